Context: an optimization exercise on an open-source flow, tuned for small area, a short achievable clock period and few clock cycles per item. The choices shown serve that exercise and are no tape-out recipe.
Where RTL was checked, it was by simulation tests only, not by an equivalence proof against the original.
Order is by start time. A run may have started before the one above it ended, and the first run may already hold edits.
Some runs may be left out. An edit can pass the tests and still lose a function that they never use.
The RTL of runs 5 to 8, 10 and 11 was laid out without a check of its function.
No activity file was given, so power comes from the tool's default toggle rates.

==> design/flow/design.v <==
`timescale 1ns/100ps
`default_nettype none
module rr_picker #(
    parameter int N = 4,
    localparam int IDX_W = (N > 1) ? $clog2(N) : 1
) (
    input  wire              clk,
    input  wire              rstn,
    input  wire  [N-1:0]     req_i,
    input  wire              advance_i,
    output logic             grant_vld_o,
    output logic [IDX_W-1:0] grant_o
);
    logic [IDX_W-1:0] ptr;
    always_comb begin
        grant_vld_o = 1'b0;
        grant_o     = '0;
        for (int i = N - 1; i >= 0; i--) begin
            if (req_i[(int'(ptr) + i) % N]) begin
                grant_vld_o = 1'b1;
                grant_o     = IDX_W'((int'(ptr) + i) % N);
            end
        end
    end
    always_ff @(posedge clk or negedge rstn) begin
        if (!rstn) begin
            ptr <= '0;
        end else if (advance_i && grant_vld_o) begin
            ptr <= (grant_o == IDX_W'(N - 1)) ? '0 : grant_o + 1'b1;
        end
    end
endmodule
`default_nettype wire
`timescale 1ns/100ps
`default_nettype none
module call_group #(
    parameter int GROUP_BASE = 0
) (
    input  wire                                  clk,
    input  wire                                  rstn,
    input  wire  [4-1:0]             call_vld_i,
    input  wire  [4*($clog2(4) + $clog2(4) + 1 + 16 + 2 * 16)-1:0]   call_req_i,
    output logic [4-1:0]             call_rdy_o,
    input  wire                                  slot_take_i,
    output logic                                 slot_vld_o,
    output logic [($clog2(8) + ($clog2(4) + $clog2(4) + 1 + 16 + 2 * 16))-1:0]                 slot_o
);
    localparam int PICK_W   = $clog2(4);
    localparam int PARENT_W = $clog2(8);
    logic [4-1:0]  buf_vld;
    logic [($clog2(4) + $clog2(4) + 1 + 16 + 2 * 16)-1:0]      buf_req [4];
    logic                      pick_vld;
    logic [PICK_W-1:0]         pick_idx;
    logic                      slot_free;
    logic                      load;
    assign call_rdy_o = ~buf_vld;
    assign slot_free = ~slot_vld_o | slot_take_i;
    assign load      = slot_free & pick_vld;
    rr_picker #(
        .N          (4)
    ) i_rr_picker (
        .clk        (clk),
        .rstn       (rstn),
        .req_i      (buf_vld),
        .advance_i  (load),
        .grant_vld_o(pick_vld),
        .grant_o    (pick_idx)
    );
    always_ff @(posedge clk or negedge rstn) begin
        if (!rstn) begin
            buf_vld <= '0;
        end else begin
            for (int p = 0; p < 4; p++) begin
                if (call_vld_i[p] && call_rdy_o[p]) begin
                    buf_vld[p] <= 1'b1;
                end else if (load && (pick_idx == PICK_W'(p))) begin
                    buf_vld[p] <= 1'b0;
                end
            end
        end
    end
    for (genvar p = 0; p < 4; p++) begin : g_buf
        always_ff @(posedge clk) begin
            if (call_vld_i[p] && call_rdy_o[p]) begin
                buf_req[p] <= call_req_i[p*($clog2(4) + $clog2(4) + 1 + 16 + 2 * 16) +: ($clog2(4) + $clog2(4) + 1 + 16 + 2 * 16)];
            end
        end
    end
    always_ff @(posedge clk or negedge rstn) begin
        if (!rstn) begin
            slot_vld_o <= 1'b0;
        end else if (slot_free) begin
            slot_vld_o <= pick_vld;
        end
    end
    always_ff @(posedge clk) begin
        if (load) begin
            slot_o <= {PARENT_W'(GROUP_BASE + int'(pick_idx)), buf_req[pick_idx]};
        end
    end
endmodule
`default_nettype wire
`timescale 1ns/100ps
`default_nettype none
module child_queue (
    input  wire                                  clk,
    input  wire                                  rstn,
    input  wire                                  push_i,
    input  wire  [$clog2(4)-1:0]               push_child_i,
    input  wire  [($clog2(8) + ($clog2(4) + $clog2(4) + 1 + 16 + 2 * 16))-1:0]                 push_data_i,
    input  wire                                  pop_i,
    input  wire  [$clog2(4)-1:0]               pop_child_i,
    output logic [4-1:0]              q_nonempty_o,
    output logic [4-1:0]              q_full_o,
    output logic [4*($clog2(8) + ($clog2(4) + $clog2(4) + 1 + 16 + 2 * 16))-1:0]    head_o
);
    localparam int DEPTH = 4;
    localparam int PTR_W = (DEPTH > 1) ? $clog2(DEPTH) : 1;
    localparam int CNT_W = $clog2(DEPTH + 1);
    logic [($clog2(8) + ($clog2(4) + $clog2(4) + 1 + 16 + 2 * 16))-1:0]    mem [4][DEPTH];
    logic [PTR_W-1:0]        wr_ptr [4];
    logic [PTR_W-1:0]        rd_ptr [4];
    logic [CNT_W-1:0]        count [4];
    logic [4-1:0] push_sel;
    logic [4-1:0] pop_sel;
    function automatic logic [PTR_W-1:0] ptr_next(input logic [PTR_W-1:0] ptr);
        ptr_next = (ptr == PTR_W'(DEPTH - 1)) ? '0 : ptr + 1'b1;
    endfunction
    always_comb begin
        push_sel = '0;
        pop_sel  = '0;
        if (push_i) begin
            push_sel[push_child_i] = 1'b1;
        end
        if (pop_i) begin
            pop_sel[pop_child_i] = 1'b1;
        end
    end
    always_ff @(posedge clk or negedge rstn) begin
        if (!rstn) begin
            for (int c = 0; c < 4; c++) begin
                wr_ptr[c] <= '0;
                rd_ptr[c] <= '0;
                count[c]  <= '0;
            end
        end else begin
            for (int c = 0; c < 4; c++) begin
                if (push_sel[c]) begin
                    wr_ptr[c] <= ptr_next(wr_ptr[c]);
                end
                if (pop_sel[c]) begin
                    rd_ptr[c] <= ptr_next(rd_ptr[c]);
                end
                count[c] <= count[c] + CNT_W'(push_sel[c]) - CNT_W'(pop_sel[c]);
            end
        end
    end
    for (genvar c = 0; c < 4; c++) begin : g_fifo
        always_ff @(posedge clk) begin
            if (push_sel[c]) begin
                mem[c][wr_ptr[c]] <= push_data_i;
            end
        end
        assign head_o[c*($clog2(8) + ($clog2(4) + $clog2(4) + 1 + 16 + 2 * 16)) +: ($clog2(8) + ($clog2(4) + $clog2(4) + 1 + 16 + 2 * 16))] = mem[c][rd_ptr[c]];
        assign q_nonempty_o[c] = (count[c] != '0);
        assign q_full_o[c]     = (count[c] == CNT_W'(DEPTH));
    end
endmodule
`default_nettype wire
`timescale 1ns/100ps
`default_nettype none
module call_dispatch (
    input  wire                                  clk,
    input  wire                                  rstn,
    input  wire  [2-1:0]                slot_vld_i,
    input  wire  [2*($clog2(8) + ($clog2(4) + $clog2(4) + 1 + 16 + 2 * 16))-1:0]      slot_i,
    output logic [2-1:0]                slot_take_o,
    input  wire  [4-1:0]              child_rdy_i,
    input  wire  [4-1:0]              q_nonempty_i,
    input  wire  [4-1:0]              q_full_i,
    input  wire  [4*($clog2(8) + ($clog2(4) + $clog2(4) + 1 + 16 + 2 * 16))-1:0]    head_i,
    output logic                                 push_o,
    output logic [$clog2(4)-1:0]               push_child_o,
    output logic [($clog2(8) + ($clog2(4) + $clog2(4) + 1 + 16 + 2 * 16))-1:0]                 push_data_o,
    output logic                                 pop_o,
    output logic [$clog2(4)-1:0]               pop_child_o,
    output logic                                 call_vld_o,
    output logic [($clog2(8) + ($clog2(4) + $clog2(4) + 1 + 16 + 2 * 16))-1:0]                 call_o
);
    localparam int GRP_W = (2 > 1) ? $clog2(2) : 1;
    logic                     deq_vld;
    logic [$clog2(4)-1:0]   deq_idx;
    logic                     grp_vld;
    logic [GRP_W-1:0]         grp_idx;
    logic [($clog2(8) + ($clog2(4) + $clog2(4) + 1 + 16 + 2 * 16))-1:0]     sel;
    logic [$clog2(4)-1:0]   sel_child;
    logic                     direct;
    rr_picker #(
        .N          (4)
    ) i_rr_deq (
        .clk        (clk),
        .rstn       (rstn),
        .req_i      (q_nonempty_i & child_rdy_i),
        .advance_i  (deq_vld),
        .grant_vld_o(deq_vld),
        .grant_o    (deq_idx)
    );
    rr_picker #(
        .N          (2)
    ) i_rr_grp (
        .clk        (clk),
        .rstn       (rstn),
        .req_i      (slot_vld_i),
        .advance_i  (grp_vld),
        .grant_vld_o(grp_vld),
        .grant_o    (grp_idx)
    );
    assign sel       = slot_i[grp_idx*($clog2(8) + ($clog2(4) + $clog2(4) + 1 + 16 + 2 * 16)) +: ($clog2(8) + ($clog2(4) + $clog2(4) + 1 + 16 + 2 * 16))];
    assign sel_child = sel[(($clog2(4) + $clog2(4) + 1 + 16 + 2 * 16) - $clog2(4)) +: $clog2(4)];
    assign pop_o        = deq_vld;
    assign pop_child_o  = deq_idx;
    assign push_child_o = sel_child;
    assign push_data_o  = sel;
    always_comb begin
        direct      = 1'b0;
        push_o      = 1'b0;
        slot_take_o = '0;
        if (grp_vld) begin
            if (!deq_vld && child_rdy_i[sel_child] && !q_nonempty_i[sel_child]) begin
                direct = 1'b1;
            end else if (!q_full_i[sel_child]) begin
                push_o = 1'b1;
            end
            slot_take_o[grp_idx] = direct | push_o;
        end
    end
    always_ff @(posedge clk or negedge rstn) begin
        if (!rstn) begin
            call_vld_o <= 1'b0;
        end else begin
            call_vld_o <= deq_vld | direct;
        end
    end
    always_ff @(posedge clk) begin
        if (deq_vld) begin
            call_o <= head_i[deq_idx*($clog2(8) + ($clog2(4) + $clog2(4) + 1 + 16 + 2 * 16)) +: ($clog2(8) + ($clog2(4) + $clog2(4) + 1 + 16 + 2 * 16))];
        end else if (direct) begin
            call_o <= sel;
        end
    end
endmodule
`default_nettype wire
`timescale 1ns/100ps
`default_nettype none
module call_arbiter (
    input  wire                                  clk,
    input  wire                                  rstn,
    input  wire  [8-1:0]               call_vld_i,
    input  wire  [8*($clog2(4) + $clog2(4) + 1 + 16 + 2 * 16)-1:0]     call_req_i,
    output logic [8-1:0]               call_rdy_o,
    input  wire  [4-1:0]              child_rdy_i,
    output logic                                 call_vld_o,
    output logic [($clog2(8) + ($clog2(4) + $clog2(4) + 1 + 16 + 2 * 16))-1:0]                 call_o
);
    logic [2-1:0]                slot_vld;
    logic [2*($clog2(8) + ($clog2(4) + $clog2(4) + 1 + 16 + 2 * 16))-1:0]      slot;
    logic [2-1:0]                slot_take;
    logic                                 push;
    logic [$clog2(4)-1:0]               push_child;
    logic [($clog2(8) + ($clog2(4) + $clog2(4) + 1 + 16 + 2 * 16))-1:0]                 push_data;
    logic                                 pop;
    logic [$clog2(4)-1:0]               pop_child;
    logic [4-1:0]              q_nonempty;
    logic [4-1:0]              q_full;
    logic [4*($clog2(8) + ($clog2(4) + $clog2(4) + 1 + 16 + 2 * 16))-1:0]    head;
    for (genvar g = 0; g < 2; g++) begin : g_group
        call_group #(
            .GROUP_BASE (g * 4)
        ) i_call_group (
            .clk        (clk),
            .rstn       (rstn),
            .call_vld_i (call_vld_i[g*4 +: 4]),
            .call_req_i (call_req_i[g*4*($clog2(4) + $clog2(4) + 1 + 16 + 2 * 16) +: 4*($clog2(4) + $clog2(4) + 1 + 16 + 2 * 16)]),
            .call_rdy_o (call_rdy_o[g*4 +: 4]),
            .slot_take_i(slot_take[g]),
            .slot_vld_o (slot_vld[g]),
            .slot_o     (slot[g*($clog2(8) + ($clog2(4) + $clog2(4) + 1 + 16 + 2 * 16)) +: ($clog2(8) + ($clog2(4) + $clog2(4) + 1 + 16 + 2 * 16))])
        );
    end
    child_queue i_child_queue (
        .clk         (clk),
        .rstn        (rstn),
        .push_i      (push),
        .push_child_i(push_child),
        .push_data_i (push_data),
        .pop_i       (pop),
        .pop_child_i (pop_child),
        .q_nonempty_o(q_nonempty),
        .q_full_o    (q_full),
        .head_o      (head)
    );
    call_dispatch i_call_dispatch (
        .clk         (clk),
        .rstn        (rstn),
        .slot_vld_i  (slot_vld),
        .slot_i      (slot),
        .slot_take_o (slot_take),
        .child_rdy_i (child_rdy_i),
        .q_nonempty_i(q_nonempty),
        .q_full_i    (q_full),
        .head_i      (head),
        .push_o      (push),
        .push_child_o(push_child),
        .push_data_o (push_data),
        .pop_o       (pop),
        .pop_child_o (pop_child),
        .call_vld_o  (call_vld_o),
        .call_o      (call_o)
    );
endmodule
`default_nettype wire
==> design/flow/run.sh <==
#!/bin/bash
# synth_recipe.tcl (not shown) runs the flow's synth.tcl, then flattens the netlist and writes it again
# the make line also repeats each setting of config.mk as NAME=value (left out here)
make -C /OpenROAD-flow-scripts/flow DESIGN_CONFIG=/design/flow/config.mk WORK_HOME=/design/flow/orfs CLKGATE_MAP_FILE= SYNTH_SCRIPT=/design/flow/synth_recipe.tcl finish
==> design/flow/config.mk <==
export PLATFORM = sky130hd
export DESIGN_NAME = call_arbiter
export DESIGN_NICKNAME = call_arbiter
export VERILOG_FILES = /design/flow/design.v
export SDC_FILE = /design/flow/constraint.sdc
export NUM_CORES = 4
export LEC_CHECK = 0
export CAP_MARGIN = 20
export CORE_MARGIN = 2
export CORE_UTILIZATION = 40
export SLEW_MARGIN = 20
==> design/flow/constraint.sdc <==
create_clock -name core_clock -period 4.0 [get_ports {clk}]
set_input_delay 0.8000 -clock core_clock [delete_from_list [all_inputs] [get_ports {clk}]]
set_output_delay 0.8000 -clock core_clock [all_outputs]
set_load 0.01 [all_outputs]
==> reports/results.tsv, run 1 <==
stage	metric	value	unit
logic_synthesis	Synth area leaders	edfxtp_1 (76%), mux4_2 (8.6%), mux2i_1 (2.9%)	
critical_path	Crit Path Category	flip-flop to flip-flop	
critical_path	Worst Path Max Fanout	43	
logic_synthesis	ys async rst share	3.00	%
placement	IO buf count	502	
drt	Via density	5.42	
sta	Max Clock Skew	0.0293	ns
min_path	worst hold path type	primary input to asynchronous set/reset pin	
global_route	largest net degree at the start of global routing	113	
floorplan	Initial Utilization	40.2	%
floorplan	DIE WIDTH	386	um
critical_path	reg-to-reg endpoint	g_group[0].i_call_group.slot_o[32]$_DFFE_PN_	
finish	synth-to-layout area growth	23.2	%
global_route	first-pass GRT wire length	218000	um
clock_network	H-tree levels	4	
drt	DRC	0	
global_route	initial antenna violation count	16	
global_route	vias in the first global route	30767	
logic_synthesis	dominant synthesized flop cell	edfxtp_1	
logic_synthesis	Post-synth EDFFs	1486	
logic_synthesis	sequential area share after synthesis	78.2	%
clock_network	CTS resizes	0	
placement	Final GP Congestion	0.822	
logic_synthesis	Synth top area share	76.3	%
sta	final worst slack	0.562	ns
clock_network	Root Buffer	clkbuf_16	
critical_path	Req. time, crit path	4.45	ns
clock_network	Clock transition at path regs	0.06	ns
critical_path	Largest delay share family, worst path	compound AO/OA/AOI/OAI gates	
finish	Fillers	11758	
logic_synthesis	Post-synth top cells	edfxtp_1 (1486), mux4_2 (224), mux2i_1 (169), inv_1 (157), mux2_2 (109)	
sta	Worst slew margin	26.0	%
clock_network	hold buffer count at cts	0	
floorplan	Die ar.	0.149	mm^2
finish	multi-input logic area	0.0117	mm^2
logic_synthesis	count of different cell masters after synthesis	61	
drt	antenna-violating nets left	0	
finish	fin util	49.6	%
sta	RSZ-0062 raised after global routing	no	
logic_synthesis	Synth Cell Area	0.0585	mm^2
clock_network	CTS Buffer Depth	3	
sta	Final period util	85.9	%
sta	setup TNS	0	ns
critical_path	Worst R2R Setup Slack	0.56	ns
global_route	total gr overflow	0	
logic_synthesis	Synth Instances	2773	
floorplan	placement row count	140	
logic_synthesis	Post-Synthesis Mean Instance Area	21.1	um^2
logic_synthesis	cell with the most instances after synthesis	edfxtp_1	
sta	final hold slack	0.117	ns
pwr	PD cells	744	mW/mm^2
clock_network	CTS sink cnt	1532	
critical_path	Worst Path Arrival	3.88	ns
sta	Max Clk Rate	291	MHz
sta	Worst-Margin Slew	1.11	ns
logic_synthesis	Seq cells post-synth	1532	
clock_network	TritonCTS clock tree	built	
run_status	outcome	timing/DRC/antenna clean	
critical_path	Startpoint Class	flip-flop	
clock_network	TritonCTS Buffers	158	
critical_path	Max stage delay cell, worst path	o31ai_2	
logic_synthesis	Warnings, synthesis	11	
critical_path	path length in cells of the critical path	8	
logic_synthesis	area leader, netlist	edfxtp_1	
critical_path	crit-path max cell delay	0.65	ns
placement	post-DP HPWL	96200	um
clock_network	# Post-CTS Setup Buffers	0	
finish	sequential cell area	0.0458	mm^2
global_route	GRT Total Usage	20.3	%
clock_network	clock latency on the worst-skew pair	0.79	ns
sta	final setup violation count	0	
pwr	Leak	24.0	nW
drt	post-DR wirelength/cell	27.8	um
placement	post-place setup slack	0.151	ns
floorplan	Die H	386	um
critical_path	Crit. End Element	flip-flop	
sta	min cycle time layout	3.44	ns
critical_path	RR Startpoint	g_group[1].i_call_group.slot_vld_o$_DFFE_PN0P_	
sta	Pins Over Slew Limit	0	
critical_path	number of buffers and inverters on the critical path	3	
finish	Final nets	3900	
finish	share of cells above drive strength 1	20.4	%
floorplan	core area	0.145	mm^2
floorplan	IO Pins	503	
drt	routed wire length	152000	um
drt	initial drt markers	2963	
drt	DR pass1 iterations	9	
critical_path	CP cell instances	inv_1, o21ai_0, a21oi_1, o2bb2ai_4, o31ai_2, o41ai_1, inv_2, buf_12	
sta	Hold Fails Final Rpt	0	
critical_path	FF-to-FF path depth	8	
drt	routed vias	29642	
flow_run	Max Cap Violations	0	
pwr	maximum vdd ir drop	0.967	mV
power by group:
part	total, mW	internal [mW]	switching (mW)
Combinational	16.2	7.20	9.00
Sequential	23.0	21.5	1.56
Clock	14.4	8.34	6.08
metal layers:
metal	part of all wire (%)	track usage, %	vias up	routed length [um]
li1	-	-	12760	-
met1	41	27.4	15445	62900
met2	49	32.9	1214	73900
met3	7.2	4.21	211	11000
met4	2.6	6.37	12	3910
met5	0.055	0	-	84
area by class of cell:
| cell class | count | share of cell area [%] |
|---|---|---|
| clock buffer | 203 | 5.84 |
| inverter | 157 | 0.818 |
| multi-input combinational | 946 | 16.2 |
| timing repair buffer | 621 | 9.06 |
| antenna | 7 | 0.0243 |
| tap | 1917 | 3.33 |
| clock inverter | 81 | 1.15 |
| sequential | 1532 | 63.5 |
metrics by stage:
| step | total power [mW] | area (um^2) | std cells |
|---|---|---|---|
| 2_1_floorplan | 32.7 | 58500 | 2773 |
| 3_3_place_gp | 39.7 | 67000 | 5173 |
| 3_5_place_dp | 39.9 | 67000 | 5173 |
| 4_1_cts | 54.3 | 72000 | 5457 |
| 5_1_grt | 56.1 | 72100 | 5462 |
| 6_report | 53.6 | 72100 | 5464 |
layout by cell type, fill, tap and decap left out, types with 4 or more instances in the layout:
master           netlist  layout
mux2_2               109     109
nor3_1                 9       9
clkbuf_16              0     161
nand2_1               16      15
dfrtp_2                0       4
ha_2                   0       6
buf_12                 0      49
a21oi_1               62      62
nor2b_4                0       8
a222oi_1             107     107
o22ai_1               56      56
edfxtp_1            1486    1486
dfrtp_4                0       4
o31ai_2                5       5
bufinv_16              0      14
dfrtp_1               46      38
buf_4                 13      70
xnor2_1                5       5
nor2_1                23      23
mux2_1                15      15
inv_6                  0       4
ha_1                  42      34
clkdlybuf4s50_1        0     501
fa_1                   4       4
a31oi_1               10      10
clkinv_8               0       6
o21ai_0                8       7
mux2i_1              169     169
clkinv_1               0      41
clkinv_2               0      11
inv_1                157     154
diode_2                0       7
and2_2                 4      10
and2_4                 0       6
mux4_2               224     224
clkbuf_1             100      40
a21o_1                 6       6
cell families (layout without fill, tap and decap cells):
kind of cell / after synthesis / after routing / synth area share [%]
AOI/OAI and AO/OA: 275 / 275 / 3.69
xor gates and xnor gates: 8 / 8 / 0.120
adders and majority gates: 46 / 46 / 1.04
buffers and inverters: 295 / 1062 / 2.01
DFF: 1532 / 1532 / 78.2
muxes: 517 / 517 / 13.9
other: 0 / 7 / 0
and+or+nand+nor: 100 / 100 / 0.992
worst max-delay path by stage:
stage | start | endpoint
2_1_floorplan | child_rdy_i[2] | i_child_queue.mem[5][0]$_DFFE_PP_
3_3_place_gp | child_rdy_i[2] | i_child_queue.count[1][2]$_DFF_PN0_
3_5_place_dp | child_rdy_i[2] | i_child_queue.count[1][2]$_DFF_PN0_
4_1_cts | g_group[1].i_call_group.slot_vld_o$_DFFE_PN0P_ | g_group[0].i_call_group.slot_o[40]$_DFFE_PN_
5_1_grt | g_group[1].i_call_group.slot_vld_o$_DFFE_PN0P_ | g_group[0].i_call_group.slot_o[30]$_DFFE_PN_
6_report | g_group[1].i_call_group.slot_vld_o$_DFFE_PN0P_ | g_group[0].i_call_group.slot_o[32]$_DFFE_PN_
sequential cells by signal, indices dropped and copies added, names as in the netlist:
register                              count
g_group.i_call_group.buf_req            424
g_group.i_call_group.buf_vld              8
g_group.i_call_group.i_rr_picker.ptr      4
g_group.i_call_group.slot_o             110
g_group.i_call_group.slot_vld_o           2
i_call_dispatch.call_o                   56
i_call_dispatch.call_vld_o                1
i_call_dispatch.i_rr_deq.ptr              2
i_call_dispatch.i_rr_grp.ptr              1
i_child_queue.count                      12
i_child_queue.mem                       896
i_child_queue.rd_ptr                      8
i_child_queue.wr_ptr                      8
Testbench counts, summed over its fixed seeds: cycles 3,943, calls 3,072.
==> run 2, diff against run 1 <==
==> design/flow/design.v (replaced) <==
`timescale 1ns/100ps
`default_nettype none
module call_arbiter (
    input  wire                                  clk,
    input  wire                                  rstn,
    input  wire  [8-1:0]               call_vld_i,
    input  wire  [8*($clog2(4) + $clog2(4) + 1 + 16 + 2 * 16)-1:0]     call_req_i,
    output logic [8-1:0]               call_rdy_o,
    input  wire  [4-1:0]              child_rdy_i,
    output logic                                 call_vld_o,
    output logic [($clog2(8) + ($clog2(4) + $clog2(4) + 1 + 16 + 2 * 16))-1:0]                 call_o
);
    localparam int NP = 8;
    logic [NP-1:0]          elig;
    logic [NP-1:0]          grant;
    logic [NP-1:0]          mask;
    logic [NP-1:0]          hi;
    logic [($clog2(8) + ($clog2(4) + $clog2(4) + 1 + 16 + 2 * 16))-1:0]   sel;
    always_comb begin
        for (int p = 0; p < NP; p++) begin
            elig[p] = call_vld_i[p] &
                      child_rdy_i[call_req_i[p*($clog2(4) + $clog2(4) + 1 + 16 + 2 * 16) + (($clog2(4) + $clog2(4) + 1 + 16 + 2 * 16) - $clog2(4)) +: $clog2(4)]];
        end
    end
    always_comb begin
        hi    = elig & mask;
        grant = '0;
        if (hi != '0) begin
            grant = hi & (~hi + 1'b1);
        end else begin
            grant = elig & (~elig + 1'b1);
        end
    end
    assign call_rdy_o = grant;
    always_comb begin
        sel = '0;
        for (int p = 0; p < NP; p++) begin
            sel = sel | ({($clog2(8) + ($clog2(4) + $clog2(4) + 1 + 16 + 2 * 16)){grant[p]}} &
                         {$clog2(8)'(p), call_req_i[p*($clog2(4) + $clog2(4) + 1 + 16 + 2 * 16) +: ($clog2(4) + $clog2(4) + 1 + 16 + 2 * 16)]});
        end
    end
    always_ff @(posedge clk or negedge rstn) begin
        if (!rstn) begin
            call_vld_o <= 1'b0;
            mask       <= '1;
        end else begin
            call_vld_o <= elig != '0;
            if (elig != '0) begin
                mask <= ~((grant << 1) - 1'b1);
            end
        end
    end
    always_ff @(posedge clk) begin
        call_o <= sel;
    end
endmodule
`default_nettype wire
==> run 2 against run 1 <==
Against the previous run:
- the run now fails in I/O pin placement
- synthesized area fell by 93%
- synthesized cell count fell by 84%
==> reports/results.tsv, run 2 <==
stage	metric	value	unit
logic_synthesis	Synth area leaders	dfxtp_1 (27%), a222oi_1 (26%), a22oi_1 (9.7%)	
logic_synthesis	Synth Cell Area	0.00411	mm^2
floorplan	DIE WIDTH	105	um
run_status	failing step	I/O pin placement	
logic_synthesis	Post-synth EDFFs	0	
run_status	Error	[ERROR PPL-0024] Number of IO pins (503) exceeds maximum number of available positions (374). Increase the die perimeter from 421.60um to 684.08um.	
logic_synthesis	ys async rst share	13.8	%
logic_synthesis	Post-synth top cells	a222oi_1 (105), nand3_1 (60), dfxtp_1 (56), a22oi_1 (53), buf_2 (21)	
logic_synthesis	Seq cells post-synth	65	
logic_synthesis	cell with the most instances after synthesis	a222oi_1	
logic_synthesis	Warnings, synthesis	1	
floorplan	Die H	105	um
logic_synthesis	area leader, netlist	dfxtp_1	
logic_synthesis	Post-Synthesis Mean Instance Area	9.54	um^2
run_status	outcome	stopped before the end	
logic_synthesis	sequential area share after synthesis	33.0	%
floorplan	Initial Utilization	40.6	%
logic_synthesis	dominant synthesized flop cell	dfxtp_1	
floorplan	placement row count	37	
logic_synthesis	Synth Instances	431	
logic_synthesis	Synth top area share	27.3	%
logic_synthesis	count of different cell masters after synthesis	56	
==> run 2: cell count changes after synthesis, moves of 14 or more <==
cell / before / now
a21oi_1: 62 / 2
mux2_2: 109 / 2
inv_1: 157 / 4
nand3_1: 3 / 60
o22ai_1: 56 / 2
clkbuf_1: 100 / 18
mux4_2: 224 / 3
edfxtp_1: 1486 / 0
dfxtp_1: 0 / 56
mux2i_1: 169 / 9
mux2_1: 15 / 1
dfrtp_1: 46 / 1
ha_1: 42 / 1
a22oi_1: 0 / 53
==> run 2: cell families after synthesis <==
kind of cell / Yosys count / share of synthesized area [%]
compound gates: 184 / 40.5
simple gates: 116 / 15.5
flops: 65 / 33.0
buf+inv: 48 / 5.66
mux: 15 / 4.65
xor+xnor: 2 / 0.426
fa+ha+maj: 1 / 0.304
Testbench counts for the RTL of run 2, summed over its fixed seeds: cycles 3,319, calls 3,072.
==> run 3, diff against run 2 <==
--- a/design/flow/config.mk
+++ b/design/flow/config.mk
@@ -8,4 +8,4 @@
 export CAP_MARGIN = 20
-export CORE_MARGIN = 2
-export CORE_UTILIZATION = 40
+export CORE_AREA = 2.5 2.5 177.5 177.5
+export DIE_AREA = 0 0 180 180
 export SLEW_MARGIN = 20
==> run 3 against run 2 <==
Against the previous run:
- the run now finishes clean
- synthesized cell count is the same
- synthesized area stayed put
==> reports/results.tsv, run 3 <==
stage	metric	value	unit
logic_synthesis	count of different cell masters after synthesis	56	
drt	DRC	0	
floorplan	Die H	180	um
global_route	GRT Total Usage	17.5	%
sta	Worst-Margin Slew	0.768	ns
logic_synthesis	Post-Synthesis Mean Instance Area	9.54	um^2
placement	IO buf count	502	
pwr	switch share	35.2	%
global_route	total gr overflow	0	
critical_path	Worst Path Arrival	3.09	ns
clock_network	TritonCTS clock tree	built	
finish	Final nets	1383	
logic_synthesis	Synth Cell Area	0.00411	mm^2
floorplan	Die ar.	0.0324	mm^2
critical_path	Crit Path Category	primary input to primary output	
logic_synthesis	cell with the most instances after synthesis	a222oi_1	
finish	most common cell after layout, fill and taps aside	clkdlybuf4s50_1	
sta	Pins Over Slew Limit	0	
floorplan	Initial Utilization	13.6	%
drt	DR pass1 iterations	7	
critical_path	FF-to-FF path depth	11	
sta	Max Clk Rate	257	MHz
global_route	initial antenna violation count	5	
global_route	first-pass GRT wire length	43500	um
sta	RSZ-0062 raised after global routing	no	
global_route	largest net degree at the start of global routing	58	
pwr	Combinational Power Share	54.8	%
drt	routed wire length	29700	um
sta	Hold Fails Final Rpt	0	
pwr	Leak	3.73	nW
sta	setup TNS	0	ns
drt	antenna-violating nets left	0	
critical_path	Worst Path Max Fanout	4	
critical_path	Crit. End Element	primary output	
placement	post-DP HPWL	23100	um
logic_synthesis	Synth top area share	27.3	%
flow_run	Max Cap Violations	0	
finish	fin util	33.3	%
pwr	Total Power	4.33	mW
clock_network	H-tree levels	3	
drt	Via density	4.89	
pwr	Flop pwr share	25.7	%
min_path	WHS Path Cells	2	
pwr	Clk pwr share	19.5	%
logic_synthesis	sequential area share after synthesis	33.0	%
logic_synthesis	ys async rst share	13.8	%
sta	final hold slack	0.510	ns
clock_network	Root Buffer	clkbuf_16	
critical_path	Req. time, crit path	3.20	ns
sta	min cycle time layout	3.89	ns
drt	initial drt markers	896	
logic_synthesis	area leader, netlist	dfxtp_1	
floorplan	core area	0.0303	mm^2
pwr	maximum vdd ir drop	0.254	mV
finish	synth-to-layout area growth	146	%
critical_path	Startpoint Class	primary input	
drt	post-DR wirelength/cell	22.0	um
finish	post-route insts no fill	1351	
pwr	internal power	2.80	mW
global_route	vias in the first global route	6901	
logic_synthesis	Seq cells post-synth	65	
min_path	worst hold path type	flip-flop to flip-flop	
logic_synthesis	dominant synthesized flop cell	dfxtp_1	
run_status	outcome	timing/DRC/antenna clean	
finish	max FFs per register	56	
sta	Max Clock Skew	0.0100	ns
finish	most frequent cells in the layout	clkdlybuf4s50_1 (494), a222oi_1 (105), nand3_1 (60)	
floorplan	DIE WIDTH	180	um
placement	Final GP Congestion	0.893	
floorplan	placement row count	64	
logic_synthesis	Post-synth top cells	a222oi_1 (105), nand3_1 (60), dfxtp_1 (56), a22oi_1 (53), buf_2 (21)	
clock_network	Clock transition at path regs	0.06	ns
logic_synthesis	Post-synth EDFFs	0	
sta	final setup violation count	0	
floorplan	IO Pins	503	
logic_synthesis	Synth Instances	431	
clock_network	CTS Buffer Depth	2	
finish	share of cells above drive strength 1	9.48	%
clock_network	clock latency on the worst-skew pair	0.34	ns
clock_network	TritonCTS Buffers	9	
logic_synthesis	Synth area leaders	dfxtp_1 (27%), a222oi_1 (26%), a22oi_1 (9.7%)	
drt	routed vias	6610	
sta	Final period util	97.3	%
pwr	Sw Pwr	1.52	mW
sta	Worst slew margin	48.8	%
placement	placed insts	1325	
logic_synthesis	Warnings, synthesis	1	
clock_network	CTS sink cnt	65	
pwr	PD cells	428	mW/mm^2
## run 3: critical path, cell delays in order
cell and delay [ns]:
clkdlybuf4s50_1 0.50, mux4_2 0.51, and2_4 0.20, a22oi_4 0.22, buf_4 0.16, nand4_1 0.17, a21oi_4 0.20, dlygate4sd2_1 0.31
## run 3: metrics by stage
step,instance area [um^2],setup slack (ns)
3_3_place_gp,9750,-0.155
6_report,10100,0.107
3_5_place_dp,9750,-0.175
5_1_grt,10100,0.00390
4_1_cts,10100,0.0293
2_1_floorplan,4110,0.711
## run 3: worst paths after layout
| check | slack (ns) | from | end |
|---|---|---|---|
| hold / removal | 0.51 | mask[1]$_DFFE_PN1P_ | mask[1]$_DFFE_PN1P_ |
| setup / recovery | 0.11 | call_req_i[210] | call_rdy_o[2] |
| min in group asynchronous | 0.76 | rstn | call_vld_o$_DFF_PN0_ |
| setup reg to reg | 1.22 | mask[6]$_DFFE_PN1P_ | mask[7]$_DFFE_PN1P_ |
| hold reg to reg | 0.51 | mask[1]$_DFFE_PN1P_ | mask[1]$_DFFE_PN1P_ |
| max in group asynchronous | 2.92 | rstn | mask[0]$_DFFE_PN1P_ |
## run 3: cell type report
class	count	area, um^2
multi-input combinational	318	2580
inverter	4	15.0
fill	3133	20200
clock inverter	5	55.1
timing repair buffer	546	5350
sequential	65	1360
antenna	6	15.0
clock buffer	11	243
tap	396	495
## run 3: power by group through the flow
| stage | registers [mW] | clock network (mW) | logic, mW |
|---|---|---|---|
| 3_5_place_dp | 1.12 | 0 | 2.36 |
| 6_report | 1.11 | 0.846 | 2.37 |
| 2_1_floorplan | 1.24 | 0 | 0.785 |
| 3_3_place_gp | 1.11 | 0 | 2.36 |
| 4_1_cts | 1.11 | 0.878 | 2.38 |
| 5_1_grt | 1.15 | 0.906 | 2.53 |
## run 3: kinds of logic (layout without fill, tap and decap cells)
| logic type | count (synthesis) | count (layout) | share of synthesized area (%) |
|---|---|---|---|
| flops | 65 | 65 | 33.0 |
| xor+xnor | 2 | 2 | 0.426 |
| compound gates | 184 | 184 | 40.5 |
| fa+ha+maj | 1 | 1 | 0.304 |
| mux | 15 | 15 | 4.65 |
| other cells | 0 | 6 | 0 |
| buf+inv | 48 | 566 | 5.66 |
| simple gates | 116 | 116 | 15.5 |
## run 3: what timing repair did
action / 4_1_cts / 5_1_grt
setup buffers: 4 / 0
hold endpoints to repair: 0 / 0
hold buffers: 0 / 0
resized for setup: 10 / 3
pin swaps: 1 / 0
endpoints found under the setup margin: 7 / 1
## run 3: metal layers
metal | track usage, % | vias up | routed length, um
li1 | - | 2973 | -
met4 | 8.41 | 0 | 1160
met3 | 4.62 | 59 | 2710
met2 | 29.3 | 433 | 14200
met5 | 0 | - | 0
met1 | 20.8 | 3145 | 11600
==> run 4, diff against run 3 <==
--- a/design/flow/config.mk
+++ b/design/flow/config.mk
@@ -7,2 +7,3 @@
 export LEC_CHECK = 0
+export ABC_CLOCK_PERIOD_IN_PS = 2000
 export CAP_MARGIN = 20
@@ -10,2 +11,3 @@
 export DIE_AREA = 0 0 180 180
+export SETUP_SLACK_MARGIN = 1.5
 export SLEW_MARGIN = 20
==> run 4 against run 3 <==
Against the previous run:
- still clean on timing, DRC and antenna
- wire length increased by 26%
- flip-flop and latch count is the same
- count of clock-buffer cells in the layout increased by 2
- critical path type unchanged
- largest power group unchanged
==> reports/results.tsv, run 4 <==
stage	metric	value	unit
global_route	largest net degree at the start of global routing	55	
pwr	Total Power	5.00	mW
global_route	first-pass GRT wire length	47800	um
finish	fin util	37.8	%
critical_path	number of buffers and inverters on the critical path	3	
critical_path	Crit. End Element	primary output	
logic_synthesis	count of different cell masters after synthesis	56	
critical_path	crit-path max cell delay	0.52	ns
sta	Max Clock Skew	0.0178	ns
critical_path	FF-to-FF path depth	13	
logic_synthesis	ys async rst share	13.8	%
drt	DR pass1 iterations	9	
pwr	maximum vdd ir drop	0.193	mV
logic_synthesis	Seq cells post-synth	65	
placement	Final GP Congestion	0.922	
floorplan	Die H	180	um
finish	max FFs per register	56	
sta	Hold Fails Final Rpt	0	
global_route	total gr overflow	0	
drt	routed vias	7040	
sta	Worst slew margin	67.9	%
logic_synthesis	sequential area share after synthesis	33.0	%
finish	synth-to-layout area growth	179	%
pwr	Leak	4.32	nW
clock_network	clock latency on the worst-skew pair	0.35	ns
finish	share of cells above drive strength 1	20.0	%
clock_network	H-tree levels	3	
floorplan	placement row count	64	
floorplan	Initial Utilization	13.6	%
floorplan	DIE WIDTH	180	um
logic_synthesis	dominant synthesized flop cell	dfxtp_1	
placement	IO buf count	502	
floorplan	core area	0.0303	mm^2
drt	Via density	5.01	
pwr	Flop pwr share	22.8	%
finish	Fillers	3007	
run_status	outcome	timing/DRC/antenna clean	
pwr	Clk pwr share	16.8	%
logic_synthesis	Synth Instances	431	
drt	routed wire length	37400	um
critical_path	Worst Path Arrival	2.53	ns
pwr	switch share	36.3	%
min_path	WHS Path Cells	2	
min_path	hold path endpoint	mask[1]$_DFFE_PN1P_	
logic_synthesis	Post-synth EDFFs	0	
sta	RSZ-0062 raised after global routing	yes	
floorplan	Die ar.	0.0324	mm^2
critical_path	Req. time, crit path	3.20	ns
drt	initial drt markers	980	
flow_run	Max Cap Violations	0	
clock_network	Root Buffer	clkbuf_16	
logic_synthesis	Post-synth top cells	a222oi_1 (105), nand3_1 (60), dfxtp_1 (56), a22oi_1 (53), buf_2 (21)	
critical_path	Crit Path Category	primary input to primary output	
critical_path	Worst R2R Setup Slack	1.11	ns
sta	Worst-Margin Slew	0.480	ns
sta	Pins Over Slew Limit	0	
clock_network	CTS sink cnt	65	
pwr	internal power	3.18	mW
min_path	Worst Hold Launch	mask[1]$_DFFE_PN1P_	
logic_synthesis	cell with the most instances after synthesis	a222oi_1	
finish	most common cell after layout, fill and taps aside	clkdlybuf4s50_1	
global_route	initial antenna violation count	5	
critical_path	RR Startpoint	mask[6]$_DFFE_PN1P_	
critical_path	Startpoint Class	primary input	
critical_path	Worst Path Max Fanout	4	
critical_path	Max stage delay cell, worst path	mux4_2	
critical_path	origin of the worst setup path	child_rdy_i[3]	
pwr	Sw Pwr	1.81	mW
placement	post-DP HPWL	23500	um
drt	post-DR wirelength/cell	26.6	um
global_route	vias in the first global route	7139	
finish	Final nets	1440	
floorplan	IO Pins	503	
logic_synthesis	Synth area leaders	dfxtp_1 (27%), a222oi_1 (26%), a22oi_1 (9.7%)	
sta	final hold slack	0.516	ns
sta	final worst slack	0.671	ns
logic_synthesis	Synth Cell Area	0.00411	mm^2
clock_network	TritonCTS clock tree	built	
drt	antenna-violating nets left	0	
sta	Final period util	83.2	%
pwr	Combinational Power Share	60.5	%
clock_network	Clock transition at path regs	0.05	ns
clock_network	CTS Buffer Depth	2	
pwr	PD cells	436	mW/mm^2
placement	post-place setup slack	-0.203	ns
global_route	GRT Total Usage	19.9	%
logic_synthesis	area leader, netlist	dfxtp_1	
sta	setup TNS	0	ns
critical_path	CP cell instances	buf_8, buf_4, mux4_2, nand3_2, and4_4, nand4_1, a21oi_4, buf_6	
clock_network	TritonCTS Buffers	9	
logic_synthesis	Warnings, synthesis	1	
sta	min cycle time layout	3.33	ns
sta	final setup violation count	0	
critical_path	Largest delay share family, worst path	simple AND/OR/NAND/NOR gates	
critical_path	reg-to-reg endpoint	call_o[15]$_DFF_P_	
min_path	worst hold path type	flip-flop to flip-flop	
finish	most frequent cells in the layout	clkdlybuf4s50_1 (467), a222oi_1 (105), nand3_1 (56), dfxtp_1 (56), a22oi_1 (52)	
sta	Max Clk Rate	300	MHz
logic_synthesis	Synth top area share	27.3	%
drt	DRC	0	
logic_synthesis	Post-Synthesis Mean Instance Area	9.54	um^2
run 4: cell counts after synthesis:
Identical to the previous run, type by type.
run 4: cell type report:
class / instances / area [um^2] / area share [%]
timing repair buffer: 603 / 6410 / 56.0
multi-input combinational: 318 / 2870 / 25.1
antenna: 4 / 10.0 / 0.0874
clock buffer: 13 / 250 / 2.18
sequential: 65 / 1360 / 11.8
tap: 396 / 495 / 4.32
clock inverter: 3 / 40.0 / 0.349
inverter: 4 / 20.0 / 0.175
run 4: tightest hold or removal path: cells and delay by family (launching register included):
kind	cells	cell delay (ns)
DFF	1	0.40
and+or+nand+nor	2	0.12
run 4: routing by layer:
layer / wire length [um] / vias up / track usage, %
met5: 10 / - / 0
met4: 1060 / 2 / 8.13
met3: 3250 / 55 / 4.96
met2: 18000 / 472 / 34.0
met1: 15000 / 3401 / 24.0
li1: - / 3110 / -
run 4: metrics by stage:
| step | instances | area, um^2 |
|---|---|---|
| after floorplan | 431 | 4200 |
| after global placement | 1323 | 9740 |
| after detailed placement | 1323 | 9740 |
| after CTS | 1373 | 10800 |
| after global routing | 1406 | 11500 |
| final | 1406 | 11500 |
run 4: worst max path at each step:
stage | endpoint | cells after the start | slack, ns
5_1_grt | call_rdy_o[7] | 7 | 0.59
6_report | call_rdy_o[2] | 8 | 0.67
4_1_cts | call_rdy_o[7] | 7 | 0.72
3_3_place_gp | call_rdy_o[7] | 7 | -0.21
3_5_place_dp | call_rdy_o[7] | 7 | -0.20
2_1_floorplan | call_rdy_o[2] | 6 | 0.83
run 4: cell families (layout without fill, tap and decap cells):
kind of cell / after synthesis / in the layout / synth area share, %
and+or+nand+nor: 116 / 116 / 15.5
adders and majority gates: 1 / 1 / 0.304
other: 0 / 4 / 0
DFF: 65 / 65 / 33.0
buffers and inverters: 48 / 623 / 5.66
muxes: 15 / 15 / 4.65
xor gates and xnor gates: 2 / 2 / 0.426
AOI/OAI and AO/OA: 184 / 184 / 40.5
run 4: repair_timing:
item | CTS | global route
hold endpoints to repair | 0 | 0
resized for setup | 192 | 80
hold buffers | 0 | 0
cloned | 8 | 11
setup buffers | 26 | 18
pin swaps | 70 | 75
setup endpoints to repair | 73 | 70
run 4: power groups by stage:
stage	clock [mW]	sequential (mW)	combinational, mW
2_1_floorplan	0	1.24	0.823
3_3_place_gp	0	1.13	2.34
3_5_place_dp	0	1.14	2.35
4_1_cts	0.865	1.13	2.73
5_1_grt	0.893	1.16	3.17
6_report	0.839	1.14	3.02
==> run 5, diff against run 4 <==
--- a/design/flow/design.v
+++ b/design/flow/design.v
@@ -14,5 +14,6 @@
     logic [NP-1:0]          elig;
+    logic [NP-1:0]          kill;
     logic [NP-1:0]          grant;
     logic [NP-1:0]          mask;
-    logic [NP-1:0]          hi;
+    logic [NP-1:0]          mask_next;
     logic [($clog2(8) + ($clog2(4) + $clog2(4) + 1 + 16 + 2 * 16))-1:0]   sel;
@@ -20,4 +21,5 @@
         for (int p = 0; p < NP; p++) begin
-            elig[p] = call_vld_i[p] &
-                      child_rdy_i[call_req_i[p*($clog2(4) + $clog2(4) + 1 + 16 + 2 * 16) + (($clog2(4) + $clog2(4) + 1 + 16 + 2 * 16) - $clog2(4)) +: $clog2(4)]];
+            logic [$clog2(4)-1:0] c;
+            c = call_req_i[p*($clog2(4) + $clog2(4) + 1 + 16 + 2 * 16) + (($clog2(4) + $clog2(4) + 1 + 16 + 2 * 16) - $clog2(4)) +: $clog2(4)];
+            elig[p] = call_vld_i[p] & child_rdy_i[c];
         end
@@ -25,8 +27,12 @@
     always_comb begin
-        hi    = elig & mask;
-        grant = '0;
-        if (hi != '0) begin
-            grant = hi & (~hi + 1'b1);
-        end else begin
-            grant = elig & (~elig + 1'b1);
+        for (int p = 0; p < NP; p++) begin
+            kill[p] = 1'b0;
+            for (int q = 0; q < NP; q++) begin
+                if (q < p) begin
+                    kill[p] = kill[p] | (elig[q] & ~(~mask[q] & mask[p]));
+                end else if (q > p) begin
+                    kill[p] = kill[p] | (elig[q] & mask[q] & ~mask[p]);
+                end
+            end
+            grant[p] = elig[p] & ~kill[p];
         end
@@ -34,2 +40,10 @@
     assign call_rdy_o = grant;
+    always_comb begin
+        for (int q = 0; q < NP; q++) begin
+            mask_next[q] = 1'b0;
+            for (int p = 0; p < q; p++) begin
+                mask_next[q] = mask_next[q] | grant[p];
+            end
+        end
+    end
     always_comb begin
@@ -48,3 +62,3 @@
             if (elig != '0) begin
-                mask <= ~((grant << 1) - 1'b1);
+                mask <= mask_next;
             end
==> design/flow/flow/run.sh (new file) <==
#!/bin/bash
# standard layout, but with plain buffers on the ports instead of the delay
# cells buffer_ports picks by default
set -euo pipefail
export BUFFER_PORTS_ARGS="-buffer_cell sky130_fd_sc_hd__buf_1"
bash standard.sh > flow_make.log 2>&1
==> design/flow/standard.sh (new file) <==
#!/bin/bash
# synth_recipe.tcl (not shown) runs the flow's synth.tcl, then flattens the netlist and writes it again
# the make line also repeats each setting of config.mk as NAME=value (left out here)
make -C /OpenROAD-flow-scripts/flow DESIGN_CONFIG=/design/flow/config.mk WORK_HOME=/design/flow/orfs CLKGATE_MAP_FILE= SYNTH_SCRIPT=/design/flow/synth_recipe.tcl "${@:-finish}"
--- a/design/flow/config.mk
+++ b/design/flow/config.mk
@@ -7,3 +7,3 @@
 export LEC_CHECK = 0
-export ABC_CLOCK_PERIOD_IN_PS = 2000
+export ABC_CLOCK_PERIOD_IN_PS = 1000
 export CAP_MARGIN = 20
removed: design/flow/run.sh
==> run 5 against run 4 <==
Against the previous run:
- clock power fell by 2%
- critical path type unchanged
- die area unchanged
- synthesized cell count up 21%
- total power fell by 15%
- sequential power shrank 9%
==> reports/results.tsv, run 5 <==
stage	metric	value	unit
finish	Fillers	3180	
drt	DR WL met2	17500	um
logic_synthesis	Post-Synthesis Mean Instance Area	9.04	um^2
placement	IO buf count	502	
drt	post-DR wirelength/cell	25.5	um
sta	setup TNS	0	ns
clock_network	Clock transition at path regs	0.06	ns
logic_synthesis	area leader, netlist	dfxtp_1	
logic_synthesis	dominant synthesized flop cell	dfxtp_1	
logic_synthesis	Warnings, synthesis	1	
floorplan	Die H	180	um
global_route	initial antenna violation count	3	
pwr	maximum vdd ir drop	0.200	mV
sta	Max Clock Skew	0.0113	ns
critical_path	Crit Path Category	primary input to primary output	
critical_path	Max stage delay cell, worst path	mux4_2	
critical_path	Worst Path Arrival	2.59	ns
pwr	PD cells	456	mW/mm^2
sta	min cycle time layout	3.39	ns
drt	highest metal used	met4	
logic_synthesis	cell with the most instances after synthesis	a221oi_1	
critical_path	CP cell instances	buf_12, mux4_2, and3_4, or2_4, o41ai_4, buf_2	
clock_network	clock latency on the worst-skew pair	0.35	ns
sta	Final period util	84.6	%
logic_synthesis	Seq cells post-synth	65	
drt	routed wire length	37700	um
finish	most common cell after layout, fill and taps aside	buf_1	
finish	synth-to-layout area growth	97.3	%
drt	initial drt markers	657	
logic_synthesis	ys async rst share	13.8	%
critical_path	Startpoint Class	primary input	
placement	Final GP Congestion	1.01	
global_route	largest net degree at the start of global routing	52	
logic_synthesis	Synth top area share	23.8	%
sta	Hold Fails Final Rpt	0	
finish	most frequent cells in the layout	buf_1 (481), nand2_1 (70), a221oi_2 (57)	
logic_synthesis	Post-synth top cells	a221oi_1 (103), nand2_1 (73), dfxtp_1 (56), a22o_1 (51), a32o_1 (51)	
finish	share of cells above drive strength 1	26.0	%
sta	Worst-Margin Slew	0.634	ns
critical_path	Worst Path Max Fanout	5	
critical_path	crit-path max cell delay	0.51	ns
clock_network	Root Buffer	clkbuf_16	
logic_synthesis	Synth Instances	521	
finish	fin util	30.6	%
min_path	worst hold path type	primary input to asynchronous set/reset pin	
global_route	vias in the first global route	7150	
floorplan	IO Pins	503	
flow_run	Max Cap Violations	0	
sta	final hold slack	0.399	ns
global_route	GRT Total Usage	19.1	%
clock_network	CTS Buffer Depth	2	
floorplan	core area	0.0303	mm^2
sta	Max Clk Rate	295	MHz
clock_network	CTS sink cnt	65	
sta	RSZ-0062 raised after global routing	yes	
clock_network	TritonCTS clock tree	built	
logic_synthesis	Synth Cell Area	0.00471	mm^2
pwr	Leak	3.40	nW
global_route	total gr overflow	0	
logic_synthesis	Synth area leaders	dfxtp_1 (24%), a221oi_1 (19%), a32o_1 (11%)	
drt	DRC	0	
critical_path	number of buffers and inverters on the critical path	2	
finish	multi-input logic area	0.00388	mm^2
critical_path	Largest delay share family, worst path	multiplexers	
logic_synthesis	Post-synth EDFFs	0	
finish	sequential cell area	0.00136	mm^2
logic_synthesis	sequential area share after synthesis	28.8	%
clock_network	TritonCTS Buffers	9	
finish	max FFs per register	56	
clock_network	H-tree levels	3	
floorplan	Die ar.	0.0324	mm^2
clock_network	hold buffer count at cts	0	
floorplan	placement row count	64	
drt	antenna-violating nets left	0	
sta	Worst slew margin	57.4	%
drt	DR pass1 iterations	5	
run_status	outcome	timing/DRC/antenna clean	
drt	routed vias	7891	
drt	met1 wire length	14500	um
drt	metal3 WL	3520	um
critical_path	Req. time, crit path	3.20	ns
finish	Final nets	1512	
floorplan	Initial Utilization	15.5	%
drt	Via density	5.34	
sta	Pins Over Slew Limit	0	
placement	post-DP HPWL	23000	um
logic_synthesis	count of different cell masters after synthesis	57	
critical_path	Crit. End Element	primary output	
sta	final setup violation count	0	
floorplan	DIE WIDTH	180	um
global_route	first-pass GRT wire length	46100	um
-- run 5: changes by cell type after synthesis, sizes merged, moves of 5 or more --
cell / change
nand2: +55
a22o: +51
a222oi: -104
clkbuf: -5
nand2b: +5
a221oi: +102
a22oi: -53
buf: +17
nand3: -51
o22ai: +5
a32o: +51
-- run 5: logic make-up (layout without fill, tap and decap cells) --
kind of cell           Yosys count  in the layout  synth area share [%]
AOI/OAI and AO/OA              240            240                  46.1
and+or+nand+nor                141            141                  14.4
DFF                             65             65                  28.8
buffers and inverters           59            617                  7.02
muxes                           16             16                  3.72
other                            0              2                     0
-- run 5: cell type report --
cell class	count	area share, %
clock buffer	13	2.69
timing repair buffer	598	35.0
sequential	65	14.6
clock inverter	3	0.431
multi-input combinational	397	41.7
inverter	3	0.121
antenna	2	0.0539
tap	396	5.33
-- run 5: path summary, 6_finish.rpt --
check                                    start              endpoint  slack, ns  cells past startpoint
max                             child_rdy_i[3]         call_rdy_o[0]       0.61                      6
min                                       rstn  call_vld_o$_DFF_PN0_       0.40                      1
max reg2reg                mask[1]$_DFFE_PN1P_    call_o[40]$_DFF_P_       0.87                     15
min reg2reg                mask[0]$_DFFE_PN1P_   mask[0]$_DFFE_PN1P_       0.54                      2
max in group asynchronous                 rstn   mask[7]$_DFFE_PN1P_       3.23                      1
min in group core_clock    mask[0]$_DFFE_PN1P_   mask[0]$_DFFE_PN1P_       0.54                      2
-- run 5: repair_timing --
item / in CTS / in global routing
pin swaps: 16 / 37
gates resized for setup: 96 / 156
endpoints found under the setup margin: 71 / 73
cloned: 7 / 7
setup buffers: 26 / 36
-- run 5: power breakdown --
part	internal [mW]	total [mW]	switching [mW]
clock	0.499	0.825	0.326
sequential	0.930	1.04	0.111
combinational	1.02	2.37	1.36
total	2.45	4.24	1.79
-- run 5: through the flow --
stage,std cells,cell area [um^2],setup WS (ns),total power [mW]
3_5_place_dp,1383,7050,0.357,2.72
2_1_floorplan,521,4810,0.613,2.01
5_1_grt,1477,9290,0.593,4.44
3_3_place_gp,1383,7050,0.420,2.71
4_1_cts,1432,8160,0.674,3.89
6_report,1477,9290,0.614,4.24
-- run 5: worst register-to-register path, cell delays in order (launching register included) --
cell      delay, ns
dfstp_2        0.56
inv_1          0.09
o32a_1         0.40
buf_6          0.15
buf_6          0.11
buf_6          0.11
nand4b_1       0.17
o31ai_4        0.15
buf_4          0.17
buf_12         0.14
buf_16         0.15
buf_6          0.14
buf_6          0.12
a32o_1         0.21
a221oi_2       0.22
nand2_1        0.10
-- run 5: layer usage --
metal  vias to the layer above  GRT usage [%]
li1                       3347              -
met1                      3770           23.6
met2                       643           30.0
met3                       131           5.31
met4                         0           10.6
met5                         -              0
==> run 6, diff against run 5 <==
==> design/flow/design.v (replaced) <==
`timescale 1ns/100ps
`default_nettype none
module rr_picker (
    input  wire  [8-1:0]               call_vld_i,
    input  wire  [8*$clog2(4)-1:0]   child_i,
    input  wire  [4-1:0]              child_rdy_i,
    input  wire  [8-1:0]               mask_i,
    output logic                                 any_o,
    output logic [8-1:0]               grant_o
);
    localparam int NP = 8;
    logic [NP-1:0] elig;
    logic [NP-1:0] kill;
    always_comb begin
        for (int p = 0; p < NP; p++) begin
            elig[p] = call_vld_i[p] & child_rdy_i[child_i[p*$clog2(4) +: $clog2(4)]];
        end
    end
    always_comb begin
        for (int p = 0; p < NP; p++) begin
            kill[p] = 1'b0;
            for (int q = 0; q < NP; q++) begin
                if (q < p) begin
                    kill[p] = kill[p] | (elig[q] & ~(~mask_i[q] & mask_i[p]));
                end else if (q > p) begin
                    kill[p] = kill[p] | (elig[q] & mask_i[q] & ~mask_i[p]);
                end
            end
            grant_o[p] = elig[p] & ~kill[p];
        end
    end
    assign any_o = elig != '0;
endmodule
`default_nettype wire
`timescale 1ns/100ps
`default_nettype none
module call_arbiter (
    input  wire                                  clk,
    input  wire                                  rstn,
    input  wire  [8-1:0]               call_vld_i,
    input  wire  [8*($clog2(4) + $clog2(4) + 1 + 16 + 2 * 16)-1:0]     call_req_i,
    output logic [8-1:0]               call_rdy_o,
    input  wire  [4-1:0]              child_rdy_i,
    output logic                                 call_vld_o,
    output logic [($clog2(8) + ($clog2(4) + $clog2(4) + 1 + 16 + 2 * 16))-1:0]                 call_o
);
    localparam int NP = 8;
    logic [NP*$clog2(4)-1:0]  child;
    logic [NP-1:0]              grant;
    logic                       any;
    logic [NP-1:0]              mask;
    logic [NP-1:0]              mask_next;
    logic [($clog2(8) + ($clog2(4) + $clog2(4) + 1 + 16 + 2 * 16))-1:0]       sel;
    always_comb begin
        for (int p = 0; p < NP; p++) begin
            child[p*$clog2(4) +: $clog2(4)] =
                call_req_i[p*($clog2(4) + $clog2(4) + 1 + 16 + 2 * 16) + (($clog2(4) + $clog2(4) + 1 + 16 + 2 * 16) - $clog2(4)) +: $clog2(4)];
        end
    end
    rr_picker i_pick_rdy (
        .call_vld_i (call_vld_i),
        .child_i    (child),
        .child_rdy_i(child_rdy_i),
        .mask_i     (mask),
        .any_o      (),
        .grant_o    (call_rdy_o)
    );
    rr_picker i_pick (
        .call_vld_i (call_vld_i),
        .child_i    (child),
        .child_rdy_i(child_rdy_i),
        .mask_i     (mask),
        .any_o      (any),
        .grant_o    (grant)
    );
    always_comb begin
        sel = '0;
        for (int p = 0; p < NP; p++) begin
            sel = sel | ({($clog2(8) + ($clog2(4) + $clog2(4) + 1 + 16 + 2 * 16)){grant[p]}} &
                         {$clog2(8)'(p), call_req_i[p*($clog2(4) + $clog2(4) + 1 + 16 + 2 * 16) +: ($clog2(4) + $clog2(4) + 1 + 16 + 2 * 16)]});
        end
    end
    always_comb begin
        for (int q = 0; q < NP; q++) begin
            mask_next[q] = 1'b0;
            for (int p = 0; p < q; p++) begin
                mask_next[q] = mask_next[q] | grant[p];
            end
        end
    end
    always_ff @(posedge clk or negedge rstn) begin
        if (!rstn) begin
            call_vld_o <= 1'b0;
            mask       <= '1;
        end else begin
            call_vld_o <= any;
            if (any) begin
                mask <= mask_next;
            end
        end
    end
    always_ff @(posedge clk) begin
        call_o <= sel;
    end
endmodule
`default_nettype wire
--- a/design/flow/config.mk
+++ b/design/flow/config.mk
@@ -7,3 +7,2 @@
 export LEC_CHECK = 0
-export ABC_CLOCK_PERIOD_IN_PS = 1000
 export CAP_MARGIN = 20
@@ -13 +12,2 @@
 export SLEW_MARGIN = 20
+export SYNTH_HIERARCHICAL = 1
==> run 6 against run 5 <==
Against the previous run:
- critical path depth up 1
- critical path type unchanged
- die area did not move
- final cell count grew 5.1%
- still clean
- wire length increased by 17%
- flip-flop and latch count did not move
- combinational power grew 14%
- setup slack gained 0.21 ns
- sequential share of layout area fell by 1.3 points
- count of clock-buffer cells in the layout shrank 4
- largest cell class unchanged
- critical endpoint is now call_rdy_o[3]
- clock skew is 0.0018 ns lower
- register-to-register slack improved by 0.24 ns
- non-clock buffer count up 16
==> reports/results.tsv, run 6 <==
stage	metric	value	unit
finish	fin util	33.5	%
critical_path	Startpoint Class	primary input	
placement	area post-placement	0.00756	mm^2
finish	max FFs per register	56	
floorplan	core area	0.0303	mm^2
global_route	largest net degree at the start of global routing	29	
drt	post-DR wirelength/cell	28.4	um
floorplan	placement row count	64	
sta	Max Clk Rate	315	MHz
critical_path	Worst R2R Setup Slack	1.11	ns
floorplan	Die H	180	um
finish	multi-input logic area	0.00415	mm^2
critical_path	Crit. End Element	primary output	
critical_path	number of buffers and inverters on the critical path	2	
critical_path	Worst Path Arrival	2.38	ns
sta	Worst-Margin Slew	0.529	ns
critical_path	Crit Path Category	primary input to primary output	
logic_synthesis	Post-Synthesis Mean Instance Area	8.58	um^2
clock_network	hold buffer count at cts	0	
drt	antenna-violating nets left	0	
critical_path	reg-to-reg endpoint	call_o[53]$_DFF_P_	
sta	RSZ-0062 raised after global routing	yes	
sta	min cycle time layout	3.18	ns
placement	IO buf count	502	
logic_synthesis	Warnings, synthesis	8	
finish	most common cell after layout, fill and taps aside	buf_1	
global_route	total gr overflow	0	
drt	DRC	0	
pwr	PD cells	467	mW/mm^2
floorplan	IO Pins	503	
finish	final instance area	0.0102	mm^2
critical_path	CP cell instances	buf_12, mux4_2, and3_4, nor4_4, a32oi_1, nor3b_2, buf_2	
global_route	vias in the first global route	8068	
clock_network	CTS Buffer Depth	2	
sta	final setup violation count	0	
drt	routed vias	8172	
pwr	Clk pwr share	19.2	%
finish	most frequent cells in the layout	buf_1 (482), a22oi_1 (107), a22oi_2 (107)	
sta	setup TNS	0	ns
floorplan	Initial Utilization	15.9	%
pwr	switch share	41.8	%
clock_network	TritonCTS Buffers	9	
pwr	maximum vdd ir drop	0.279	mV
finish	synth-to-layout area growth	112	%
sta	Worst slew margin	64.7	%
pwr	internal power	2.77	mW
drt	Via density	5.26	
sta	Max Clock Skew	0.00954	ns
critical_path	FF-to-FF path depth	11	
sta	Pins Over Slew Limit	0	
drt	routed wire length	44200	um
min_path	worst hold path type	primary input to asynchronous set/reset pin	
clock_network	Root Buffer	clkbuf_16	
global_route	first-pass GRT wire length	57800	um
sta	Hold Fails Final Rpt	0	
floorplan	Die ar.	0.0324	mm^2
critical_path	Req. time, crit path	3.20	ns
critical_path	origin of the worst setup path	child_rdy_i[3]	
critical_path	Largest delay share family, worst path	simple AND/OR/NAND/NOR gates	
run_status	outcome	timing/DRC/antenna clean	
global_route	GRT Total Usage	24.9	%
pwr	Flop pwr share	24.1	%
critical_path	Max stage delay cell, worst path	mux4_2	
pwr	Leak	3.34	nW
placement	post-DP HPWL	29100	um
finish	Fillers	3190	
clock_network	TritonCTS clock tree	built	
sta	Final period util	79.5	%
clock_network	CTS sink cnt	65	
flow_run	Max Cap Violations	0	
placement	placed insts	1431	
finish	Final nets	1582	
clock_network	clock latency on the worst-skew pair	0.36	ns
placement	Final GP Congestion	0.951	
critical_path	Worst Path Max Fanout	5	
critical_path	RR Startpoint	mask[5]$_DFFE_PN1P_	
pwr	Sw Pwr	1.99	mW
finish	post-route insts no fill	1553	
finish	sequential cell area	0.00136	mm^2
logic_synthesis	Synth Cell Area	0.00481	mm^2
drt	DR pass1 iterations	7	
drt	initial drt markers	667	
pwr	Total Power	4.75	mW
pwr	Combinational Power Share	56.7	%
critical_path	crit-path max cell delay	0.51	ns
logic_synthesis	Synth Instances	561	
finish	share of cells above drive strength 1	28.5	%
global_route	initial antenna violation count	28	
clock_network	Clock transition at path regs	0.07	ns
clock_network	H-tree levels	3	
floorplan	DIE WIDTH	180	um
==> run 6: layer usage <==
| layer | up-vias | routed length, um | track usage [%] |
|---|---|---|---|
| met5 | - | 222 | 0 |
| met4 | 34 | 1610 | 8.88 |
| met3 | 111 | 5650 | 12.3 |
| met2 | 544 | 19600 | 38.1 |
| met1 | 3931 | 17000 | 30.2 |
| li1 | 3552 | - | - |
==> run 6: worst max-delay path by stage <==
stage | endpoint | depth (start not counted)
CTS | call_rdy_o[3] | 7
floorplan | call_rdy_o[3] | 5
global route | call_rdy_o[6] | 9
global placement | call_rdy_o[3] | 7
detailed placement | call_o[46]$_DFF_P_ | 9
finish | call_rdy_o[3] | 7
==> run 6: repair_timing <==
item	in CTS	in global routing
endpoints found under the setup margin	71	73
resized for setup	172	60
gates cloned	23	8
setup buffers	63	4
pin swaps	50	53
==> run 6: worst register-to-register path: stages (launching register included) <==
cell,delay [ns]
dfstp_2,0.62
nand2_1,0.11
nor3b_1,0.47
nor4_4,0.09
buf_4,0.18
buf_6,0.12
a32oi_4,0.20
nor3b_4,0.07
buf_6,0.15
buf_12,0.13
buf_16,0.13
or4_1,0.50
==> run 6: power groups by stage <==
stage	clock network [mW]	logic, mW	registers (mW)
after floorplan	0	0.922	1.23
after global placement	0	1.77	1.13
after detailed placement	0	1.79	1.13
after CTS	0.934	2.50	1.14
after global routing	0.956	2.84	1.17
final	0.911	2.70	1.14
==> run 6: through the flow <==
stage / hold WS [ns] / setup slack (ns)
5_1_grt: 0.395 / 0.747
6_report: 0.384 / 0.821
4_1_cts: 0.370 / 0.765
2_1_floorplan: 0.488 / 1.13
3_3_place_gp: 0.506 / 0.554
3_5_place_dp: 0.513 / 0.517
==> run 6: final cells by class <==
cell class	count	area share, %
diodes	8	0.197
clock inverters	7	0.934
well taps	396	4.87
multi-input cells	449	40.8
clock buffers	9	2.21
flip-flops and latches	65	13.3
repair buffers	614	37.5
inverters	5	0.184
==> run 7, diff against run 6 <==
--- a/design/flow/design.v
+++ b/design/flow/design.v
@@ -13,5 +13,9 @@
     logic [NP-1:0] kill;
+    logic [4-1:0] dec [NP];
     always_comb begin
         for (int p = 0; p < NP; p++) begin
-            elig[p] = call_vld_i[p] & child_rdy_i[child_i[p*$clog2(4) +: $clog2(4)]];
+            for (int c = 0; c < 4; c++) begin
+                dec[p][c] = call_vld_i[p] & (child_i[p*$clog2(4) +: $clog2(4)] == $clog2(4)'(c));
+            end
+            elig[p] = (dec[p] & child_rdy_i) != '0;
         end
@@ -93,3 +97,3 @@
             call_vld_o <= 1'b0;
-            mask       <= '1;
+            mask       <= '0;
         end else begin
--- a/design/flow/config.mk
+++ b/design/flow/config.mk
@@ -10,3 +10,3 @@
 export DIE_AREA = 0 0 180 180
-export SETUP_SLACK_MARGIN = 1.5
+export SETUP_SLACK_MARGIN = 1.0
 export SLEW_MARGIN = 20
==> run 7 against run 6 <==
Against the previous run:
- sequential power down 7%
- flip-flop and latch count down 1
- non-clock buffer count down 46
- still clean on timing, DRC and antenna
- largest cell class unchanged
- critical endpoint is now call_rdy_o[5]
- core utilization down 5.7 points
- highest routed layer unchanged
- synthesized cell count unchanged
- die area unchanged
- clock skew down 0.0043 ns
- via count down 3.0%
- clock power down 7.4%
==> reports/results.tsv, run 7 <==
stage	metric	value	unit
run_status	outcome	timing/DRC/antenna clean	
finish	final instance area	0.00845	mm^2
floorplan	placement row count	64	
sta	Max Clk Rate	303	MHz
global_route	GRT Total Usage	20.1	%
finish	Final nets	1533	
finish	share of cells above drive strength 1	14.5	%
clock_network	hold buffer count at cts	0	
critical_path	Startpoint Class	primary input	
global_route	initial antenna violation count	24	
sta	Worst-Margin Slew	0.584	ns
finish	most common cell after layout, fill and taps aside	buf_1	
floorplan	Die H	180	um
placement	post-DP HPWL	26800	um
logic_synthesis	Post-Synthesis Mean Instance Area	8.60	um^2
drt	post-DR wirelength/cell	24.5	um
placement	IO buf count	502	
sta	RSZ-0062 raised after global routing	yes	
drt	DRC	0	
sta	setup TNS	0	ns
critical_path	Req. time, crit path	3.20	ns
flow_run	Max Cap Violations	0	
pwr	PD cells	438	mW/mm^2
sta	Hold Fails Final Rpt	0	
clock_network	CTS Buffer Depth	2	
sta	final setup violation count	0	
min_path	worst hold path type	primary input to asynchronous set/reset pin	
drt	routed wire length	36900	um
placement	Final GP Congestion	1.04	
sta	Pins Over Slew Limit	0	
floorplan	Die ar.	0.0324	mm^2
placement	area post-placement	0.00729	mm^2
floorplan	IO Pins	503	
drt	routed vias	7926	
pwr	maximum vdd ir drop	0.174	mV
critical_path	Worst Path Arrival	2.50	ns
finish	max FFs per register	56	
global_route	total gr overflow	0	
finish	most frequent cells in the layout	buf_1 (481), a22oi_1 (214), nand4_1 (56), dfxtp_1 (56), buf_4 (46)	
critical_path	Crit. End Element	primary output	
floorplan	Initial Utilization	15.9	%
global_route	largest net degree at the start of global routing	56	
logic_synthesis	Synth Instances	561	
drt	initial drt markers	836	
sta	min cycle time layout	3.30	ns
clock_network	TritonCTS Buffers	9	
sta	Final period util	82.5	%
clock_network	CTS sink cnt	64	
logic_synthesis	Warnings, synthesis	9	
floorplan	DIE WIDTH	180	um
drt	DR pass1 iterations	7	
drt	antenna-violating nets left	0	
sta	Max Clock Skew	0.00520	ns
logic_synthesis	Synth Cell Area	0.00482	mm^2
critical_path	Crit Path Category	primary input to primary output	
sta	final hold slack	0.363	ns
sta	Worst slew margin	60.9	%
critical_path	Worst Path Max Fanout	6	
clock_network	clock latency on the worst-skew pair	0.34	ns
global_route	first-pass GRT wire length	48600	um
clock_network	H-tree levels	3	
global_route	vias in the first global route	7477	
drt	Via density	5.27	
critical_path	Worst R2R Setup Slack	1.20	ns
floorplan	core area	0.0303	mm^2
clock_network	TritonCTS clock tree	built	
pwr	Leak	2.80	nW
clock_network	Root Buffer	clkbuf_16	
clock_network	Clock transition at path regs	0.06	ns
finish	synth-to-layout area growth	75.2	%
## run 7: what timing repair did
| action | 4_1_cts | 5_1_grt |
|---|---|---|
| resized for setup | 59 | 44 |
| gates cloned | 1 | 4 |
| endpoints found under the setup margin | 69 | 54 |
| pin swaps | 12 | 17 |
| setup buffers | 20 | 17 |
## run 7: worst max-delay path: stages
cell	delay (ns)
buf_12	0.11
buf_4	0.14
mux4_2	0.55
nand2_2	0.15
a32oi_2	0.12
a2111oi_2	0.42
buf_2	0.20
## run 7: metal layers
layer / share of wire (%) / vias up / global-route usage (%)
li1: - / 3440 / -
met1: 37 / 3716 / 24.3
met4: 3.4 / 30 / 7.02
met5: 0.53 / - / 0
met3: 14 / 120 / 9.24
met2: 45 / 620 / 31.4
## run 7: power breakdown
part / switching [mW] / internal (mW)
combinational: 1.08 / 0.721
clock: 0.329 / 0.515
sequential: 0.158 / 0.902
## run 7: final cells by class
cell class,count,area [um^2]
repair buffers,568,2700
diodes,7,17.5
clock buffers,11,253
inverters,5,18.8
multi-input cells,447,3590
flip-flops and latches,64,1320
fillers,3342,21900
well taps,396,495
clock inverters,5,55.1
## run 7: worst paths after layout
check | from | end | cells past startpoint
worst max-delay path | child_rdy_i[3] | call_rdy_o[5] | 7
worst min-delay path | rstn | mask[1]$_DFFE_PN0P_ | 1
worst max register to register | mask[7]$_DFFE_PN0P_ | call_o[38]$_DFF_P_ | 10
worst min register to register | mask[1]$_DFFE_PN0P_ | mask[1]$_DFFE_PN0P_ | 1
max in group asynchronous | rstn | mask[6]$_DFFE_PN0P_ | 1
min in group core_clock | mask[1]$_DFFE_PN0P_ | mask[1]$_DFFE_PN0P_ | 1
## run 7: metrics by stage
stage          utilization [%]  std cells  power (mW)  setup slack [ns]
4_1_cts                   26.4       1475        3.59             0.764
3_5_place_dp              24.0       1438        2.62            -0.128
5_1_grt                   27.8       1501        3.90             0.688
3_3_place_gp              24.0       1438        2.60           -0.0309
6_report                  27.8       1503        3.70             0.698
2_1_floorplan                -        564        1.85              1.02
==> run 8, diff against run 7 <==
--- a/design/flow/config.mk
+++ b/design/flow/config.mk
@@ -10,4 +10,5 @@
 export DIE_AREA = 0 0 180 180
-export SETUP_SLACK_MARGIN = 1.0
+export SETUP_SLACK_MARGIN = 1.3
 export SLEW_MARGIN = 20
 export SYNTH_HIERARCHICAL = 1
+export TNS_END_PERCENT = 0
==> run 8 against run 7 <==
Against the previous run:
- still clean on timing, DRC and antenna
- via count decreased by 3.3%
- non-clock buffer count decreased by 22
- maximum frequency increased by 0.16%
- count of clock-buffer cells in the layout increased by 1
- combinational power decreased by 9%
- wire length decreased by 7.5%
- flip-flop and latch count unchanged
- global-route usage decreased by 0.46 points
- core utilization decreased by 1.4 points
- synthesized area unchanged
- die area unchanged
- hold slack improved by 0.0021 ns
- critical path type unchanged
- critical endpoint unchanged
- largest cell class unchanged
==> reports/results.tsv, run 8 <==
stage	metric	value	unit
sta	Pins Over Slew Limit	0	
floorplan	DIE WIDTH	180	um
clock_network	CTS Buffer Depth	2	
finish	share of cells above drive strength 1	11.5	%
drt	initial drt markers	662	
critical_path	RR Startpoint	mask[6]$_DFFE_PN0P_	
logic_synthesis	Post-Synthesis Mean Instance Area	8.60	um^2
global_route	total gr overflow	0	
sta	min cycle time layout	3.30	ns
global_route	initial antenna violation count	26	
finish	Final nets	1510	
global_route	GRT Total Usage	19.6	%
finish	max FFs per register	56	
placement	Final GP Congestion	0.953	
finish	synth-to-layout area growth	66.2	%
floorplan	Die H	180	um
clock_network	Clock transition at path regs	0.07	ns
floorplan	placement row count	64	
sta	Hold Fails Final Rpt	0	
critical_path	Worst Path Arrival	2.50	ns
global_route	largest net degree at the start of global routing	56	
run_status	outcome	timing/DRC/antenna clean	
sta	RSZ-0062 raised after global routing	yes	
critical_path	Crit Path Category	primary input to primary output	
floorplan	core area	0.0303	mm^2
clock_network	TritonCTS Buffers	9	
clock_network	clock latency on the worst-skew pair	0.34	ns
global_route	vias in the first global route	7647	
sta	Final period util	82.4	%
floorplan	IO Pins	503	
drt	Via density	5.18	
sta	Max Clk Rate	303	MHz
clock_network	Root Buffer	clkbuf_16	
global_route	first-pass GRT wire length	47700	um
placement	post-place setup slack	0.329	ns
critical_path	Startpoint Class	primary input	
clock_network	CTS sink cnt	64	
pwr	PD cells	435	mW/mm^2
sta	Worst slew margin	46.5	%
floorplan	Die ar.	0.0324	mm^2
flow_run	Max Cap Violations	0	
critical_path	Worst Path Max Fanout	7	
placement	post-DP HPWL	26700	um
logic_synthesis	Synth Instances	561	
logic_synthesis	Synth Cell Area	0.00482	mm^2
min_path	worst hold path type	primary input to asynchronous set/reset pin	
sta	Max Clock Skew	0.0105	ns
critical_path	origin of the worst setup path	child_rdy_i[2]	
sta	final setup violation count	0	
logic_synthesis	Warnings, synthesis	9	
sta	final worst slack	0.704	ns
floorplan	Initial Utilization	15.9	%
finish	most frequent cells in the layout	buf_1 (486), a22oi_1 (215), nand4_1 (56), dfxtp_1 (56), buf_4 (39)	
sta	setup TNS	0	ns
finish	final instance area	0.00802	mm^2
drt	antenna-violating nets left	0	
critical_path	Req. time, crit path	3.20	ns
placement	area post-placement	0.00724	mm^2
placement	IO buf count	502	
clock_network	TritonCTS clock tree	built	
finish	post-route insts no fill	1480	
sta	final hold slack	0.365	ns
drt	DR pass1 iterations	6	
pwr	Leak	2.58	nW
drt	routed vias	7663	
critical_path	Crit. End Element	primary output	
clock_network	H-tree levels	3	
sta	Worst-Margin Slew	0.803	ns
drt	routed wire length	34100	um
drt	post-DR wirelength/cell	23.0	um
placement	placed insts	1434	
drt	DRC	0	
finish	most common cell after layout, fill and taps aside	buf_1	
pwr	maximum vdd ir drop	0.205	mV
run 8: layer usage:
layer	GRT usage [%]	vias to the layer above	wire length (um)
met4	7.69	28	1110
met2	31.4	619	15500
met1	22.4	3531	12100
met3	9.85	93	5120
met5	0	-	184
li1	-	3392	-
run 8: report_power, final:
group / total (mW) / switching, mW / internal, mW / leakage [nW]
logic: 1.64 / 0.992 / 0.649 / 1.88
clock network: 0.790 / 0.340 / 0.450 / 0.134
registers: 1.06 / 0.158 / 0.902 / 0.564
run 8: final timing paths:
check	slack [ns]	cells after the start	endpoint
worst min-delay path	0.36	1	call_vld_o$_DFF_PN0_
worst min register to register	0.66	2	mask[5]$_DFFE_PN0P_
max in group asynchronous	3.32	1	mask[6]$_DFFE_PN0P_
worst max register to register	1.40	9	call_o[26]$_DFF_P_
min in group core_clock	0.66	2	mask[5]$_DFFE_PN0P_
worst max-delay path	0.70	7	call_rdy_o[5]
run 8: cell type report:
class                           instances  area, um^2
Fill cell                            3376       22300
Tap cell                              396         495
Antenna cell                            8        20.0
Inverter                                5        18.8
Clock inverter                          3        17.5
Clock buffer                           12         256
Multi-Input combinational cell        446        3520
Timing Repair Buffer                  546        2360
Sequential cell                        64        1320
run 8: per-stage QoR:
stage	total power [mW]	utilization, %
after floorplan	1.85	-
after global placement	2.57	23.8
after detailed placement	2.60	23.8
after CTS	3.45	25.5
after global routing	3.70	26.4
final	3.49	26.4
run 8: repair_timing:
item / CTS / global route
setup endpoints to repair: 71 / 72
gates resized for setup: 36 / 39
setup buffers: 17 / 6
pin swaps: 4 / 10
hold buffers: 0 / 0
run 8: worst max-delay path, cell delays in order:
cell and delay (ns):
buf_12 0.11, buf_4 0.16, mux4_2 0.55, nand3_4 0.15, nand3_1 0.13, a2111oi_4 0.39
buf_2 0.20
==> run 9, diff against run 8 <==
==> design/flow/design.v (replaced) <==
`timescale 1ns/100ps
`default_nettype none
module call_arbiter (
    input  wire                                  clk,
    input  wire                                  rstn,
    input  wire  [8-1:0]               call_vld_i,
    input  wire  [8*($clog2(4) + $clog2(4) + 1 + 16 + 2 * 16)-1:0]     call_req_i,
    output logic [8-1:0]               call_rdy_o,
    input  wire  [4-1:0]              child_rdy_i,
    output logic                                 call_vld_o,
    output logic [($clog2(8) + ($clog2(4) + $clog2(4) + 1 + 16 + 2 * 16))-1:0]                 call_o
);
    localparam int NP = 8;
    logic [NP-1:0]          elig;
    logic [NP-1:0]          grant;
    logic [NP-1:0]          mask;
    logic [NP-1:0]          hi;
    logic [($clog2(8) + ($clog2(4) + $clog2(4) + 1 + 16 + 2 * 16))-1:0]   sel;
    always_comb begin
        for (int p = 0; p < NP; p++) begin
            elig[p] = call_vld_i[p] &
                      child_rdy_i[call_req_i[p*($clog2(4) + $clog2(4) + 1 + 16 + 2 * 16) + (($clog2(4) + $clog2(4) + 1 + 16 + 2 * 16) - $clog2(4)) +: $clog2(4)]];
        end
    end
    always_comb begin
        hi    = elig & mask;
        grant = '0;
        if (hi != '0) begin
            grant = hi & (~hi + 1'b1);
        end else begin
            grant = elig & (~elig + 1'b1);
        end
    end
    assign call_rdy_o = grant;
    always_comb begin
        sel = '0;
        for (int p = 0; p < NP; p++) begin
            sel = sel | ({($clog2(8) + ($clog2(4) + $clog2(4) + 1 + 16 + 2 * 16)){grant[p]}} &
                         {$clog2(8)'(p), call_req_i[p*($clog2(4) + $clog2(4) + 1 + 16 + 2 * 16) +: ($clog2(4) + $clog2(4) + 1 + 16 + 2 * 16)]});
        end
    end
    always_ff @(posedge clk or negedge rstn) begin
        if (!rstn) begin
            call_vld_o <= 1'b0;
            mask       <= '1;
        end else begin
            call_vld_o <= elig != '0;
            if (elig != '0) begin
                mask <= ~((grant << 1) - 1'b1);
            end
        end
    end
    always_ff @(posedge clk) begin
        call_o <= sel;
    end
endmodule
`default_nettype wire
--- a/design/flow/config.mk
+++ b/design/flow/config.mk
@@ -7,2 +7,3 @@
 export LEC_CHECK = 0
+export ABC_CLOCK_PERIOD_IN_PS = 2000
 export CAP_MARGIN = 20
@@ -10,5 +11,3 @@
 export DIE_AREA = 0 0 180 180
-export SETUP_SLACK_MARGIN = 1.3
+export SETUP_SLACK_MARGIN = 1.5
 export SLEW_MARGIN = 20
-export SYNTH_HIERARCHICAL = 1
-export TNS_END_PERCENT = 0
==> run 9 against run 8 <==
Against the previous run:
- still clean
- final cell count fell by 8.1%
- critical path type unchanged
- highest routed layer is now met4
- clock power rose by 5.1%
- register-to-register slack got worse by 0.36 ns
- critical endpoint is now call_rdy_o[2]
- hold slack improved by 0.041 ns
- synthesized area fell by 15%
- largest power group unchanged
- wire length fell by 8.6%
- clock skew fell by 0.0038 ns
- synthesized cell count fell by 23%
- global-route usage fell by 3.2 points
==> reports/results.tsv, run 9 <==
stage	metric	value	unit
run_status	outcome	timing/DRC/antenna clean	
critical_path	crit-path max cell delay	0.52	ns
global_route	total gr overflow	0	
drt	routed vias	6912	
global_route	GRT Total Usage	16.5	%
pwr	Leak	2.60	nW
drt	DR pass1 iterations	9	
floorplan	Die H	180	um
pwr	PD cells	523	mW/mm^2
sta	Hold Fails Final Rpt	0	
logic_synthesis	Synth Cell Area	0.00411	mm^2
logic_synthesis	ys async rst share	13.8	%
global_route	largest net degree at the start of global routing	58	
critical_path	Req. time, crit path	3.20	ns
clock_network	Root Buffer	clkbuf_16	
logic_synthesis	Synth area leaders	dfxtp_1 (27%), a222oi_1 (26%), a22oi_1 (9.7%)	
finish	most frequent cells in the layout	buf_1 (485), a222oi_1 (105), nand3_1 (56), dfxtp_1 (56), a22oi_1 (53)	
clock_network	Clock transition at path regs	0.06	ns
floorplan	Die ar.	0.0324	mm^2
min_path	worst hold path type	primary input to asynchronous set/reset pin	
clock_network	H-tree levels	3	
critical_path	Crit Path Category	primary input to primary output	
sta	Final period util	82.5	%
placement	post-place setup slack	0.391	ns
logic_synthesis	sequential area share after synthesis	33.0	%
logic_synthesis	count of different cell masters after synthesis	56	
finish	Fillers	3318	
critical_path	Crit. End Element	primary output	
global_route	vias in the first global route	6527	
sta	Worst slew margin	59.1	%
floorplan	placement row count	64	
finish	synth-to-layout area growth	86.0	%
logic_synthesis	Synth top area share	27.3	%
critical_path	Startpoint Class	primary input	
finish	max FFs per register	56	
critical_path	Worst Path Arrival	2.50	ns
logic_synthesis	cell with the most instances after synthesis	a222oi_1	
critical_path	CP cell instances	buf_8, buf_4, mux4_2, nand3_2, and4_4, nand4_1, a21oi_4, buf_6	
logic_synthesis	Warnings, synthesis	1	
clock_network	TritonCTS clock tree	built	
critical_path	FF-to-FF path depth	12	
floorplan	IO Pins	503	
placement	Final GP Congestion	1.02	
logic_synthesis	Seq cells post-synth	65	
floorplan	DIE WIDTH	180	um
drt	DRC	0	
critical_path	Worst Path Max Fanout	4	
sta	RSZ-0062 raised after global routing	yes	
drt	Via density	5.08	
global_route	initial antenna violation count	1	
critical_path	reg-to-reg endpoint	call_o[24]$_DFF_P_	
floorplan	Initial Utilization	13.6	%
clock_network	CTS Buffer Depth	2	
drt	routed wire length	31100	um
sta	Max Clock Skew	0.00665	ns
critical_path	Max stage delay cell, worst path	mux4_2	
logic_synthesis	Post-Synthesis Mean Instance Area	9.54	um^2
clock_network	hold buffer count at cts	0	
clock_network	CTS sink cnt	65	
sta	final hold slack	0.406	ns
finish	most common cell after layout, fill and taps aside	buf_1	
drt	post-DR wirelength/cell	22.9	um
flow_run	Max Cap Violations	0	
placement	placed insts	1297	
pwr	maximum vdd ir drop	0.177	mV
sta	Max Clk Rate	303	MHz
placement	post-DP HPWL	21400	um
global_route	first-pass GRT wire length	40700	um
sta	final worst slack	0.698	ns
floorplan	core area	0.0303	mm^2
finish	Final nets	1397	
clock_network	TritonCTS Buffers	9	
logic_synthesis	dominant synthesized flop cell	dfxtp_1	
critical_path	RR Startpoint	mask[6]$_DFFE_PN1P_	
pwr	Total Power	4.00	mW
placement	IO buf count	502	
clock_network	clock latency on the worst-skew pair	0.34	ns
sta	Worst-Margin Slew	0.614	ns
logic_synthesis	area leader, netlist	dfxtp_1	
sta	min cycle time layout	3.30	ns
sta	setup TNS	0	ns
drt	antenna-violating nets left	0	
sta	final setup violation count	0	
finish	post-route insts no fill	1360	
drt	initial drt markers	1124	
sta	Pins Over Slew Limit	0	
logic_synthesis	Post-synth EDFFs	0	
finish	share of cells above drive strength 1	14.6	%
logic_synthesis	Post-synth top cells	a222oi_1 (105), nand3_1 (60), dfxtp_1 (56), a22oi_1 (53), buf_2 (21)	
critical_path	Worst R2R Setup Slack	1.04	ns
logic_synthesis	Synth Instances	431	
## run 9: through the flow
step	area [um^2]	util (%)
after floorplan	4200	-
after global placement	6410	21.1
after detailed placement	6410	21.1
after CTS	7230	23.8
after global routing	7650	25.2
final	7650	25.2
## run 9: critical path, delay by kind of cell
family	cells	cell delay [ns]
buffers and inverters	3	0.38
AND/OR/NAND/NOR	3	0.57
multiplexers	1	0.52
AO/OA/AOI/OAI	1	0.23
## run 9: logic make-up (layout without fill, tap and decap cells)
| family | count (synthesis) | in the layout | synth area share, % |
|---|---|---|---|
| fa+ha+maj | 1 | 1 | 0.304 |
| xor+xnor | 2 | 2 | 0.426 |
| mux | 15 | 15 | 4.65 |
| simple gates | 116 | 116 | 15.5 |
| flops | 65 | 65 | 33.0 |
| other cells | 0 | 1 | 0 |
| compound gates | 184 | 184 | 40.5 |
| buf+inv | 48 | 580 | 5.66 |
## run 9: worst max-delay path by stage
| stage | start | end | slack, ns | cells after the start |
|---|---|---|---|---|
| after floorplan | call_req_i[210] | call_rdy_o[2] | 0.83 | 6 |
| after global placement | call_req_i[52] | call_o[24]$_DFF_P_ | 0.45 | 9 |
| after detailed placement | child_rdy_i[3] | call_o[24]$_DFF_P_ | 0.39 | 9 |
| after CTS | child_rdy_i[3] | call_rdy_o[6] | 0.70 | 7 |
| after global routing | child_rdy_i[0] | call_rdy_o[6] | 0.66 | 7 |
| final | child_rdy_i[3] | call_rdy_o[2] | 0.70 | 8 |
## run 9: repair_timing
| action | in CTS | in global routing |
|---|---|---|
| cloned | 1 | 6 |
| endpoints found under the setup margin | 70 | 70 |
| resized for setup | 71 | 50 |
| setup buffers | 26 | 13 |
| pin swaps | 19 | 58 |
## run 9: per-layer routing
metal / global-route usage (%) / share of wire, % / vias up / routed length (um)
met2: 27.3 / 47 / 574 / 14700
li1: - / - / 3005 / -
met4: 5.89 / 3.6 / 0 / 1120
met5: 0 / 0 / - / 0
met1: 20.2 / 38 / 3252 / 11700
met3: 5.00 / 12 / 81 / 3600
## run 9: layout make-up
type                       instances  area, um^2  area share, %
multi-input combinational        318        2790           36.4
sequential                        65        1360           17.7
antenna                            1        2.50         0.0327
clock inverter                     3        40.0          0.523
timing repair buffer             560        2700           35.4
inverter                           4        15.0          0.196
clock buffer                      13         250           3.27
tap                              396         495           6.48
## run 9: power by group
group / internal [mW] / total (mW) / switching (mW)
Combinational: 0.845 / 2.02 / 1.18
Clock: 0.499 / 0.830 / 0.330
Sequential: 0.989 / 1.15 / 0.157
Total: 2.33 / 4.00 / 1.67
Testbench counts for the RTL of run 9, summed over its fixed seeds: cycles 3,319, calls 3,072.
==> run 10, diff against run 9 <==
==> design/flow/design.v (replaced) <==
`timescale 1ns/100ps
`default_nettype none
module rr_picker (
    input  wire  [8-1:0]               call_vld_i,
    input  wire  [8*$clog2(4)-1:0]   child_i,
    input  wire  [4-1:0]              child_rdy_i,
    input  wire  [8-1:0]               mask_i,
    output logic                                 any_o,
    output logic [8-1:0]               grant_o
);
    localparam int NP = 8;
    logic [NP-1:0] elig;
    logic [NP-1:0] kill;
    logic [4-1:0] dec [NP];
    always_comb begin
        for (int p = 0; p < NP; p++) begin
            for (int c = 0; c < 4; c++) begin
                dec[p][c] = call_vld_i[p] & (child_i[p*$clog2(4) +: $clog2(4)] == $clog2(4)'(c));
            end
            elig[p] = (dec[p] & child_rdy_i) != '0;
        end
    end
    always_comb begin
        for (int p = 0; p < NP; p++) begin
            kill[p] = 1'b0;
            for (int q = 0; q < NP; q++) begin
                if (q < p) begin
                    kill[p] = kill[p] | (elig[q] & ~(~mask_i[q] & mask_i[p]));
                end else if (q > p) begin
                    kill[p] = kill[p] | (elig[q] & mask_i[q] & ~mask_i[p]);
                end
            end
            grant_o[p] = elig[p] & ~kill[p];
        end
    end
    assign any_o = elig != '0;
endmodule
`default_nettype wire
`timescale 1ns/100ps
`default_nettype none
module call_dispatch (
    input  wire  [8-1:0]               call_vld_i,
    input  wire  [8*$clog2(4)-1:0]   child_i,
    input  wire  [4-1:0]              child_rdy_i,
    input  wire  [8-1:0]               mask_i,
    output logic                                 any_o,
    output logic [8-1:0]               grant_o
);
    localparam int NP = 8;
    logic [NP-1:0] elig;
    logic [NP-1:0] kill;
    logic [4-1:0] dec [NP];
    always_comb begin
        for (int p = 0; p < NP; p++) begin
            for (int c = 0; c < 4; c++) begin
                dec[p][c] = call_vld_i[p] & (child_i[p*$clog2(4) +: $clog2(4)] == $clog2(4)'(c));
            end
            elig[p] = (dec[p] & child_rdy_i) != '0;
        end
    end
    always_comb begin
        for (int p = 0; p < NP; p++) begin
            kill[p] = 1'b0;
            for (int q = 0; q < NP; q++) begin
                if (q < p) begin
                    kill[p] = kill[p] | (elig[q] & ~(~mask_i[q] & mask_i[p]));
                end else if (q > p) begin
                    kill[p] = kill[p] | (elig[q] & mask_i[q] & ~mask_i[p]);
                end
            end
            grant_o[p] = elig[p] & ~kill[p];
        end
    end
    assign any_o = elig != '0;
endmodule
`default_nettype wire
`timescale 1ns/100ps
`default_nettype none
module call_arbiter (
    input  wire                                  clk,
    input  wire                                  rstn,
    input  wire  [8-1:0]               call_vld_i,
    input  wire  [8*($clog2(4) + $clog2(4) + 1 + 16 + 2 * 16)-1:0]     call_req_i,
    output logic [8-1:0]               call_rdy_o,
    input  wire  [4-1:0]              child_rdy_i,
    output logic                                 call_vld_o,
    output logic [($clog2(8) + ($clog2(4) + $clog2(4) + 1 + 16 + 2 * 16))-1:0]                 call_o
);
    localparam int NP = 8;
    logic [NP*$clog2(4)-1:0]  child;
    logic [NP-1:0]              grant;
    logic                       any;
    logic [NP-1:0]              mask;
    logic [NP-1:0]              mask_next;
    logic [($clog2(8) + ($clog2(4) + $clog2(4) + 1 + 16 + 2 * 16))-1:0]       sel;
    always_comb begin
        for (int p = 0; p < NP; p++) begin
            child[p*$clog2(4) +: $clog2(4)] =
                call_req_i[p*($clog2(4) + $clog2(4) + 1 + 16 + 2 * 16) + (($clog2(4) + $clog2(4) + 1 + 16 + 2 * 16) - $clog2(4)) +: $clog2(4)];
        end
    end
    rr_picker i_pick_rdy (
        .call_vld_i (call_vld_i),
        .child_i    (child),
        .child_rdy_i(child_rdy_i),
        .mask_i     (mask),
        .any_o      (),
        .grant_o    (call_rdy_o)
    );
    call_dispatch i_pick (
        .call_vld_i (call_vld_i),
        .child_i    (child),
        .child_rdy_i(child_rdy_i),
        .mask_i     (mask),
        .any_o      (any),
        .grant_o    (grant)
    );
    always_comb begin
        sel = '0;
        for (int p = 0; p < NP; p++) begin
            sel = sel | ({($clog2(8) + ($clog2(4) + $clog2(4) + 1 + 16 + 2 * 16)){grant[p]}} &
                         {$clog2(8)'(p), call_req_i[p*($clog2(4) + $clog2(4) + 1 + 16 + 2 * 16) +: ($clog2(4) + $clog2(4) + 1 + 16 + 2 * 16)]});
        end
    end
    always_comb begin
        for (int q = 0; q < NP; q++) begin
            mask_next[q] = 1'b0;
            for (int p = 0; p < q; p++) begin
                mask_next[q] = mask_next[q] | grant[p];
            end
        end
    end
    always_ff @(posedge clk or negedge rstn) begin
        if (!rstn) begin
            call_vld_o <= 1'b0;
            mask       <= '0;
        end else begin
            call_vld_o <= any;
            if (any) begin
                mask <= mask_next;
            end
        end
    end
    always_ff @(posedge clk) begin
        call_o <= sel;
    end
endmodule
`default_nettype wire
==> design/flow/flow/run.sh (replaced) <==
#!/bin/bash
# The standard layout (standard.sh), with two changes:
# - synthesis maps the rr_picker module (the pick behind call_rdy_o) with a
#   delay-oriented ABC script, see my_synth.tcl; all else as standard
# - port buffers are plain buf_1 cells instead of the delay cells that
#   buffer_ports picks by default
set -euo pipefail
export BUFFER_PORTS_ARGS="-buffer_cell sky130_fd_sc_hd__buf_1"
sed "s#SYNTH_SCRIPT=[^ ]*#SYNTH_SCRIPT=$PWD/flow/my_synth.tcl#" standard.sh > own_standard.sh
grep -q "SYNTH_SCRIPT=$PWD/flow/my_synth.tcl" own_standard.sh
bash own_standard.sh > flow_make.log 2>&1
==> design/flow/flow/fast.script (new file) <==
strash
dch
map -p
buffer -c
topo
stime -c
upsize -c
dnsize -c
==> design/flow/flow/my_synth.tcl (new file) <==
# The standard synthesis (synth_recipe.tcl, sourced unchanged), except that
# ABC first maps the round-robin pick module with a delay-oriented script;
# the second call then maps the rest as the standard synthesis does
set own_dir [file dirname [file normalize [info script]]]
set fast_script [file join $own_dir fast.script]
proc abc {args} {
  set i [lsearch -exact $args -script]
  set fast_args [lreplace $args [expr {$i + 1}] [expr {$i + 1}] $::fast_script]
  yosys abc {*}$fast_args rr_picker
  yosys abc {*}$args
}
source [file join [file dirname $own_dir] synth_recipe.tcl]
--- a/design/flow/config.mk
+++ b/design/flow/config.mk
@@ -7,3 +7,2 @@
 export LEC_CHECK = 0
-export ABC_CLOCK_PERIOD_IN_PS = 2000
 export CAP_MARGIN = 20
@@ -11,3 +10,5 @@
 export DIE_AREA = 0 0 180 180
-export SETUP_SLACK_MARGIN = 1.5
+export SETUP_SLACK_MARGIN = 1.3
 export SLEW_MARGIN = 20
+export SYNTH_HIERARCHICAL = 1
+export TNS_END_PERCENT = 0
==> run 10 against run 9 <==
Against the previous run:
- still clean
- flip-flop and latch count fell by 1
- core utilization rose by 1.5 points
- final cell count rose by 13%
- clock skew rose by 0.0063 ns
- critical path depth rose by 1
- hold slack got worse by 0.013 ns
- largest power group unchanged
==> reports/results.tsv, run 10 <==
stage	metric	value	unit
run_status	outcome	timing/DRC/antenna clean	
critical_path	Worst Path Arrival	3.16	ns
pwr	Combinational Power Share	46.7	%
critical_path	most frequent CP cell	nand2_1	
global_route	GRT Total Usage	20.5	%
drt	routed wire length	36000	um
pwr	maximum vdd ir drop	0.218	mV
finish	synth-to-layout area growth	60.4	%
floorplan	placement row count	64	
finish	share of cells above drive strength 1	10.8	%
critical_path	RR Startpoint	mask[6]$_DFFE_PN0P_	
finish	most frequent cells in the layout	buf_1 (476), a22oi_1 (215), nand4_1 (96)	
critical_path	CP endpoint	call_o[11]$_DFF_P_	
floorplan	Die ar.	0.0324	mm^2
finish	post-route insts no fill	1530	
clock_network	Clock transition at path regs	0.07	ns
drt	antenna-violating nets left	0	
drt	DR pass1 iterations	5	
drt	Via density	5.24	
finish	most common cell after layout, fill and taps aside	buf_1	
pwr	Sw Pwr	1.57	mW
sta	RSZ-0062 raised after global routing	yes	
floorplan	IO Pins	503	
pwr	switch share	44.2	%
clock_network	clock latency on the worst-skew pair	0.34	ns
critical_path	Max stage delay cell, worst path	o22ai_1	
clock_network	CTS Buffer Depth	2	
clock_network	TritonCTS clock tree	built	
critical_path	origin of the worst setup path	call_vld_i[1]	
placement	Final GP Congestion	0.967	
placement	post-DP HPWL	28400	um
finish	multi-input logic area	0.00350	mm^2
sta	Max Clk Rate	338	MHz
finish	Fillers	3407	
logic_synthesis	Post-Synthesis Mean Instance Area	8.22	um^2
sta	Hold Fails Final Rpt	0	
finish	final instance area	0.00812	mm^2
critical_path	Crit. End Element	flip-flop	
clock_network	TritonCTS Buffers	9	
sta	min cycle time layout	2.96	ns
finish	sequential cell area	0.00132	mm^2
sta	Final period util	74.0	%
pwr	PD cells	437	mW/mm^2
min_path	worst hold path type	primary input to asynchronous set/reset pin	
critical_path	Worst R2R Setup Slack	1.26	ns
flow_run	Max Cap Violations	0	
clock_network	CTS sink cnt	64	
global_route	initial antenna violation count	19	
global_route	first-pass GRT wire length	49800	um
pwr	internal power	1.98	mW
critical_path	Startpoint Class	primary input	
sta	Worst slew margin	57.5	%
critical_path	crit-path max cell delay	0.50	ns
finish	max FFs per register	56	
global_route	total gr overflow	0	
critical_path	Worst Path Max Fanout	28	
floorplan	Initial Utilization	16.7	%
drt	post-DR wirelength/cell	23.5	um
critical_path	Req. time, crit path	4.20	ns
critical_path	FF-to-FF path depth	8	
global_route	vias in the first global route	7819	
logic_synthesis	Synth Cell Area	0.00506	mm^2
placement	area post-placement	0.00747	mm^2
pwr	Clk pwr share	22.8	%
floorplan	Die H	180	um
finish	Final nets	1563	
sta	final hold slack	0.393	ns
drt	DRC	0	
critical_path	reg-to-reg endpoint	call_o[11]$_DFF_P_	
clock_network	H-tree levels	3	
logic_synthesis	Warnings, synthesis	11	
pwr	Flop pwr share	30.5	%
clock_network	Root Buffer	clkbuf_16	
floorplan	DIE WIDTH	180	um
critical_path	Crit Path Category	primary input to flip-flop	
drt	routed vias	8010	
sta	final setup violation count	0	
placement	placed insts	1488	
floorplan	core area	0.0303	mm^2
sta	setup TNS	0	ns
global_route	largest net degree at the start of global routing	34	
sta	Max Clock Skew	0.0130	ns
pwr	Leak	2.68	nW
sta	Pins Over Slew Limit	0	
critical_path	CP cell instances	buf_1, nand2_1, o22ai_1, nand2_1, a32oi_1, nor2_4, buf_4, a22oi_1, nand4_1	
drt	initial drt markers	702	
logic_synthesis	Synth Instances	616	
sta	Worst-Margin Slew	0.638	ns
placement	IO buf count	502	
==> run 10: area by class of cell <==
type	instances	share of cell area [%]
antenna	4	0.123
clock buffer	10	2.94
clock inverter	6	0.524
inverter	26	1.25
multi-input combinational	480	43.1
sequential	64	16.3
tap	396	6.10
timing repair buffer	544	29.7
==> run 10: how the worst min path moves through the flow <==
stage,slack (ns),cells after the start,endpoint,from
global route,0.41,1,mask[4]$_DFFE_PN0P_,rstn
finish,0.39,1,mask[4]$_DFFE_PN0P_,rstn
floorplan,0.50,0,call_vld_o$_DFF_PN0_,rstn
global placement,0.68,2,mask[5]$_DFFE_PN0P_,mask[5]$_DFFE_PN0P_
detailed placement,0.68,2,mask[5]$_DFFE_PN0P_,mask[5]$_DFFE_PN0P_
CTS,0.40,1,mask[4]$_DFFE_PN0P_,rstn
==> run 10: timing repair <==
| action | in CTS | in global routing |
|---|---|---|
| hold buffers | 0 | 0 |
| setup endpoints to repair | 71 | 71 |
| cloned | 1 | 1 |
| pin swaps | 15 | 13 |
| setup buffers | 11 | 9 |
| hold endpoints to repair | 0 | 0 |
| gates resized for setup | 56 | 11 |
==> run 10: through the flow <==
step | power [mW] | setup WS (ns) | utilization [%]
floorplan | 1.87 | 1.31 | -
global placement | 2.65 | 0.340 | 24.6
detailed placement | 2.67 | 0.267 | 24.6
CTS | 3.55 | 1.11 | 26.4
global route | 3.76 | 1.03 | 26.7
finish | 3.54 | 1.04 | 26.7
==> run 10: critical path, delay by kind of cell <==
kind                   cells  cell delay (ns)
AOI/OAI and AO/OA          3             1.29
buffers and inverters      2             0.47
and+or+nand+nor            4             0.55
==> run 10: power groups by stage <==
stage | sequential [mW] | clock [mW] | combinational, mW
finish | 1.08 | 0.808 | 1.66
detailed placement | 1.09 | 0 | 1.59
global placement | 1.09 | 0 | 1.56
floorplan | 1.15 | 0 | 0.724
global route | 1.10 | 0.865 | 1.79
CTS | 1.08 | 0.842 | 1.64
==> run 10: layer usage <==
| layer | GRT usage [%] | routed length (um) |
|---|---|---|
| met4 | 8.25 | 1510 |
| met1 | 24.2 | 13300 |
| met3 | 5.77 | 3910 |
| met5 | 0 | 136 |
| met2 | 35.1 | 17100 |
==> run 11, diff against run 10 <==
--- a/design/flow/flow/run.sh
+++ b/design/flow/flow/run.sh
@@ -2,4 +2,5 @@
 # The standard layout (standard.sh), with two changes:
-# - synthesis maps the rr_picker module (the pick behind call_rdy_o) with a
-#   delay-oriented ABC script, see my_synth.tcl; all else as standard
+# - synthesis maps the rr_picker and call_dispatch modules (the picks behind
+#   call_rdy_o and call_o) with a delay-oriented ABC script, see my_synth.tcl;
+#   all else as standard
 # - port buffers are plain buf_1 cells instead of the delay cells that
==> design/flow/flow/my_synth.tcl (replaced) <==
# The standard synthesis (synth_recipe.tcl, sourced unchanged), except that
# ABC first maps the two round-robin pick modules (rr_picker, which drives
# call_rdy_o, and call_dispatch, which drives call_o) with a delay-oriented
# script; the second call then maps the rest as the standard synthesis does
set own_dir [file dirname [file normalize [info script]]]
set fast_script [file join $own_dir fast.script]
proc abc {args} {
  set i [lsearch -exact $args -script]
  set fast_args [lreplace $args [expr {$i + 1}] [expr {$i + 1}] $::fast_script]
  foreach m {rr_picker call_dispatch} {
    yosys abc {*}$fast_args $m
  }
  yosys abc {*}$args
}
source [file join [file dirname $own_dir] synth_recipe.tcl]
==> run 11 against run 10 <==
Against the previous run:
- non-clock buffer count increased by 2
- synthesized area is 4.8% higher
- sequential share of layout area down 0.74 points
- critical path depth shrank 1
- still clean on timing, DRC and antenna
- total power up 9.1%
- largest cell class unchanged
- setup slack improved by 0.062 ns
==> reports/results.tsv, run 11 <==
stage	metric	value	unit
run_status	outcome	timing/DRC/antenna clean	
pwr	maximum vdd ir drop	0.261	mV
drt	DR pass1 iterations	6	
sta	Worst-Margin Slew	0.560	ns
clock_network	Clock transition at path regs	0.05	ns
global_route	vias in the first global route	8301	
flow_run	Max Cap Violations	0	
placement	placed insts	1541	
sta	final setup violation count	0	
critical_path	Worst Path Arrival	2.10	ns
placement	IO buf count	502	
critical_path	Startpoint Class	primary input	
floorplan	Initial Utilization	17.5	%
sta	setup TNS	0	ns
critical_path	Req. time, crit path	3.20	ns
finish	share of cells above drive strength 1	11.5	%
sta	final hold slack	0.379	ns
placement	post-place setup slack	0.357	ns
logic_synthesis	Synth Cell Area	0.00530	mm^2
sta	RSZ-0062 raised after global routing	yes	
sta	Pins Over Slew Limit	0	
global_route	first-pass GRT wire length	55400	um
clock_network	CTS sink cnt	64	
finish	synth-to-layout area growth	60.4	%
drt	DRC	0	
min_path	worst hold path type	primary input to asynchronous set/reset pin	
pwr	PD cells	455	mW/mm^2
floorplan	DIE WIDTH	180	um
global_route	initial antenna violation count	30	
drt	initial drt markers	880	
finish	final instance area	0.00851	mm^2
finish	Final nets	1618	
logic_synthesis	Post-Synthesis Mean Instance Area	7.90	um^2
critical_path	Crit Path Category	primary input to primary output	
placement	area post-placement	0.00768	mm^2
logic_synthesis	Synth Instances	671	
sta	Max Clock Skew	0.00858	ns
placement	Final GP Congestion	1.01	
drt	routed wire length	39900	um
critical_path	Worst R2R Setup Slack	1.79	ns
pwr	Leak	2.86	nW
placement	post-DP HPWL	32100	um
finish	post-route insts no fill	1591	
finish	most frequent cells in the layout	buf_1 (467), a22oi_1 (216), nand4_1 (135)	
drt	routed vias	8555	
drt	Via density	5.38	
sta	final worst slack	1.10	ns
clock_network	hold buffer count at cts	0	
clock_network	clock latency on the worst-skew pair	0.34	ns
sta	Hold Fails Final Rpt	0	
floorplan	IO Pins	503	
clock_network	TritonCTS clock tree	built	
clock_network	CTS Buffer Depth	2	
critical_path	Crit. End Element	primary output	
global_route	largest net degree at the start of global routing	36	
floorplan	placement row count	64	
clock_network	Root Buffer	clkbuf_16	
finish	max FFs per register	56	
sta	Final period util	72.4	%
sta	Max Clk Rate	345	MHz
drt	post-DR wirelength/cell	25.1	um
finish	most common cell after layout, fill and taps aside	buf_1	
floorplan	Die H	180	um
logic_synthesis	Warnings, synthesis	11	
floorplan	core area	0.0303	mm^2
clock_network	TritonCTS Buffers	9	
sta	Worst slew margin	62.7	%
sta	min cycle time layout	2.90	ns
floorplan	Die ar.	0.0324	mm^2
drt	antenna-violating nets left	0	
critical_path	Worst Path Max Fanout	18	
global_route	total gr overflow	0	
global_route	GRT Total Usage	23.1	%
clock_network	H-tree levels	3	
[run 11: worst paths after layout]
| path | startpoint | endpoint | cells past startpoint |
|---|---|---|---|
| max in group asynchronous | rstn | mask[6]$_DFFE_PN0P_ | 1 |
| max reg2reg | mask[1]$_DFFE_PN0P_ | call_o[8]$_DFF_P_ | 7 |
| min in group core_clock | call_req_i[184] | call_o[25]$_DFF_P_ | 3 |
| max | child_rdy_i[0] | call_rdy_o[6] | 8 |
| min | rstn | call_vld_o$_DFF_PN0_ | 1 |
| min reg2reg | mask[5]$_DFFE_PN0P_ | mask[5]$_DFFE_PN0P_ | 2 |
[run 11: repair_timing]
item | in CTS | in global routing
pin swaps | 5 | 29
gates cloned | 0 | 3
setup buffers | 9 | 12
endpoints found under the setup margin | 71 | 70
gates resized for setup | 30 | 97
[run 11: per-stage QoR]
stage | utilization, % | power (mW)
after global placement | 25.3 | 2.83
after detailed placement | 25.3 | 2.84
final | 28.0 | 3.87
after floorplan | - | 1.99
after global routing | 28.0 | 4.09
after CTS | 26.8 | 3.84
[run 11: layer usage]
metal	share of wire, %	global-route usage [%]	vias up
li1	-	-	3801
met1	39	27.2	4082
met2	48	39.2	548
met3	9.2	7.01	98
met4	4.1	9.57	26
met5	0.42	0	-
[run 11: worst max-delay path: stages]
cell	delay (ns)
buf_12	0.13
nand4_1	0.07
nand4_1	0.31
buf_4	0.27
a21oi_2	0.12
nand4_1	0.11
a21oi_1	0.13
buf_2	0.14
[run 11: final cells by class]
cell class                      count  area [um^2]
Tap cell                          396          495
Fill cell                        3394        21800
Inverter                           47          179
Antenna cell                       10         25.0
Clock inverter                      7          110
Clock buffer                        9          225
Timing Repair Buffer              546         2500
Sequential cell                    64         1320
Multi-Input combinational cell    512         3650
[run 11: where the power goes]
group          internal [mW]  leakage [nW]  switching, mW  total, mW
registers              0.920         0.564          0.203       1.12
clock network          0.605         0.169          0.334      0.939
logic                  0.680          2.13           1.12       1.80
total                   2.21          2.86           1.66       3.87
==> run 12, diff against run 11 <==
--- a/design/flow/design.v
+++ b/design/flow/design.v
@@ -13,2 +13,4 @@
     logic [NP-1:0] kill;
+    logic [NP-1:0] mask;
+    assign mask = {mask_i[NP-1:1], 1'b0};
     logic [4-1:0] dec [NP];
@@ -27,5 +29,5 @@
                 if (q < p) begin
-                    kill[p] = kill[p] | (elig[q] & ~(~mask_i[q] & mask_i[p]));
+                    kill[p] = kill[p] | (elig[q] & ~(~mask[q] & mask[p]));
                 end else if (q > p) begin
-                    kill[p] = kill[p] | (elig[q] & mask_i[q] & ~mask_i[p]);
+                    kill[p] = kill[p] | (elig[q] & mask[q] & ~mask[p]);
                 end
@@ -51,2 +53,4 @@
     logic [NP-1:0] kill;
+    logic [NP-1:0] mask;
+    assign mask = {mask_i[NP-1:1], 1'b0};
     logic [4-1:0] dec [NP];
@@ -65,5 +69,5 @@
                 if (q < p) begin
-                    kill[p] = kill[p] | (elig[q] & ~(~mask_i[q] & mask_i[p]));
+                    kill[p] = kill[p] | (elig[q] & ~(~mask[q] & mask[p]));
                 end else if (q > p) begin
-                    kill[p] = kill[p] | (elig[q] & mask_i[q] & ~mask_i[p]);
+                    kill[p] = kill[p] | (elig[q] & mask[q] & ~mask[p]);
                 end
--- a/design/flow/config.mk
+++ b/design/flow/config.mk
@@ -10,3 +10,3 @@
 export DIE_AREA = 0 0 180 180
-export SETUP_SLACK_MARGIN = 1.3
+export SETUP_SLACK_MARGIN = 1.7
 export SLEW_MARGIN = 20
==> run 12 against run 11 <==
Against the previous run:
- still clean on timing, DRC and antenna
- clock power shrank 9.4%
- maximum frequency grew 1.0%
- synthesized area shrank 0.92%
- critical path type unchanged
- critical endpoint is now call_rdy_o[5]
==> reports/results.tsv, run 12 <==
stage	metric	value	unit
floorplan	Die H	180	um
global_route	vias in the first global route	8189	
pwr	Clk pwr share	20.9	%
critical_path	Worst Path Arrival	2.07	ns
sta	Hold Fails Final Rpt	0	
pwr	Combinational Power Share	49.9	%
min_path	worst hold path type	primary input to asynchronous set/reset pin	
global_route	first-pass GRT wire length	53700	um
clock_network	TritonCTS Buffers	9	
sta	setup TNS	0	ns
finish	share of cells above drive strength 1	14.5	%
pwr	Leak	2.89	nW
logic_synthesis	Warnings, synthesis	11	
clock_network	Clock transition at path regs	0.07	ns
critical_path	Worst R2R Setup Slack	1.54	ns
finish	Final nets	1591	
pwr	switch share	45.1	%
sta	Max Clk Rate	349	MHz
placement	Final GP Congestion	0.976	
floorplan	core area	0.0303	mm^2
global_route	initial antenna violation count	27	
sta	Max Clock Skew	0.0127	ns
sta	Worst slew margin	51.1	%
critical_path	Req. time, crit path	3.20	ns
drt	post-DR wirelength/cell	24.6	um
drt	routed wire length	38400	um
finish	fin util	27.9	%
clock_network	CTS sink cnt	64	
placement	post-DP HPWL	29800	um
clock_network	hold buffer count at cts	0	
finish	multi-input logic area	0.00360	mm^2
sta	RSZ-0062 raised after global routing	yes	
clock_network	CTS Buffer Depth	2	
pwr	Flop pwr share	29.1	%
logic_synthesis	Synth Instances	642	
placement	placed insts	1505	
sta	min cycle time layout	2.87	ns
pwr	internal power	2.23	mW
finish	most frequent cells in the layout	buf_1 (468), a22oi_1 (216), nand4_1 (127)	
floorplan	DIE WIDTH	180	um
drt	antenna-violating nets left	0	
flow_run	Max Cap Violations	0	
clock_network	TritonCTS clock tree	built	
finish	post-route insts no fill	1561	
critical_path	Crit. End Element	primary output	
drt	Via density	5.37	
pwr	Sw Pwr	1.84	mW
global_route	largest net degree at the start of global routing	35	
clock_network	clock latency on the worst-skew pair	0.34	ns
pwr	PD cells	481	mW/mm^2
global_route	GRT Total Usage	22.4	%
critical_path	Worst Path Max Fanout	8	
clock_network	Root Buffer	clkbuf_16	
floorplan	IO Pins	503	
drt	routed vias	8386	
drt	DRC	0	
finish	sequential cell area	0.00132	mm^2
sta	final setup violation count	0	
run_status	outcome	timing/DRC/antenna clean	
floorplan	placement row count	64	
pwr	maximum vdd ir drop	0.191	mV
sta	Pins Over Slew Limit	0	
floorplan	Die ar.	0.0324	mm^2
sta	Final period util	71.7	%
placement	IO buf count	502	
floorplan	Initial Utilization	17.3	%
finish	most common cell after layout, fill and taps aside	buf_1	
finish	max FFs per register	56	
finish	synth-to-layout area growth	60.9	%
global_route	total gr overflow	0	
sta	Worst-Margin Slew	0.732	ns
critical_path	Crit Path Category	primary input to primary output	
drt	initial drt markers	826	
logic_synthesis	Synth Cell Area	0.00526	mm^2
logic_synthesis	Post-Synthesis Mean Instance Area	8.19	um^2
critical_path	Startpoint Class	primary input	
finish	Fillers	3331	
drt	DR pass1 iterations	5	
clock_network	H-tree levels	3	
[run 12: final timing paths]
| path | start | endpoint | depth (start not counted) |
|---|---|---|---|
| setup / recovery | call_req_i[423] | call_rdy_o[5] | 9 |
| hold / removal | rstn | mask[2]$_DFFE_PN0P_ | 1 |
| setup reg to reg | mask[7]$_DFFE_PN0P_ | call_o[32]$_DFF_P_ | 6 |
| hold reg to reg | mask[5]$_DFFE_PN0P_ | mask[5]$_DFFE_PN0P_ | 2 |
| max in group asynchronous | rstn | mask[5]$_DFFE_PN0P_ | 1 |
| min in group core_clock | call_req_i[416] | call_o[45]$_DFF_P_ | 3 |
[run 12: timing repair]
action | CTS | global route
setup buffers | 21 | 9
cloned | 3 | 0
hold endpoints to repair | 0 | 0
pin swaps | 33 | 12
setup endpoints to repair | 71 | 72
resized for setup | 92 | 3
[run 12: routing by layer]
metal | vias up | global-route usage, % | wire [um]
met5 | - | 0 | 240
met4 | 34 | 8.47 | 1500
met3 | 101 | 9.83 | 5050
met2 | 600 | 36.7 | 17600
met1 | 3943 | 25.7 | 14000
li1 | 3708 | - | -
[run 12: critical path, cell delays in order]
cell and delay (ns):
buf_1 0.13, buf_6 0.16, inv_1 0.07, nand4_1 0.07, nand4_1 0.10, a22oi_2 0.24
nand4_1 0.17, a21oi_2 0.18, buf_2 0.15
[run 12: stage by stage]
step	instance area (um^2)	setup WS, ns	power [mW]	hold slack (ns)
6_report	8450	1.13	4.07	0.382
5_1_grt	8450	1.06	4.29	0.399
4_1_cts	8360	1.20	4.06	0.385
3_5_place_dp	7590	0.259	3.05	0.689
3_3_place_gp	7590	0.287	3.04	0.665
2_1_floorplan	5270	1.51	2.15	0.504
[run 12: area by class of cell]
type	count	share of cell area [%]
multi-input combinational	476	42.6
timing repair buffer	555	30.0
sequential	64	15.6
tap	396	5.86
clock buffer	12	3.03
inverter	47	2.15
clock inverter	3	0.503
antenna	8	0.237
[run 12: power by group through the flow]
stage	Sequential [mW]	Clock [mW]	Combinational, mW
3_5_place_dp	1.19	0	1.87
5_1_grt	1.22	0.899	2.17
6_report	1.19	0.851	2.03
3_3_place_gp	1.19	0	1.85
2_1_floorplan	1.27	0	0.884
4_1_cts	1.18	0.883	2.00
Testbench counts for the RTL of run 12, summed over its fixed seeds: cycles 3,319, calls 3,072.
==> run 13, diff against run 12 <==
--- a/design/flow/config.mk
+++ b/design/flow/config.mk
@@ -10,3 +10,3 @@
 export DIE_AREA = 0 0 180 180
-export SETUP_SLACK_MARGIN = 1.7
+export SETUP_SLACK_MARGIN = 1.3
 export SLEW_MARGIN = 20
==> run 13 against run 12 <==
Against the previous run:
- largest power group unchanged
- synthesized area unchanged
- critical path depth decreased by 1
- synthesized cell count unchanged
- clock skew decreased by 0.0040 ns
- clock power decreased by 2%
- combinational power about the same
- sequential share of layout area increased by 0.42 points
- final cell count decreased by 1.4%
- maximum frequency decreased by 1.6%
- sequential power about the same
- first-iteration DRC count decreased by 14%
==> reports/results.tsv, run 13 <==
stage	metric	value	unit
global_route	initial antenna violation count	16	
critical_path	Worst Path Arrival	2.11	ns
pwr	Total Power	4.01	mW
logic_synthesis	Warnings, synthesis	11	
clock_network	Clock transition at path regs	0.06	ns
drt	Via density	5.34	
sta	setup TNS	0	ns
floorplan	Die ar.	0.0324	mm^2
critical_path	Crit Path Category	primary input to primary output	
logic_synthesis	Synth Cell Area	0.00526	mm^2
critical_path	Max stage delay cell, worst path	a211oi_2	
drt	routed vias	8217	
finish	most common cell after layout, fill and taps aside	buf_1	
critical_path	Startpoint Class	primary input	
sta	Hold Fails Final Rpt	0	
clock_network	CTS Buffer Depth	2	
placement	IO buf count	502	
critical_path	CP cell instances	buf_4, buf_6, nand4_1, nand4_4, nor2_4, nand3_2, a211oi_2, buf_2	
floorplan	Die H	180	um
critical_path	Worst Path Max Fanout	6	
floorplan	placement row count	64	
finish	max FFs per register	56	
sta	final hold slack	0.394	ns
sta	Worst-Margin Slew	0.619	ns
clock_network	clock latency on the worst-skew pair	0.34	ns
sta	Max Clk Rate	343	MHz
sta	Worst slew margin	58.7	%
drt	antenna-violating nets left	0	
flow_run	Max Cap Violations	0	
critical_path	RR Startpoint	mask[7]$_DFFE_PN0P_	
global_route	vias in the first global route	8024	
drt	DR pass1 iterations	8	
global_route	total gr overflow	0	
placement	post-DP HPWL	29000	um
sta	Pins Over Slew Limit	0	
critical_path	Crit. End Element	primary output	
floorplan	core area	0.0303	mm^2
global_route	GRT Total Usage	21.7	%
pwr	Leak	2.74	nW
critical_path	Worst R2R Setup Slack	1.63	ns
finish	synth-to-layout area growth	56.7	%
floorplan	Initial Utilization	17.3	%
logic_synthesis	Synth Instances	642	
pwr	maximum vdd ir drop	0.182	mV
clock_network	H-tree levels	3	
finish	share of cells above drive strength 1	11.9	%
floorplan	DIE WIDTH	180	um
clock_network	TritonCTS clock tree	built	
logic_synthesis	Post-Synthesis Mean Instance Area	8.19	um^2
sta	Max Clock Skew	0.00874	ns
min_path	worst hold path type	primary input to asynchronous set/reset pin	
critical_path	Req. time, crit path	3.20	ns
critical_path	origin of the worst setup path	child_rdy_i[2]	
drt	routed wire length	37400	um
placement	Final GP Congestion	0.955	
critical_path	crit-path max cell delay	0.27	ns
critical_path	reg-to-reg endpoint	call_o[41]$_DFF_P_	
finish	Final nets	1572	
global_route	first-pass GRT wire length	52900	um
drt	initial drt markers	711	
critical_path	FF-to-FF path depth	6	
sta	Final period util	72.9	%
drt	DRC	0	
global_route	largest net degree at the start of global routing	58	
floorplan	IO Pins	503	
finish	most frequent cells in the layout	buf_1 (479), a22oi_1 (216), nand4_1 (127)	
clock_network	TritonCTS Buffers	9	
drt	post-DR wirelength/cell	24.3	um
pwr	PD cells	487	mW/mm^2
run_status	outcome	timing/DRC/antenna clean	
finish	Fillers	3380	
sta	final setup violation count	0	
sta	RSZ-0062 raised after global routing	yes	
clock_network	CTS sink cnt	64	
clock_network	Root Buffer	clkbuf_16	
sta	min cycle time layout	2.91	ns
==> run 13: stage by stage <==
step	std cells	worst slack (ns)	utilization, %	area, um^2
floorplan	642	1.49	-	5260
global placement	1505	0.368	25.1	7620
detailed placement	1505	0.277	25.1	7620
CTS	1534	1.11	26.8	8140
global route	1539	1.01	27.1	8230
finish	1539	1.09	27.1	8230
==> run 13: per-layer routing <==
| layer | up-vias | global-route usage [%] | share of wire, % |
|---|---|---|---|
| met5 | - | 0 | 0.37 |
| li1 | 3664 | - | - |
| met1 | 3907 | 26.3 | 39 |
| met2 | 567 | 37.1 | 48 |
| met4 | 20 | 7.12 | 2.8 |
| met3 | 59 | 6.24 | 11 |
==> run 13: worst max-delay path, delay by kind of cell <==
family                 cells  cell delay, ns
AOI/OAI and AO/OA          1            0.27
buffers and inverters      3            0.44
and+or+nand+nor            4            0.60
==> run 13: cell type report <==
type	instances	area (um^2)	share of cell area, %
Multi-Input combinational cell	476	3620	44.0
Timing Repair Buffer	536	2300	28.0
Sequential cell	64	1320	16.0
Tap cell	396	495	6.02
Clock buffer	11	243	2.95
Inverter	47	181	2.20
Clock inverter	5	56.3	0.684
Antenna cell	4	10.0	0.122
==> run 13: repair_timing <==
item	in CTS	in global routing
resized for setup	43	14
hold buffers	0	0
setup buffers	11	1
endpoints found under the setup margin	69	69
pin swaps	12	7
gates cloned	2	0
==> run 13: worst max-delay path by stage <==
stage	endpoint	depth (start not counted)	slack [ns]
final	call_rdy_o[6]	8	1.09
after global routing	call_rdy_o[5]	9	1.01
after CTS	call_rdy_o[0]	9	1.11
after detailed placement	call_o[33]$_DFF_P_	10	0.28
after global placement	mask[4]$_DFFE_PN0P_	10	0.37
after floorplan	call_rdy_o[0]	6	1.49
==> run 13: report_power, final <==
part | leakage (nW) | total, mW | switching (mW) | internal, mW
clock network | 0.146 | 0.837 | 0.337 | 0.500
registers | 0.565 | 1.17 | 0.204 | 0.961
logic | 2.02 | 2.01 | 1.28 | 0.732
==> run 14, diff against run 13 <==
==> design/flow/flow/fast.script (replaced) <==
strash
dch
map -p
mfs2
strash
dch
map -p
buffer -c
topo
stime -c
upsize -c
dnsize -c
==> run 14 against run 13 <==
Against the previous run:
- still clean
- count of clock-buffer cells in the layout did not move
- final cell count fell by 0.71%
- design area fell by 1.1%
- combinational power fell by 5%
==> reports/results.tsv, run 14 <==
stage	metric	value	unit
sta	Max Clk Rate	356	MHz
pwr	Total Power	3.89	mW
clock_network	H-tree levels	3	
pwr	Leak	2.71	nW
placement	area post-placement	0.00741	mm^2
clock_network	TritonCTS Buffers	9	
clock_network	Clock transition at path regs	0.06	ns
finish	most common cell after layout, fill and taps aside	buf_1	
critical_path	Crit. End Element	primary output	
drt	routed vias	7991	
finish	post-route insts no fill	1528	
floorplan	DIE WIDTH	180	um
sta	Max Clock Skew	0.00938	ns
clock_network	CTS sink cnt	64	
sta	Worst-Margin Slew	0.544	ns
critical_path	Worst Path Max Fanout	8	
critical_path	crit-path max cell delay	0.20	ns
clock_network	TritonCTS clock tree	built	
finish	most frequent cells in the layout	buf_1 (470), a22oi_1 (215), nand4_1 (113)	
placement	IO buf count	502	
run_status	outcome	timing/DRC/antenna clean	
placement	placed insts	1491	
global_route	initial antenna violation count	28	
global_route	total gr overflow	0	
finish	synth-to-layout area growth	61.8	%
clock_network	CTS Buffer Depth	2	
floorplan	Die H	180	um
floorplan	Die ar.	0.0324	mm^2
logic_synthesis	Warnings, synthesis	11	
floorplan	placement row count	64	
critical_path	Largest delay share family, worst path	buffers and inverters	
clock_network	Root Buffer	clkbuf_16	
critical_path	Worst Path Arrival	2.01	ns
finish	final instance area	0.00814	mm^2
critical_path	number of buffers and inverters on the critical path	3	
logic_synthesis	Synth Cell Area	0.00503	mm^2
global_route	GRT Total Usage	21.2	%
sta	setup TNS	0	ns
critical_path	CP cell instances	buf_1, nand4_1, nand4_4, a22oi_2, buf_4, nand2_2, o21ai_2, buf_2	
sta	final setup violation count	0	
global_route	largest net degree at the start of global routing	57	
finish	max FFs per register	56	
logic_synthesis	Post-Synthesis Mean Instance Area	8.06	um^2
sta	Pins Over Slew Limit	0	
floorplan	Initial Utilization	16.6	%
sta	Worst slew margin	62.8	%
drt	antenna-violating nets left	0	
pwr	PD cells	478	mW/mm^2
min_path	worst hold path type	primary input to asynchronous set/reset pin	
drt	Via density	5.23	
critical_path	Crit Path Category	primary input to primary output	
sta	final worst slack	1.19	ns
placement	post-DP HPWL	29700	um
logic_synthesis	Synth Instances	624	
sta	min cycle time layout	2.81	ns
finish	share of cells above drive strength 1	12.2	%
critical_path	Max stage delay cell, worst path	a22oi_2	
finish	Final nets	1557	
finish	fin util	26.8	%
sta	Final period util	70.2	%
critical_path	Startpoint Class	primary input	
drt	initial drt markers	708	
pwr	maximum vdd ir drop	0.187	mV
clock_network	hold buffer count at cts	0	
global_route	first-pass GRT wire length	51100	um
clock_network	clock latency on the worst-skew pair	0.34	ns
drt	post-DR wirelength/cell	23.8	um
placement	post-place setup slack	0.698	ns
sta	Hold Fails Final Rpt	0	
drt	routed wire length	36400	um
global_route	vias in the first global route	7685	
floorplan	IO Pins	503	
flow_run	Max Cap Violations	0	
sta	final hold slack	0.384	ns
critical_path	Req. time, crit path	3.20	ns
drt	DR pass1 iterations	5	
drt	DRC	0	
placement	Final GP Congestion	0.979	
sta	RSZ-0062 raised after global routing	yes	
floorplan	core area	0.0303	mm^2
run 14: changes by cell type in the layout (fill, tap and decap cells not counted), moves of 7 or more:
cell	before	now
buf_1	479	470
buf_4	24	35
buf_2	18	11
nand4_1	127	113
run 14: timing repair:
item / in CTS / in global routing
setup buffers: 9 / 2
gates resized for setup: 91 / 9
gates cloned: 2 / 0
endpoints found under the setup margin: 68 / 68
pin swaps: 37 / 17
run 14: path summary, 6_finish.rpt:
check / endpoint / slack [ns] / cells after the start / startpoint
worst max register to register: call_o[15]$_DFF_P_ / 1.63 / 8 / mask[7]$_DFFE_PN0P_
max in group asynchronous: mask[5]$_DFFE_PN0P_ / 3.31 / 1 / rstn
min in group core_clock: mask[1]$_DFFE_PN0P_ / 0.68 / 1 / mask[1]$_DFFE_PN0P_
worst min register to register: mask[1]$_DFFE_PN0P_ / 0.68 / 1 / mask[1]$_DFFE_PN0P_
worst min-delay path: call_vld_o$_DFF_PN0_ / 0.38 / 1 / rstn
worst max-delay path: call_rdy_o[1] / 1.19 / 8 / call_vld_i[5]
run 14: final cells by class:
class | count | area [um^2]
inverter | 41 | 154
fill | 3364 | 22200
clock inverter | 5 | 56.3
multi-input combinational | 466 | 3450
tap | 396 | 495
antenna | 8 | 20.0
sequential | 64 | 1320
timing repair buffer | 537 | 2400
clock buffer | 11 | 243
run 14: metal layers:
metal  track usage [%]  up-vias  wire (um)
li1                  -     3584          -
met3              7.72       71       4310
met5                 0        -        170
met2              34.5      565      16800
met1              26.5     3747      14300
met4              5.70       24        823
run 14: power breakdown:
part / leakage [nW] / internal (mW) / switching, mW
Combinational: 2.00 / 0.714 / 1.19
Sequential: 0.565 / 0.961 / 0.199
Clock: 0.146 / 0.500 / 0.330
run 14: worst register-to-register path: stages, from the launching register on:
cell and delay [ns]:
dfrtp_1 0.50, inv_1 0.18, a31oi_1 0.07, a22oi_2 0.30, nand2_1 0.16, nor3b_4 0.22
buf_4 0.41, a22oi_1 0.32, nand4_1 0.15
==> run 15, diff against run 14 <==
--- a/design/flow/design.v
+++ b/design/flow/design.v
@@ -3,42 +3,2 @@
 module rr_picker (
-    input  wire  [8-1:0]               call_vld_i,
-    input  wire  [8*$clog2(4)-1:0]   child_i,
-    input  wire  [4-1:0]              child_rdy_i,
-    input  wire  [8-1:0]               mask_i,
-    output logic                                 any_o,
-    output logic [8-1:0]               grant_o
-);
-    localparam int NP = 8;
-    logic [NP-1:0] elig;
-    logic [NP-1:0] kill;
-    logic [NP-1:0] mask;
-    assign mask = {mask_i[NP-1:1], 1'b0};
-    logic [4-1:0] dec [NP];
-    always_comb begin
-        for (int p = 0; p < NP; p++) begin
-            for (int c = 0; c < 4; c++) begin
-                dec[p][c] = call_vld_i[p] & (child_i[p*$clog2(4) +: $clog2(4)] == $clog2(4)'(c));
-            end
-            elig[p] = (dec[p] & child_rdy_i) != '0;
-        end
-    end
-    always_comb begin
-        for (int p = 0; p < NP; p++) begin
-            kill[p] = 1'b0;
-            for (int q = 0; q < NP; q++) begin
-                if (q < p) begin
-                    kill[p] = kill[p] | (elig[q] & ~(~mask[q] & mask[p]));
-                end else if (q > p) begin
-                    kill[p] = kill[p] | (elig[q] & mask[q] & ~mask[p]);
-                end
-            end
-            grant_o[p] = elig[p] & ~kill[p];
-        end
-    end
-    assign any_o = elig != '0;
-endmodule
-`default_nettype wire
-`timescale 1ns/100ps
-`default_nettype none
-module call_dispatch (
     input  wire  [8-1:0]               call_vld_i,
@@ -105,11 +65,3 @@
     end
-    rr_picker i_pick_rdy (
-        .call_vld_i (call_vld_i),
-        .child_i    (child),
-        .child_rdy_i(child_rdy_i),
-        .mask_i     (mask),
-        .any_o      (),
-        .grant_o    (call_rdy_o)
-    );
-    call_dispatch i_pick (
+    rr_picker i_pick (
         .call_vld_i (call_vld_i),
@@ -121,2 +73,3 @@
     );
+    assign call_rdy_o = grant;
     always_comb begin
--- a/design/flow/flow/run.sh
+++ b/design/flow/flow/run.sh
@@ -2,5 +2,5 @@
 # The standard layout (standard.sh), with two changes:
-# - synthesis maps the rr_picker and call_dispatch modules (the picks behind
-#   call_rdy_o and call_o) with a delay-oriented ABC script, see my_synth.tcl;
-#   all else as standard
+# - synthesis maps the rr_picker module (the pick behind call_rdy_o and
+#   call_o) with a delay-oriented ABC script, see my_synth.tcl; all else as
+#   standard
 # - port buffers are plain buf_1 cells instead of the delay cells that
==> design/flow/flow/my_synth.tcl (replaced) <==
# The standard synthesis (synth_recipe.tcl, sourced unchanged), except that
# ABC first maps the round-robin pick module (rr_picker, which drives
# call_rdy_o and the call_o multiplexer) with a delay-oriented script; the
# second call then maps the rest as the standard synthesis does
set own_dir [file dirname [file normalize [info script]]]
set fast_script [file join $own_dir fast.script]
proc abc {args} {
  set i [lsearch -exact $args -script]
  set fast_args [lreplace $args [expr {$i + 1}] [expr {$i + 1}] $::fast_script]
  yosys abc {*}$fast_args rr_picker
  yosys abc {*}$args
}
source [file join [file dirname $own_dir] synth_recipe.tcl]
==> run 15 against run 14 <==
Against the previous run:
- non-clock buffer count shrank 7
- wire length fell by 20%
- core utilization fell by 2.7 points
- largest cell class unchanged
- combinational power fell by 8%
- largest power group unchanged
- register-to-register slack got worse by 0.23 ns
- hold slack worse by 0.017 ns
- clock power fell by 6.6%
==> reports/results.tsv, run 15 <==
stage	metric	value	unit
sta	Hold Fails Final Rpt	0	
drt	routed wire length	29200	um
floorplan	IO Pins	503	
sta	Max Clk Rate	345	MHz
floorplan	Initial Utilization	14.3	%
global_route	vias in the first global route	6785	
sta	Max Clock Skew	0.0118	ns
logic_synthesis	Warnings, synthesis	9	
drt	post-DR wirelength/cell	20.7	um
pwr	Sw Pwr	1.55	mW
finish	max FFs per register	56	
min_path	worst hold path type	primary input to asynchronous set/reset pin	
critical_path	Req. time, crit path	3.20	ns
clock_network	CTS sink cnt	64	
logic_synthesis	Post-Synthesis Mean Instance Area	8.42	um^2
sta	Worst-Margin Slew	0.848	ns
global_route	total gr overflow	0	
floorplan	DIE WIDTH	180	um
sta	min cycle time layout	2.90	ns
drt	routed vias	6826	
finish	most frequent cells in the layout	buf_1 (474), a22oi_1 (213), nand4_1 (83)	
pwr	Combinational Power Share	48.0	%
pwr	Leak	2.35	nW
finish	Final nets	1442	
clock_network	H-tree levels	3	
pwr	Flop pwr share	30.6	%
pwr	Clk pwr share	21.4	%
logic_synthesis	Synth Cell Area	0.00433	mm^2
finish	synth-to-layout area growth	69.0	%
global_route	GRT Total Usage	16.9	%
clock_network	TritonCTS clock tree	built	
floorplan	Die ar.	0.0324	mm^2
clock_network	Clock transition at path regs	0.06	ns
sta	Pins Over Slew Limit	0	
flow_run	Max Cap Violations	0	
global_route	first-pass GRT wire length	41500	um
run_status	outcome	timing/DRC/antenna clean	
pwr	internal power	2.06	mW
clock_network	TritonCTS Buffers	9	
critical_path	Crit. End Element	primary output	
pwr	PD cells	494	mW/mm^2
pwr	switch share	43.0	%
placement	post-DP HPWL	22400	um
clock_network	Root Buffer	clkbuf_16	
drt	initial drt markers	467	
logic_synthesis	Synth Instances	514	
global_route	initial antenna violation count	11	
placement	IO buf count	502	
critical_path	Worst Path Max Fanout	6	
pwr	maximum vdd ir drop	0.204	mV
floorplan	core area	0.0303	mm^2
critical_path	Crit Path Category	primary input to primary output	
sta	setup TNS	0	ns
drt	Via density	4.84	
critical_path	Startpoint Class	primary input	
sta	Final period util	72.5	%
clock_network	clock latency on the worst-skew pair	0.34	ns
critical_path	Worst Path Arrival	2.10	ns
drt	antenna-violating nets left	0	
drt	DR pass1 iterations	7	
floorplan	placement row count	64	
sta	RSZ-0062 raised after global routing	yes	
clock_network	CTS Buffer Depth	2	
finish	share of cells above drive strength 1	10.6	%
finish	most common cell after layout, fill and taps aside	buf_1	
floorplan	Die H	180	um
sta	final setup violation count	0	
global_route	largest net degree at the start of global routing	58	
critical_path	RR Startpoint	mask[7]$_DFFE_PN0P_	
critical_path	origin of the worst setup path	call_req_i[423]	
placement	Final GP Congestion	0.956	
sta	Worst slew margin	43.4	%
sta	final hold slack	0.367	ns
drt	DRC	0	
clock_network	hold buffer count at cts	0	
==> run 15: cell count changes in the layout (fill, tap and decap cells not counted), moves of 5 or more <==
| cell | delta |
|---|---|
| o21ai_0 | -5 |
| buf_4 | -7 |
| nand2_1 | -7 |
| nand3_1 | -5 |
| nand4_1 | -30 |
| inv_1 | -21 |
| nand2b_1 | -5 |
==> run 15: repair_timing <==
| action | 4_1_cts | 5_1_grt |
|---|---|---|
| endpoints found under the setup margin | 58 | 68 |
| setup buffers | 12 | 5 |
| endpoints found under the hold margin | 0 | 0 |
| gates resized for setup | 62 | 20 |
| pin swaps | 29 | 19 |
==> run 15: stage by stage <==
step                total power, mW  instances  area, um^2  util, %  worst slack, ns
floorplan                      1.98        514        4330        -             1.40
global placement               2.76       1372        6660     21.9            0.807
detailed placement             2.77       1372        6660     21.9            0.784
CTS                            3.63       1399        7210     23.8             1.12
global route                   3.85       1406        7310     24.1             1.02
finish                         3.61       1409        7320     24.1             1.10
==> run 15: power by group through the flow <==
stage | clock [mW] | sequential, mW | combinational, mW
2_1_floorplan | 0 | 1.23 | 0.745
3_3_place_gp | 0 | 1.11 | 1.65
3_5_place_dp | 0 | 1.12 | 1.66
4_1_cts | 0.818 | 1.11 | 1.70
5_1_grt | 0.835 | 1.14 | 1.88
6_report | 0.775 | 1.10 | 1.74
==> run 15: worst paths after layout <==
kind / to / slack, ns / depth (start not counted)
max: call_rdy_o[5] / 1.10 / 7
min: mask[3]$_DFFE_PN0P_ / 0.37 / 1
max reg2reg: call_o[26]$_DFF_P_ / 1.40 / 8
min reg2reg: mask[1]$_DFFE_PN0P_ / 0.58 / 1
max in group asynchronous: mask[1]$_DFFE_PN0P_ / 3.34 / 1
min in group core_clock: mask[1]$_DFFE_PN0P_ / 0.58 / 1
==> run 15: area by class of cell <==
class,instances,area (um^2)
antenna,5,12.5
multi-input combinational,378,2850
clock inverter,3,17.5
timing repair buffer,530,2280
fill,3387,23000
tap,396,495
inverter,21,78.8
clock buffer,12,256
sequential,64,1320
==> run 15: per-layer routing <==
metal / up-vias / global-route usage [%] / share of wire (%)
li1: 3139 / - / -
met1: 3169 / 20.8 / 39
met2: 454 / 27.6 / 46
met3: 58 / 5.23 / 11
met4: 6 / 6.80 / 3.4
met5: - / 0 / 0.15
==> run 15: critical path: stages <==
cell and delay [ns]:
buf_4 0.10, a21boi_2 0.16, a21oi_2 0.09, a22oi_2 0.33, nand4_1 0.25, a21oi_4 0.24
buf_6 0.13
Testbench counts for the RTL of run 15, summed over its fixed seeds: cycles 3,319, calls 3,072.
==> run 16, diff against run 15 <==
==> design/flow/flow/fast.script (replaced) <==
strash
dch
map -p
buffer -c
topo
stime -c
upsize -c
dnsize -c
==> run 16 against run 15 <==
Against the previous run:
- still clean on timing, DRC and antenna
- clock skew rose by 0.0017 ns
- total power up 6.5%
- non-clock buffer count did not move
- critical endpoint is now call_rdy_o[3]
- largest cell class unchanged
==> reports/results.tsv, run 16 <==
stage	metric	value	unit
critical_path	origin of the worst setup path	call_req_i[370]	
critical_path	number of buffers and inverters on the critical path	3	
sta	setup TNS	0	ns
critical_path	Crit Path Category	primary input to primary output	
pwr	internal power	2.24	mW
critical_path	Max stage delay cell, worst path	a22oi_2	
drt	met1 wire length	11800	um
pwr	Flop pwr share	29.3	%
critical_path	crit-path max cell delay	0.23	ns
floorplan	Die ar.	0.0324	mm^2
drt	routed vias	7189	
logic_synthesis	Warnings, synthesis	9	
floorplan	Initial Utilization	14.6	%
finish	max FFs per register	56	
clock_network	CTS Buffer Depth	2	
critical_path	Crit. End Element	primary output	
logic_synthesis	Post-Synthesis Mean Instance Area	8.49	um^2
clock_network	H-tree levels	3	
global_route	GRT Total Usage	17.5	%
drt	routed wire length	30700	um
placement	IO buf count	502	
run_status	outcome	timing/DRC/antenna clean	
drt	highest metal used	met5	
clock_network	CTS sink cnt	64	
clock_network	Clock transition at path regs	0.07	ns
drt	Via density	5.07	
finish	most common cell after layout, fill and taps aside	buf_1	
sta	Final period util	70.7	%
flow_run	Max Cap Violations	0	
drt	post-DR wirelength/cell	21.6	um
clock_network	hold buffer count at cts	0	
placement	Final GP Congestion	0.974	
global_route	total gr overflow	0	
finish	most frequent cells in the layout	buf_1 (469), a22oi_1 (213), nand4_1 (90)	
pwr	PD cells	511	mW/mm^2
finish	fin util	24.8	%
sta	Hold Fails Final Rpt	0	
pwr	Combinational Power Share	45.6	%
floorplan	IO Pins	503	
floorplan	Die H	180	um
global_route	vias in the first global route	6967	
floorplan	DIE WIDTH	180	um
finish	final instance area	0.00753	mm^2
clock_network	TritonCTS Buffers	9	
critical_path	Worst Path Max Fanout	5	
drt	DRC	0	
placement	post-DP HPWL	23800	um
logic_synthesis	Synth Cell Area	0.00444	mm^2
placement	area post-placement	0.00671	mm^2
global_route	largest net degree at the start of global routing	58	
clock_network	TritonCTS clock tree	built	
sta	Pins Over Slew Limit	0	
min_path	worst hold path type	primary input to asynchronous set/reset pin	
sta	min cycle time layout	2.83	ns
critical_path	most frequent CP cell	nand4_1	
sta	Worst slew margin	45.9	%
global_route	first-pass GRT wire length	43300	um
sta	Worst-Margin Slew	0.811	ns
pwr	maximum vdd ir drop	0.187	mV
drt	metal3 WL	3790	um
finish	synth-to-layout area growth	69.7	%
pwr	switch share	41.9	%
drt	DR WL met2	13900	um
drt	DR pass1 iterations	6	
critical_path	CP cell instances	buf_4, inv_1, nand4_1, nand4_4, a22oi_2, nand4_1, a21oi_4, buf_2	
sta	Max Clk Rate	353	MHz
clock_network	Root Buffer	clkbuf_16	
pwr	Total Power	3.85	mW
sta	final setup violation count	0	
pwr	Leak	2.47	nW
floorplan	core area	0.0303	mm^2
pwr	Sw Pwr	1.61	mW
sta	Max Clock Skew	0.0135	ns
critical_path	Req. time, crit path	3.20	ns
critical_path	Startpoint Class	primary input	
clock_network	clock latency on the worst-skew pair	0.35	ns
global_route	initial antenna violation count	15	
drt	antenna-violating nets left	0	
floorplan	placement row count	64	
finish	share of cells above drive strength 1	11.9	%
pwr	Clk pwr share	25.1	%
drt	initial drt markers	617	
logic_synthesis	Synth Instances	523	
critical_path	Largest delay share family, worst path	simple AND/OR/NAND/NOR gates	
critical_path	Worst Path Arrival	2.03	ns
critical_path	RR Startpoint	mask[7]$_DFFE_PN0P_	
finish	Final nets	1449	
sta	RSZ-0062 raised after global routing	yes	
-- run 16: cell types whose count changed in the layout (fill, tap and decap cells not counted), sizes merged, moves of 2 or more --
cell	previous run	this run
o21ai	5	3
clkbuf	14	12
diode	5	7
bufinv	0	2
a21oi	8	5
inv	21	24
buf	528	530
nand3b	3	0
nand4	88	98
and2	2	0
nand2	11	13
-- run 16: power by group through the flow --
stage               combinational (mW)  sequential (mW)  clock [mW]
floorplan                        0.759             1.24           0
global placement                  1.63             1.13           0
detailed placement                1.65             1.13           0
CTS                               1.72             1.12        1.02
global route                      1.89             1.16        1.04
finish                            1.76             1.13       0.967
-- run 16: timing repair --
item	4_1_cts	5_1_grt
setup buffers	11	4
endpoints found under the setup margin	66	67
resized for setup	98	11
pin swaps	46	17
gates cloned	1	0
-- run 16: metrics by stage --
step / std cells / setup slack (ns) / hold slack (ns)
3_3_place_gp: 1380 / 0.814 / 0.574
6_report: 1419 / 1.17 / 0.371
5_1_grt: 1418 / 1.11 / 0.389
4_1_cts: 1408 / 1.20 / 0.368
3_5_place_dp: 1380 / 0.767 / 0.592
2_1_floorplan: 523 / 1.39 / 0.504
-- run 16: worst reg2reg max path, cell delays in order, from the launching register on --
cell and delay [ns]:
dfrtp_1 0.50, nand4_4 0.18, buf_4 0.14, nand2_1 0.08
o31ai_4 0.30, buf_4 0.68, a22oi_1 0.27, nand4_1 0.16
-- run 16: area by class of cell --
cell class	instances	area, um^2
fillers	3378	22800
multi-input cells	382	2910
repair buffers	530	2340
flip-flops and latches	64	1320
well taps	396	495
clock buffers	12	278
inverters	24	95.1
clock inverters	4	72.6
diodes	7	17.5
-- run 16: metal layers --
metal / GRT usage, % / vias up
li1: - / 3177
met2: 27.8 / 546
met5: 0 / -
met3: 6.81 / 83
met4: 7.28 / 12
met1: 21.2 / 3371
-- run 16: worst paths after layout --
path,end,slack (ns),depth (start not counted)
worst max register to register,call_o[46]$_DFF_P_,1.64,7
worst max-delay path,call_rdy_o[3],1.17,8
worst min register to register,mask[1]$_DFFE_PN0P_,0.60,1
max in group asynchronous,mask[2]$_DFFE_PN0P_,3.32,1
min in group core_clock,mask[1]$_DFFE_PN0P_,0.60,1
worst min-delay path,call_vld_o$_DFF_PN0_,0.37,1
==> run 17, diff against run 16 <==
==> design/flow/flow/fast.script (replaced) <==
strash
dch
map -p
mfs2
strash
dch
map -p
buffer -c
topo
stime -c
upsize -c
dnsize -c
--- a/design/flow/config.mk
+++ b/design/flow/config.mk
@@ -9,2 +9,3 @@
 export CORE_AREA = 2.5 2.5 177.5 177.5
+export CTS_BUF_LIST = sky130_fd_sc_hd__clkbuf_8
 export DIE_AREA = 0 0 180 180
==> run 17 against run 16 <==
Against the previous run:
- sequential power about the same
- largest cell class unchanged
- global-route usage decreased by 0.68 points
- combinational power about the same
- flip-flop and latch count unchanged
- setup slack got worse by 0.081 ns
- die area unchanged
- count of clock-buffer cells in the layout decreased by 1
- critical path type unchanged
- synthesized cell count decreased by 1.7%
- critical path depth decreased by 1
- non-clock buffer count unchanged
- maximum frequency decreased by 2.8%
- largest power group unchanged
- design area decreased by 4.2%
==> reports/results.tsv, run 17 <==
stage	metric	value	unit
floorplan	Initial Utilization	14.3	%
finish	synth-to-layout area growth	66.7	%
critical_path	Crit Path Category	primary input to primary output	
sta	setup TNS	0	ns
critical_path	Crit. End Element	primary output	
sta	final worst slack	1.09	ns
drt	DRC	0	
placement	post-DP HPWL	22400	um
pwr	Clk pwr share	16.3	%
run_status	outcome	timing/DRC/antenna clean	
global_route	largest net degree at the start of global routing	58	
drt	Via density	4.86	
drt	DR pass1 iterations	7	
clock_network	hold buffer count at cts	0	
critical_path	RR Startpoint	mask[7]$_DFFE_PN0P_	
global_route	M3 GR Usage	5.53	%
clock_network	CTS sink cnt	64	
floorplan	placement row count	64	
sta	RSZ-0062 raised after global routing	yes	
finish	max FFs per register	56	
global_route	met2 Track Usage GR	27.6	%
critical_path	Worst R2R Setup Slack	1.37	ns
flow_run	Max Cap Violations	0	
drt	antenna-violating nets left	0	
clock_network	H-tree levels	3	
sta	Pins Over Slew Limit	0	
finish	Fillers	3398	
critical_path	FF-to-FF path depth	8	
placement	area post-placement	0.00666	mm^2
placement	IO buf count	502	
global_route	vias in the first global route	6777	
pwr	maximum vdd ir drop	0.204	mV
placement	post-place setup slack	0.784	ns
finish	final instance area	0.00722	mm^2
global_route	total gr overflow	0	
drt	routed vias	6847	
global_route	GRT Total Usage	16.9	%
clock_network	TritonCTS clock tree	built	
clock_network	clock latency on the worst-skew pair	0.37	ns
pwr	PD cells	470	mW/mm^2
floorplan	DIE WIDTH	180	um
sta	Hold Fails Final Rpt	0	
floorplan	Die H	180	um
global_route	first-pass GRT wire length	41500	um
finish	most frequent cells in the layout	buf_1 (474), a22oi_1 (213), nand4_1 (83)	
finish	Final nets	1442	
sta	final setup violation count	0	
sta	Max Clk Rate	344	MHz
pwr	Flop pwr share	32.5	%
critical_path	Startpoint Class	primary input	
finish	multi-input logic area	0.00285	mm^2
pwr	switch share	45.0	%
sta	Worst-Margin Slew	0.858	ns
clock_network	CTS Buffer Depth	2	
placement	placed insts	1372	
clock_network	Clock transition at path regs	0.08	ns
drt	post-DR wirelength/cell	20.7	um
finish	share of cells above drive strength 1	10.6	%
floorplan	core area	0.0303	mm^2
global_route	initial antenna violation count	12	
global_route	GR peak layer	met2	
finish	sequential cell area	0.00132	mm^2
sta	Worst slew margin	42.8	%
critical_path	Req. time, crit path	3.20	ns
logic_synthesis	Warnings, synthesis	9	
critical_path	reg-to-reg endpoint	call_o[26]$_DFF_P_	
pwr	Sw Pwr	1.52	mW
sta	min cycle time layout	2.91	ns
pwr	Leak	2.30	nW
critical_path	Worst Path Arrival	2.11	ns
floorplan	IO Pins	503	
finish	most common cell after layout, fill and taps aside	buf_1	
clock_network	TritonCTS Buffers	9	
drt	routed wire length	29100	um
placement	Final GP Congestion	0.956	
critical_path	Worst Path Max Fanout	6	
drt	initial drt markers	480	
logic_synthesis	Synth Cell Area	0.00433	mm^2
pwr	Combinational Power Share	51.2	%
floorplan	Die ar.	0.0324	mm^2
finish	post-route insts no fill	1409	
sta	Max Clock Skew	0.0172	ns
pwr	internal power	1.86	mW
logic_synthesis	Post-Synthesis Mean Instance Area	8.42	um^2
clock_network	Root Buffer	clkbuf_8	
logic_synthesis	Synth Instances	514	
sta	Final period util	72.8	%
min_path	worst hold path type	primary input to asynchronous set/reset pin	
global_route	M1 GR Usage	20.6	%
==> run 17: what timing repair did <==
action	CTS	global route
hold endpoints to repair	0	0
cloned	0	0
setup buffers	12	5
resized for setup	62	20
endpoints found under the setup margin	18	67
pin swaps	29	19
==> run 17: worst max path at each step <==
stage                               start                  to  slack, ns  cells past startpoint
after floorplan            child_rdy_i[0]       call_rdy_o[1]       1.40                      6
after global placement     child_rdy_i[1]  call_o[26]$_DFF_P_       0.81                      9
after detailed placement   child_rdy_i[2]  call_o[29]$_DFF_P_       0.78                      9
after CTS                  child_rdy_i[2]       call_rdy_o[4]       1.12                      7
after global routing      call_req_i[316]       call_rdy_o[2]       1.02                      8
final                       call_vld_i[6]       call_rdy_o[5]       1.09                      7
==> run 17: per-stage QoR <==
step | hold WS [ns] | power, mW | util (%)
final | 0.339 | 3.39 | 23.8
after global routing | 0.333 | 3.63 | 23.8
after CTS | 0.306 | 3.40 | 23.4
after detailed placement | 0.528 | 2.77 | 21.9
after global placement | 0.527 | 2.76 | 21.9
after floorplan | 0.504 | 1.98 | -
==> run 17: power groups by stage <==
| stage | Sequential (mW) | Clock, mW | Combinational, mW |
|---|---|---|---|
| floorplan | 1.23 | 0 | 0.745 |
| detailed placement | 1.12 | 0 | 1.66 |
| global route | 1.14 | 0.611 | 1.88 |
| global placement | 1.11 | 0 | 1.65 |
| CTS | 1.10 | 0.594 | 1.70 |
| finish | 1.10 | 0.551 | 1.74 |
==> run 17: cell type report <==
class / count / area share, %
well taps: 396 / 6.87
diodes: 5 / 0.173
clock buffers: 11 / 2.10
multi-input cells: 378 / 39.5
inverters: 21 / 1.09
flip-flops and latches: 64 / 18.3
repair buffers: 530 / 31.7
clock inverters: 4 / 0.295
==> run 17: critical path, stage by stage <==
cell      delay [ns]
clkbuf_2        0.11
nand4_1         0.10
nand4_2         0.15
a22oi_2         0.32
nand4_1         0.26
a21oi_4         0.24
buf_6           0.13
==> run 17: layer usage <==
metal	share of wire, %	wire length (um)
met1	39	11400
met2	46	13500
met3	11	3200
met4	3.4	978
met5	0.20	57
==> run 18, diff against run 17 <==
--- a/design/flow/config.mk
+++ b/design/flow/config.mk
@@ -11,2 +11,3 @@
 export DIE_AREA = 0 0 180 180
+export PLACE_DENSITY = 0.9
 export SETUP_SLACK_MARGIN = 1.3
==> run 18 against run 17 <==
Against the previous run:
- still clean on timing, DRC and antenna
- die area is the same
- maximum frequency grew 0.79%
- global-route usage shrank 0.18 points
- via count grew 5.4%
- non-clock buffer count grew 3
- count of clock-buffer cells in the layout grew 2
- highest routed layer unchanged
==> reports/results.tsv, run 18 <==
stage	metric	value	unit
run_status	outcome	timing/DRC/antenna clean	
drt	met1 wire length	10600	um
finish	synth-to-layout area growth	69.0	%
floorplan	placement row count	64	
global_route	largest net degree at the start of global routing	58	
sta	Pins Over Slew Limit	0	
min_path	worst hold path type	primary input to asynchronous set/reset pin	
global_route	initial antenna violation count	12	
logic_synthesis	Warnings, synthesis	9	
critical_path	most frequent CP cell	nand4_1	
global_route	total gr overflow	0	
sta	Max Clock Skew	0.00909	ns
critical_path	Crit Path Category	primary input to primary output	
drt	highest metal used	met5	
floorplan	IO Pins	503	
pwr	Clk pwr share	16.7	%
pwr	switch share	44.5	%
drt	metal3 WL	3960	um
finish	max FFs per register	56	
sta	setup TNS	0	ns
logic_synthesis	Post-Synthesis Mean Instance Area	8.42	um^2
finish	Final nets	1445	
floorplan	Die H	180	um
floorplan	DIE WIDTH	180	um
global_route	GRT Total Usage	16.7	%
placement	Final GP Congestion	0.923	
pwr	Leak	2.35	nW
floorplan	Initial Utilization	14.3	%
finish	most common cell after layout, fill and taps aside	buf_1	
critical_path	Startpoint Class	primary input	
pwr	Sw Pwr	1.54	mW
finish	most frequent cells in the layout	buf_1 (472), a22oi_1 (212), nand4_1 (83)	
logic_synthesis	Synth Cell Area	0.00433	mm^2
drt	routed vias	7215	
drt	antenna-violating nets left	0	
logic_synthesis	Synth Instances	514	
global_route	first-pass GRT wire length	41000	um
clock_network	Root Buffer	clkbuf_8	
critical_path	Req. time, crit path	3.20	ns
finish	share of cells above drive strength 1	11.5	%
drt	initial drt markers	958	
drt	DRC	0	
clock_network	Clock transition at path regs	0.08	ns
clock_network	TritonCTS clock tree	built	
critical_path	crit-path max cell delay	0.19	ns
sta	Worst-Margin Slew	0.799	ns
sta	Final period util	72.2	%
sta	Hold Fails Final Rpt	0	
placement	post-DP HPWL	22800	um
pwr	PD cells	473	mW/mm^2
critical_path	Max stage delay cell, worst path	a21oi_4	
clock_network	CTS sink cnt	64	
critical_path	Worst Path Max Fanout	4	
clock_network	clock latency on the worst-skew pair	0.37	ns
sta	Worst slew margin	46.7	%
pwr	maximum vdd ir drop	0.162	mV
critical_path	CP cell instances	buf_1, nand4_1, nand4_2, buf_4, o21ai_0, nand4_1, a21oi_4, buf_6	
sta	RSZ-0062 raised after global routing	yes	
sta	min cycle time layout	2.89	ns
flow_run	Max Cap Violations	0	
floorplan	Die ar.	0.0324	mm^2
critical_path	Crit. End Element	primary output	
clock_network	TritonCTS Buffers	9	
clock_network	CTS Buffer Depth	2	
placement	IO buf count	502	
clock_network	H-tree levels	3	
floorplan	core area	0.0303	mm^2
critical_path	Worst Path Arrival	2.09	ns
drt	DR WL met2	13200	um
drt	Via density	5.10	
sta	Max Clk Rate	346	MHz
sta	final setup violation count	0	
pwr	Combinational Power Share	51.4	%
drt	routed wire length	29300	um
pwr	Total Power	3.46	mW
drt	DR pass1 iterations	6	
pwr	Flop pwr share	31.9	%
drt	post-DR wirelength/cell	20.7	um
global_route	vias in the first global route	6757	
pwr	internal power	1.92	mW
## run 18: per-stage QoR
step / setup WS [ns] / instances / cell area, um^2 / hold slack, ns / utilization, %
after floorplan: 1.40 / 514 / 4330 / 0.504 / -
after global placement: 0.795 / 1373 / 6640 / 0.529 / 21.9
after detailed placement: 0.756 / 1373 / 6640 / 0.570 / 21.9
after CTS: 1.11 / 1397 / 7060 / 0.308 / 23.3
after global routing: 1.06 / 1411 / 7310 / 0.328 / 24.1
final: 1.11 / 1414 / 7310 / 0.325 / 24.1
## run 18: final cells by class
class / instances / area (um^2)
fillers: 3317 / 23000
multi-input cells: 378 / 2850
repair buffers: 533 / 2350
flip-flops and latches: 64 / 1320
well taps: 396 / 495
clock buffers: 13 / 179
inverters: 21 / 83.8
diodes: 7 / 17.5
clock inverters: 2 / 12.5
## run 18: worst paths after layout
path,cells past startpoint,end,start,slack (ns)
min in group core_clock,2,mask[3]$_DFFE_PN0P_,mask[3]$_DFFE_PN0P_,0.61
worst min register to register,2,mask[3]$_DFFE_PN0P_,mask[3]$_DFFE_PN0P_,0.61
worst max register to register,9,call_o[42]$_DFF_P_,mask[7]$_DFFE_PN0P_,1.49
worst max-delay path,8,call_rdy_o[7],call_vld_i[6],1.11
worst min-delay path,1,mask[4]$_DFFE_PN0P_,rstn,0.32
max in group asynchronous,1,mask[5]$_DFFE_PN0P_,rstn,3.39
## run 18: power groups by stage
stage | clock network (mW) | registers (mW) | logic [mW]
2_1_floorplan | 0 | 1.23 | 0.745
3_3_place_gp | 0 | 1.11 | 1.60
3_5_place_dp | 0 | 1.11 | 1.64
4_1_cts | 0.611 | 1.10 | 1.68
5_1_grt | 0.639 | 1.14 | 1.90
6_report | 0.579 | 1.10 | 1.78
## run 18: timing repair
item,in CTS,in global routing
pin swaps,24,31
gates resized for setup,55,49
setup endpoints to repair,13,16
hold buffers,0,0
setup buffers,9,10
## run 18: worst max-delay path, delay by kind of cell
kind            cells  cell delay, ns
simple gates        3            0.47
buf+inv             3            0.44
compound gates      2            0.37
## run 18: metal layers
layer	GRT usage [%]	vias up
met5	0	-
met4	8.16	8
met3	6.50	102
met2	26.6	634
met1	19.6	3320
li1	-	3151
==> run 19, diff against run 18 <==
--- a/design/flow/config.mk
+++ b/design/flow/config.mk
@@ -11,4 +11,3 @@
 export DIE_AREA = 0 0 180 180
-export PLACE_DENSITY = 0.9
-export SETUP_SLACK_MARGIN = 1.3
+export SETUP_SLACK_MARGIN = 1.6
 export SLEW_MARGIN = 20
==> run 19 against run 18 <==
Against the previous run:
- critical path depth rose by 1
- first-iteration DRC count fell by 44%
- synthesized cell count did not move
- non-clock buffer count fell by 3
- total power fell by 2.3%
- maximum frequency fell by 0.79%
- combinational power fell by 4%
- global-route usage rose by 0.16 points
- highest routed layer unchanged
==> reports/results.tsv, run 19 <==
stage	metric	value	unit
run_status	outcome	timing/DRC/antenna clean	
sta	Max Clk Rate	344	MHz
sta	Pins Over Slew Limit	0	
logic_synthesis	Post-Synthesis Mean Instance Area	8.42	um^2
sta	final setup violation count	0	
global_route	largest net degree at the start of global routing	58	
clock_network	CTS sink cnt	64	
clock_network	TritonCTS clock tree	built	
sta	final hold slack	0.333	ns
logic_synthesis	Synth Instances	514	
floorplan	Die ar.	0.0324	mm^2
placement	placed insts	1372	
critical_path	reg-to-reg endpoint	call_o[29]$_DFF_P_	
logic_synthesis	Synth Cell Area	0.00433	mm^2
floorplan	Die H	180	um
finish	max FFs per register	56	
sta	RSZ-0062 raised after global routing	yes	
finish	most common cell after layout, fill and taps aside	buf_1	
pwr	PD cells	472	mW/mm^2
drt	initial drt markers	533	
clock_network	clock latency on the worst-skew pair	0.38	ns
pwr	Leak	2.29	nW
finish	post-route insts no fill	1408	
drt	routed vias	7073	
flow_run	Max Cap Violations	0	
drt	Via density	5.02	
floorplan	IO Pins	503	
min_path	worst hold path type	primary input to asynchronous set/reset pin	
critical_path	FF-to-FF path depth	10	
finish	most frequent cells in the layout	buf_1 (476), a22oi_1 (213), nand4_1 (83)	
sta	Hold Fails Final Rpt	0	
placement	post-DP HPWL	22100	um
critical_path	Crit Path Category	primary input to primary output	
floorplan	core area	0.0303	mm^2
drt	routed wire length	29100	um
clock_network	Clock transition at path regs	0.09	ns
floorplan	placement row count	64	
global_route	vias in the first global route	6688	
floorplan	Initial Utilization	14.3	%
drt	post-DR wirelength/cell	20.7	um
finish	Fillers	3424	
floorplan	DIE WIDTH	180	um
clock_network	TritonCTS Buffers	9	
critical_path	Startpoint Class	primary input	
sta	Max Clock Skew	0.0126	ns
placement	Final GP Congestion	0.912	
global_route	total gr overflow	0	
sta	setup TNS	0	ns
clock_network	Root Buffer	clkbuf_8	
drt	antenna-violating nets left	0	
pwr	Total Power	3.38	mW
clock_network	CTS Buffer Depth	2	
critical_path	Req. time, crit path	3.20	ns
sta	Final period util	72.8	%
finish	share of cells above drive strength 1	10.6	%
critical_path	Crit. End Element	primary output	
sta	Worst slew margin	45.7	%
drt	DRC	0	
sta	min cycle time layout	2.91	ns
drt	DR pass1 iterations	7	
global_route	GRT Total Usage	16.8	%
logic_synthesis	Warnings, synthesis	9	
placement	IO buf count	502	
sta	Worst-Margin Slew	0.814	ns
pwr	maximum vdd ir drop	0.157	mV
global_route	first-pass GRT wire length	41400	um
clock_network	hold buffer count at cts	0	
critical_path	Worst Path Max Fanout	4	
critical_path	Worst Path Arrival	2.11	ns
critical_path	RR Startpoint	mask[7]$_DFFE_PN0P_	
global_route	initial antenna violation count	12	
critical_path	origin of the worst setup path	call_req_i[370]	
clock_network	H-tree levels	3	
finish	synth-to-layout area growth	65.6	%
critical_path	Worst R2R Setup Slack	1.33	ns
finish	Final nets	1442	
[run 19: where the power goes]
| group | internal [mW] | leakage (nW) | total (mW) | switching, mW |
|---|---|---|---|---|
| clock | 0.221 | 0.0880 | 0.541 | 0.320 |
| sequential | 0.960 | 0.565 | 1.13 | 0.166 |
| combinational | 0.641 | 1.64 | 1.71 | 1.07 |
| total | 1.82 | 2.29 | 3.38 | 1.56 |
[run 19: worst max path at each step]
stage               slack (ns)  cells after the start           endpoint
floorplan                 1.46                      6      call_rdy_o[0]
global placement          0.80                     10  call_o[3]$_DFF_P_
detailed placement        0.77                      9  call_o[3]$_DFF_P_
CTS                       1.09                      7      call_rdy_o[1]
global route              0.98                      8      call_rdy_o[7]
finish                    1.09                      9      call_rdy_o[7]
[run 19: area by class of cell]
cell class / count / area (um^2) / share of cell area, %
diodes: 3 / 7.51 / 0.105
clock buffers: 9 / 124 / 1.73
clock inverters: 7 / 41.3 / 0.576
inverters: 21 / 78.8 / 1.10
multi-input cells: 378 / 2880 / 40.1
flip-flops and latches: 64 / 1320 / 18.4
well taps: 396 / 495 / 6.91
repair buffers: 530 / 2220 / 31.0
[run 19: worst max-delay path, stage by stage]
cell and delay (ns):
buf_2 0.12, inv_1 0.06, nand4_1 0.10, nand4_2 0.14
buf_4 0.17, o21ai_0 0.21, nand4_1 0.17, a21oi_4 0.17
buf_1 0.17
[run 19: what timing repair did]
action | CTS | global route
endpoints found under the setup margin | 71 | 71
pin swaps | 27 | 24
resized for setup | 47 | 26
setup buffers | 11 | 6
[run 19: through the flow]
step | util, % | setup slack [ns] | area (um^2)
6_report | 23.6 | 1.09 | 7170
5_1_grt | 23.6 | 0.979 | 7160
4_1_cts | 23.3 | 1.09 | 7060
3_5_place_dp | 21.9 | 0.767 | 6650
3_3_place_gp | 21.9 | 0.798 | 6650
2_1_floorplan | - | 1.46 | 4380
[run 19: layer usage]
metal	vias up	global-route usage [%]	wire length, um	share of wire, %
met4	10	6.30	863	3.0
met1	3345	21.1	11400	39
li1	3132	-	-	-
met3	57	5.85	3490	12
met2	529	26.7	13300	46
met5	-	0	57	0.20
==> run 20, diff against run 19 <==
--- a/design/flow/config.mk
+++ b/design/flow/config.mk
@@ -8,8 +8,6 @@
 export CAP_MARGIN = 20
-export CORE_AREA = 2.5 2.5 177.5 177.5
+export CORE_AREA = 2.5 2.5 169.5 169.5
 export CTS_BUF_LIST = sky130_fd_sc_hd__clkbuf_8
-export DIE_AREA = 0 0 180 180
-export SETUP_SLACK_MARGIN = 1.6
+export DIE_AREA = 0 0 172 172
 export SLEW_MARGIN = 20
 export SYNTH_HIERARCHICAL = 1
-export TNS_END_PERCENT = 0
==> run 20 against run 19 <==
Against the previous run:
- critical endpoint is now call_rdy_o[1]
- via count down 1.7%
- non-clock buffer count down 16
- clock power up 11%
- largest power group unchanged
==> reports/results.tsv, run 20 <==
stage	metric	value	unit
run_status	outcome	timing/DRC/antenna clean	
floorplan	Die H	172	um
sta	Worst slew margin	45.8	%
placement	area post-placement	0.00660	mm^2
sta	Pins Over Slew Limit	0	
clock_network	clock latency on the worst-skew pair	0.37	ns
global_route	initial antenna violation count	16	
drt	post-DR wirelength/cell	20.6	um
sta	final worst slack	0.834	ns
clock_network	CTS Buffer Depth	2	
finish	Final nets	1426	
critical_path	Req. time, crit path	3.20	ns
sta	setup TNS	0	ns
drt	Via density	5.04	
global_route	largest net degree at the start of global routing	58	
sta	min cycle time layout	3.17	ns
drt	DRC	0	
finish	share of cells above drive strength 1	5.14	%
sta	final hold slack	0.342	ns
pwr	Total Power	3.35	mW
sta	Max Clk Rate	316	MHz
placement	post-place setup slack	0.773	ns
logic_synthesis	Synth Cell Area	0.00433	mm^2
drt	routed wire length	28400	um
finish	most frequent cells in the layout	buf_1 (502), a22oi_1 (214), nand4_1 (83)	
clock_network	TritonCTS clock tree	built	
floorplan	placement row count	61	
clock_network	# Post-CTS Setup Buffers	0	
clock_network	H-tree levels	3	
pwr	PD cells	492	mW/mm^2
sta	final setup violation count	0	
flow_run	Max Cap Violations	0	
critical_path	FF-to-FF path depth	8	
logic_synthesis	Post-Synthesis Mean Instance Area	8.42	um^2
floorplan	core area	0.0276	mm^2
sta	RSZ-0062 raised after global routing	no	
clock_network	Clock transition at path regs	0.08	ns
floorplan	Die ar.	0.0296	mm^2
logic_synthesis	Warnings, synthesis	9	
critical_path	reg-to-reg endpoint	call_o[42]$_DFF_P_	
sta	Max Clock Skew	0.0206	ns
clock_network	Root Buffer	clkbuf_8	
sta	Worst-Margin Slew	0.812	ns
floorplan	Initial Utilization	15.7	%
global_route	total gr overflow	0	
finish	synth-to-layout area growth	57.4	%
clock_network	hold buffer count at cts	0	
drt	antenna-violating nets left	0	
critical_path	Crit Path Category	primary input to primary output	
finish	fin util	24.7	%
clock_network	CTS resizes	0	
pwr	Leak	2.09	nW
placement	post-DP HPWL	22200	um
critical_path	RR Startpoint	mask[7]$_DFFE_PN0P_	
critical_path	Worst Path Max Fanout	9	
critical_path	Worst Path Arrival	2.37	ns
finish	post-route insts no fill	1379	
critical_path	Startpoint Class	primary input	
global_route	first-pass GRT wire length	36400	um
drt	DR pass1 iterations	6	
finish	most common cell after layout, fill and taps aside	buf_1	
placement	IO buf count	502	
drt	routed vias	6952	
sta	Final period util	79.1	%
placement	placed insts	1355	
sta	Hold Fails Final Rpt	0	
clock_network	CTS sink cnt	64	
finish	final instance area	0.00681	mm^2
finish	max FFs per register	56	
placement	Final GP Congestion	0.862	
logic_synthesis	Synth Instances	514	
critical_path	Crit. End Element	primary output	
drt	initial drt markers	708	
critical_path	Worst R2R Setup Slack	1.44	ns
min_path	worst hold path type	primary input to asynchronous set/reset pin	
global_route	GRT Total Usage	16.8	%
pwr	maximum vdd ir drop	0.195	mV
clock_network	TritonCTS Buffers	9	
floorplan	IO Pins	503	
floorplan	DIE WIDTH	172	um
global_route	vias in the first global route	6037	
==> run 20: critical path, stage by stage <==
cell,delay [ns]
buf_1,0.20
nand4_1,0.15
nand4_1,0.24
a41oi_1,0.26
nand4_1,0.17
o21ai_4,0.33
buf_1,0.19
==> run 20: layout make-up <==
type | instances | area [um^2]
fill | 3144 | 20800
multi-input combinational | 378 | 2750
timing repair buffer | 514 | 1970
sequential | 64 | 1320
tap | 378 | 473
clock buffer | 10 | 138
inverter | 21 | 78.8
clock inverter | 6 | 60.1
antenna | 8 | 20.0
==> run 20: layer usage <==
metal / global-route usage, % / up-vias / routed length [um]
li1: - / 3102 / -
met1: 19.4 / 3261 / 10200
met2: 27.5 / 515 / 13300
met3: 7.05 / 60 / 3870
met4: 6.72 / 14 / 864
met5: 0 / - / 80
==> run 20: how the worst max path moves through the flow <==
stage                    start                 end
4_1_cts         child_rdy_i[2]       call_rdy_o[1]
5_1_grt         child_rdy_i[2]       call_rdy_o[1]
2_1_floorplan   child_rdy_i[0]       call_rdy_o[1]
3_5_place_dp   call_req_i[104]  call_o[42]$_DFF_P_
3_3_place_gp    child_rdy_i[2]  call_o[42]$_DFF_P_
6_report        child_rdy_i[2]       call_rdy_o[1]
==> run 20: report_power, final <==
part           total [mW]  switching, mW  internal, mW
clock network       0.600          0.298         0.302
registers            1.09          0.129         0.960
logic                1.66           1.08         0.583
total                3.35           1.51          1.85
==> run 21, diff against run 20 <==
==> design/flow/flow/fast.script (replaced) <==
strash
if -g
strash
dch
map -p
buffer -c
topo
stime -c
upsize -c
dnsize -c
--- a/design/flow/config.mk
+++ b/design/flow/config.mk
@@ -11,3 +11,5 @@
 export DIE_AREA = 0 0 172 172
+export SETUP_SLACK_MARGIN = 1.3
 export SLEW_MARGIN = 20
 export SYNTH_HIERARCHICAL = 1
+export TNS_END_PERCENT = 0
==> run 21 against run 20 <==
Against the previous run:
- maximum frequency up 13%
- design area rose by 11%
- largest cell class unchanged
- sequential power hardly changed
- final cell count up 3.8%
- critical path depth is the same
- register-to-register slack better by 0.31 ns
- clock power shrank 7.5%
- total power increased by 1.3%
==> reports/results.tsv, run 21 <==
stage	metric	value	unit
drt	routed wire length	31000	um
placement	post-place setup slack	0.774	ns
floorplan	IO Pins	503	
drt	Via density	5.09	
global_route	vias in the first global route	6426	
sta	Worst-Margin Slew	0.506	ns
critical_path	Startpoint Class	primary input	
floorplan	core area	0.0276	mm^2
sta	min cycle time layout	2.80	ns
global_route	total gr overflow	0	
sta	Hold Fails Final Rpt	0	
critical_path	Worst Path Arrival	2.00	ns
logic_synthesis	Synth Instances	548	
flow_run	Max Cap Violations	0	
finish	share of cells above drive strength 1	12.6	%
pwr	PD cells	449	mW/mm^2
run_status	outcome	timing/DRC/antenna clean	
floorplan	DIE WIDTH	172	um
drt	routed vias	7290	
global_route	GRT Total Usage	18.6	%
finish	most common cell after layout, fill and taps aside	buf_1	
pwr	Leak	2.49	nW
critical_path	Req. time, crit path	3.20	ns
global_route	M3 GR Usage	6.41	%
sta	Max Clk Rate	357	MHz
clock_network	H-tree levels	3	
placement	post-DP HPWL	23100	um
logic_synthesis	Post-Synthesis Mean Instance Area	8.30	um^2
sta	Max Clock Skew	0.0201	ns
sta	Final period util	70.1	%
clock_network	hold buffer count at cts	0	
critical_path	Crit Path Category	primary input to primary output	
finish	fin util	27.4	%
finish	most frequent cells in the layout	buf_1 (469), a22oi_1 (212), nand4_1 (89)	
global_route	M1 GR Usage	23.8	%
sta	final setup violation count	0	
clock_network	Clock transition at path regs	0.09	ns
clock_network	TritonCTS Buffers	9	
drt	post-DR wirelength/cell	21.7	um
global_route	largest net degree at the start of global routing	58	
sta	Worst slew margin	66.3	%
clock_network	TritonCTS clock tree	built	
placement	IO buf count	502	
placement	Final GP Congestion	0.880	
logic_synthesis	Warnings, synthesis	9	
global_route	GR peak layer	met2	
logic_synthesis	Synth Cell Area	0.00455	mm^2
clock_network	Root Buffer	clkbuf_8	
pwr	maximum vdd ir drop	0.153	mV
sta	setup TNS	0	ns
floorplan	placement row count	61	
drt	DRC	0	
placement	placed insts	1387	
floorplan	Die ar.	0.0296	mm^2
global_route	initial antenna violation count	11	
finish	Fillers	3096	
drt	DR pass1 iterations	5	
finish	synth-to-layout area growth	66.3	%
critical_path	Worst Path Max Fanout	9	
critical_path	Crit. End Element	primary output	
global_route	first-pass GRT wire length	40300	um
sta	final hold slack	0.341	ns
sta	final worst slack	1.20	ns
finish	max FFs per register	56	
floorplan	Initial Utilization	16.5	%
drt	initial drt markers	791	
clock_network	CTS Buffer Depth	2	
global_route	met2 Track Usage GR	28.8	%
min_path	worst hold path type	primary input to asynchronous set/reset pin	
sta	Pins Over Slew Limit	0	
finish	Final nets	1485	
drt	antenna-violating nets left	0	
clock_network	CTS sink cnt	64	
sta	RSZ-0062 raised after global routing	yes	
clock_network	clock latency on the worst-skew pair	0.35	ns
floorplan	Die H	172	um
finish	post-route insts no fill	1431	
-- run 21: stage by stage --
stage	instance area (um^2)	total power, mW
floorplan	4550	1.95
global placement	6820	2.69
detailed placement	6820	2.70
CTS	7430	3.38
global route	7570	3.62
finish	7570	3.40
-- run 21: final cells by class --
| cell class | count | area [um^2] | share of cell area (%) |
|---|---|---|---|
| antenna | 2 | 5.00 | 0.0661 |
| clock buffer | 11 | 151 | 2.00 |
| clock inverter | 4 | 22.5 | 0.298 |
| inverter | 24 | 92.6 | 1.22 |
| multi-input combinational | 406 | 3000 | 39.7 |
| sequential | 64 | 1320 | 17.5 |
| tap | 378 | 473 | 6.25 |
| timing repair buffer | 542 | 2500 | 33.0 |
-- run 21: routing by layer --
metal,vias up,share of wire [%]
met4,12,2.4
met3,59,12
li1,3272,-
met5,-,0.27
met2,570,46
met1,3377,39
-- run 21: where the power goes --
group / total, mW / switching [mW] / internal (mW)
sequential: 1.11 / 0.172 / 0.937
combinational: 1.73 / 1.07 / 0.667
clock: 0.555 / 0.301 / 0.253
total: 3.40 / 1.54 / 1.86
-- run 21: repair_timing --
| item | 4_1_cts | 5_1_grt |
|---|---|---|
| cloned | 2 | 0 |
| setup buffers | 18 | 7 |
| resized for setup | 85 | 26 |
| endpoints found under the setup margin | 8 | 8 |
| pin swaps | 35 | 28 |
-- run 21: worst paths after layout --
kind / to / cells after the start / from / slack (ns)
setup / recovery: call_rdy_o[7] / 7 / child_rdy_i[2] / 1.20
hold / removal: call_vld_o$_DFF_PN0_ / 1 / rstn / 0.34
setup reg to reg: call_o[24]$_DFF_P_ / 8 / mask[7]$_DFFE_PN0P_ / 1.75
hold reg to reg: mask[5]$_DFFE_PN0P_ / 2 / mask[5]$_DFFE_PN0P_ / 0.70
max in group asynchronous: mask[3]$_DFFE_PN0P_ / 1 / rstn / 3.35
min in group core_clock: call_o[10]$_DFF_P_ / 3 / call_req_i[328] / 0.66
-- run 21: worst max-delay path, stage by stage --
cell and delay [ns]:
buf_6 0.12, nand4_1 0.18, nand4_4 0.18, buf_4 0.18, o21a_1 0.12, nor3_4 0.24, buf_2 0.17
==> run 22, diff against run 21 <==
==> design/flow/flow/fast.script (replaced) <==
strash
dch
map -p
mfs2
strash
dch
map -p
buffer -c
topo
stime -c
upsize -c
dnsize -c
==> run 22 against run 21 <==
Against the previous run:
- critical endpoint is now call_rdy_o[6]
- setup slack got worse by 0.049 ns
- sequential share of layout area rose by 0.69 points
- count of clock-buffer cells in the layout fell by 1
- combinational power rose by 2%
- total power rose by 1.6%
- clock skew fell by 0.0041 ns
- wire length fell by 6.1%
==> reports/results.tsv, run 22 <==
stage	metric	value	unit
drt	Via density	5.05	
critical_path	Req. time, crit path	3.20	ns
floorplan	Initial Utilization	15.7	%
sta	setup TNS	0	ns
sta	Final period util	71.3	%
sta	Worst-Margin Slew	0.805	ns
clock_network	Root Buffer	clkbuf_8	
finish	final instance area	0.00728	mm^2
run_status	outcome	timing/DRC/antenna clean	
drt	DR pass1 iterations	5	
critical_path	Startpoint Class	primary input	
global_route	largest net degree at the start of global routing	58	
pwr	Leak	2.36	nW
pwr	internal power	1.92	mW
drt	routed wire length	29100	um
sta	Max Clock Skew	0.0160	ns
drt	initial drt markers	688	
global_route	initial antenna violation count	16	
logic_synthesis	Synth Instances	514	
critical_path	Worst Path Arrival	2.05	ns
finish	post-route insts no fill	1399	
finish	Final nets	1446	
floorplan	Die H	172	um
global_route	GRT Total Usage	17.2	%
critical_path	RR Startpoint	mask[7]$_DFFE_PN0P_	
flow_run	Max Cap Violations	0	
sta	Worst slew margin	46.3	%
floorplan	core area	0.0276	mm^2
logic_synthesis	Warnings, synthesis	9	
global_route	total gr overflow	0	
pwr	Combinational Power Share	51.1	%
clock_network	clock latency on the worst-skew pair	0.36	ns
drt	DRC	0	
pwr	switch share	44.4	%
placement	IO buf count	502	
global_route	vias in the first global route	6237	
drt	routed vias	7070	
clock_network	TritonCTS Buffers	9	
pwr	maximum vdd ir drop	0.194	mV
critical_path	CP cell instances	clkbuf_2, and2_0, a211o_1, nand3_4, nand3_2, a211oi_4, buf_6	
floorplan	IO Pins	503	
critical_path	Crit Path Category	primary input to primary output	
critical_path	Worst Path Max Fanout	5	
global_route	first-pass GRT wire length	37400	um
pwr	Flop pwr share	31.6	%
drt	antenna-violating nets left	0	
critical_path	Worst R2R Setup Slack	1.32	ns
finish	share of cells above drive strength 1	11.5	%
critical_path	Max stage delay cell, worst path	a211o_1	
critical_path	reg-to-reg endpoint	call_o[42]$_DFF_P_	
placement	placed insts	1355	
floorplan	DIE WIDTH	172	um
pwr	Sw Pwr	1.53	mW
min_path	worst hold path type	primary input to asynchronous set/reset pin	
finish	synth-to-layout area growth	68.1	%
placement	post-DP HPWL	22200	um
critical_path	crit-path max cell delay	0.30	ns
pwr	Total Power	3.45	mW
placement	area post-placement	0.00660	mm^2
finish	most common cell after layout, fill and taps aside	buf_1	
sta	RSZ-0062 raised after global routing	yes	
clock_network	Clock transition at path regs	0.08	ns
sta	Pins Over Slew Limit	0	
critical_path	Crit. End Element	primary output	
floorplan	Die ar.	0.0296	mm^2
logic_synthesis	Post-Synthesis Mean Instance Area	8.42	um^2
clock_network	hold buffer count at cts	0	
logic_synthesis	Synth Cell Area	0.00433	mm^2
pwr	PD cells	475	mW/mm^2
clock_network	TritonCTS clock tree	built	
critical_path	origin of the worst setup path	call_req_i[211]	
sta	min cycle time layout	2.85	ns
floorplan	placement row count	61	
sta	final setup violation count	0	
clock_network	CTS sink cnt	64	
sta	Hold Fails Final Rpt	0	
clock_network	CTS Buffer Depth	2	
finish	most frequent cells in the layout	buf_1 (472), a22oi_1 (213), nand4_1 (83)	
sta	Max Clk Rate	351	MHz
critical_path	FF-to-FF path depth	8	
pwr	Clk pwr share	17.3	%
finish	max FFs per register	56	
drt	post-DR wirelength/cell	20.8	um
clock_network	H-tree levels	3	
placement	Final GP Congestion	0.862	
## run 22: repair_timing
| item | CTS | global route |
|---|---|---|
| setup buffers | 16 | 4 |
| gates resized for setup | 71 | 30 |
| pin swaps | 25 | 28 |
| endpoints found under the setup margin | 21 | 61 |
## run 22: critical path, delay by kind of cell
kind / cells / cell delay [ns]
AND/OR/NAND/NOR: 3 / 0.44
buffers and inverters: 2 / 0.26
AO/OA/AOI/OAI: 2 / 0.55
## run 22: how the worst max path moves through the flow
stage	to	slack, ns	cells after the start
after floorplan	call_rdy_o[1]	1.40	6
after global placement	call_o[42]$_DFF_P_	0.82	9
after detailed placement	call_o[42]$_DFF_P_	0.77	10
after CTS	call_rdy_o[4]	1.16	7
after global routing	call_rdy_o[5]	1.09	7
final	call_rdy_o[6]	1.15	7
## run 22: metal layers
metal | part of all wire, % | routed length, um | up-vias | GRT usage (%)
li1 | - | - | 3149 | -
met1 | 36 | 10400 | 3302 | 19.9
met2 | 47 | 13800 | 528 | 28.5
met3 | 13 | 3800 | 77 | 6.96
met4 | 3.5 | 1010 | 14 | 6.82
met5 | 0.30 | 86 | - | 0
## run 22: layout make-up
class	instances	area [um^2]
fillers	3095	20400
multi-input cells	378	2860
repair buffers	534	2330
flip-flops and latches	64	1320
well taps	378	473
clock buffers	10	138
inverters	21	78.8
clock inverters	6	60.1
diodes	8	20.0
## run 22: through the flow
step	hold WS (ns)	setup WS, ns	utilization, %
finish	0.342	1.15	26.3
global route	0.349	1.09	26.3
CTS	0.321	1.16	25.8
detailed placement	0.540	0.773	23.9
global placement	0.539	0.824	23.9
floorplan	0.504	1.40	-
## run 22: power by group through the flow
stage | logic, mW | clock network (mW) | registers (mW)
floorplan | 0.745 | 0 | 1.23
global placement | 1.62 | 0 | 1.10
detailed placement | 1.64 | 0 | 1.11
CTS | 1.71 | 0.642 | 1.09
global route | 1.89 | 0.662 | 1.12
finish | 1.77 | 0.598 | 1.09
==> run 23, diff against run 22 <==
--- a/design/flow/config.mk
+++ b/design/flow/config.mk
@@ -14,2 +14,2 @@
 export SYNTH_HIERARCHICAL = 1
-export TNS_END_PERCENT = 0
+export TNS_END_PERCENT = 100
==> run 23 against run 22 <==
Against the previous run:
- design area is 1.9% higher
- highest routed layer unchanged
- die area stayed put
- global-route usage is 0.063 points higher
- sequential power hardly changed
- still clean on timing, DRC and antenna
==> reports/results.tsv, run 23 <==
stage	metric	value	unit
critical_path	origin of the worst setup path	child_rdy_i[1]	
finish	Final nets	1451	
clock_network	clock latency on the worst-skew pair	0.36	ns
critical_path	number of buffers and inverters on the critical path	2	
sta	Worst slew margin	44.1	%
floorplan	Die H	172	um
finish	most common cell after layout, fill and taps aside	buf_1	
global_route	GRT Total Usage	17.3	%
sta	Max Clk Rate	351	MHz
critical_path	Crit. End Element	primary output	
global_route	initial antenna violation count	16	
sta	RSZ-0062 raised after global routing	yes	
critical_path	crit-path max cell delay	0.31	ns
critical_path	Max stage delay cell, worst path	a22oi_2	
critical_path	path length in cells of the critical path	7	
floorplan	DIE WIDTH	172	um
global_route	vias in the first global route	6279	
sta	Pins Over Slew Limit	0	
finish	most frequent cells in the layout	buf_1 (469), a22oi_1 (212), nand4_1 (83)	
sta	Max Clock Skew	0.0164	ns
clock_network	Clock transition at path regs	0.08	ns
floorplan	Initial Utilization	15.7	%
critical_path	reg-to-reg endpoint	call_o[39]$_DFF_P_	
clock_network	CTS sink cnt	64	
sta	Hold Fails Final Rpt	0	
logic_synthesis	Synth Instances	514	
global_route	first-pass GRT wire length	37600	um
critical_path	Crit Path Category	primary input to primary output	
logic_synthesis	Warnings, synthesis	9	
clock_network	CTS Buffer Depth	2	
drt	initial drt markers	617	
critical_path	FF-to-FF path depth	8	
critical_path	Req. time, crit path	3.20	ns
floorplan	IO Pins	503	
sta	min cycle time layout	2.85	ns
critical_path	Worst Path Max Fanout	8	
drt	antenna-violating nets left	0	
clock_network	TritonCTS Buffers	9	
finish	share of cells above drive strength 1	12.9	%
drt	post-DR wirelength/cell	20.9	um
placement	Final GP Congestion	0.862	
logic_synthesis	Post-Synthesis Mean Instance Area	8.42	um^2
finish	max FFs per register	56	
sta	Worst-Margin Slew	0.839	ns
floorplan	placement row count	61	
sta	final setup violation count	0	
placement	post-DP HPWL	22200	um
min_path	worst hold path type	primary input to asynchronous set/reset pin	
global_route	largest net degree at the start of global routing	58	
sta	Final period util	71.2	%
drt	DRC	0	
drt	DR pass1 iterations	5	
clock_network	H-tree levels	3	
drt	routed vias	7184	
clock_network	hold buffer count at cts	0	
drt	Via density	5.12	
logic_synthesis	Synth Cell Area	0.00433	mm^2
placement	IO buf count	502	
pwr	maximum vdd ir drop	0.195	mV
critical_path	Startpoint Class	primary input	
drt	routed wire length	29300	um
critical_path	CP endpoint	call_rdy_o[5]	
critical_path	RR Startpoint	mask[7]$_DFFE_PN0P_	
sta	setup TNS	0	ns
flow_run	Max Cap Violations	0	
pwr	Leak	2.42	nW
finish	synth-to-layout area growth	71.3	%
pwr	Total Power	3.49	mW
critical_path	Largest delay share family, worst path	compound AO/OA/AOI/OAI gates	
critical_path	CP cell instances	buf_12, nand4_1, nand4_2, a22oi_2, nand4_1, a21oi_4, buf_6	
clock_network	TritonCTS clock tree	built	
critical_path	Worst Path Arrival	2.05	ns
finish	Fillers	3076	
floorplan	core area	0.0276	mm^2
clock_network	Root Buffer	clkbuf_8	
critical_path	Worst R2R Setup Slack	1.31	ns
run_status	outcome	timing/DRC/antenna clean	
global_route	total gr overflow	0	
floorplan	Die ar.	0.0296	mm^2
pwr	PD cells	470	mW/mm^2
critical_path	most frequent CP cell	nand4_1	
[run 23: worst min path at each step]
| stage | to | slack (ns) | cells past startpoint |
|---|---|---|---|
| floorplan | call_vld_o$_DFF_PN0_ | 0.50 | 0 |
| global placement | mask[1]$_DFFE_PN0P_ | 0.54 | 1 |
| detailed placement | mask[1]$_DFFE_PN0P_ | 0.54 | 1 |
| CTS | call_vld_o$_DFF_PN0_ | 0.32 | 1 |
| global route | call_vld_o$_DFF_PN0_ | 0.35 | 1 |
| finish | call_vld_o$_DFF_PN0_ | 0.35 | 1 |
[run 23: report_power, final]
group          internal, mW  switching (mW)
registers             0.960           0.130
logic                 0.681            1.12
clock network         0.302           0.297
total                  1.94            1.54
[run 23: layout make-up]
class | count | area, um^2 | share of cell area (%)
Sequential cell | 64 | 1320 | 17.8
Timing Repair Buffer | 539 | 2420 | 32.6
Clock buffer | 10 | 138 | 1.86
Inverter | 21 | 81.3 | 1.10
Clock inverter | 6 | 60.1 | 0.810
Tap cell | 378 | 473 | 6.38
Multi-Input combinational cell | 378 | 2900 | 39.1
Antenna cell | 8 | 20.0 | 0.270
[run 23: what timing repair did]
| item | in CTS | in global routing |
|---|---|---|
| setup endpoints to repair | 21 | 65 |
| pin swaps | 31 | 40 |
| setup buffers | 20 | 5 |
| resized for setup | 85 | 45 |
[run 23: metal layers]
layer / GRT usage [%] / part of all wire [%] / up-vias
li1: - / - / 3157
met1: 19.8 / 35 / 3356
met2: 28.7 / 47 / 562
met3: 7.10 / 13 / 95
met4: 6.82 / 3.8 / 14
met5: 0 / 0.27 / -
[run 23: per-stage QoR]
| step | std cells | hold WS, ns | cell area [um^2] | utilization, % | worst slack, ns |
|---|---|---|---|---|---|
| 5_1_grt | 1401 | 0.349 | 7410 | 26.8 | 1.07 |
| 6_report | 1404 | 0.345 | 7420 | 26.8 | 1.15 |
| 4_1_cts | 1391 | 0.321 | 7200 | 26.0 | 1.16 |
| 3_3_place_gp | 1355 | 0.539 | 6600 | 23.9 | 0.824 |
| 2_1_floorplan | 514 | 0.504 | 4330 | - | 1.40 |
| 3_5_place_dp | 1355 | 0.540 | 6600 | 23.9 | 0.773 |
==> run 24, diff against run 23 <==
--- a/design/flow/config.mk
+++ b/design/flow/config.mk
@@ -11,5 +11,5 @@
 export DIE_AREA = 0 0 172 172
-export SETUP_SLACK_MARGIN = 1.3
+export SETUP_SLACK_MARGIN = 1.5
 export SLEW_MARGIN = 20
 export SYNTH_HIERARCHICAL = 1
-export TNS_END_PERCENT = 100
+export TNS_END_PERCENT = 10
==> run 24 against run 23 <==
Against the previous run:
- core utilization fell by 0.10 points
- flip-flop and latch count stayed put
- final cell count down 0.36%
- synthesized area is the same
- critical path depth rose by 4
- critical endpoint is now call_o[0]$_DFF_P_
- largest cell class unchanged
==> reports/results.tsv, run 24 <==
stage	metric	value	unit
drt	routed wire length	29500	um
clock_network	CTS sink cnt	64	
global_route	vias in the first global route	6349	
drt	metal3 WL	4000	um
sta	final setup violation count	0	
clock_network	CTS Buffer Depth	2	
drt	DRC	0	
floorplan	Initial Utilization	15.7	%
finish	share of cells above drive strength 1	12.5	%
logic_synthesis	Synth Cell Area	0.00433	mm^2
critical_path	most frequent CP cell	buf_4	
floorplan	Die H	172	um
sta	RSZ-0062 raised after global routing	yes	
sta	Pins Over Slew Limit	0	
finish	max FFs per register	56	
global_route	GRT Total Usage	17.8	%
pwr	PD cells	473	mW/mm^2
floorplan	IO Pins	503	
critical_path	Req. time, crit path	4.30	ns
pwr	Flop pwr share	31.4	%
critical_path	Worst Path Arrival	3.17	ns
critical_path	reg-to-reg endpoint	call_o[13]$_DFF_P_	
logic_synthesis	Synth Instances	514	
logic_synthesis	Post-Synthesis Mean Instance Area	8.42	um^2
drt	DR WL met2	13600	um
pwr	maximum vdd ir drop	0.170	mV
clock_network	H-tree levels	3	
clock_network	clock latency on the worst-skew pair	0.36	ns
drt	met1 wire length	10800	um
drt	routed vias	7138	
sta	Final period util	71.8	%
placement	post-DP HPWL	22300	um
pwr	Sw Pwr	1.57	mW
clock_network	TritonCTS clock tree	built	
clock_network	Root Buffer	clkbuf_8	
critical_path	Crit. End Element	flip-flop	
drt	Via density	5.10	
finish	fin util	26.7	%
floorplan	core area	0.0276	mm^2
critical_path	CP cell instances	buf_12, nand4_1, nand4_4, nor2_4, nand3_4, a211oi_4, buf_4, buf_4, buf_4, a22oi_1, nand4_1	
floorplan	Die ar.	0.0296	mm^2
run_status	outcome	timing/DRC/antenna clean	
pwr	Combinational Power Share	50.7	%
sta	Hold Fails Final Rpt	0	
pwr	switch share	44.9	%
critical_path	crit-path max cell delay	0.59	ns
critical_path	Crit Path Category	primary input to flip-flop	
sta	Max Clk Rate	348	MHz
critical_path	Worst R2R Setup Slack	1.44	ns
global_route	total gr overflow	0	
drt	initial drt markers	647	
sta	Max Clock Skew	0.0129	ns
global_route	first-pass GRT wire length	38800	um
clock_network	hold buffer count at cts	0	
finish	synth-to-layout area growth	70.7	%
sta	setup TNS	0	ns
clock_network	TritonCTS Buffers	9	
drt	highest metal used	met5	
sta	Worst-Margin Slew	0.790	ns
critical_path	Max stage delay cell, worst path	buf_4	
finish	most common cell after layout, fill and taps aside	buf_1	
sta	min cycle time layout	2.87	ns
drt	post-DR wirelength/cell	21.1	um
flow_run	Max Cap Violations	0	
pwr	Clk pwr share	17.9	%
critical_path	Startpoint Class	primary input	
placement	Final GP Congestion	0.871	
global_route	initial antenna violation count	10	
drt	DR pass1 iterations	5	
drt	antenna-violating nets left	0	
critical_path	FF-to-FF path depth	9	
finish	Final nets	1449	
logic_synthesis	Warnings, synthesis	9	
critical_path	RR Startpoint	mask[7]$_DFFE_PN0P_	
sta	Worst slew margin	47.3	%
critical_path	Worst Path Max Fanout	55	
global_route	largest net degree at the start of global routing	58	
min_path	worst hold path type	primary input to asynchronous set/reset pin	
clock_network	Clock transition at path regs	0.10	ns
pwr	Leak	2.39	nW
floorplan	placement row count	61	
floorplan	DIE WIDTH	172	um
finish	most frequent cells in the layout	buf_1 (471), a22oi_1 (213), nand4_1 (83)	
pwr	internal power	1.93	mW
placement	IO buf count	502	
-- run 24: metal layers --
layer	vias to the layer above	global-route usage, %
li1	3151	-
met1	3342	21.0
met2	550	28.1
met3	83	8.01
met4	12	6.86
met5	-	0
-- run 24: final cells by class --
type,count,area [um^2]
fill,3078,20200
multi-input combinational,378,2890
timing repair buffer,537,2420
sequential,64,1320
tap,378,473
clock buffer,9,124
inverter,21,81.3
clock inverter,7,71.3
antenna,5,12.5
-- run 24: worst max-delay path by stage --
stage	start	end	slack [ns]	cells past startpoint
finish	child_rdy_i[2]	call_o[0]$_DFF_P_	1.13	11
global route	call_req_i[51]	call_rdy_o[4]	1.07	9
CTS	child_rdy_i[3]	call_rdy_o[5]	1.14	8
detailed placement	child_rdy_i[2]	call_o[38]$_DFF_P_	0.82	9
global placement	child_rdy_i[2]	call_o[38]$_DFF_P_	0.86	9
floorplan	child_rdy_i[0]	call_rdy_o[0]	1.46	6
-- run 24: critical path, delay by kind of cell --
kind	cells	cell delay, ns
AND/OR/NAND/NOR	5	0.82
AO/OA/AOI/OAI	2	0.54
buffers and inverters	4	0.95
-- run 24: power groups by stage --
stage	registers [mW]	logic (mW)	clock network, mW
floorplan	1.23	0.765	0
finish	1.10	1.77	0.625
global placement	1.10	1.62	0
detailed placement	1.11	1.63	0
global route	1.13	1.91	0.682
CTS	1.10	1.71	0.669
-- run 24: through the flow --
| step | hold slack (ns) | worst slack [ns] | total power [mW] | instance area (um^2) | cells |
|---|---|---|---|---|---|
| after floorplan | 0.504 | 1.46 | 2.00 | 4380 | 514 |
| after global routing | 0.328 | 1.07 | 3.72 | 7380 | 1395 |
| after CTS | 0.299 | 1.14 | 3.47 | 7220 | 1388 |
| after detailed placement | 0.564 | 0.822 | 2.73 | 6620 | 1354 |
| final | 0.324 | 1.13 | 3.49 | 7390 | 1399 |
| after global placement | 0.578 | 0.862 | 2.73 | 6620 | 1354 |
-- run 24: timing repair --
| action | 4_1_cts | 5_1_grt |
|---|---|---|
| pin swaps | 40 | 25 |
| setup buffers | 18 | 6 |
| endpoints found under the hold margin | 0 | 0 |
| gates resized for setup | 89 | 27 |
| endpoints found under the setup margin | 69 | 72 |
==> run 25, diff against run 24 <==
==> design/flow/flow/fast.script (replaced) <==
strash
dch
map -p
mfs2
strash
dch
map -p
buffer -c
topo
stime -c
upsize -c
--- a/design/flow/config.mk
+++ b/design/flow/config.mk
@@ -11,5 +11,5 @@
 export DIE_AREA = 0 0 172 172
-export SETUP_SLACK_MARGIN = 1.5
+export SETUP_SLACK_MARGIN = 1.3
 export SLEW_MARGIN = 20
 export SYNTH_HIERARCHICAL = 1
-export TNS_END_PERCENT = 10
+export TNS_END_PERCENT = 0
==> run 25 against run 24 <==
Against the previous run:
- still clean
- flip-flop and latch count is the same
- total power decreased by 2.3%
- clock skew fell by 0.0015 ns
- wire length is 1.4% higher
- register-to-register slack worse by 0.02 ns
- critical path depth down 4
- sequential power about the same
- via count down 0.69%
- first-iteration DRC count fell by 2.8%
- non-clock buffer count fell by 2
- critical endpoint is now call_rdy_o[7]
- largest cell class unchanged
==> reports/results.tsv, run 25 <==
stage	metric	value	unit
global_route	vias in the first global route	6242	
drt	initial drt markers	629	
critical_path	Req. time, crit path	3.20	ns
sta	Worst slew margin	48.2	%
floorplan	core area	0.0276	mm^2
drt	DRC	0	
sta	Worst-Margin Slew	0.776	ns
critical_path	RR Startpoint	mask[7]$_DFFE_PN0P_	
critical_path	Crit Path Category	primary input to primary output	
critical_path	crit-path max cell delay	0.28	ns
flow_run	Max Cap Violations	0	
clock_network	clock latency on the worst-skew pair	0.36	ns
floorplan	DIE WIDTH	172	um
sta	min cycle time layout	2.92	ns
sta	RSZ-0062 raised after global routing	yes	
sta	setup TNS	0	ns
global_route	GRT Total Usage	17.6	%
critical_path	most frequent CP cell	nand4_1	
finish	Final nets	1447	
finish	max FFs per register	56	
pwr	maximum vdd ir drop	0.175	mV
placement	IO buf count	502	
drt	post-DR wirelength/cell	21.5	um
critical_path	Worst Path Max Fanout	8	
critical_path	origin of the worst setup path	child_rdy_i[1]	
min_path	worst hold path type	primary input to asynchronous set/reset pin	
floorplan	Initial Utilization	15.8	%
logic_synthesis	Warnings, synthesis	9	
finish	synth-to-layout area growth	65.7	%
global_route	total gr overflow	0	
sta	Final period util	73.0	%
clock_network	Clock transition at path regs	0.08	ns
drt	routed wire length	29900	um
sta	Hold Fails Final Rpt	0	
floorplan	placement row count	61	
sta	Pins Over Slew Limit	0	
critical_path	Crit. End Element	primary output	
clock_network	CTS Buffer Depth	2	
clock_network	H-tree levels	3	
pwr	Leak	2.35	nW
critical_path	FF-to-FF path depth	10	
drt	DR pass1 iterations	6	
drt	routed vias	7089	
critical_path	Worst R2R Setup Slack	1.42	ns
global_route	largest net degree at the start of global routing	58	
critical_path	Startpoint Class	primary input	
clock_network	hold buffer count at cts	0	
run_status	outcome	timing/DRC/antenna clean	
global_route	initial antenna violation count	11	
critical_path	number of buffers and inverters on the critical path	2	
floorplan	Die H	172	um
sta	final setup violation count	0	
finish	most frequent cells in the layout	buf_1 (474), a22oi_1 (213), nand4_1 (83)	
clock_network	TritonCTS Buffers	9	
finish	most common cell after layout, fill and taps aside	buf_1	
finish	share of cells above drive strength 1	11.6	%
critical_path	Max stage delay cell, worst path	a22oi_2	
clock_network	Root Buffer	clkbuf_8	
logic_synthesis	Post-Synthesis Mean Instance Area	8.49	um^2
finish	Fillers	3064	
pwr	Total Power	3.41	mW
sta	Max Clk Rate	343	MHz
placement	Final GP Congestion	0.887	
floorplan	IO Pins	503	
placement	post-DP HPWL	22800	um
sta	Max Clock Skew	0.0114	ns
drt	antenna-violating nets left	0	
critical_path	reg-to-reg endpoint	call_o[13]$_DFF_P_	
clock_network	TritonCTS clock tree	built	
critical_path	Largest delay share family, worst path	simple AND/OR/NAND/NOR gates	
global_route	first-pass GRT wire length	38300	um
pwr	PD cells	472	mW/mm^2
logic_synthesis	Synth Cell Area	0.00437	mm^2
critical_path	Worst Path Arrival	2.12	ns
clock_network	CTS sink cnt	64	
critical_path	CP cell instances	clkbuf_4, nand4_1, nand4_4, a22oi_2, nand4_1, a21oi_4, buf_2	
logic_synthesis	Synth Instances	514	
drt	Via density	5.08	
floorplan	Die ar.	0.0296	mm^2
[run 25: metrics by stage]
step	cells	hold WS (ns)	setup WS [ns]	utilization, %	cell area, um^2
4_1_cts	1383	0.329	1.12	25.5	7030
2_1_floorplan	514	0.504	1.42	-	4370
3_3_place_gp	1355	0.535	0.659	24.1	6650
5_1_grt	1394	0.355	1.08	26.2	7230
6_report	1395	0.356	1.08	26.2	7230
3_5_place_dp	1355	0.546	0.650	24.1	6650
[run 25: worst max path at each step]
stage / endpoint / slack, ns / cells past startpoint
global route: call_rdy_o[5] / 1.08 / 7
detailed placement: call_o[13]$_DFF_P_ / 0.65 / 9
global placement: call_o[13]$_DFF_P_ / 0.66 / 9
floorplan: call_rdy_o[1] / 1.42 / 6
CTS: call_rdy_o[2] / 1.12 / 7
finish: call_rdy_o[7] / 1.08 / 7
[run 25: metal layers]
layer	GRT usage, %	part of all wire (%)	vias up
li1	-	-	3140
met1	21.2	37	3271
met2	28.6	47	591
met3	6.41	12	77
met4	7.28	3.0	10
met5	0	0.23	-
[run 25: cell type report]
type                       instances  area, um^2  share of cell area [%]
inverter                          21        78.8                    1.09
sequential                        64        1320                    18.3
clock buffer                      10         138                    1.90
timing repair buffer             535        2280                    31.5
tap                              378         473                    6.54
multi-input combinational        378        2910                    40.2
antenna                            4        10.0                   0.138
clock inverter                     5        26.3                   0.363
[run 25: where the power goes]
part           internal (mW)  total [mW]  leakage (nW)  switching, mW
combinational          0.662        1.77          1.69           1.11
sequential             0.961        1.12         0.565          0.157
clock                  0.234       0.523        0.0891          0.290
total                   1.86        3.41          2.35           1.56
[run 25: worst reg2reg max path, delay by kind of cell (launching register included)]
| kind | cells | cell delay [ns] |
|---|---|---|
| AO/OA/AOI/OAI | 3 | 0.67 |
| buffers and inverters | 4 | 0.92 |
| flip-flops | 1 | 0.44 |
| AND/OR/NAND/NOR | 3 | 0.49 |
[run 25: timing repair]
item	4_1_cts	5_1_grt
endpoints found under the hold margin	0	0
setup buffers	13	8
setup endpoints to repair	30	64
pin swaps	21	24
resized for setup	44	36
==> run 26, diff against run 25 <==
==> design/flow/flow/fast.script (replaced) <==
strash
dch
map -p
mfs2
strash
dch
map -p
buffer -c
topo
stime -c
upsize -c
dnsize -c
--- a/design/flow/config.mk
+++ b/design/flow/config.mk
@@ -11,2 +11,3 @@
 export DIE_AREA = 0 0 172 172
+export PLACE_DENSITY = 0.45
 export SETUP_SLACK_MARGIN = 1.3
==> run 26 against run 25 <==
Against the previous run:
- still clean
- synthesized area shrank 0.83%
- core utilization grew 0.068 points
- sequential power about the same
- via count fell by 2.4%
- total power is 1.2% higher
- non-clock buffer count down 3
- maximum frequency down 0.86%
- count of clock-buffer cells in the layout unchanged
- setup slack worse by 0.025 ns
- largest power group unchanged
==> reports/results.tsv, run 26 <==
stage	metric	value	unit
drt	routed wire length	29000	um
finish	max FFs per register	56	
global_route	vias in the first global route	6504	
critical_path	number of buffers and inverters on the critical path	4	
global_route	total gr overflow	0	
run_status	outcome	timing/DRC/antenna clean	
flow_run	Max Cap Violations	0	
clock_network	Root Buffer	clkbuf_8	
sta	RSZ-0062 raised after global routing	yes	
drt	post-DR wirelength/cell	20.8	um
sta	setup TNS	0	ns
floorplan	DIE WIDTH	172	um
critical_path	Largest delay share family, worst path	buffers and inverters	
global_route	largest net degree at the start of global routing	58	
finish	Final nets	1444	
logic_synthesis	Warnings, synthesis	9	
sta	Worst-Margin Slew	0.834	ns
sta	min cycle time layout	2.95	ns
clock_network	Clock transition at path regs	0.09	ns
clock_network	clock latency on the worst-skew pair	0.36	ns
placement	IO buf count	502	
pwr	maximum vdd ir drop	0.150	mV
drt	Via density	4.97	
sta	Hold Fails Final Rpt	0	
sta	Final period util	73.6	%
critical_path	Worst Path Max Fanout	8	
floorplan	placement row count	61	
finish	share of cells above drive strength 1	10.5	%
global_route	first-pass GRT wire length	39100	um
floorplan	Die ar.	0.0296	mm^2
sta	Worst slew margin	44.4	%
global_route	GRT Total Usage	17.7	%
critical_path	Crit Path Category	primary input to primary output	
min_path	worst hold path type	primary input to asynchronous set/reset pin	
finish	most common cell after layout, fill and taps aside	buf_1	
critical_path	Startpoint Class	primary input	
logic_synthesis	Synth Instances	514	
clock_network	TritonCTS Buffers	9	
critical_path	Worst Path Arrival	2.15	ns
floorplan	Initial Utilization	15.7	%
pwr	PD cells	477	mW/mm^2
drt	routed vias	6922	
clock_network	TritonCTS clock tree	built	
sta	Pins Over Slew Limit	0	
finish	most frequent cells in the layout	buf_1 (474), a22oi_1 (213), nand4_1 (83)	
pwr	Leak	2.35	nW
critical_path	crit-path max cell delay	0.18	ns
finish	Fillers	3154	
clock_network	H-tree levels	3	
drt	DRC	0	
clock_network	CTS sink cnt	64	
critical_path	Max stage delay cell, worst path	buf_4	
drt	DR pass1 iterations	5	
clock_network	CTS Buffer Depth	2	
pwr	Total Power	3.46	mW
drt	antenna-violating nets left	0	
sta	Max Clock Skew	0.00979	ns
sta	Max Clk Rate	340	MHz
floorplan	IO Pins	503	
critical_path	CP cell instances	buf_12, nand4_1, buf_4, nand4_4, buf_4, a22oi_2, nand4_1, a21oi_4, buf_2	
drt	initial drt markers	617	
finish	synth-to-layout area growth	67.5	%
critical_path	Crit. End Element	primary output	
floorplan	Die H	172	um
logic_synthesis	Synth Cell Area	0.00433	mm^2
placement	post-DP HPWL	21000	um
logic_synthesis	Post-Synthesis Mean Instance Area	8.42	um^2
global_route	initial antenna violation count	4	
placement	Final GP Congestion	0.887	
sta	final setup violation count	0	
floorplan	core area	0.0276	mm^2
critical_path	Worst R2R Setup Slack	1.34	ns
critical_path	Req. time, crit path	3.20	ns
-- run 26: final timing paths --
| check | end | startpoint | cells after the start |
|---|---|---|---|
| setup / recovery | call_rdy_o[7] | child_rdy_i[2] | 9 |
| hold / removal | mask[1]$_DFFE_PN0P_ | rstn | 1 |
| setup reg to reg | call_o[30]$_DFF_P_ | mask[7]$_DFFE_PN0P_ | 8 |
| hold reg to reg | mask[6]$_DFFE_PN0P_ | mask[6]$_DFFE_PN0P_ | 2 |
| max in group asynchronous | mask[5]$_DFFE_PN0P_ | rstn | 1 |
| min in group core_clock | mask[6]$_DFFE_PN0P_ | mask[6]$_DFFE_PN0P_ | 2 |
-- run 26: cell type report --
class                   instances  area (um^2)  share of cell area [%]
clock inverters                 6         52.6                   0.725
clock buffers                  10          138                    1.90
flip-flops and latches         64         1320                    18.2
repair buffers                532         2300                    31.7
well taps                     378          473                    6.52
multi-input cells             378         2880                    39.7
inverters                      21         78.8                    1.09
diodes                          4         10.0                   0.138
-- run 26: per-layer routing --
| metal | track usage (%) | vias to the layer above | part of all wire [%] |
|---|---|---|---|
| met2 | 30.8 | 478 | 50 |
| li1 | - | 3142 | - |
| met5 | 0 | - | 0 |
| met3 | 3.89 | 50 | 9.2 |
| met1 | 21.4 | 3252 | 39 |
| met4 | 6.15 | 0 | 2.5 |
-- run 26: per-stage QoR --
| step | cells | worst slack (ns) | hold slack (ns) | instance area, um^2 | util, % |
|---|---|---|---|---|---|
| finish | 1393 | 1.05 | 0.343 | 7250 | 26.2 |
| global route | 1392 | 0.997 | 0.355 | 7250 | 26.2 |
| CTS | 1383 | 1.14 | 0.339 | 7130 | 25.8 |
| detailed placement | 1352 | 0.721 | 0.546 | 6610 | 23.9 |
| global placement | 1352 | 0.744 | 0.536 | 6610 | 23.9 |
| floorplan | 514 | 1.40 | 0.504 | 4330 | - |
-- run 26: power breakdown --
part | total [mW] | switching [mW] | leakage (nW) | internal [mW]
logic | 1.76 | 1.11 | 1.67 | 0.658
clock network | 0.601 | 0.303 | 0.108 | 0.298
registers | 1.09 | 0.130 | 0.565 | 0.959
-- run 26: what timing repair did --
action | in CTS | in global routing
setup buffers | 15 | 6
hold buffers | 0 | 0
gates resized for setup | 65 | 19
setup endpoints to repair | 40 | 65
pin swaps | 30 | 20
==> run 27, diff against run 26 <==
--- a/design/flow/config.mk
+++ b/design/flow/config.mk
@@ -10,4 +10,5 @@
 export CTS_BUF_LIST = sky130_fd_sc_hd__clkbuf_8
+export CTS_CLUSTER_DIAMETER = 250
+export CTS_CLUSTER_SIZE = 40
 export DIE_AREA = 0 0 172 172
-export PLACE_DENSITY = 0.45
 export SETUP_SLACK_MARGIN = 1.3
==> run 27 against run 26 <==
Against the previous run:
- flip-flop and latch count stayed put
- maximum frequency is 3.2% higher
- still clean on timing, DRC and antenna
- core utilization is 0.095 points higher
- die area stayed put
==> reports/results.tsv, run 27 <==
stage	metric	value	unit
pwr	Leak	2.36	nW
clock_network	CTS sink cnt	64	
clock_network	H-tree levels	3	
floorplan	Die H	172	um
floorplan	DIE WIDTH	172	um
drt	antenna-violating nets left	0	
drt	routed wire length	29100	um
critical_path	Startpoint Class	primary input	
critical_path	Crit Path Category	primary input to primary output	
critical_path	Max stage delay cell, worst path	a211o_1	
finish	max FFs per register	56	
sta	min cycle time layout	2.85	ns
placement	Final GP Congestion	0.862	
drt	post-DR wirelength/cell	20.8	um
placement	placed insts	1355	
clock_network	TritonCTS clock tree	built	
sta	Worst-Margin Slew	0.805	ns
sta	final worst slack	1.15	ns
drt	DR pass1 iterations	5	
critical_path	Worst Path Max Fanout	5	
global_route	first-pass GRT wire length	37400	um
finish	Fillers	3095	
placement	post-place setup slack	0.773	ns
global_route	GRT Total Usage	17.2	%
critical_path	CP cell instances	clkbuf_2, and2_0, a211o_1, nand3_4, nand3_2, a211oi_4, buf_6	
drt	routed vias	7070	
floorplan	Initial Utilization	15.7	%
finish	most common cell after layout, fill and taps aside	buf_1	
finish	post-route insts no fill	1399	
global_route	vias in the first global route	6237	
finish	synth-to-layout area growth	68.1	%
flow_run	Max Cap Violations	0	
sta	Hold Fails Final Rpt	0	
floorplan	placement row count	61	
critical_path	Worst Path Arrival	2.05	ns
critical_path	crit-path max cell delay	0.30	ns
pwr	Total Power	3.45	mW
sta	Pins Over Slew Limit	0	
clock_network	CTS Buffer Depth	2	
min_path	worst hold path type	primary input to asynchronous set/reset pin	
placement	IO buf count	502	
clock_network	Clock transition at path regs	0.08	ns
finish	share of cells above drive strength 1	11.5	%
sta	setup TNS	0	ns
logic_synthesis	Post-Synthesis Mean Instance Area	8.42	um^2
run_status	outcome	timing/DRC/antenna clean	
sta	Max Clock Skew	0.0160	ns
finish	most frequent cells in the layout	buf_1 (472), a22oi_1 (213), nand4_1 (83)	
logic_synthesis	Warnings, synthesis	9	
drt	initial drt markers	688	
clock_network	TritonCTS Buffers	9	
critical_path	Req. time, crit path	3.20	ns
placement	post-DP HPWL	22200	um
pwr	PD cells	475	mW/mm^2
sta	Max Clk Rate	351	MHz
drt	DRC	0	
clock_network	hold buffer count at cts	0	
floorplan	IO Pins	503	
critical_path	Crit. End Element	primary output	
sta	Worst slew margin	46.3	%
global_route	total gr overflow	0	
sta	final hold slack	0.342	ns
drt	Via density	5.05	
pwr	maximum vdd ir drop	0.194	mV
global_route	largest net degree at the start of global routing	58	
logic_synthesis	Synth Instances	514	
sta	final setup violation count	0	
floorplan	core area	0.0276	mm^2
critical_path	FF-to-FF path depth	8	
sta	Final period util	71.3	%
logic_synthesis	Synth Cell Area	0.00433	mm^2
floorplan	Die ar.	0.0296	mm^2
sta	RSZ-0062 raised after global routing	yes	
clock_network	clock latency on the worst-skew pair	0.36	ns
global_route	initial antenna violation count	16	
clock_network	Root Buffer	clkbuf_8	
finish	Final nets	1446	
-- run 27: cell count changes in the layout (fill, tap and decap cells not counted), sizes merged --
cell	change
diode	+4
clkbuf	+2
inv	-1
clkinvlp	+1
-- run 27: what timing repair did --
item | in CTS | in global routing
gates cloned | 0 | 0
setup buffers | 16 | 4
endpoints found under the setup margin | 21 | 61
pin swaps | 25 | 28
gates resized for setup | 71 | 30
-- run 27: power breakdown --
part	switching (mW)	leakage (nW)	internal, mW
clock	0.295	0.103	0.302
sequential	0.130	0.565	0.960
combinational	1.11	1.69	0.659
-- run 27: final timing paths --
path                                     startpoint                   end  slack (ns)
min in group core_clock         mask[1]$_DFFE_PN0P_   mask[1]$_DFFE_PN0P_        0.60
worst max-delay path                call_req_i[211]         call_rdy_o[6]        1.15
worst max register to register  mask[7]$_DFFE_PN0P_    call_o[42]$_DFF_P_        1.32
worst min register to register  mask[1]$_DFFE_PN0P_   mask[1]$_DFFE_PN0P_        0.60
worst min-delay path                           rstn  call_vld_o$_DFF_PN0_        0.34
max in group asynchronous                      rstn   mask[5]$_DFFE_PN0P_        3.35
-- run 27: cell type report --
type                       instances  area, um^2  area share [%]
tap                              378         473            6.50
sequential                        64        1320            18.2
clock buffer                      10         138            1.89
timing repair buffer             534        2330            32.0
clock inverter                     6        60.1           0.825
multi-input combinational        378        2860            39.2
inverter                          21        78.8            1.08
antenna                            8        20.0           0.275
-- run 27: per-stage QoR --
step / area (um^2) / utilization (%)
floorplan: 4330 / -
global placement: 6600 / 23.9
detailed placement: 6600 / 23.9
CTS: 7120 / 25.8
global route: 7270 / 26.3
finish: 7280 / 26.3
-- run 27: per-layer routing --
metal / part of all wire (%) / vias up / track usage, %
li1: - / 3149 / -
met1: 36 / 3302 / 19.9
met2: 47 / 528 / 28.5
met3: 13 / 77 / 6.96
met4: 3.5 / 14 / 6.82
met5: 0.30 / - / 0
-- run 27: worst max-delay path: cells and delay by family --
family / cells / cell delay (ns)
and+or+nand+nor: 3 / 0.44
buffers and inverters: 2 / 0.26
AOI/OAI and AO/OA: 2 / 0.55
==> run 28, diff against run 27 <==
--- a/design/flow/flow/run.sh
+++ b/design/flow/flow/run.sh
@@ -7,4 +7,6 @@
 #   buffer_ports picks by default
+# - the pick's ports are placed together, see io.tcl
 set -euo pipefail
 export BUFFER_PORTS_ARGS="-buffer_cell sky130_fd_sc_hd__buf_1"
+export IO_CONSTRAINTS="$PWD/flow/io.tcl"
 sed "s#SYNTH_SCRIPT=[^ ]*#SYNTH_SCRIPT=$PWD/flow/my_synth.tcl#" standard.sh > own_standard.sh
==> design/flow/flow/io.tcl (new file) <==
# keep the ports of the pick (offers, child bits, child readiness and
# call_rdy_o) together on one stretch of the bottom edge, so the path from
# them through the pick back to call_rdy_o stays short
set_io_pin_constraint -region bottom:50-120 -pin_names [list \
    {call_vld_i[0]} \
    {call_vld_i[1]} \
    {call_vld_i[2]} \
    {call_vld_i[3]} \
    {call_vld_i[4]} \
    {call_vld_i[5]} \
    {call_vld_i[6]} \
    {call_vld_i[7]} \
    {child_rdy_i[0]} \
    {child_rdy_i[1]} \
    {child_rdy_i[2]} \
    {child_rdy_i[3]} \
    {call_rdy_o[0]} \
    {call_rdy_o[1]} \
    {call_rdy_o[2]} \
    {call_rdy_o[3]} \
    {call_rdy_o[4]} \
    {call_rdy_o[5]} \
    {call_rdy_o[6]} \
    {call_rdy_o[7]} \
    {call_req_i[51]} \
    {call_req_i[52]} \
    {call_req_i[104]} \
    {call_req_i[105]} \
    {call_req_i[157]} \
    {call_req_i[158]} \
    {call_req_i[210]} \
    {call_req_i[211]} \
    {call_req_i[263]} \
    {call_req_i[264]} \
    {call_req_i[316]} \
    {call_req_i[317]} \
    {call_req_i[369]} \
    {call_req_i[370]} \
    {call_req_i[422]} \
    {call_req_i[423]} \
]
--- a/design/flow/config.mk
+++ b/design/flow/config.mk
@@ -10,4 +10,2 @@
 export CTS_BUF_LIST = sky130_fd_sc_hd__clkbuf_8
-export CTS_CLUSTER_DIAMETER = 250
-export CTS_CLUSTER_SIZE = 40
 export DIE_AREA = 0 0 172 172
==> run 28 against run 27 <==
Against the previous run:
- count of clock-buffer cells in the layout grew 2
- register-to-register slack better by 0.19 ns
- maximum frequency shrank 0.82%
- setup slack got worse by 0.023 ns
- flip-flop and latch count unchanged
- critical path depth rose by 2
- design area fell by 1.6%
- still clean
==> reports/results.tsv, run 28 <==
stage	metric	value	unit
sta	RSZ-0062 raised after global routing	yes	
drt	routed vias	7050	
clock_network	TritonCTS Buffers	9	
clock_network	CTS sink cnt	64	
pwr	maximum vdd ir drop	0.163	mV
global_route	largest net degree at the start of global routing	58	
finish	Fillers	3121	
global_route	initial antenna violation count	12	
finish	final instance area	0.00716	mm^2
pwr	Leak	2.29	nW
clock_network	H-tree levels	3	
finish	most frequent cells in the layout	buf_1 (474), a22oi_1 (213), nand4_1 (83)	
floorplan	placement row count	61	
clock_network	Clock transition at path regs	0.09	ns
sta	Max Clock Skew	0.0153	ns
finish	max FFs per register	56	
drt	DR WL met2	13300	um
floorplan	DIE WIDTH	172	um
clock_network	CTS Buffer Depth	2	
sta	Final period util	71.9	%
logic_synthesis	Post-Synthesis Mean Instance Area	8.42	um^2
min_path	worst hold path type	primary input to asynchronous set/reset pin	
sta	Worst slew margin	47.4	%
critical_path	Worst Path Max Fanout	5	
critical_path	CP cell instances	buf_2, inv_1, nand4_1, nand4_1, buf_6, nor3_4, nand4_1, a21oi_4, buf_2	
drt	highest metal used	met5	
finish	Final nets	1439	
drt	DRC	0	
critical_path	Req. time, crit path	3.20	ns
placement	placed insts	1356	
logic_synthesis	Warnings, synthesis	9	
placement	area post-placement	0.00662	mm^2
clock_network	Root Buffer	clkbuf_8	
placement	IO buf count	502	
sta	final setup violation count	0	
sta	Worst-Margin Slew	0.790	ns
logic_synthesis	Synth Instances	514	
drt	met1 wire length	10000	um
critical_path	crit-path max cell delay	0.24	ns
global_route	vias in the first global route	6386	
drt	Via density	5.08	
pwr	PD cells	484	mW/mm^2
sta	Max Clk Rate	348	MHz
global_route	GRT Total Usage	17.0	%
placement	Final GP Congestion	0.855	
critical_path	Worst Path Arrival	2.08	ns
finish	synth-to-layout area growth	65.4	%
floorplan	core area	0.0276	mm^2
run_status	outcome	timing/DRC/antenna clean	
critical_path	Crit. End Element	primary output	
global_route	first-pass GRT wire length	37500	um
clock_network	clock latency on the worst-skew pair	0.35	ns
clock_network	TritonCTS clock tree	built	
critical_path	Worst R2R Setup Slack	1.51	ns
sta	final hold slack	0.345	ns
critical_path	most frequent CP cell	nand4_1	
critical_path	RR Startpoint	mask[7]$_DFFE_PN0P_	
global_route	total gr overflow	0	
critical_path	origin of the worst setup path	call_req_i[51]	
critical_path	Crit Path Category	primary input to primary output	
finish	most common cell after layout, fill and taps aside	buf_1	
drt	routed wire length	28300	um
drt	metal3 WL	3980	um
flow_run	Max Cap Violations	0	
sta	Hold Fails Final Rpt	0	
clock_network	hold buffer count at cts	0	
logic_synthesis	Synth Cell Area	0.00433	mm^2
pwr	Total Power	3.46	mW
drt	initial drt markers	636	
placement	post-DP HPWL	22200	um
sta	setup TNS	0	ns
finish	post-route insts no fill	1389	
floorplan	Die ar.	0.0296	mm^2
drt	antenna-violating nets left	0	
sta	Pins Over Slew Limit	0	
floorplan	Die H	172	um
drt	DR pass1 iterations	5	
finish	share of cells above drive strength 1	10.4	%
floorplan	IO Pins	503	
drt	post-DR wirelength/cell	20.4	um
critical_path	Startpoint Class	primary input	
floorplan	Initial Utilization	15.7	%
sta	min cycle time layout	2.88	ns
critical_path	Max stage delay cell, worst path	nor3_4	
-- run 28: worst max-delay path: cells and delay by family --
| kind | cells | cell delay [ns] |
|---|---|---|
| AOI/OAI and AO/OA | 1 | 0.18 |
| buffers and inverters | 4 | 0.48 |
| and+or+nand+nor | 4 | 0.61 |
-- run 28: layout make-up --
| cell class | instances | area [um^2] | area share (%) |
|---|---|---|---|
| multi-input combinational | 378 | 2850 | 39.8 |
| inverter | 21 | 78.8 | 1.10 |
| clock buffer | 12 | 165 | 2.31 |
| sequential | 64 | 1320 | 18.5 |
| timing repair buffer | 527 | 2210 | 30.9 |
| antenna | 5 | 12.5 | 0.175 |
| tap | 378 | 473 | 6.60 |
| clock inverter | 4 | 51.3 | 0.716 |
-- run 28: per-stage QoR --
stage | setup slack (ns) | util, %
floorplan | 1.40 | -
global placement | 0.836 | 23.9
detailed placement | 0.764 | 23.9
CTS | 1.14 | 25.7
global route | 1.07 | 25.9
finish | 1.12 | 25.9
-- run 28: final timing paths --
check                           depth (start not counted)              endpoint
worst max-delay path                                    9         call_rdy_o[4]
worst min register to register                          1   mask[1]$_DFFE_PN0P_
max in group asynchronous                               1   mask[5]$_DFFE_PN0P_
min in group core_clock                                 1   mask[1]$_DFFE_PN0P_
worst min-delay path                                    1  call_vld_o$_DFF_PN0_
worst max register to register                          9    call_o[42]$_DFF_P_
-- run 28: where the power goes --
part           switching (mW)  leakage (nW)  internal (mW)
Combinational            1.08          1.62          0.637
Sequential              0.142         0.565          0.960
Clock                   0.307         0.109          0.340
Total                    1.53          2.29           1.94
-- run 28: metal layers --
layer  up-vias  track usage [%]
met1      3281             19.0
met5         -             1.74
met2       540             28.3
met4        18             6.26
li1       3133                -
met3        78             7.97
-- run 28: what timing repair did --
| action | 4_1_cts | 5_1_grt |
|---|---|---|
| hold endpoints to repair | 0 | 0 |
| setup endpoints to repair | 14 | 28 |
| setup buffers | 10 | 2 |
| pin swaps | 24 | 21 |
| gates resized for setup | 65 | 15 |
==> run 29, diff against run 28 <==
--- a/design/flow/flow/run.sh
+++ b/design/flow/flow/run.sh
@@ -1,3 +1,3 @@
 #!/bin/bash
-# The standard layout (standard.sh), with two changes:
+# The standard layout (standard.sh), with three changes:
 # - synthesis maps the rr_picker module (the pick behind call_rdy_o and
==> run 29 against run 28 <==
Against the previous run:
- flip-flop and latch count unchanged
- combinational power about the same
- core utilization unchanged
- largest cell class unchanged
- register-to-register slack about the same
==> reports/results.tsv, run 29 <==
stage	metric	value	unit
run_status	outcome	timing/DRC/antenna clean	
sta	RSZ-0062 raised after global routing	yes	
floorplan	DIE WIDTH	172	um
critical_path	Startpoint Class	primary input	
pwr	internal power	1.94	mW
clock_network	TritonCTS Buffers	9	
flow_run	Max Cap Violations	0	
pwr	Total Power	3.46	mW
logic_synthesis	Warnings, synthesis	9	
sta	Worst-Margin Slew	0.790	ns
sta	min cycle time layout	2.88	ns
finish	max FFs per register	56	
critical_path	Worst Path Max Fanout	5	
global_route	M1 GR Usage	19.0	%
pwr	Leak	2.29	nW
finish	Final nets	1439	
pwr	Combinational Power Share	49.5	%
clock_network	clock latency on the worst-skew pair	0.35	ns
floorplan	core area	0.0276	mm^2
drt	routed vias	7050	
clock_network	Root Buffer	clkbuf_8	
logic_synthesis	Synth Cell Area	0.00433	mm^2
floorplan	placement row count	61	
drt	Via density	5.08	
finish	synth-to-layout area growth	65.4	%
finish	most frequent cells in the layout	buf_1 (474), a22oi_1 (213), nand4_1 (83)	
critical_path	crit-path max cell delay	0.24	ns
global_route	largest net degree at the start of global routing	58	
sta	Max Clock Skew	0.0153	ns
global_route	first-pass GRT wire length	37500	um
sta	Pins Over Slew Limit	0	
pwr	maximum vdd ir drop	0.163	mV
pwr	PD cells	484	mW/mm^2
critical_path	number of buffers and inverters on the critical path	4	
clock_network	H-tree levels	3	
global_route	GRT Total Usage	17.0	%
critical_path	CP cell instances	buf_2, inv_1, nand4_1, nand4_1, buf_6, nor3_4, nand4_1, a21oi_4, buf_2	
global_route	initial antenna violation count	12	
drt	routed wire length	28300	um
pwr	Clk pwr share	18.7	%
global_route	vias in the first global route	6386	
clock_network	Clock transition at path regs	0.09	ns
sta	Hold Fails Final Rpt	0	
pwr	Flop pwr share	31.8	%
clock_network	CTS sink cnt	64	
sta	Max Clk Rate	348	MHz
sta	setup TNS	0	ns
floorplan	IO Pins	503	
sta	final setup violation count	0	
critical_path	Crit. End Element	primary output	
logic_synthesis	Post-Synthesis Mean Instance Area	8.42	um^2
pwr	switch share	44.1	%
floorplan	Die ar.	0.0296	mm^2
placement	post-DP HPWL	22200	um
critical_path	Largest delay share family, worst path	simple AND/OR/NAND/NOR gates	
global_route	M3 GR Usage	7.97	%
finish	share of cells above drive strength 1	10.4	%
drt	post-DR wirelength/cell	20.4	um
drt	DR pass1 iterations	5	
critical_path	Crit Path Category	primary input to primary output	
placement	IO buf count	502	
drt	antenna-violating nets left	0	
floorplan	Die H	172	um
finish	most common cell after layout, fill and taps aside	buf_1	
global_route	GR peak layer	met2	
drt	DRC	0	
logic_synthesis	Synth Instances	514	
clock_network	CTS Buffer Depth	2	
global_route	total gr overflow	0	
placement	Final GP Congestion	0.855	
placement	post-place setup slack	0.764	ns
floorplan	Initial Utilization	15.7	%
pwr	Sw Pwr	1.53	mW
global_route	met2 Track Usage GR	28.3	%
critical_path	Max stage delay cell, worst path	nor3_4	
sta	Final period util	71.9	%
critical_path	Worst Path Arrival	2.08	ns
clock_network	hold buffer count at cts	0	
min_path	worst hold path type	primary input to asynchronous set/reset pin	
drt	initial drt markers	636	
critical_path	most frequent CP cell	nand4_1	
critical_path	Req. time, crit path	3.20	ns
clock_network	TritonCTS clock tree	built	
sta	Worst slew margin	47.4	%
sta	final worst slack	1.12	ns
-- run 29: worst reg2reg max path: cells and delay by family, from the launching register on --
family | cells | cell delay (ns)
AOI/OAI and AO/OA | 3 | 0.60
DFF | 1 | 0.44
and+or+nand+nor | 3 | 0.44
buffers and inverters | 3 | 0.94
-- run 29: repair_timing --
action | in CTS | in global routing
gates resized for setup | 65 | 15
pin swaps | 24 | 21
endpoints found under the setup margin | 14 | 28
hold endpoints to repair | 0 | 0
setup buffers | 10 | 2
-- run 29: path summary, 6_finish.rpt --
check	from	to	slack [ns]	cells after the start
worst max-delay path	call_req_i[51]	call_rdy_o[4]	1.12	9
worst max register to register	mask[7]$_DFFE_PN0P_	call_o[42]$_DFF_P_	1.51	9
worst min-delay path	rstn	call_vld_o$_DFF_PN0_	0.34	1
max in group asynchronous	rstn	mask[5]$_DFFE_PN0P_	3.35	1
min in group core_clock	mask[1]$_DFFE_PN0P_	mask[1]$_DFFE_PN0P_	0.60	1
worst min register to register	mask[1]$_DFFE_PN0P_	mask[1]$_DFFE_PN0P_	0.60	1
-- run 29: through the flow --
stage | instances | util (%) | hold WS (ns) | instance area (um^2)
floorplan | 514 | - | 0.504 | 4330
global placement | 1356 | 23.9 | 0.542 | 6620
detailed placement | 1356 | 23.9 | 0.546 | 6620
CTS | 1382 | 25.7 | 0.334 | 7100
global route | 1386 | 25.9 | 0.341 | 7150
finish | 1389 | 25.9 | 0.345 | 7160
-- run 29: layout make-up --
cell class,count,area (um^2)
well taps,378,473
flip-flops and latches,64,1320
fillers,3121,20500
clock inverters,4,51.3
repair buffers,527,2210
inverters,21,78.8
clock buffers,12,165
multi-input cells,378,2850
diodes,5,12.5
-- run 29: power groups by stage --
stage          clock network (mW)  registers (mW)  logic [mW]
4_1_cts                     0.676            1.11        1.68
6_report                    0.647            1.10        1.71
2_1_floorplan                   0            1.23       0.745
5_1_grt                     0.706            1.14        1.85
3_5_place_dp                    0            1.12        1.62
3_3_place_gp                    0            1.11        1.61
-- run 29: routing by layer --
layer	routed length, um	share of wire, %	vias up
li1	-	-	3133
met1	10000	35	3281
met2	13300	47	540
met3	3980	14	78
met4	859	3.0	18
met5	109	0.39	-
==> run 30, diff against run 29 <==
--- a/design/flow/config.mk
+++ b/design/flow/config.mk
@@ -11,3 +11,3 @@
 export DIE_AREA = 0 0 172 172
-export SETUP_SLACK_MARGIN = 1.3
+export SETUP_SLACK_MARGIN = 1.5
 export SLEW_MARGIN = 20
==> run 30 against run 29 <==
Against the previous run:
- still clean on timing, DRC and antenna
- clock power decreased by 7.0%
- total power decreased by 1.6%
- first-iteration DRC count increased by 23%
- sequential power about the same
- register-to-register slack got worse by 0.13 ns
- via count decreased by 0.61%
- count of clock-buffer cells in the layout decreased by 1
- non-clock buffer count decreased by 1
- clock skew decreased by 0.0052 ns
- synthesized area unchanged
- critical path type unchanged
==> reports/results.tsv, run 30 <==
stage	metric	value	unit
critical_path	Max stage delay cell, worst path	nor3_4	
clock_network	CTS Buffer Depth	2	
floorplan	Die H	172	um
placement	IO buf count	502	
clock_network	Clock transition at path regs	0.07	ns
sta	Max Clock Skew	0.0101	ns
clock_network	hold buffer count at cts	0	
global_route	GRT Total Usage	17.2	%
critical_path	most frequent CP cell	nand4_1	
run_status	outcome	timing/DRC/antenna clean	
finish	Final nets	1438	
logic_synthesis	Post-Synthesis Mean Instance Area	8.42	um^2
drt	post-DR wirelength/cell	20.9	um
pwr	Leak	2.28	nW
drt	DR pass1 iterations	6	
drt	routed wire length	29000	um
sta	setup TNS	0	ns
critical_path	RR Startpoint	mask[7]$_DFFE_PN0P_	
critical_path	Worst R2R Setup Slack	1.38	ns
sta	Worst slew margin	46.0	%
finish	max FFs per register	56	
global_route	vias in the first global route	6117	
critical_path	Worst Path Arrival	2.07	ns
global_route	total gr overflow	0	
floorplan	IO Pins	503	
drt	DRC	0	
placement	placed insts	1355	
finish	multi-input logic area	0.00285	mm^2
sta	min cycle time layout	2.87	ns
clock_network	Root Buffer	clkbuf_8	
flow_run	Max Cap Violations	0	
global_route	largest net degree at the start of global routing	58	
sta	final hold slack	0.362	ns
critical_path	Crit. End Element	primary output	
floorplan	Initial Utilization	15.7	%
finish	most common cell after layout, fill and taps aside	buf_1	
critical_path	Req. time, crit path	3.20	ns
critical_path	CP cell instances	buf_8, nand4_1, nand4_4, nor3_4, nand4_1, a21oi_4, buf_6	
critical_path	reg-to-reg endpoint	call_o[0]$_DFF_P_	
sta	RSZ-0062 raised after global routing	yes	
pwr	PD cells	479	mW/mm^2
sta	final setup violation count	0	
min_path	worst hold path type	primary input to asynchronous set/reset pin	
pwr	maximum vdd ir drop	0.148	mV
drt	routed vias	7007	
logic_synthesis	Synth Cell Area	0.00433	mm^2
sta	Pins Over Slew Limit	0	
sta	Hold Fails Final Rpt	0	
global_route	first-pass GRT wire length	37300	um
floorplan	DIE WIDTH	172	um
sta	Final period util	71.7	%
finish	most frequent cells in the layout	buf_1 (476), a22oi_1 (213), nand4_1 (83)	
clock_network	H-tree levels	3	
critical_path	origin of the worst setup path	call_req_i[105]	
clock_network	TritonCTS Buffers	9	
finish	synth-to-layout area growth	64.6	%
critical_path	Largest delay share family, worst path	simple AND/OR/NAND/NOR gates	
floorplan	placement row count	61	
drt	Via density	5.04	
clock_network	clock latency on the worst-skew pair	0.36	ns
critical_path	Worst Path Max Fanout	4	
drt	antenna-violating nets left	0	
critical_path	crit-path max cell delay	0.27	ns
floorplan	core area	0.0276	mm^2
finish	sequential cell area	0.00132	mm^2
finish	Fillers	3108	
finish	share of cells above drive strength 1	9.86	%
critical_path	Startpoint Class	primary input	
logic_synthesis	Warnings, synthesis	9	
drt	initial drt markers	783	
floorplan	Die ar.	0.0296	mm^2
logic_synthesis	Synth Instances	514	
placement	Final GP Congestion	0.865	
critical_path	FF-to-FF path depth	10	
critical_path	Crit Path Category	primary input to primary output	
placement	post-DP HPWL	22400	um
clock_network	TritonCTS clock tree	built	
critical_path	number of buffers and inverters on the critical path	2	
pwr	Total Power	3.41	mW
finish	post-route insts no fill	1389	
sta	Max Clk Rate	349	MHz
clock_network	CTS sink cnt	64	
global_route	initial antenna violation count	10	
sta	Worst-Margin Slew	0.810	ns
-- run 30: worst max path at each step --
stage	endpoint	slack, ns	depth (start not counted)
2_1_floorplan	call_rdy_o[0]	1.46	6
3_3_place_gp	call_o[38]$_DFF_P_	0.75	9
3_5_place_dp	call_o[38]$_DFF_P_	0.72	9
4_1_cts	call_rdy_o[7]	1.13	7
5_1_grt	call_rdy_o[4]	1.05	8
6_report	call_rdy_o[4]	1.13	7
-- run 30: where the power goes --
group / switching (mW) / internal, mW
clock: 0.286 / 0.316
sequential: 0.133 / 0.959
combinational: 1.09 / 0.627
total: 1.51 / 1.90
-- run 30: area by class of cell --
type | instances | share of cell area, %
inverters | 21 | 1.11
clock inverters | 4 | 0.650
clock buffers | 11 | 2.13
flip-flops and latches | 64 | 18.5
multi-input cells | 378 | 40.0
repair buffers | 526 | 30.7
diodes | 7 | 0.246
well taps | 378 | 6.64
-- run 30: stage by stage --
step,instance area [um^2],setup WS (ns),util [%]
3_3_place_gp,6610,0.747,23.9
6_report,7120,1.13,25.8
5_1_grt,7120,1.05,25.8
2_1_floorplan,4380,1.46,-
4_1_cts,7060,1.13,25.6
3_5_place_dp,6610,0.721,23.9
-- run 30: what timing repair did --
| item | 4_1_cts | 5_1_grt |
|---|---|---|
| gates resized for setup | 50 | 21 |
| endpoints found under the setup margin | 71 | 72 |
| pin swaps | 24 | 12 |
| setup buffers | 12 | 0 |
-- run 30: worst reg2reg max path, delay by kind of cell, from the launching register on --
kind | cells | cell delay (ns)
AO/OA/AOI/OAI | 4 | 0.80
flip-flops | 1 | 0.44
buffers and inverters | 4 | 1.04
AND/OR/NAND/NOR | 2 | 0.28
-- run 30: layer usage --
metal	vias up	track usage (%)	wire length [um]
li1	3128	-	-
met1	3267	21.6	11000
met2	547	27.2	13400
met3	63	5.01	3530
met4	2	8.09	1030
met5	-	0	8

-- re-timing with driven ports --
The flow's constraints put no driver on any port. The routed layouts listed below were extracted and timed again, unchanged, in two steps. Step 1: set_driving_cell puts a clkbuf_16 on clk and a buf_2 on each other input, an assumption about the parent block. Step 2, shift: input delay + t, output delay - t, t = (earliest + latest rising clock arrival at the registers) / 2. This alone moves slack from input paths to output paths. Three values: ideal ports, drivers, drivers and shift; two values: the first two.
run	t, ns	setup WS [ns]	hold slack, ns	worst setup path at the end
run 1	0.855	0.562 / 0.562 / 0.107	0.117 / 0.086 / 0.498	input to register
run 3	0.380	0.107 / 0.080 / -0.056	0.510 / 0.510 / 0.510	input to register
run 4	0.384	0.671 / 0.631 / 0.427	0.516 / 0.516 / 0.516	input to register
run 5	0.388	0.614 / 0.564 / 0.421	0.399 / 0.378 / 0.540	input to register
run 6	0.397	0.821 / 0.768 / 0.629	0.384 / 0.365 / 0.536	input to register
run 7	0.385	0.698 / 0.652 / 0.624	0.363 / 0.362 / 0.658	input to register
run 8	0.381	0.704 / 0.644 / 0.408	0.365 / 0.350 / 0.656	input to register
run 9	0.383	0.698 / 0.650 / 0.443	0.406 / 0.407 / 0.503	input to register
run 10	0.383	1.041 / 1.063 / 0.680	0.393 / 0.369 / 0.703	input to register
run 11	0.384	1.103 / 1.013 / 0.875	0.379 / 0.375 / 0.759	input to register
run 12	0.383	1.132 / 1.050 / 0.805	0.382 / 0.357 / 0.705	input to register
run 13	0.378	1.085 / 1.064 / 0.837	0.394 / 0.371 / 0.742	input to register
run 14	0.380	1.190 / 1.113 / 0.942	0.384 / 0.357 / 0.683	input to register
run 15	0.380	1.098 / 1.045 / 0.806	0.367 / 0.349 / 0.577	input to register
run 16	0.389	1.171 / 1.112 / 0.958	0.371 / 0.371 / 0.605	input to register
run 17	0.395	1.090 / 1.038 / 0.783	0.339 / 0.325 / 0.587	input to register
run 18	0.403	1.113 / 1.092 / 0.865	0.325 / 0.310 / 0.612	input to register
run 19	0.414	1.090 / 1.060 / 0.737	0.333 / 0.315 / 0.602	input to register
run 20	0.391	0.834 / 0.807 / 0.704	0.342 / 0.327 / 0.558	input to register
run 21	0.384	1.196 / 1.137 / 1.015	0.341 / 0.323 / 0.700	input to register
run 22	0.391	1.147 / 1.108 / 0.822	0.342 / 0.326 / 0.599	input to register
run 23	0.391	1.152 / 1.098 / 0.805	0.345 / 0.329 / 0.598	input to register
run 24	0.393	1.128 / 1.080 / 0.716	0.324 / 0.309 / 0.622	input to register
run 25	0.387	1.080 / 1.057 / 0.781	0.356 / 0.342 / 0.609	input to register
run 26	0.396	1.055 / 1.002 / 0.715	0.343 / 0.321 / 0.625	input to register
run 27	0.391	1.147 / 1.108 / 0.822	0.342 / 0.326 / 0.599	input to register
run 28	0.386	1.124 / 1.095 / 0.859	0.345 / 0.328 / 0.603	input to register
run 29	0.386	1.124 / 1.095 / 0.859	0.345 / 0.328 / 0.603	input to register
run 30	0.384	1.131 / 1.085 / 0.764	0.362 / 0.348 / 0.614	input to register
With both steps, setup timing fails in run 3, where it was met with ideal ports. For run 1, which loses most, drivers alone change the setup slack by 0.000 ns; drivers and shift together by -0.455 ns.
